What follows belongs to an exercise in optimizing a design on an open flow for small area; a production flow would make more cautious choices. Where RTL was checked, it was by simulation tests only, not by an equivalence proof against the original. Order is by start time. A run may have started before the one above it ended, and the first run may already hold edits. The series may have gaps, and a smaller design here may also do less where the tests do not look. Function not checked in runs 1, 3 to 5, 8 and 14: the RTL went through the layout flow alone. Power figures rest on the tool's default switching activity, not on a simulated workload.

`flow/constraint.sdc`:
```
create_clock -name core_clock -period 12.0 [get_ports {clk}]
set_input_delay 2.4000 -clock core_clock [delete_from_list [all_inputs] [get_ports {clk}]]
set_output_delay 2.4000 -clock core_clock [all_outputs]
set_load 0.01 [all_outputs]
```
`flow/design.v`:
```
package spwm_pkg;
  localparam int ANGLE_W = 8;
  localparam int SPAN_W  = 12;
  localparam int TICK_W  = 16;
  localparam int PPS_W   = 8;
  localparam int PROD_W  = ANGLE_W + SPAN_W;
  localparam int S91_W   = 19;
  localparam int DEFAULT_MAX_ANGLE = 180;
  localparam logic [TICK_W-1:0] PERIOD_RST    = 16'd20000;
  localparam logic [TICK_W-1:0] MIN_PULSE_RST = 16'd500;
  localparam logic [SPAN_W-1:0] SPAN_RST      = 12'd1900;
  localparam logic [PPS_W-1:0]  PPS_RST       = 8'd50;
  localparam logic [S91_W-1:0]  S91_RST       = 19'd172900;   
  typedef enum logic [1:0] {
    CFG_PERIOD    = 2'd0,
    CFG_MIN_PULSE = 2'd1,
    CFG_SPAN      = 2'd2,
    CFG_PPS       = 2'd3
  } cfg_idx_t;
  typedef enum logic {
    FUNC_TICK = 1'b0,
    FUNC_MOVE = 1'b1
  } func_t;
endpackage
import spwm_pkg::*;
module spwm_width (
  input  logic [ANGLE_W-1:0] angle,
  input  logic [18:0]        s91,
  input  logic [TICK_W-1:0]  min_pulse,
  input  logic [TICK_W-1:0]  period,
  output logic [TICK_W-1:0]  high_width
);
  wire pp1, pp2, pp3, pp4, pp5, pp6, pp7, pp8, pp9, pp10, pp11, pp12, pp13, pp14, pp15, pp16, pp17, pp18, pp19, pp20, pp21, pp22, pp23, pp24, pp25, pp26, pp27, pp28, pp29, pp30, pp31, pp32, pp33, pp34, pp35, pp36, pp37, pp38, pp39, pp40, pp41, pp42, pp43, pp44, pp45, pp46, pp47, pp48, pp49, pp50, pp51, pp52, pp53, pp54, pp55, pp56, pp57, pp58, pp59, pp60, pp61, pp62, pp63, pp64, pp65, pp66, pp67, pp68, pp69, pp70, pp71, pp72, pp73, pp74, pp75, pp76, pp77, pp78, pp79, pp80, pp81, pp82, pp83, pp84, pp85, pp86, pp87, pp88, pp89, pp90, pp91, pp92, pp93, pp94, pp95, pp96, pp97, pp98, pp99, pp100, pp101, pp102, pp103, pp104, pp105, pp106, pp107, pp108, pp109, pp110, pp111, pp112, pp113, pp114, pp115, pp116, pp117, pp118, pp119, pp120, pp121, pp122, pp123, pp124, pp125, pp126, pp127, pp128, pp129, pp130, pp131, pp132, pp133, pp134, hs135, hc136, fs137, fc138, fs139, fc140, fs141, fc142, fs143, fc144, fs145, fc146, fs147, fc148, fs149, fc150, fs151, fc152, fs153, fc154, fs155, fc156, fs157, fc158, fs159, fc160, hs161, hc162, hs163, hc164, fs165, fc166, hs167, hc168, fs169, fc170, fs171, fc172, fs173, fc174, fs175, fc176, fs177, fc178, fs179, fc180, fs181, fc182, fs183, fc184, fs185, fc186, fs187, fc188, fs189, fc190, fs191, fc192, fs193, fc194, fs195, fc196, fs197, fc198, fs199, fc200, fs201, fc202, fs203, fc204, fs205, fc206, fs207, fc208, fs209, fc210, fs211, fc212, fs213, fc214, fs215, fc216, fs217, fc218, fs219, fc220, fs221, fc222, fs223, fc224, fs225, fc226, fs227, fc228, fs229, fc230, hs231, hc232, fs233, fc234, fs235, fc236, fs237, fc238, fs239, fc240, fs241, fc242, fs243, fc244, fs245, fc246, fs247, fc248, fs249, fc250, fs251, fc252, fs253, fc254, fs255, fc256, fs257, fc258, fs259, fc260, fs261, fc262, fs263, fc264, fs265, fc266, fs267, fc268, fs269, fc270, hs271, hc272, fs273, fc274, fs275, fc276, fs277, fc278, fs279, fc280, fs281, fc282, fs283, fc284, fs285, fc286, fs287, fc288, fs289, fc290, fs291, fc292, fs293, fc294, fs295, fc296, fs297, fc298, fs299, fc300, fs301, fc302, fs303, fc304, fs305, fc306, fs307, fc308, fs309, fc310, fs311, fc312, fs313, fc314;
  assign pp1 = angle[0] & s91[0];
  assign pp2 = angle[0] & s91[1];
  assign pp3 = angle[0] & s91[2];
  assign pp4 = angle[0] & s91[3];
  assign pp5 = angle[0] & s91[4];
  assign pp6 = angle[0] & s91[5];
  assign pp7 = angle[0] & s91[6];
  assign pp8 = angle[0] & s91[7];
  assign pp9 = angle[0] & s91[8];
  assign pp10 = angle[0] & s91[9];
  assign pp11 = angle[0] & s91[10];
  assign pp12 = angle[0] & s91[11];
  assign pp13 = angle[0] & s91[12];
  assign pp14 = angle[0] & s91[13];
  assign pp15 = angle[0] & s91[14];
  assign pp16 = angle[0] & s91[15];
  assign pp17 = angle[0] & s91[16];
  assign pp18 = angle[0] & s91[17];
  assign pp19 = angle[0] & s91[18];
  assign pp20 = angle[1] & s91[0];
  assign pp21 = angle[1] & s91[1];
  assign pp22 = angle[1] & s91[2];
  assign pp23 = angle[1] & s91[3];
  assign pp24 = angle[1] & s91[4];
  assign pp25 = angle[1] & s91[5];
  assign pp26 = angle[1] & s91[6];
  assign pp27 = angle[1] & s91[7];
  assign pp28 = angle[1] & s91[8];
  assign pp29 = angle[1] & s91[9];
  assign pp30 = angle[1] & s91[10];
  assign pp31 = angle[1] & s91[11];
  assign pp32 = angle[1] & s91[12];
  assign pp33 = angle[1] & s91[13];
  assign pp34 = angle[1] & s91[14];
  assign pp35 = angle[1] & s91[15];
  assign pp36 = angle[1] & s91[16];
  assign pp37 = angle[1] & s91[17];
  assign pp38 = angle[1] & s91[18];
  assign pp39 = angle[2] & s91[0];
  assign pp40 = angle[2] & s91[1];
  assign pp41 = angle[2] & s91[2];
  assign pp42 = angle[2] & s91[3];
  assign pp43 = angle[2] & s91[4];
  assign pp44 = angle[2] & s91[5];
  assign pp45 = angle[2] & s91[6];
  assign pp46 = angle[2] & s91[7];
  assign pp47 = angle[2] & s91[8];
  assign pp48 = angle[2] & s91[9];
  assign pp49 = angle[2] & s91[10];
  assign pp50 = angle[2] & s91[11];
  assign pp51 = angle[2] & s91[12];
  assign pp52 = angle[2] & s91[13];
  assign pp53 = angle[2] & s91[14];
  assign pp54 = angle[2] & s91[15];
  assign pp55 = angle[2] & s91[16];
  assign pp56 = angle[2] & s91[17];
  assign pp57 = angle[2] & s91[18];
  assign pp58 = angle[3] & s91[0];
  assign pp59 = angle[3] & s91[1];
  assign pp60 = angle[3] & s91[2];
  assign pp61 = angle[3] & s91[3];
  assign pp62 = angle[3] & s91[4];
  assign pp63 = angle[3] & s91[5];
  assign pp64 = angle[3] & s91[6];
  assign pp65 = angle[3] & s91[7];
  assign pp66 = angle[3] & s91[8];
  assign pp67 = angle[3] & s91[9];
  assign pp68 = angle[3] & s91[10];
  assign pp69 = angle[3] & s91[11];
  assign pp70 = angle[3] & s91[12];
  assign pp71 = angle[3] & s91[13];
  assign pp72 = angle[3] & s91[14];
  assign pp73 = angle[3] & s91[15];
  assign pp74 = angle[3] & s91[16];
  assign pp75 = angle[3] & s91[17];
  assign pp76 = angle[3] & s91[18];
  assign pp77 = angle[4] & s91[0];
  assign pp78 = angle[4] & s91[1];
  assign pp79 = angle[4] & s91[2];
  assign pp80 = angle[4] & s91[3];
  assign pp81 = angle[4] & s91[4];
  assign pp82 = angle[4] & s91[5];
  assign pp83 = angle[4] & s91[6];
  assign pp84 = angle[4] & s91[7];
  assign pp85 = angle[4] & s91[8];
  assign pp86 = angle[4] & s91[9];
  assign pp87 = angle[4] & s91[10];
  assign pp88 = angle[4] & s91[11];
  assign pp89 = angle[4] & s91[12];
  assign pp90 = angle[4] & s91[13];
  assign pp91 = angle[4] & s91[14];
  assign pp92 = angle[4] & s91[15];
  assign pp93 = angle[4] & s91[16];
  assign pp94 = angle[4] & s91[17];
  assign pp95 = angle[4] & s91[18];
  assign pp96 = angle[5] & s91[0];
  assign pp97 = angle[5] & s91[1];
  assign pp98 = angle[5] & s91[2];
  assign pp99 = angle[5] & s91[3];
  assign pp100 = angle[5] & s91[4];
  assign pp101 = angle[5] & s91[5];
  assign pp102 = angle[5] & s91[6];
  assign pp103 = angle[5] & s91[7];
  assign pp104 = angle[5] & s91[8];
  assign pp105 = angle[5] & s91[9];
  assign pp106 = angle[5] & s91[10];
  assign pp107 = angle[5] & s91[11];
  assign pp108 = angle[5] & s91[12];
  assign pp109 = angle[5] & s91[13];
  assign pp110 = angle[5] & s91[14];
  assign pp111 = angle[5] & s91[15];
  assign pp112 = angle[5] & s91[16];
  assign pp113 = angle[5] & s91[17];
  assign pp114 = angle[5] & s91[18];
  assign pp115 = angle[6] & s91[0];
  assign pp116 = (angle[7] & s91[0]) | (angle[6] & s91[1]);
  assign pp117 = (angle[7] & s91[1]) | (angle[6] & s91[2]);
  assign pp118 = (angle[7] & s91[2]) | (angle[6] & s91[3]);
  assign pp119 = (angle[7] & s91[3]) | (angle[6] & s91[4]);
  assign pp120 = (angle[7] & s91[4]) | (angle[6] & s91[5]);
  assign pp121 = (angle[7] & s91[5]) | (angle[6] & s91[6]);
  assign pp122 = (angle[7] & s91[6]) | (angle[6] & s91[7]);
  assign pp123 = (angle[7] & s91[7]) | (angle[6] & s91[8]);
  assign pp124 = (angle[7] & s91[8]) | (angle[6] & s91[9]);
  assign pp125 = (angle[7] & s91[9]) | (angle[6] & s91[10]);
  assign pp126 = (angle[7] & s91[10]) | (angle[6] & s91[11]);
  assign pp127 = (angle[7] & s91[11]) | (angle[6] & s91[12]);
  assign pp128 = (angle[7] & s91[12]) | (angle[6] & s91[13]);
  assign pp129 = (angle[7] & s91[13]) | (angle[6] & s91[14]);
  assign pp130 = (angle[7] & s91[14]) | (angle[6] & s91[15]);
  assign pp131 = (angle[7] & s91[15]) | (angle[6] & s91[16]);
  assign pp132 = (angle[7] & s91[16]) | (angle[6] & s91[17]);
  assign pp133 = (angle[7] & s91[17]) | (angle[6] & s91[18]);
  assign pp134 = angle[7] & s91[18];
  assign hs135 = pp7 ^ pp25;
  assign hc136 = pp7 & pp25;
  assign fs137 = pp8 ^ pp26 ^ pp44;
  assign fc138 = (pp8 & pp26) | (pp44 & (pp8 ^ pp26));
  assign fs139 = pp9 ^ pp27 ^ pp45;
  assign fc140 = (pp9 & pp27) | (pp45 & (pp9 ^ pp27));
  assign fs141 = pp10 ^ pp28 ^ pp46;
  assign fc142 = (pp10 & pp28) | (pp46 & (pp10 ^ pp28));
  assign fs143 = pp11 ^ pp29 ^ pp47;
  assign fc144 = (pp11 & pp29) | (pp47 & (pp11 ^ pp29));
  assign fs145 = pp12 ^ pp30 ^ pp48;
  assign fc146 = (pp12 & pp30) | (pp48 & (pp12 ^ pp30));
  assign fs147 = pp13 ^ pp31 ^ pp49;
  assign fc148 = (pp13 & pp31) | (pp49 & (pp13 ^ pp31));
  assign fs149 = pp14 ^ pp32 ^ pp50;
  assign fc150 = (pp14 & pp32) | (pp50 & (pp14 ^ pp32));
  assign fs151 = pp15 ^ pp33 ^ pp51;
  assign fc152 = (pp15 & pp33) | (pp51 & (pp15 ^ pp33));
  assign fs153 = pp16 ^ pp34 ^ pp52;
  assign fc154 = (pp16 & pp34) | (pp52 & (pp16 ^ pp34));
  assign fs155 = pp17 ^ pp35 ^ pp53;
  assign fc156 = (pp17 & pp35) | (pp53 & (pp17 ^ pp35));
  assign fs157 = pp18 ^ pp36 ^ pp54;
  assign fc158 = (pp18 & pp36) | (pp54 & (pp18 ^ pp36));
  assign fs159 = pp19 ^ pp37 ^ pp55;
  assign fc160 = (pp19 & pp37) | (pp55 & (pp19 ^ pp37));
  assign hs161 = pp38 ^ pp56;
  assign hc162 = pp38 & pp56;
  assign hs163 = pp5 ^ pp23;
  assign hc164 = pp5 & pp23;
  assign fs165 = pp6 ^ pp24 ^ pp42;
  assign fc166 = (pp6 & pp24) | (pp42 & (pp6 ^ pp24));
  assign hs167 = pp60 ^ pp78;
  assign hc168 = pp60 & pp78;
  assign fs169 = pp43 ^ pp61 ^ pp79;
  assign fc170 = (pp43 & pp61) | (pp79 & (pp43 ^ pp61));
  assign fs171 = pp97 ^ pp115 ^ hs135;
  assign fc172 = (pp97 & pp115) | (hs135 & (pp97 ^ pp115));
  assign fs173 = pp62 ^ pp80 ^ pp98;
  assign fc174 = (pp62 & pp80) | (pp98 & (pp62 ^ pp80));
  assign fs175 = pp116 ^ fs137 ^ hc136;
  assign fc176 = (pp116 & fs137) | (hc136 & (pp116 ^ fs137));
  assign fs177 = pp63 ^ pp81 ^ pp99;
  assign fc178 = (pp63 & pp81) | (pp99 & (pp63 ^ pp81));
  assign fs179 = pp117 ^ fs139 ^ fc138;
  assign fc180 = (pp117 & fs139) | (fc138 & (pp117 ^ fs139));
  assign fs181 = pp64 ^ pp82 ^ pp100;
  assign fc182 = (pp64 & pp82) | (pp100 & (pp64 ^ pp82));
  assign fs183 = pp118 ^ fs141 ^ fc140;
  assign fc184 = (pp118 & fs141) | (fc140 & (pp118 ^ fs141));
  assign fs185 = pp65 ^ pp83 ^ pp101;
  assign fc186 = (pp65 & pp83) | (pp101 & (pp65 ^ pp83));
  assign fs187 = pp119 ^ fs143 ^ fc142;
  assign fc188 = (pp119 & fs143) | (fc142 & (pp119 ^ fs143));
  assign fs189 = pp66 ^ pp84 ^ pp102;
  assign fc190 = (pp66 & pp84) | (pp102 & (pp66 ^ pp84));
  assign fs191 = pp120 ^ fs145 ^ fc144;
  assign fc192 = (pp120 & fs145) | (fc144 & (pp120 ^ fs145));
  assign fs193 = pp67 ^ pp85 ^ pp103;
  assign fc194 = (pp67 & pp85) | (pp103 & (pp67 ^ pp85));
  assign fs195 = pp121 ^ fs147 ^ fc146;
  assign fc196 = (pp121 & fs147) | (fc146 & (pp121 ^ fs147));
  assign fs197 = pp68 ^ pp86 ^ pp104;
  assign fc198 = (pp68 & pp86) | (pp104 & (pp68 ^ pp86));
  assign fs199 = pp122 ^ fs149 ^ fc148;
  assign fc200 = (pp122 & fs149) | (fc148 & (pp122 ^ fs149));
  assign fs201 = pp69 ^ pp87 ^ pp105;
  assign fc202 = (pp69 & pp87) | (pp105 & (pp69 ^ pp87));
  assign fs203 = pp123 ^ fs151 ^ fc150;
  assign fc204 = (pp123 & fs151) | (fc150 & (pp123 ^ fs151));
  assign fs205 = pp70 ^ pp88 ^ pp106;
  assign fc206 = (pp70 & pp88) | (pp106 & (pp70 ^ pp88));
  assign fs207 = pp124 ^ fs153 ^ fc152;
  assign fc208 = (pp124 & fs153) | (fc152 & (pp124 ^ fs153));
  assign fs209 = pp71 ^ pp89 ^ pp107;
  assign fc210 = (pp71 & pp89) | (pp107 & (pp71 ^ pp89));
  assign fs211 = pp125 ^ fs155 ^ fc154;
  assign fc212 = (pp125 & fs155) | (fc154 & (pp125 ^ fs155));
  assign fs213 = pp72 ^ pp90 ^ pp108;
  assign fc214 = (pp72 & pp90) | (pp108 & (pp72 ^ pp90));
  assign fs215 = pp126 ^ fs157 ^ fc156;
  assign fc216 = (pp126 & fs157) | (fc156 & (pp126 ^ fs157));
  assign fs217 = pp73 ^ pp91 ^ pp109;
  assign fc218 = (pp73 & pp91) | (pp109 & (pp73 ^ pp91));
  assign fs219 = pp127 ^ fs159 ^ fc158;
  assign fc220 = (pp127 & fs159) | (fc158 & (pp127 ^ fs159));
  assign fs221 = pp74 ^ pp92 ^ pp110;
  assign fc222 = (pp74 & pp92) | (pp110 & (pp74 ^ pp92));
  assign fs223 = pp128 ^ hs161 ^ fc160;
  assign fc224 = (pp128 & hs161) | (fc160 & (pp128 ^ hs161));
  assign fs225 = pp57 ^ pp75 ^ pp93;
  assign fc226 = (pp57 & pp75) | (pp93 & (pp57 ^ pp75));
  assign fs227 = pp111 ^ pp129 ^ hc162;
  assign fc228 = (pp111 & pp129) | (hc162 & (pp111 ^ pp129));
  assign fs229 = pp76 ^ pp94 ^ pp112;
  assign fc230 = (pp76 & pp94) | (pp112 & (pp76 ^ pp94));
  assign hs231 = pp4 ^ pp22;
  assign hc232 = pp4 & pp22;
  assign fs233 = pp41 ^ pp59 ^ pp77;
  assign fc234 = (pp41 & pp59) | (pp77 & (pp41 ^ pp59));
  assign fs235 = pp96 ^ fs165 ^ hs167;
  assign fc236 = (pp96 & fs165) | (hs167 & (pp96 ^ fs165));
  assign fs237 = fs169 ^ fs171 ^ fc166;
  assign fc238 = (fs169 & fs171) | (fc166 & (fs169 ^ fs171));
  assign fs239 = fs173 ^ fs175 ^ fc170;
  assign fc240 = (fs173 & fs175) | (fc170 & (fs173 ^ fs175));
  assign fs241 = fs177 ^ fs179 ^ fc174;
  assign fc242 = (fs177 & fs179) | (fc174 & (fs177 ^ fs179));
  assign fs243 = fs181 ^ fs183 ^ fc178;
  assign fc244 = (fs181 & fs183) | (fc178 & (fs181 ^ fs183));
  assign fs245 = fs185 ^ fs187 ^ fc182;
  assign fc246 = (fs185 & fs187) | (fc182 & (fs185 ^ fs187));
  assign fs247 = fs189 ^ fs191 ^ fc186;
  assign fc248 = (fs189 & fs191) | (fc186 & (fs189 ^ fs191));
  assign fs249 = fs193 ^ fs195 ^ fc190;
  assign fc250 = (fs193 & fs195) | (fc190 & (fs193 ^ fs195));
  assign fs251 = fs197 ^ fs199 ^ fc194;
  assign fc252 = (fs197 & fs199) | (fc194 & (fs197 ^ fs199));
  assign fs253 = fs201 ^ fs203 ^ fc198;
  assign fc254 = (fs201 & fs203) | (fc198 & (fs201 ^ fs203));
  assign fs255 = fs205 ^ fs207 ^ fc202;
  assign fc256 = (fs205 & fs207) | (fc202 & (fs205 ^ fs207));
  assign fs257 = fs209 ^ fs211 ^ fc206;
  assign fc258 = (fs209 & fs211) | (fc206 & (fs209 ^ fs211));
  assign fs259 = fs213 ^ fs215 ^ fc210;
  assign fc260 = (fs213 & fs215) | (fc210 & (fs213 ^ fs215));
  assign fs261 = fs217 ^ fs219 ^ fc214;
  assign fc262 = (fs217 & fs219) | (fc214 & (fs217 ^ fs219));
  assign fs263 = fs221 ^ fs223 ^ fc218;
  assign fc264 = (fs221 & fs223) | (fc218 & (fs221 ^ fs223));
  assign fs265 = fs225 ^ fs227 ^ fc222;
  assign fc266 = (fs225 & fs227) | (fc222 & (fs225 ^ fs227));
  assign fs267 = pp130 ^ fs229 ^ fc226;
  assign fc268 = (pp130 & fs229) | (fc226 & (pp130 ^ fs229));
  assign fs269 = pp95 ^ pp113 ^ pp131;
  assign fc270 = (pp95 & pp113) | (pp131 & (pp95 ^ pp113));
  assign hs271 = pp3 ^ pp21;
  assign hc272 = pp3 & pp21;
  assign fs273 = pp40 ^ pp58 ^ hs231;
  assign fc274 = (pp40 & pp58) | (hs231 & (pp40 ^ pp58));
  assign fs275 = hs163 ^ fs233 ^ hc232;
  assign fc276 = (hs163 & fs233) | (hc232 & (hs163 ^ fs233));
  assign fs277 = hc164 ^ fs235 ^ fc234;
  assign fc278 = (hc164 & fs235) | (fc234 & (hc164 ^ fs235));
  assign fs279 = hc168 ^ fs237 ^ fc236;
  assign fc280 = (hc168 & fs237) | (fc236 & (hc168 ^ fs237));
  assign fs281 = fc172 ^ fs239 ^ fc238;
  assign fc282 = (fc172 & fs239) | (fc238 & (fc172 ^ fs239));
  assign fs283 = fc176 ^ fs241 ^ fc240;
  assign fc284 = (fc176 & fs241) | (fc240 & (fc176 ^ fs241));
  assign fs285 = fc180 ^ fs243 ^ fc242;
  assign fc286 = (fc180 & fs243) | (fc242 & (fc180 ^ fs243));
  assign fs287 = fc184 ^ fs245 ^ fc244;
  assign fc288 = (fc184 & fs245) | (fc244 & (fc184 ^ fs245));
  assign fs289 = fc188 ^ fs247 ^ fc246;
  assign fc290 = (fc188 & fs247) | (fc246 & (fc188 ^ fs247));
  assign fs291 = fc192 ^ fs249 ^ fc248;
  assign fc292 = (fc192 & fs249) | (fc248 & (fc192 ^ fs249));
  assign fs293 = fc196 ^ fs251 ^ fc250;
  assign fc294 = (fc196 & fs251) | (fc250 & (fc196 ^ fs251));
  assign fs295 = fc200 ^ fs253 ^ fc252;
  assign fc296 = (fc200 & fs253) | (fc252 & (fc200 ^ fs253));
  assign fs297 = fc204 ^ fs255 ^ fc254;
  assign fc298 = (fc204 & fs255) | (fc254 & (fc204 ^ fs255));
  assign fs299 = fc208 ^ fs257 ^ fc256;
  assign fc300 = (fc208 & fs257) | (fc256 & (fc208 ^ fs257));
  assign fs301 = fc212 ^ fs259 ^ fc258;
  assign fc302 = (fc212 & fs259) | (fc258 & (fc212 ^ fs259));
  assign fs303 = fc216 ^ fs261 ^ fc260;
  assign fc304 = (fc216 & fs261) | (fc260 & (fc216 ^ fs261));
  assign fs305 = fc220 ^ fs263 ^ fc262;
  assign fc306 = (fc220 & fs263) | (fc262 & (fc220 ^ fs263));
  assign fs307 = fc224 ^ fs265 ^ fc264;
  assign fc308 = (fc224 & fs265) | (fc264 & (fc224 ^ fs265));
  assign fs309 = fc228 ^ fs267 ^ fc266;
  assign fc310 = (fc228 & fs267) | (fc266 & (fc228 ^ fs267));
  assign fs311 = fc230 ^ fs269 ^ fc268;
  assign fc312 = (fc230 & fs269) | (fc268 & (fc230 ^ fs269));
  assign fs313 = pp114 ^ pp132 ^ fc270;
  assign fc314 = (pp114 & pp132) | (fc270 & (pp114 ^ pp132));
  wire [25:0] ra = {pp134, pp133, fs313, fs311, fs309, fs307, fs305, fs303, fs301, fs299, fs297, fs295, fs293, fs291, fs289, fs287, fs285, fs283, fs281, fs279, fs277, fs275, fs273, pp39, pp2, pp1};
  wire [25:0] rb = {1'b0, fc314, fc312, fc310, fc308, fc306, fc304, fc302, fc300, fc298, fc296, fc294, fc292, fc290, fc288, fc286, fc284, fc282, fc280, fc278, fc276, fc274, hc272, hs271, pp20, 1'b0};
  wire [26:0] v;
  assign v = 27'(ra) + 27'(rb);
  wire [11:0] h = v[25:14];
  wire [11:0] l = v[13:2];
  wire [11:0] g1 = h & l;
  wire [11:0] p1 = h | l;
  wire [5:0]  g2, p2;
  wire [2:0]  g3, p3;
  for (genvar k = 0; k < 6; k++) begin : g_t2
    assign g2[k] = g1[2*k+1] | (p1[2*k+1] & g1[2*k]);
    assign p2[k] = p1[2*k+1] & p1[2*k];
  end
  for (genvar k = 0; k < 3; k++) begin : g_t3
    assign g3[k] = g2[2*k+1] | (p2[2*k+1] & g2[2*k]);
    assign p3[k] = p2[2*k+1] & p2[2*k];
  end
  wire c = g3[2] | (p3[2] & (g3[1] | (p3[1] & (g3[0] | p3[0]))));
  wire [16:0] s0 = 17'(min_pulse) + 17'(h);
  wire [16:0] ones;
  for (genvar k = 0; k < 17; k++) begin : g_inc
    if (k == 0) begin : g_0
      assign ones[k] = c;
    end else begin : g_k
      assign ones[k] = c & (&s0[k-1:0]);
    end
  end
  wire [16:0] sum = s0 ^ ones;
  wire [16:0] room;
  wire [16:0] bw;
  assign bw[0] = 1'b0;
  for (genvar k = 0; k < 16; k++) begin : g_room
    assign room[k] = period[k] ^ min_pulse[k] ^ bw[k];
    assign bw[k+1] = (~period[k] & min_pulse[k]) | (~(period[k] ^ min_pulse[k]) & bw[k]);
  end
  assign room[16] = bw[16];
  wire        room_neg = room[16];
  wire        room_big = |room[15:12];
  wire [12:0] gt;
  assign gt[0] = 1'b0;
  for (genvar k = 0; k < 12; k++) begin : g_gt
    assign gt[k+1] = (h[k] & ~room[k]) | (~(h[k] ^ room[k]) & gt[k]);
  end
  wire        h_gt = gt[12];
  wire        h_eq = h == room[11:0];
  wire        over = room_neg | (!room_big & (h_gt | (c & h_eq)));
  assign high_width = over ? period : sum[15:0];
endmodule
import spwm_pkg::*;
module servo_pwm_sweep_generator (
  input  logic        clk,
  input  logic        rst_n,
  input  logic        in_tvalid,
  output logic        in_tready,
  input  logic [15:0] in_tdata,
  input  logic        in_tuser,
  output logic        out_tvalid,
  input  logic        out_tready,
  output logic [15:0] out_tdata,
  input  logic        cfg_valid,
  output logic        cfg_ready,
  input  logic [1:0]  cfg_index,
  input  logic [15:0] cfg_data
);
  function automatic logic lt17(input logic [16:0] a, input logic [16:0] b);
    logic r;
    integer i;
    begin
      r = 1'b0;
      for (i = 0; i < 17; i = i + 1)
        r = (~a[i] & b[i]) | (~(a[i] ^ b[i]) & r);
      lt17 = r;
    end
  endfunction
  function automatic logic lt8(input logic [7:0] a, input logic [7:0] b);
    logic r;
    integer i;
    begin
      r = 1'b0;
      for (i = 0; i < 8; i = i + 1)
        r = (~a[i] & b[i]) | (~(a[i] ^ b[i]) & r);
      lt8 = r;
    end
  endfunction
  function automatic logic [7:0] step8(input logic [7:0] a, input logic up,
                                       input logic en);
    logic [7:0] r;
    logic       c;
    integer     i;
    begin
      c = en;
      for (i = 0; i < 8; i = i + 1) begin
        r[i] = a[i] ^ c;
        c    = c & ~(a[i] ^ up);
      end
      step8 = r;
    end
  endfunction
  function automatic logic [7:0] clamp180(input logic [7:0] x);
    logic gt;
    begin
      gt = x[7] & (x[6] | (x[5] & x[4] & (x[3] | (x[2] & (x[1] | x[0])))));
      clamp180 = gt ? 8'd180 : x;
    end
  endfunction
  function automatic logic [S91_W-1:0] times91(input logic [SPAN_W-1:0] s);
    logic [S91_W-1:0] r0, r1, r2, r3, r4, a0, b0, a1, b1, a2, b2, sum;
    logic c;
    integer i;
    begin
      r0 = {1'b0, s, 6'b0};
      r1 = {3'b0, s, 4'b0};
      r2 = {4'b0, s, 3'b0};
      r3 = {6'b0, s, 1'b0};
      r4 = {7'b0, s};
      b0[0] = 1'b0;
      b1[0] = 1'b0;
      b2[0] = 1'b0;
      for (i = 0; i < S91_W; i = i + 1)
        a0[i] = r0[i] ^ r1[i] ^ r2[i];
      for (i = 1; i < S91_W; i = i + 1)
        b0[i] = (r0[i-1] & r1[i-1]) | (r2[i-1] & (r0[i-1] ^ r1[i-1]));
      for (i = 0; i < S91_W; i = i + 1)
        a1[i] = a0[i] ^ b0[i] ^ r3[i];
      for (i = 1; i < S91_W; i = i + 1)
        b1[i] = (a0[i-1] & b0[i-1]) | (r3[i-1] & (a0[i-1] ^ b0[i-1]));
      for (i = 0; i < S91_W; i = i + 1)
        a2[i] = a1[i] ^ b1[i] ^ r4[i];
      for (i = 1; i < S91_W; i = i + 1)
        b2[i] = (a1[i-1] & b1[i-1]) | (r4[i-1] & (a1[i-1] ^ b1[i-1]));
      c = 1'b0;
      for (i = 0; i < S91_W; i = i + 1) begin
        sum[i] = a2[i] ^ b2[i] ^ c;
        c      = (a2[i] & b2[i]) | (c & (a2[i] ^ b2[i]));
      end
      times91 = sum;
    end
  endfunction
  logic [TICK_W-1:0]  period_r, min_pulse_r;
  logic [S91_W-1:0]   s91_r;      
  logic [PPS_W-1:0]   pps_r;
  logic [TICK_W-1:0]  tick_r;
  logic [PPS_W-1:0]   pcount_r;
  logic [ANGLE_W-1:0] angle_r, goal_r;
  logic [TICK_W-1:0]  width_r;
  logic               moving_r;
  logic               out_valid_r, pin_r, reject_r, stepped_r, down_r;
  logic               in_acc, is_move, move_ok, tick_mv;
  logic [ANGLE_W-1:0] start_cl, target_cl, a_step, a_load, shown;
  logic [TICK_W:0]    tick_inc;
  logic [PPS_W-1:0]   pcount_inc;
  logic               wrap, pwrap, at_goal, up, step, stop;
  logic [TICK_W-1:0]  new_width;
  assign cfg_ready  = 1'b1;
  assign in_tready  = !out_valid_r || out_tready;
  assign in_acc     = in_tvalid && in_tready;
  assign is_move    = in_tuser;
  assign move_ok    = is_move && !moving_r;
  assign tick_mv    = !is_move && moving_r;
  assign start_cl   = clamp180(in_tdata[7:0]);
  assign target_cl  = clamp180(in_tdata[15:8]);
  logic [TICK_W:0] tick_cy;
  logic [PPS_W:0]  pcount_cy;
  assign tick_cy[0]   = 1'b1;
  assign pcount_cy[0] = 1'b1;
  for (genvar i = 0; i < TICK_W; i++) begin : g_tick_inc
    assign tick_inc[i]  = tick_r[i] ^ tick_cy[i];
    assign tick_cy[i+1] = tick_r[i] & tick_cy[i];
  end
  assign tick_inc[TICK_W] = tick_cy[TICK_W];
  for (genvar i = 0; i < PPS_W; i++) begin : g_pcount_inc
    assign pcount_inc[i]  = pcount_r[i] ^ pcount_cy[i];
    assign pcount_cy[i+1] = pcount_r[i] & pcount_cy[i];
  end
  assign wrap       = !lt17(tick_inc, 17'(period_r));
  assign pwrap      = !lt8(pcount_inc, pps_r);
  assign at_goal    = angle_r == goal_r;
  assign up         = lt8(angle_r, goal_r);
  assign step       = tick_mv && wrap && pwrap && !at_goal;
  assign stop       = tick_mv && wrap && pwrap && at_goal;
  assign a_step     = step8(angle_r, up, 1'b1);
  assign a_load     = is_move ? start_cl : a_step;
  spwm_width u_width (
    .angle      (a_load),
    .s91        (s91_r),
    .min_pulse  (min_pulse_r),
    .period     (period_r),
    .high_width (new_width)
  );
  always_ff @(posedge clk) begin
    if (!rst_n) begin
      period_r    <= PERIOD_RST;
      min_pulse_r <= MIN_PULSE_RST;
      s91_r       <= S91_RST;
      pps_r       <= PPS_RST;
    end else if (cfg_valid) begin
      case (cfg_index)
        CFG_PERIOD:    period_r    <= cfg_data;
        CFG_MIN_PULSE: min_pulse_r <= cfg_data;
        CFG_SPAN:      s91_r       <= times91(cfg_data[SPAN_W-1:0]);
        default:       pps_r       <= cfg_data[PPS_W-1:0];
      endcase
    end
  end
  always_ff @(posedge clk) begin
    if (!rst_n) begin
      moving_r    <= 1'b0;
      angle_r     <= '0;
      out_valid_r <= 1'b0;
    end else begin
      out_valid_r <= in_acc || (out_valid_r && !out_tready);
      if (in_acc) begin
        if (move_ok) begin
          moving_r <= 1'b1;
          angle_r  <= start_cl;
        end else if (stop) begin
          moving_r <= 1'b0;
        end else if (step) begin
          angle_r  <= a_step;
        end
      end
    end
  end
  always_ff @(posedge clk) begin
    if (in_acc) begin
      if (move_ok) begin
        goal_r   <= target_cl;
        tick_r   <= '0;
        pcount_r <= '0;
      end else if (tick_mv) begin
        if (wrap) begin
          tick_r   <= '0;
          pcount_r <= pwrap ? '0 : pcount_inc;
        end else begin
          tick_r   <= tick_inc[TICK_W-1:0];
        end
      end
      if (move_ok || step) width_r <= new_width;
      pin_r     <= tick_mv && lt17(17'(tick_r), 17'(width_r));
      reject_r  <= is_move && moving_r;
      stepped_r <= step;
      down_r    <= !up;
    end
  end
  assign shown = step8(angle_r, down_r, stepped_r);
  assign out_tvalid = out_valid_r;
  assign out_tdata  = {5'b0, reject_r, moving_r, shown, pin_r};
endmodule
```
`flow/run.sh`:
```
#!/bin/bash
# synth_recipe.tcl (not shown) runs the flow's synth.tcl, then flattens the netlist and writes it again
# the make line also repeats each setting of config.mk as NAME=value (left out here)
make -C /OpenROAD-flow-scripts/flow DESIGN_CONFIG=/design/flow/config.mk WORK_HOME=/design/flow/orfs CLKGATE_MAP_FILE= SYNTH_SCRIPT=/design/flow/synth_recipe.tcl finish
```
`flow/config.mk`:
```
export PLATFORM = sky130hd
export DESIGN_NAME = servo_pwm_sweep_generator
export DESIGN_NICKNAME = servo_pwm_sweep_generator
export VERILOG_FILES = /design/flow/design.v
export SDC_FILE = /design/flow/constraint.sdc
export NUM_CORES = 4
export LEC_CHECK = 0
export CAP_MARGIN = 20
export CORE_MARGIN = 2
export CORE_UTILIZATION = 40
export SLEW_MARGIN = 20
```
==> qor.yml, run 1 <==
ys.flop_type: "dfxtp_1"
die_h_microns: 191
final_max_slew_viol_count: 0
final_cell_mix: "inv_1, nand2_1, fa_1, ha_1"
end_kind: "flip-flop"
avgSynthCellArea_sq_um: 8.75
final_hold_viol_count: 0
htree_levels: 4
hold_buffers: 0
relSlewSlack_pct: 29.6
tritoncts: "built"
path_clk_slew_ns: 0.07
setup_violations: 0
dieArea_sq_um: 36500
wl_per_cell_microns: 16.2
clk_latency_ns: 0.43
rows: 68
drt_pass1_iterations: 5
rsz0062_at_grt: "false"
io_pins: 59
fin_setup_tns_ns: 0
layout_commonest_cell: "inv_1"
async_flop_share_pct: 0
clock_path_buffers: 2
min_period_ns: 11.15
yosysWarnings: 1
cp_num_buf_inv: 5
worstPathRequired_ns: 12.18
gp_congestion: 0.891
gr-usage-all-layers_pct: 19.5
grt_pass1_vias: 11000
min_period_over_period_pct: 93.0
antenna_found_initial: 0
start_util_pct: 40.6
hpwlAfterDp_microns: 27000
cpPeakStageDelay_ns: 0.55
critPathSlowestCell: "clkdlybuf4s50_1"
cts_buffers: 17
path_class: "in2reg"
ctsResizeCount: 0
outcome: "complete, no violations"
startpoint_type: "primary input"
fillers: 3373
grt_start_max_net_pins: 67
netlist_instances: 1598
ys_ff_latch: 121
yosys.area.top_type_share_pct: 20.2
clock_skew_ns: 0.0135
grt.overflow.total: 0
critPathMaxFanout: 19
viasPerCell: 5.18
cts_setup_buffers: 0
seq_area_frac_synth_pct: 21.0
path_common_cell: "a21oi_1"
diodes: 0
drc: 0
drtIter0Drc: 595
synthTopCellsByArea: "fa_1, ha_1, edfxtp_1, dfxtp_1, inv_1"
synth_edf_count: 52
area_growth_pct: 11.1
ant_nets: 0
crit_family: "compound AO/OA/AOI/OAI gates"
crit_arrival_ns: 11.33
grt_pass1_wl_microns: 56200
cts-root-buf: "clkbuf_16"
drt_wl_total_microns: 33800
netlist_area_sq_um: 14000
portBuffers: 52
nNetsFinal: 1939
cts.sinks: 121
core_area_sq_um: 34500
timing.fmax_ghz: 0.0897
synth_cell_types: 87
num_vias: 10800
layout-drive-gt1-share_pct: 5.40
die_x_microns: 191
yosys.area.top_type: "fa_1"
worst_slew_pin_slew_ns: 1.03
hold_class: "reg2reg"
max_cap_violations: 0
==> layer usage <==
| layer | routed length [microns] | global-route usage, % |
|---|---|---|
| met1 | 15800 | 25.6 |
| met2 | 16300 | 34.0 |
| met4 | 491 | 4.95 |
| met3 | 1170 | 2.40 |
| met5 | 0 | 0 |
==> state kept, by name (all words and copies together), names as in the netlist <==
name / flops
pps_r: 8
moving_r: 1
width_r: 16
min_pulse_r: 16
goal_r: 8
angle_r: 8
reject_r: 1
tick_r: 16
stepped_r: 1
out_valid_r: 1
period_r: 16
pin_r: 1
s91_r: 19
pcount_r: 8
down_r: 1
==> final timing paths <==
check,from,endpoint,slack [ns],cells past startpoint
worst min-delay path,pps_r[3],pps_r[3],0.48,2
worst min register to register,pps_r[3],pps_r[3],0.48,2
worst max-delay path,in_tdata[1],width_r[14],0.85,39
worst max register to register,angle_r[3],width_r[14],1.40,44
==> logic make-up (layout without fill, tap and decap cells) <==
kind of cell               Yosys count  after routing  share of synthesized area (%)
and+or+nand+nor                    466            466                           16.0
adders and majority gates          284            284                           33.0
AOI/OAI and AO/OA                  319            319                           16.2
xor gates and xnor gates            55             55                           3.44
muxes                                9              9                          0.689
other                                2              6                         0.0537
buffers and inverters              342            370                           9.59
DFF                                121            121                           21.0
==> tightest hold or removal path: stages (launching register included) <==
cell      delay (ns)
dfxtp_1         0.32
nand2_1         0.05
a21boi_0        0.07
==> cells in the mapped netlist (10+ instances only) <==
| cell | count |
|---|---|
| o21ai_0 | 39 |
| nand3_1 | 31 |
| edfxtp_1 | 52 |
| dfxtp_1 | 69 |
| xnor2_1 | 45 |
| a21o_1 | 43 |
| a21oi_1 | 60 |
| nand2b_1 | 21 |
| xor2_1 | 10 |
| nor2_1 | 41 |
| inv_1 | 260 |
| a22o_1 | 17 |
| fa_1 | 141 |
| o211ai_1 | 20 |
| and2_1 | 69 |
| a211oi_1 | 18 |
| nand2_1 | 208 |
| nor3_1 | 39 |
| buf_4 | 10 |
| clkbuf_1 | 48 |
| ha_1 | 141 |
| buf_1 | 17 |
| a21boi_0 | 39 |
==> metrics by stage <==
stage	utilization (%)	instances	hold WS [ns]	worst slack (ns)	area, sq um
2_1_floorplan	-	1602	0.444	1.47	14000
3_3_place_gp	43.3	2053	0.460	0.437	14900
3_5_place_dp	43.3	2053	0.465	0.207	14900
4_1_cts	45.0	2085	0.475	0.617	15500
5_1_grt	45.1	2085	0.500	0.116	15500
6_report	45.1	2085	0.476	0.846	15500
==> area by class of cell <==
type	count	area, sq um	share of cell area (%)
timing repair buffer	77	703	4.53
multi-input combinational	1139	9740	62.7
tap	455	569	3.67
clock inverter	14	150	0.967
inverter	261	980	6.31
sequential	121	2940	18.9
clock buffer	18	450	2.90
Power of run 1 is not shown: the default activity estimate is doubtful for this run.
==> inputs of run 2 (changes only) <==
--- a/flow/design.v
+++ b/flow/design.v
@@ -165,186 +165,96 @@
   assign pp132 = (angle[7] & s91[16]) | (angle[6] & s91[17]);
   assign pp133 = (angle[7] & s91[17]) | (angle[6] & s91[18]);
   assign pp134 = angle[7] & s91[18];
-  assign hs135 = pp7 ^ pp25;
-  assign hc136 = pp7 & pp25;
-  assign fs137 = pp8 ^ pp26 ^ pp44;
-  assign fc138 = (pp8 & pp26) | (pp44 & (pp8 ^ pp26));
-  assign fs139 = pp9 ^ pp27 ^ pp45;
-  assign fc140 = (pp9 & pp27) | (pp45 & (pp9 ^ pp27));
-  assign fs141 = pp10 ^ pp28 ^ pp46;
-  assign fc142 = (pp10 & pp28) | (pp46 & (pp10 ^ pp28));
-  assign fs143 = pp11 ^ pp29 ^ pp47;
-  assign fc144 = (pp11 & pp29) | (pp47 & (pp11 ^ pp29));
-  assign fs145 = pp12 ^ pp30 ^ pp48;
-  assign fc146 = (pp12 & pp30) | (pp48 & (pp12 ^ pp30));
-  assign fs147 = pp13 ^ pp31 ^ pp49;
-  assign fc148 = (pp13 & pp31) | (pp49 & (pp13 ^ pp31));
-  assign fs149 = pp14 ^ pp32 ^ pp50;
-  assign fc150 = (pp14 & pp32) | (pp50 & (pp14 ^ pp32));
-  assign fs151 = pp15 ^ pp33 ^ pp51;
-  assign fc152 = (pp15 & pp33) | (pp51 & (pp15 ^ pp33));
-  assign fs153 = pp16 ^ pp34 ^ pp52;
-  assign fc154 = (pp16 & pp34) | (pp52 & (pp16 ^ pp34));
-  assign fs155 = pp17 ^ pp35 ^ pp53;
-  assign fc156 = (pp17 & pp35) | (pp53 & (pp17 ^ pp35));
-  assign fs157 = pp18 ^ pp36 ^ pp54;
-  assign fc158 = (pp18 & pp36) | (pp54 & (pp18 ^ pp36));
-  assign fs159 = pp19 ^ pp37 ^ pp55;
-  assign fc160 = (pp19 & pp37) | (pp55 & (pp19 ^ pp37));
-  assign hs161 = pp38 ^ pp56;
-  assign hc162 = pp38 & pp56;
-  assign hs163 = pp5 ^ pp23;
-  assign hc164 = pp5 & pp23;
-  assign fs165 = pp6 ^ pp24 ^ pp42;
-  assign fc166 = (pp6 & pp24) | (pp42 & (pp6 ^ pp24));
-  assign hs167 = pp60 ^ pp78;
-  assign hc168 = pp60 & pp78;
-  assign fs169 = pp43 ^ pp61 ^ pp79;
-  assign fc170 = (pp43 & pp61) | (pp79 & (pp43 ^ pp61));
-  assign fs171 = pp97 ^ pp115 ^ hs135;
-  assign fc172 = (pp97 & pp115) | (hs135 & (pp97 ^ pp115));
-  assign fs173 = pp62 ^ pp80 ^ pp98;
-  assign fc174 = (pp62 & pp80) | (pp98 & (pp62 ^ pp80));
-  assign fs175 = pp116 ^ fs137 ^ hc136;
-  assign fc176 = (pp116 & fs137) | (hc136 & (pp116 ^ fs137));
-  assign fs177 = pp63 ^ pp81 ^ pp99;
-  assign fc178 = (pp63 & pp81) | (pp99 & (pp63 ^ pp81));
-  assign fs179 = pp117 ^ fs139 ^ fc138;
-  assign fc180 = (pp117 & fs139) | (fc138 & (pp117 ^ fs139));
-  assign fs181 = pp64 ^ pp82 ^ pp100;
-  assign fc182 = (pp64 & pp82) | (pp100 & (pp64 ^ pp82));
-  assign fs183 = pp118 ^ fs141 ^ fc140;
-  assign fc184 = (pp118 & fs141) | (fc140 & (pp118 ^ fs141));
-  assign fs185 = pp65 ^ pp83 ^ pp101;
-  assign fc186 = (pp65 & pp83) | (pp101 & (pp65 ^ pp83));
-  assign fs187 = pp119 ^ fs143 ^ fc142;
-  assign fc188 = (pp119 & fs143) | (fc142 & (pp119 ^ fs143));
-  assign fs189 = pp66 ^ pp84 ^ pp102;
-  assign fc190 = (pp66 & pp84) | (pp102 & (pp66 ^ pp84));
-  assign fs191 = pp120 ^ fs145 ^ fc144;
-  assign fc192 = (pp120 & fs145) | (fc144 & (pp120 ^ fs145));
-  assign fs193 = pp67 ^ pp85 ^ pp103;
-  assign fc194 = (pp67 & pp85) | (pp103 & (pp67 ^ pp85));
-  assign fs195 = pp121 ^ fs147 ^ fc146;
-  assign fc196 = (pp121 & fs147) | (fc146 & (pp121 ^ fs147));
-  assign fs197 = pp68 ^ pp86 ^ pp104;
-  assign fc198 = (pp68 & pp86) | (pp104 & (pp68 ^ pp86));
-  assign fs199 = pp122 ^ fs149 ^ fc148;
-  assign fc200 = (pp122 & fs149) | (fc148 & (pp122 ^ fs149));
-  assign fs201 = pp69 ^ pp87 ^ pp105;
-  assign fc202 = (pp69 & pp87) | (pp105 & (pp69 ^ pp87));
-  assign fs203 = pp123 ^ fs151 ^ fc150;
-  assign fc204 = (pp123 & fs151) | (fc150 & (pp123 ^ fs151));
-  assign fs205 = pp70 ^ pp88 ^ pp106;
-  assign fc206 = (pp70 & pp88) | (pp106 & (pp70 ^ pp88));
-  assign fs207 = pp124 ^ fs153 ^ fc152;
-  assign fc208 = (pp124 & fs153) | (fc152 & (pp124 ^ fs153));
-  assign fs209 = pp71 ^ pp89 ^ pp107;
-  assign fc210 = (pp71 & pp89) | (pp107 & (pp71 ^ pp89));
-  assign fs211 = pp125 ^ fs155 ^ fc154;
-  assign fc212 = (pp125 & fs155) | (fc154 & (pp125 ^ fs155));
-  assign fs213 = pp72 ^ pp90 ^ pp108;
-  assign fc214 = (pp72 & pp90) | (pp108 & (pp72 ^ pp90));
-  assign fs215 = pp126 ^ fs157 ^ fc156;
-  assign fc216 = (pp126 & fs157) | (fc156 & (pp126 ^ fs157));
-  assign fs217 = pp73 ^ pp91 ^ pp109;
-  assign fc218 = (pp73 & pp91) | (pp109 & (pp73 ^ pp91));
-  assign fs219 = pp127 ^ fs159 ^ fc158;
-  assign fc220 = (pp127 & fs159) | (fc158 & (pp127 ^ fs159));
-  assign fs221 = pp74 ^ pp92 ^ pp110;
-  assign fc222 = (pp74 & pp92) | (pp110 & (pp74 ^ pp92));
-  assign fs223 = pp128 ^ hs161 ^ fc160;
-  assign fc224 = (pp128 & hs161) | (fc160 & (pp128 ^ hs161));
-  assign fs225 = pp57 ^ pp75 ^ pp93;
-  assign fc226 = (pp57 & pp75) | (pp93 & (pp57 ^ pp75));
-  assign fs227 = pp111 ^ pp129 ^ hc162;
-  assign fc228 = (pp111 & pp129) | (hc162 & (pp111 ^ pp129));
-  assign fs229 = pp76 ^ pp94 ^ pp112;
-  assign fc230 = (pp76 & pp94) | (pp112 & (pp76 ^ pp94));
-  assign hs231 = pp4 ^ pp22;
-  assign hc232 = pp4 & pp22;
-  assign fs233 = pp41 ^ pp59 ^ pp77;
-  assign fc234 = (pp41 & pp59) | (pp77 & (pp41 ^ pp59));
-  assign fs235 = pp96 ^ fs165 ^ hs167;
-  assign fc236 = (pp96 & fs165) | (hs167 & (pp96 ^ fs165));
-  assign fs237 = fs169 ^ fs171 ^ fc166;
-  assign fc238 = (fs169 & fs171) | (fc166 & (fs169 ^ fs171));
-  assign fs239 = fs173 ^ fs175 ^ fc170;
-  assign fc240 = (fs173 & fs175) | (fc170 & (fs173 ^ fs175));
-  assign fs241 = fs177 ^ fs179 ^ fc174;
-  assign fc242 = (fs177 & fs179) | (fc174 & (fs177 ^ fs179));
-  assign fs243 = fs181 ^ fs183 ^ fc178;
-  assign fc244 = (fs181 & fs183) | (fc178 & (fs181 ^ fs183));
-  assign fs245 = fs185 ^ fs187 ^ fc182;
-  assign fc246 = (fs185 & fs187) | (fc182 & (fs185 ^ fs187));
-  assign fs247 = fs189 ^ fs191 ^ fc186;
-  assign fc248 = (fs189 & fs191) | (fc186 & (fs189 ^ fs191));
-  assign fs249 = fs193 ^ fs195 ^ fc190;
-  assign fc250 = (fs193 & fs195) | (fc190 & (fs193 ^ fs195));
-  assign fs251 = fs197 ^ fs199 ^ fc194;
-  assign fc252 = (fs197 & fs199) | (fc194 & (fs197 ^ fs199));
-  assign fs253 = fs201 ^ fs203 ^ fc198;
-  assign fc254 = (fs201 & fs203) | (fc198 & (fs201 ^ fs203));
-  assign fs255 = fs205 ^ fs207 ^ fc202;
-  assign fc256 = (fs205 & fs207) | (fc202 & (fs205 ^ fs207));
-  assign fs257 = fs209 ^ fs211 ^ fc206;
-  assign fc258 = (fs209 & fs211) | (fc206 & (fs209 ^ fs211));
-  assign fs259 = fs213 ^ fs215 ^ fc210;
-  assign fc260 = (fs213 & fs215) | (fc210 & (fs213 ^ fs215));
-  assign fs261 = fs217 ^ fs219 ^ fc214;
-  assign fc262 = (fs217 & fs219) | (fc214 & (fs217 ^ fs219));
-  assign fs263 = fs221 ^ fs223 ^ fc218;
-  assign fc264 = (fs221 & fs223) | (fc218 & (fs221 ^ fs223));
-  assign fs265 = fs225 ^ fs227 ^ fc222;
-  assign fc266 = (fs225 & fs227) | (fc222 & (fs225 ^ fs227));
-  assign fs267 = pp130 ^ fs229 ^ fc226;
-  assign fc268 = (pp130 & fs229) | (fc226 & (pp130 ^ fs229));
-  assign fs269 = pp95 ^ pp113 ^ pp131;
-  assign fc270 = (pp95 & pp113) | (pp131 & (pp95 ^ pp113));
-  assign hs271 = pp3 ^ pp21;
-  assign hc272 = pp3 & pp21;
-  assign fs273 = pp40 ^ pp58 ^ hs231;
-  assign fc274 = (pp40 & pp58) | (hs231 & (pp40 ^ pp58));
-  assign fs275 = hs163 ^ fs233 ^ hc232;
-  assign fc276 = (hs163 & fs233) | (hc232 & (hs163 ^ fs233));
-  assign fs277 = hc164 ^ fs235 ^ fc234;
-  assign fc278 = (hc164 & fs235) | (fc234 & (hc164 ^ fs235));
-  assign fs279 = hc168 ^ fs237 ^ fc236;
-  assign fc280 = (hc168 & fs237) | (fc236 & (hc168 ^ fs237));
-  assign fs281 = fc172 ^ fs239 ^ fc238;
-  assign fc282 = (fc172 & fs239) | (fc238 & (fc172 ^ fs239));
-  assign fs283 = fc176 ^ fs241 ^ fc240;
-  assign fc284 = (fc176 & fs241) | (fc240 & (fc176 ^ fs241));
-  assign fs285 = fc180 ^ fs243 ^ fc242;
-  assign fc286 = (fc180 & fs243) | (fc242 & (fc180 ^ fs243));
-  assign fs287 = fc184 ^ fs245 ^ fc244;
-  assign fc288 = (fc184 & fs245) | (fc244 & (fc184 ^ fs245));
-  assign fs289 = fc188 ^ fs247 ^ fc246;
-  assign fc290 = (fc188 & fs247) | (fc246 & (fc188 ^ fs247));
-  assign fs291 = fc192 ^ fs249 ^ fc248;
-  assign fc292 = (fc192 & fs249) | (fc248 & (fc192 ^ fs249));
-  assign fs293 = fc196 ^ fs251 ^ fc250;
-  assign fc294 = (fc196 & fs251) | (fc250 & (fc196 ^ fs251));
-  assign fs295 = fc200 ^ fs253 ^ fc252;
-  assign fc296 = (fc200 & fs253) | (fc252 & (fc200 ^ fs253));
-  assign fs297 = fc204 ^ fs255 ^ fc254;
-  assign fc298 = (fc204 & fs255) | (fc254 & (fc204 ^ fs255));
-  assign fs299 = fc208 ^ fs257 ^ fc256;
-  assign fc300 = (fc208 & fs257) | (fc256 & (fc208 ^ fs257));
-  assign fs301 = fc212 ^ fs259 ^ fc258;
-  assign fc302 = (fc212 & fs259) | (fc258 & (fc212 ^ fs259));
-  assign fs303 = fc216 ^ fs261 ^ fc260;
-  assign fc304 = (fc216 & fs261) | (fc260 & (fc216 ^ fs261));
-  assign fs305 = fc220 ^ fs263 ^ fc262;
-  assign fc306 = (fc220 & fs263) | (fc262 & (fc220 ^ fs263));
-  assign fs307 = fc224 ^ fs265 ^ fc264;
-  assign fc308 = (fc224 & fs265) | (fc264 & (fc224 ^ fs265));
-  assign fs309 = fc228 ^ fs267 ^ fc266;
-  assign fc310 = (fc228 & fs267) | (fc266 & (fc228 ^ fs267));
-  assign fs311 = fc230 ^ fs269 ^ fc268;
-  assign fc312 = (fc230 & fs269) | (fc268 & (fc230 ^ fs269));
-  assign fs313 = pp114 ^ pp132 ^ fc270;
-  assign fc314 = (pp114 & pp132) | (fc270 & (pp114 ^ pp132));
+  spwm_ha u_hs135 (.a(pp7), .b(pp25), .s(hs135), .co(hc136));
+  spwm_fa u_fs137 (.a(pp8), .b(pp26), .ci(pp44), .s(fs137), .co(fc138));
+  spwm_fa u_fs139 (.a(pp9), .b(pp27), .ci(pp45), .s(fs139), .co(fc140));
+  spwm_fa u_fs141 (.a(pp10), .b(pp28), .ci(pp46), .s(fs141), .co(fc142));
+  spwm_fa u_fs143 (.a(pp11), .b(pp29), .ci(pp47), .s(fs143), .co(fc144));
+  spwm_fa u_fs145 (.a(pp12), .b(pp30), .ci(pp48), .s(fs145), .co(fc146));
+  spwm_fa u_fs147 (.a(pp13), .b(pp31), .ci(pp49), .s(fs147), .co(fc148));
+  spwm_fa u_fs149 (.a(pp14), .b(pp32), .ci(pp50), .s(fs149), .co(fc150));
+  spwm_fa u_fs151 (.a(pp15), .b(pp33), .ci(pp51), .s(fs151), .co(fc152));
+  spwm_fa u_fs153 (.a(pp16), .b(pp34), .ci(pp52), .s(fs153), .co(fc154));
+  spwm_fa u_fs155 (.a(pp17), .b(pp35), .ci(pp53), .s(fs155), .co(fc156));
+  spwm_fa u_fs157 (.a(pp18), .b(pp36), .ci(pp54), .s(fs157), .co(fc158));
+  spwm_fa u_fs159 (.a(pp19), .b(pp37), .ci(pp55), .s(fs159), .co(fc160));
+  spwm_ha u_hs161 (.a(pp38), .b(pp56), .s(hs161), .co(hc162));
+  spwm_ha u_hs163 (.a(pp5), .b(pp23), .s(hs163), .co(hc164));
+  spwm_fa u_fs165 (.a(pp6), .b(pp24), .ci(pp42), .s(fs165), .co(fc166));
+  spwm_ha u_hs167 (.a(pp60), .b(pp78), .s(hs167), .co(hc168));
+  spwm_fa u_fs169 (.a(pp43), .b(pp61), .ci(pp79), .s(fs169), .co(fc170));
+  spwm_fa u_fs171 (.a(pp97), .b(pp115), .ci(hs135), .s(fs171), .co(fc172));
+  spwm_fa u_fs173 (.a(pp62), .b(pp80), .ci(pp98), .s(fs173), .co(fc174));
+  spwm_fa u_fs175 (.a(pp116), .b(fs137), .ci(hc136), .s(fs175), .co(fc176));
+  spwm_fa u_fs177 (.a(pp63), .b(pp81), .ci(pp99), .s(fs177), .co(fc178));
+  spwm_fa u_fs179 (.a(pp117), .b(fs139), .ci(fc138), .s(fs179), .co(fc180));
+  spwm_fa u_fs181 (.a(pp64), .b(pp82), .ci(pp100), .s(fs181), .co(fc182));
+  spwm_fa u_fs183 (.a(pp118), .b(fs141), .ci(fc140), .s(fs183), .co(fc184));
+  spwm_fa u_fs185 (.a(pp65), .b(pp83), .ci(pp101), .s(fs185), .co(fc186));
+  spwm_fa u_fs187 (.a(pp119), .b(fs143), .ci(fc142), .s(fs187), .co(fc188));
+  spwm_fa u_fs189 (.a(pp66), .b(pp84), .ci(pp102), .s(fs189), .co(fc190));
+  spwm_fa u_fs191 (.a(pp120), .b(fs145), .ci(fc144), .s(fs191), .co(fc192));
+  spwm_fa u_fs193 (.a(pp67), .b(pp85), .ci(pp103), .s(fs193), .co(fc194));
+  spwm_fa u_fs195 (.a(pp121), .b(fs147), .ci(fc146), .s(fs195), .co(fc196));
+  spwm_fa u_fs197 (.a(pp68), .b(pp86), .ci(pp104), .s(fs197), .co(fc198));
+  spwm_fa u_fs199 (.a(pp122), .b(fs149), .ci(fc148), .s(fs199), .co(fc200));
+  spwm_fa u_fs201 (.a(pp69), .b(pp87), .ci(pp105), .s(fs201), .co(fc202));
+  spwm_fa u_fs203 (.a(pp123), .b(fs151), .ci(fc150), .s(fs203), .co(fc204));
+  spwm_fa u_fs205 (.a(pp70), .b(pp88), .ci(pp106), .s(fs205), .co(fc206));
+  spwm_fa u_fs207 (.a(pp124), .b(fs153), .ci(fc152), .s(fs207), .co(fc208));
+  spwm_fa u_fs209 (.a(pp71), .b(pp89), .ci(pp107), .s(fs209), .co(fc210));
+  spwm_fa u_fs211 (.a(pp125), .b(fs155), .ci(fc154), .s(fs211), .co(fc212));
+  spwm_fa u_fs213 (.a(pp72), .b(pp90), .ci(pp108), .s(fs213), .co(fc214));
+  spwm_fa u_fs215 (.a(pp126), .b(fs157), .ci(fc156), .s(fs215), .co(fc216));
+  spwm_fa u_fs217 (.a(pp73), .b(pp91), .ci(pp109), .s(fs217), .co(fc218));
+  spwm_fa u_fs219 (.a(pp127), .b(fs159), .ci(fc158), .s(fs219), .co(fc220));
+  spwm_fa u_fs221 (.a(pp74), .b(pp92), .ci(pp110), .s(fs221), .co(fc222));
+  spwm_fa u_fs223 (.a(pp128), .b(hs161), .ci(fc160), .s(fs223), .co(fc224));
+  spwm_fa u_fs225 (.a(pp57), .b(pp75), .ci(pp93), .s(fs225), .co(fc226));
+  spwm_fa u_fs227 (.a(pp111), .b(pp129), .ci(hc162), .s(fs227), .co(fc228));
+  spwm_fa u_fs229 (.a(pp76), .b(pp94), .ci(pp112), .s(fs229), .co(fc230));
+  spwm_ha u_hs231 (.a(pp4), .b(pp22), .s(hs231), .co(hc232));
+  spwm_fa u_fs233 (.a(pp41), .b(pp59), .ci(pp77), .s(fs233), .co(fc234));
+  spwm_fa u_fs235 (.a(pp96), .b(fs165), .ci(hs167), .s(fs235), .co(fc236));
+  spwm_fa u_fs237 (.a(fs169), .b(fs171), .ci(fc166), .s(fs237), .co(fc238));
+  spwm_fa u_fs239 (.a(fs173), .b(fs175), .ci(fc170), .s(fs239), .co(fc240));
+  spwm_fa u_fs241 (.a(fs177), .b(fs179), .ci(fc174), .s(fs241), .co(fc242));
+  spwm_fa u_fs243 (.a(fs181), .b(fs183), .ci(fc178), .s(fs243), .co(fc244));
+  spwm_fa u_fs245 (.a(fs185), .b(fs187), .ci(fc182), .s(fs245), .co(fc246));
+  spwm_fa u_fs247 (.a(fs189), .b(fs191), .ci(fc186), .s(fs247), .co(fc248));
+  spwm_fa u_fs249 (.a(fs193), .b(fs195), .ci(fc190), .s(fs249), .co(fc250));
+  spwm_fa u_fs251 (.a(fs197), .b(fs199), .ci(fc194), .s(fs251), .co(fc252));
+  spwm_fa u_fs253 (.a(fs201), .b(fs203), .ci(fc198), .s(fs253), .co(fc254));
+  spwm_fa u_fs255 (.a(fs205), .b(fs207), .ci(fc202), .s(fs255), .co(fc256));
+  spwm_fa u_fs257 (.a(fs209), .b(fs211), .ci(fc206), .s(fs257), .co(fc258));
+  spwm_fa u_fs259 (.a(fs213), .b(fs215), .ci(fc210), .s(fs259), .co(fc260));
+  spwm_fa u_fs261 (.a(fs217), .b(fs219), .ci(fc214), .s(fs261), .co(fc262));
+  spwm_fa u_fs263 (.a(fs221), .b(fs223), .ci(fc218), .s(fs263), .co(fc264));
+  spwm_fa u_fs265 (.a(fs225), .b(fs227), .ci(fc222), .s(fs265), .co(fc266));
+  spwm_fa u_fs267 (.a(pp130), .b(fs229), .ci(fc226), .s(fs267), .co(fc268));
+  spwm_fa u_fs269 (.a(pp95), .b(pp113), .ci(pp131), .s(fs269), .co(fc270));
+  spwm_ha u_hs271 (.a(pp3), .b(pp21), .s(hs271), .co(hc272));
+  spwm_fa u_fs273 (.a(pp40), .b(pp58), .ci(hs231), .s(fs273), .co(fc274));
+  spwm_fa u_fs275 (.a(hs163), .b(fs233), .ci(hc232), .s(fs275), .co(fc276));
+  spwm_fa u_fs277 (.a(hc164), .b(fs235), .ci(fc234), .s(fs277), .co(fc278));
+  spwm_fa u_fs279 (.a(hc168), .b(fs237), .ci(fc236), .s(fs279), .co(fc280));
+  spwm_fa u_fs281 (.a(fc172), .b(fs239), .ci(fc238), .s(fs281), .co(fc282));
+  spwm_fa u_fs283 (.a(fc176), .b(fs241), .ci(fc240), .s(fs283), .co(fc284));
+  spwm_fa u_fs285 (.a(fc180), .b(fs243), .ci(fc242), .s(fs285), .co(fc286));
+  spwm_fa u_fs287 (.a(fc184), .b(fs245), .ci(fc244), .s(fs287), .co(fc288));
+  spwm_fa u_fs289 (.a(fc188), .b(fs247), .ci(fc246), .s(fs289), .co(fc290));
+  spwm_fa u_fs291 (.a(fc192), .b(fs249), .ci(fc248), .s(fs291), .co(fc292));
+  spwm_fa u_fs293 (.a(fc196), .b(fs251), .ci(fc250), .s(fs293), .co(fc294));
+  spwm_fa u_fs295 (.a(fc200), .b(fs253), .ci(fc252), .s(fs295), .co(fc296));
+  spwm_fa u_fs297 (.a(fc204), .b(fs255), .ci(fc254), .s(fs297), .co(fc298));
+  spwm_fa u_fs299 (.a(fc208), .b(fs257), .ci(fc256), .s(fs299), .co(fc300));
+  spwm_fa u_fs301 (.a(fc212), .b(fs259), .ci(fc258), .s(fs301), .co(fc302));
+  spwm_fa u_fs303 (.a(fc216), .b(fs261), .ci(fc260), .s(fs303), .co(fc304));
+  spwm_fa u_fs305 (.a(fc220), .b(fs263), .ci(fc262), .s(fs305), .co(fc306));
+  spwm_fa u_fs307 (.a(fc224), .b(fs265), .ci(fc264), .s(fs307), .co(fc308));
+  spwm_fa u_fs309 (.a(fc228), .b(fs267), .ci(fc266), .s(fs309), .co(fc310));
+  spwm_fa u_fs311 (.a(fc230), .b(fs269), .ci(fc268), .s(fs311), .co(fc312));
+  spwm_fa u_fs313 (.a(pp114), .b(pp132), .ci(fc270), .s(fs313), .co(fc314));
   wire [25:0] ra = {pp134, pp133, fs313, fs311, fs309, fs307, fs305, fs303, fs301, fs299, fs297, fs295, fs293, fs291, fs289, fs287, fs285, fs283, fs281, fs279, fs277, fs275, fs273, pp39, pp2, pp1};
   wire [25:0] rb = {1'b0, fc314, fc312, fc310, fc308, fc306, fc304, fc302, fc300, fc298, fc296, fc294, fc292, fc290, fc288, fc286, fc284, fc282, fc280, fc278, fc276, fc274, hc272, hs271, pp20, 1'b0};
   wire [26:0] v;
@@ -394,6 +304,25 @@
   wire        over = room_neg | (!room_big & (h_gt | (c & h_eq)));
   assign high_width = over ? period : sum[15:0];
 endmodule
+module spwm_fa (
+  input  logic a,
+  input  logic b,
+  input  logic ci,
+  output logic s,
+  output logic co
+);
+  assign s  = a ^ b ^ ci;
+  assign co = (a & b) | (ci & (a ^ b));
+endmodule
+module spwm_ha (
+  input  logic a,
+  input  logic b,
+  output logic s,
+  output logic co
+);
+  assign s  = a ^ b;
+  assign co = a & b;
+endmodule
 import spwm_pkg::*;
 module servo_pwm_sweep_generator (
   input  logic        clk,
@@ -416,7 +345,7 @@
     begin
       r = 1'b0;
       for (i = 0; i < 17; i = i + 1)
-        r = (~a[i] & b[i]) | (~(a[i] ^ b[i]) & r);
+        r = (~a[i] & b[i]) | (~a[i] & r) | (b[i] & r);
       lt17 = r;
     end
   endfunction
@@ -426,7 +355,7 @@
     begin
       r = 1'b0;
       for (i = 0; i < 8; i = i + 1)
-        r = (~a[i] & b[i]) | (~(a[i] ^ b[i]) & r);
+        r = (~a[i] & b[i]) | (~a[i] & r) | (b[i] & r);
       lt8 = r;
     end
   endfunction
--- a/flow/config.mk
+++ b/flow/config.mk
@@ -8,4 +8,6 @@
 export CAP_MARGIN = 20
 export CORE_MARGIN = 2
 export CORE_UTILIZATION = 40
+export CTS_BUF_LIST = sky130_fd_sc_hd__clkbuf_8
 export SLEW_MARGIN = 20
+export SYNTH_HIERARCHICAL = 1
==> qor.yml, run 2 <==
die_x_microns: 187
synth_commonest_cells: "nand2_1, and2_1, fa_1"
grt.overflow.total: 0
cts_buffers: 17
path_class: "in2reg"
synth_cell_types: 99
timing.fmax_ghz: 0.0902
synth_edf_count: 52
path_common_cell: "fa_1"
gp_congestion: 0.937
antenna_found_initial: 0
fillers: 3309
rows: 67
drt_pass1_iterations: 5
viasPerCell: 5.45
gr-usage-all-layers_pct: 20.0
area_growth_pct: 10.2
avgSynthCellArea_sq_um: 9.16
num_vias: 10700
final_cell_mix: "nand2_1, and2_1, fa_1, inv_1, ha_1"
fin_setup_tns_ns: 0
hpwlAfterDp_microns: 27300
diodes: 0
ys.flop_type: "dfxtp_1"
synthTopCellsByArea: "fa_1, edfxtp_1, dfxtp_1, ha_1, and2_1"
min_period_ns: 11.09
cp_num_buf_inv: 3
grt_pass1_wl_microns: 56600
io_pins: 59
drc: 0
netlist_area_sq_um: 13500
htree_levels: 4
yosysWarnings: 7
cpPeakStageDelay_ns: 0.70
end_kind: "flip-flop"
yosys.area.top_type: "fa_1"
worst_slew_pin_slew_ns: 1.05
hold_buffers: 0
portBuffers: 52
drt_wl_total_microns: 34100
relSlewSlack_pct: 30.0
clock_path_buffers: 2
critPathMaxFanout: 14
max_cap_violations: 0
yosys.area.top_type_share_pct: 21.0
final_hold_viol_count: 0
crit_arrival_ns: 11.38
seq_area_frac_synth_pct: 21.9
rsz0062_at_grt: "false"
worstPathRequired_ns: 12.30
clk_latency_ns: 0.46
synth_most_common_cell: "nand2_1"
layout-drive-gt1-share_pct: 6.01
min_period_over_period_pct: 92.4
startpoint_type: "primary input"
outcome: "complete, no violations"
setup_violations: 0
cts.sinks: 121
netlist_instances: 1470
hold_class: "reg2reg"
ctsResizeCount: 0
critPathSlowestCell: "or4b_2"
tritoncts: "built"
largest_register_ffs: 19
final_max_slew_viol_count: 0
grt_pass1_vias: 10700
dieArea_sq_um: 35100
clock_skew_ns: 0.0200
drtIter0Drc: 747
cts-root-buf: "clkbuf_8"
crit_family: "compound AO/OA/AOI/OAI gates"
async_flop_share_pct: 0
start_util_pct: 40.3
core_area_sq_um: 33400
ant_nets: 0
wl_per_cell_microns: 17.4
path_clk_slew_ns: 0.09
grt_start_max_net_pins: 45
ys_ff_latch: 121
die_h_microns: 187
layout_commonest_cell: "nand2_1"
cts_setup_buffers: 0
top_register: "s91_r"
nNetsFinal: 1787
run 2: changes by cell type in the layout (fill, tap and decap cells not counted), sizes merged, moves of 26 or more:
cell    previous run  this run
ha               141       104
and2              69       141
nand2            209       170
inv              268       123
a21boi            40         3
a21oi             62        88
run 2: worst reg2reg max path, delay by kind of cell, from the launching register on:
family | cells | cell delay (ns)
AOI/OAI and AO/OA | 15 | 3.78
adders and majority gates | 8 | 3.27
and+or+nand+nor | 8 | 2.18
DFF | 1 | 0.54
xor gates and xnor gates | 3 | 0.53
buffers and inverters | 2 | 0.29
run 2: kinds of logic (layout without fill, tap and decap cells):
logic type      Yosys count  after routing  share of synthesized area (%)
compound gates          319            319                           16.5
fa+ha+maj               256            256                           31.5
xor+xnor                 56             56                           3.64
simple gates            538            538                           20.8
mux                       2              2                          0.186
flops                   121            121                           21.9
buf+inv                 176            217                           5.44
other cells               2              6                         0.0558
run 2: worst paths after layout:
check,start,end,slack (ns),cells after the start
worst max-delay path,in_tdata[0],width_r[15],0.91,33
worst min-delay path,min_pulse_r[15],min_pulse_r[15],0.46,2
worst max register to register,angle_r[4],width_r[15],1.31,36
worst min register to register,min_pulse_r[15],min_pulse_r[15],0.46,2
run 2: per-stage QoR:
stage                     area [sq um]  util, %  worst slack, ns  instances  hold slack, ns
after global placement           14400     43.2            0.325       1931           0.445
final                            14800     44.5            0.915       1963           0.460
after CTS                        14800     44.4            0.585       1963           0.465
after floorplan                  13500        -             1.77       1474           0.436
after detailed placement         14400     43.2            0.121       1931           0.453
after global routing             14800     44.5            0.396       1963           0.480
run 2: per-layer routing:
metal	global-route usage, %	vias up	share of wire [%]
li1	-	5151	-
met1	27.6	5262	48
met2	33.4	247	47
met3	1.95	41	3.3
met4	5.54	0	1.7
met5	0	-	0
run 2: cell type report:
cell class / count / area [sq um] / area share, %
multi-input cells: 1177 / 9830 / 66.2
flip-flops and latches: 121 / 2940 / 19.8
repair buffers: 70 / 656 / 4.42
well taps: 448 / 561 / 3.78
inverters: 115 / 442 / 2.98
clock buffers: 17 / 234 / 1.58
clock inverters: 15 / 175 / 1.18
run 2: Yosys stat by module, one instance, submodules excluded:
module | cells inside | flip-flops and latches | copies in the design
spwm_width | 613 | 0 | 1
spwm_ha | 1 | 0 | 6
spwm_fa | 1 | 0 | 84
servo_pwm_sweep_generator | 767 | 121 | 1
Power of run 2 is not shown: the default activity estimate is doubtful for this run.
==> inputs of run 3 (changes only) <==
--- a/flow/design.v
+++ b/flow/design.v
@@ -27,9 +27,10 @@
   input  logic [ANGLE_W-1:0] angle,
   input  logic [18:0]        s91,
   input  logic [TICK_W-1:0]  min_pulse,
-  input  logic [TICK_W-1:0]  period,
-  output logic [TICK_W-1:0]  high_width
+  input  logic [TICK_W-1:0]  period_n,      
+  output logic [TICK_W-1:0]  high_width_n   
 );
+  wire [TICK_W-1:0] period = ~period_n;
   wire pp1, pp2, pp3, pp4, pp5, pp6, pp7, pp8, pp9, pp10, pp11, pp12, pp13, pp14, pp15, pp16, pp17, pp18, pp19, pp20, pp21, pp22, pp23, pp24, pp25, pp26, pp27, pp28, pp29, pp30, pp31, pp32, pp33, pp34, pp35, pp36, pp37, pp38, pp39, pp40, pp41, pp42, pp43, pp44, pp45, pp46, pp47, pp48, pp49, pp50, pp51, pp52, pp53, pp54, pp55, pp56, pp57, pp58, pp59, pp60, pp61, pp62, pp63, pp64, pp65, pp66, pp67, pp68, pp69, pp70, pp71, pp72, pp73, pp74, pp75, pp76, pp77, pp78, pp79, pp80, pp81, pp82, pp83, pp84, pp85, pp86, pp87, pp88, pp89, pp90, pp91, pp92, pp93, pp94, pp95, pp96, pp97, pp98, pp99, pp100, pp101, pp102, pp103, pp104, pp105, pp106, pp107, pp108, pp109, pp110, pp111, pp112, pp113, pp114, pp115, pp116, pp117, pp118, pp119, pp120, pp121, pp122, pp123, pp124, pp125, pp126, pp127, pp128, pp129, pp130, pp131, pp132, pp133, pp134, hs135, hc136, fs137, fc138, fs139, fc140, fs141, fc142, fs143, fc144, fs145, fc146, fs147, fc148, fs149, fc150, fs151, fc152, fs153, fc154, fs155, fc156, fs157, fc158, fs159, fc160, hs161, hc162, hs163, hc164, fs165, fc166, hs167, hc168, fs169, fc170, fs171, fc172, fs173, fc174, fs175, fc176, fs177, fc178, fs179, fc180, fs181, fc182, fs183, fc184, fs185, fc186, fs187, fc188, fs189, fc190, fs191, fc192, fs193, fc194, fs195, fc196, fs197, fc198, fs199, fc200, fs201, fc202, fs203, fc204, fs205, fc206, fs207, fc208, fs209, fc210, fs211, fc212, fs213, fc214, fs215, fc216, fs217, fc218, fs219, fc220, fs221, fc222, fs223, fc224, fs225, fc226, fs227, fc228, fs229, fc230, hs231, hc232, fs233, fc234, fs235, fc236, fs237, fc238, fs239, fc240, fs241, fc242, fs243, fc244, fs245, fc246, fs247, fc248, fs249, fc250, fs251, fc252, fs253, fc254, fs255, fc256, fs257, fc258, fs259, fc260, fs261, fc262, fs263, fc264, fs265, fc266, fs267, fc268, fs269, fc270, hs271, hc272, fs273, fc274, fs275, fc276, fs277, fc278, fs279, fc280, fs281, fc282, fs283, fc284, fs285, fc286, fs287, fc288, fs289, fc290, fs291, fc292, fs293, fc294, fs295, fc296, fs297, fc298, fs299, fc300, fs301, fc302, fs303, fc304, fs305, fc306, fs307, fc308, fs309, fc310, fs311, fc312, fs313, fc314;
   assign pp1 = angle[0] & s91[0];
   assign pp2 = angle[0] & s91[1];
@@ -302,7 +303,7 @@
   wire        h_gt = gt[12];
   wire        h_eq = h == room[11:0];
   wire        over = room_neg | (!room_big & (h_gt | (c & h_eq)));
-  assign high_width = over ? period : sum[15:0];
+  assign high_width_n = over ? period_n : ~sum[15:0];
 endmodule
 module spwm_fa (
   input  logic a,
@@ -323,6 +324,14 @@
   assign s  = a ^ b;
   assign co = a & b;
 endmodule
+module spwm_maj (
+  input  logic a,
+  input  logic b,
+  input  logic c,
+  output logic y
+);
+  assign y = (a & b) | (a & c) | (b & c);
+endmodule
 import spwm_pkg::*;
 module servo_pwm_sweep_generator (
   input  logic        clk,
@@ -339,26 +348,6 @@
   input  logic [1:0]  cfg_index,
   input  logic [15:0] cfg_data
 );
-  function automatic logic lt17(input logic [16:0] a, input logic [16:0] b);
-    logic r;
-    integer i;
-    begin
-      r = 1'b0;
-      for (i = 0; i < 17; i = i + 1)
-        r = (~a[i] & b[i]) | (~a[i] & r) | (b[i] & r);
-      lt17 = r;
-    end
-  endfunction
-  function automatic logic lt8(input logic [7:0] a, input logic [7:0] b);
-    logic r;
-    integer i;
-    begin
-      r = 1'b0;
-      for (i = 0; i < 8; i = i + 1)
-        r = (~a[i] & b[i]) | (~a[i] & r) | (b[i] & r);
-      lt8 = r;
-    end
-  endfunction
   function automatic logic [7:0] step8(input logic [7:0] a, input logic up,
                                        input logic en);
     logic [7:0] r;
@@ -380,46 +369,71 @@
       clamp180 = gt ? 8'd180 : x;
     end
   endfunction
-  function automatic logic [S91_W-1:0] times91(input logic [SPAN_W-1:0] s);
-    logic [S91_W-1:0] r0, r1, r2, r3, r4, a0, b0, a1, b1, a2, b2, sum;
-    logic c;
-    integer i;
-    begin
-      r0 = {1'b0, s, 6'b0};
-      r1 = {3'b0, s, 4'b0};
-      r2 = {4'b0, s, 3'b0};
-      r3 = {6'b0, s, 1'b0};
-      r4 = {7'b0, s};
-      b0[0] = 1'b0;
-      b1[0] = 1'b0;
-      b2[0] = 1'b0;
-      for (i = 0; i < S91_W; i = i + 1)
-        a0[i] = r0[i] ^ r1[i] ^ r2[i];
-      for (i = 1; i < S91_W; i = i + 1)
-        b0[i] = (r0[i-1] & r1[i-1]) | (r2[i-1] & (r0[i-1] ^ r1[i-1]));
-      for (i = 0; i < S91_W; i = i + 1)
-        a1[i] = a0[i] ^ b0[i] ^ r3[i];
-      for (i = 1; i < S91_W; i = i + 1)
-        b1[i] = (a0[i-1] & b0[i-1]) | (r3[i-1] & (a0[i-1] ^ b0[i-1]));
-      for (i = 0; i < S91_W; i = i + 1)
-        a2[i] = a1[i] ^ b1[i] ^ r4[i];
-      for (i = 1; i < S91_W; i = i + 1)
-        b2[i] = (a1[i-1] & b1[i-1]) | (r4[i-1] & (a1[i-1] ^ b1[i-1]));
-      c = 1'b0;
-      for (i = 0; i < S91_W; i = i + 1) begin
-        sum[i] = a2[i] ^ b2[i] ^ c;
-        c      = (a2[i] & b2[i]) | (c & (a2[i] ^ b2[i]));
-      end
-      times91 = sum;
-    end
-  endfunction
-  logic [TICK_W-1:0]  period_r, min_pulse_r;
+  logic [S91_W-1:0] s91_new;
+  wire ts1, tc2, ts3, tc4, ts5, tc6, ts7, tc8, ts9, tc10, ts11, tc12;
+  wire ts13, tc14, ts15, tc16, ts17, tc18, ts19, tc20, ts21, tc22, ts23, tc24;
+  wire ts25, tc26, ts27, tc28, ts29, tc30, ts31, tc32, ts33, tc34, ts35, tc36;
+  wire ts37, tc38, ts39, tc40, ts41, tc42, ts43, tc44, ts45, tc46, ts47, tc48;
+  wire ts49, tc50, ts51, tc52, ts53, tc54, ts55, tc56, ts57, tc58, ts59, tc60;
+  wire ts61, tc62, ts63, tc64, ts65, tc66, ts67, tc68, ts69, tc70, ts71, tc72;
+  wire ts73, tc74, ts75, tc76, ts77, tc78, ts79, tc80, ts81, tc82, ts83, tc84;
+  wire ts85, tc86, ts87, tc88, ts89, tc90, ts91, tc92, ts93, tc94, ts95, tc96;
+  spwm_ha u_ts1 (.a(cfg_data[0]), .b(cfg_data[2]), .s(ts1), .co(tc2));
+  spwm_fa u_ts3 (.a(cfg_data[1]), .b(cfg_data[3]), .ci(cfg_data[4]), .s(ts3), .co(tc4));
+  spwm_fa u_ts5 (.a(cfg_data[2]), .b(cfg_data[4]), .ci(cfg_data[5]), .s(ts5), .co(tc6));
+  spwm_fa u_ts7 (.a(cfg_data[3]), .b(cfg_data[5]), .ci(cfg_data[6]), .s(ts7), .co(tc8));
+  spwm_fa u_ts9 (.a(cfg_data[4]), .b(cfg_data[6]), .ci(cfg_data[7]), .s(ts9), .co(tc10));
+  spwm_fa u_ts11 (.a(cfg_data[5]), .b(cfg_data[7]), .ci(cfg_data[8]), .s(ts11), .co(tc12));
+  spwm_ha u_ts13 (.a(cfg_data[6]), .b(cfg_data[8]), .s(ts13), .co(tc14));
+  spwm_ha u_ts15 (.a(cfg_data[0]), .b(cfg_data[1]), .s(ts15), .co(tc16));
+  spwm_fa u_ts17 (.a(cfg_data[1]), .b(cfg_data[2]), .ci(cfg_data[4]), .s(ts17), .co(tc18));
+  spwm_fa u_ts19 (.a(cfg_data[3]), .b(cfg_data[5]), .ci(cfg_data[6]), .s(ts19), .co(tc20));
+  spwm_fa u_ts21 (.a(cfg_data[6]), .b(cfg_data[7]), .ci(ts3), .s(ts21), .co(tc22));
+  spwm_fa u_ts23 (.a(cfg_data[7]), .b(cfg_data[8]), .ci(ts5), .s(ts23), .co(tc24));
+  spwm_fa u_ts25 (.a(cfg_data[8]), .b(cfg_data[9]), .ci(ts7), .s(ts25), .co(tc26));
+  spwm_fa u_ts27 (.a(cfg_data[9]), .b(cfg_data[10]), .ci(ts9), .s(ts27), .co(tc28));
+  spwm_fa u_ts29 (.a(cfg_data[10]), .b(cfg_data[11]), .ci(ts11), .s(ts29), .co(tc30));
+  spwm_fa u_ts31 (.a(cfg_data[9]), .b(cfg_data[11]), .ci(ts13), .s(ts31), .co(tc32));
+  spwm_fa u_ts33 (.a(cfg_data[7]), .b(cfg_data[9]), .ci(cfg_data[10]), .s(ts33), .co(tc34));
+  spwm_ha u_ts35 (.a(cfg_data[8]), .b(cfg_data[10]), .s(ts35), .co(tc36));
+  spwm_ha u_ts37 (.a(cfg_data[0]), .b(cfg_data[2]), .s(ts37), .co(tc38));
+  spwm_fa u_ts39 (.a(cfg_data[3]), .b(cfg_data[4]), .ci(ts15), .s(ts39), .co(tc40));
+  spwm_fa u_ts41 (.a(cfg_data[5]), .b(ts17), .ci(tc16), .s(ts41), .co(tc42));
+  spwm_fa u_ts43 (.a(ts1), .b(ts19), .ci(tc18), .s(ts43), .co(tc44));
+  spwm_fa u_ts45 (.a(tc2), .b(ts21), .ci(tc20), .s(ts45), .co(tc46));
+  spwm_fa u_ts47 (.a(tc4), .b(ts23), .ci(tc22), .s(ts47), .co(tc48));
+  spwm_fa u_ts49 (.a(tc6), .b(ts25), .ci(tc24), .s(ts49), .co(tc50));
+  spwm_fa u_ts51 (.a(tc8), .b(ts27), .ci(tc26), .s(ts51), .co(tc52));
+  spwm_fa u_ts53 (.a(tc10), .b(ts29), .ci(tc28), .s(ts53), .co(tc54));
+  spwm_fa u_ts55 (.a(tc12), .b(ts31), .ci(tc30), .s(ts55), .co(tc56));
+  spwm_fa u_ts57 (.a(tc14), .b(ts33), .ci(tc32), .s(ts57), .co(tc58));
+  spwm_fa u_ts59 (.a(cfg_data[11]), .b(ts35), .ci(tc34), .s(ts59), .co(tc60));
+  spwm_fa u_ts61 (.a(cfg_data[9]), .b(cfg_data[11]), .ci(tc36), .s(ts61), .co(tc62));
+  spwm_ha u_ts63 (.a(cfg_data[0]), .b(cfg_data[1]), .s(ts63), .co(tc64));
+  spwm_fa u_ts65 (.a(cfg_data[1]), .b(cfg_data[2]), .ci(tc64), .s(ts65), .co(tc66));
+  spwm_fa u_ts67 (.a(cfg_data[3]), .b(ts37), .ci(tc66), .s(ts67), .co(tc68));
+  spwm_fa u_ts69 (.a(ts39), .b(tc38), .ci(tc68), .s(ts69), .co(tc70));
+  spwm_fa u_ts71 (.a(ts41), .b(tc40), .ci(tc70), .s(ts71), .co(tc72));
+  spwm_fa u_ts73 (.a(ts43), .b(tc42), .ci(tc72), .s(ts73), .co(tc74));
+  spwm_fa u_ts75 (.a(ts45), .b(tc44), .ci(tc74), .s(ts75), .co(tc76));
+  spwm_fa u_ts77 (.a(ts47), .b(tc46), .ci(tc76), .s(ts77), .co(tc78));
+  spwm_fa u_ts79 (.a(ts49), .b(tc48), .ci(tc78), .s(ts79), .co(tc80));
+  spwm_fa u_ts81 (.a(ts51), .b(tc50), .ci(tc80), .s(ts81), .co(tc82));
+  spwm_fa u_ts83 (.a(ts53), .b(tc52), .ci(tc82), .s(ts83), .co(tc84));
+  spwm_fa u_ts85 (.a(ts55), .b(tc54), .ci(tc84), .s(ts85), .co(tc86));
+  spwm_fa u_ts87 (.a(ts57), .b(tc56), .ci(tc86), .s(ts87), .co(tc88));
+  spwm_fa u_ts89 (.a(ts59), .b(tc58), .ci(tc88), .s(ts89), .co(tc90));
+  spwm_fa u_ts91 (.a(ts61), .b(tc60), .ci(tc90), .s(ts91), .co(tc92));
+  spwm_fa u_ts93 (.a(cfg_data[10]), .b(tc62), .ci(tc92), .s(ts93), .co(tc94));
+  spwm_ha u_ts95 (.a(cfg_data[11]), .b(tc94), .s(ts95), .co(tc96));
+  assign s91_new = {tc96, ts95, ts93, ts91, ts89, ts87, ts85, ts83, ts81, ts79, ts77, ts75, ts73, ts71, ts69, ts67, ts65, ts63, cfg_data[0]};
+  logic [TICK_W-1:0]  period_n, min_pulse_r;
   logic [S91_W-1:0]   s91_r;      
-  logic [PPS_W-1:0]   pps_r;
+  logic [PPS_W-1:0]   pps_n;
   logic [TICK_W-1:0]  tick_r;
   logic [PPS_W-1:0]   pcount_r;
-  logic [ANGLE_W-1:0] angle_r, goal_r;
-  logic [TICK_W-1:0]  width_r;
+  logic [ANGLE_W-1:0] angle_r, goal_n;
+  logic [TICK_W-1:0]  width_n;
   logic               moving_r;
   logic               out_valid_r, pin_r, reject_r, stepped_r, down_r;
   logic               in_acc, is_move, move_ok, tick_mv;
@@ -427,7 +441,8 @@
   logic [TICK_W:0]    tick_inc;
   logic [PPS_W-1:0]   pcount_inc;
   logic               wrap, pwrap, at_goal, up, step, stop;
-  logic [TICK_W-1:0]  new_width;
+  logic [TICK_W-1:0]  new_width_n;
+  logic               pin_lt;
   assign cfg_ready  = 1'b1;
   assign in_tready  = !out_valid_r || out_tready;
   assign in_acc     = in_tvalid && in_tready;
@@ -438,21 +453,37 @@
   assign target_cl  = clamp180(in_tdata[15:8]);
   logic [TICK_W:0] tick_cy;
   logic [PPS_W:0]  pcount_cy;
-  assign tick_cy[0]   = 1'b1;
-  assign pcount_cy[0] = 1'b1;
-  for (genvar i = 0; i < TICK_W; i++) begin : g_tick_inc
-    assign tick_inc[i]  = tick_r[i] ^ tick_cy[i];
-    assign tick_cy[i+1] = tick_r[i] & tick_cy[i];
+  assign tick_inc[0]   = ~tick_r[0];
+  assign tick_cy[1]    = tick_r[0];
+  assign pcount_inc[0] = ~pcount_r[0];
+  assign pcount_cy[1]  = pcount_r[0];
+  for (genvar i = 1; i < TICK_W; i++) begin : g_tick_inc
+    spwm_ha u_ha (.a(tick_r[i]), .b(tick_cy[i]), .s(tick_inc[i]), .co(tick_cy[i+1]));
   end
   assign tick_inc[TICK_W] = tick_cy[TICK_W];
-  for (genvar i = 0; i < PPS_W; i++) begin : g_pcount_inc
-    assign pcount_inc[i]  = pcount_r[i] ^ pcount_cy[i];
-    assign pcount_cy[i+1] = pcount_r[i] & pcount_cy[i];
-  end
-  assign wrap       = !lt17(tick_inc, 17'(period_r));
-  assign pwrap      = !lt8(pcount_inc, pps_r);
-  assign at_goal    = angle_r == goal_r;
-  assign up         = lt8(angle_r, goal_r);
+  for (genvar i = 1; i < PPS_W; i++) begin : g_pcount_inc
+    spwm_ha u_ha (.a(pcount_r[i]), .b(pcount_cy[i]), .s(pcount_inc[i]), .co(pcount_cy[i+1]));
+  end
+  logic [TICK_W:0]    wrap_nb, pin_nb;
+  logic [PPS_W:0]     pwrap_nb;
+  logic [ANGLE_W:0]   up_nb;
+  assign wrap_nb[0]  = 1'b1;
+  assign pin_nb[0]   = 1'b1;
+  assign pwrap_nb[0] = 1'b1;
+  assign up_nb[0]    = 1'b1;
+  for (genvar i = 0; i < TICK_W; i++) begin : g_cmp16
+    spwm_maj u_wrap (.a(tick_inc[i]), .b(period_n[i]), .c(wrap_nb[i]), .y(wrap_nb[i+1]));
+    spwm_maj u_pin  (.a(tick_r[i]),   .b(width_n[i]),  .c(pin_nb[i]),  .y(pin_nb[i+1]));
+  end
+  for (genvar i = 0; i < PPS_W; i++) begin : g_cmp8
+    spwm_maj u_pwrap (.a(pcount_inc[i]), .b(pps_n[i]),  .c(pwrap_nb[i]), .y(pwrap_nb[i+1]));
+    spwm_maj u_up    (.a(angle_r[i]),    .b(goal_n[i]), .c(up_nb[i]),    .y(up_nb[i+1]));
+  end
+  assign wrap       = tick_inc[TICK_W] | wrap_nb[TICK_W];
+  assign pwrap      = pwrap_nb[PPS_W];
+  assign pin_lt     = ~pin_nb[TICK_W];
+  assign at_goal    = &(angle_r ^ goal_n);
+  assign up         = ~up_nb[ANGLE_W];
   assign step       = tick_mv && wrap && pwrap && !at_goal;
   assign stop       = tick_mv && wrap && pwrap && at_goal;
   assign a_step     = step8(angle_r, up, 1'b1);
@@ -461,21 +492,21 @@
     .angle      (a_load),
     .s91        (s91_r),
     .min_pulse  (min_pulse_r),
-    .period     (period_r),
-    .high_width (new_width)
+    .period_n   (period_n),
+    .high_width_n (new_width_n)
   );
   always_ff @(posedge clk) begin
     if (!rst_n) begin
-      period_r    <= PERIOD_RST;
+      period_n    <= ~PERIOD_RST;
       min_pulse_r <= MIN_PULSE_RST;
       s91_r       <= S91_RST;
-      pps_r       <= PPS_RST;
+      pps_n       <= ~PPS_RST;
     end else if (cfg_valid) begin
       case (cfg_index)
-        CFG_PERIOD:    period_r    <= cfg_data;
+        CFG_PERIOD:    period_n    <= ~cfg_data;
         CFG_MIN_PULSE: min_pulse_r <= cfg_data;
-        CFG_SPAN:      s91_r       <= times91(cfg_data[SPAN_W-1:0]);
-        default:       pps_r       <= cfg_data[PPS_W-1:0];
+        CFG_SPAN:      s91_r       <= s91_new;
+        default:       pps_n       <= ~cfg_data[PPS_W-1:0];
       endcase
     end
   end
@@ -501,7 +532,7 @@
   always_ff @(posedge clk) begin
     if (in_acc) begin
       if (move_ok) begin
-        goal_r   <= target_cl;
+        goal_n   <= ~target_cl;
         tick_r   <= '0;
         pcount_r <= '0;
       end else if (tick_mv) begin
@@ -512,8 +543,8 @@
           tick_r   <= tick_inc[TICK_W-1:0];
         end
       end
-      if (move_ok || step) width_r <= new_width;
-      pin_r     <= tick_mv && lt17(17'(tick_r), 17'(width_r));
+      if (move_ok || step) width_n <= new_width_n;
+      pin_r     <= tick_mv && pin_lt;
       reject_r  <= is_move && moving_r;
       stepped_r <= step;
       down_r    <= !up;
==> qor.yml, run 3 <==
largest_register_ffs: 19
wl_per_cell_microns: 17.7
num_vias: 9670
final_max_slew_viol_count: 0
cts_setup_buffers: 0
critPathMaxFanout: 19
grt_start_max_net_pins: 39
hpwlAfterDp_microns: 25000
drt_wl_total_microns: 31500
setup_violations: 0
yosys.area.top_type: "fa_1"
clock_skew_ns: 0.0171
htree_levels: 4
io_pins: 59
viasPerCell: 5.45
avgSynthCellArea_sq_um: 9.72
layout-drive-gt1-share_pct: 9.77
yosysWarnings: 7
drt_pass1_iterations: 6
crit_arrival_ns: 11.22
synth_commonest_cells: "nand2_1, fa_1, and2_1"
ir_drop_mv: 0.140
final_hold_viol_count: 0
ys_ff_latch: 121
dieArea_sq_um: 33800
netlist_instances: 1332
crit_family: "adder cells"
power.density_nw_per_um2: 259
holdPathEnd: "pps_n[2]"
hold_start: "pps_n[2]"
tritoncts: "built"
rows: 65
min_period_over_period_pct: 91.9
final_cell_mix: "nand2_1, fa_1, and2_1, ha_1, a21oi_1"
synth_edf_count: 52
layoutNonFillerInstCount: 1774
startpoint_type: "flip-flop"
cts-root-buf: "clkbuf_8"
grt.overflow.total: 0
portBuffers: 52
critPathSlowestCell: "o311ai_1"
rsz0062_at_grt: "false"
cts_buffers: 17
start_util_pct: 40.8
hold_class: "reg2reg"
path_common_cell: "maj3_2"
core_area_sq_um: 31700
cp_num_buf_inv: 1
fin_setup_tns_ns: 0
end_kind: "flip-flop"
grt_pass1_vias: 9991
synthTopCellsByArea: "fa_1, edfxtp_1, dfxtp_1, ha_1, and2_1"
ff2ff_setup_slack_ns: 0.97
min_period_ns: 11.03
outcome: "complete, no violations"
top_register: "s91_r"
yosys.area.top_type_share_pct: 22.0
diodes: 0
nNetsFinal: 1628
netlist_area_sq_um: 12900
fin_util_pct: 45.0
max_cap_violations: 0
r2r-start: "angle_r[0]"
die_x_microns: 184
seq_area_frac_synth_pct: 22.7
worst_slew_pin_slew_ns: 1.08
grt_pass1_wl_microns: 52500
antenna_found_initial: 0
clock_path_buffers: 2
drtIter0Drc: 576
worstPathRequired_ns: 12.19
gr-usage-all-layers_pct: 19.7
area_growth_pct: 10.3
timing.fmax_ghz: 0.0906
hold_buffers: 0
reg2reg_to: "width_n[15]"
reg2reg_depth: 37
async_flop_share_pct: 0
gp_congestion: 0.869
synth_most_common_cell: "nand2_1"
cts.sinks: 121
relSlewSlack_pct: 27.5
path_clk_slew_ns: 0.07
drc: 0
placed_cells: 1742
layout_commonest_cell: "nand2_1"
path_class: "reg2reg"
ant_nets: 0
clk_latency_ns: 0.45
min_path_cells: 2
cpPeakStageDelay_ns: 0.60
synth_cell_types: 83
cellLeakagePower_nw: 5.85
die_h_microns: 184
ys.flop_type: "dfxtp_1"
## run 3: changes by cell type in the layout (fill, tap and decap cells not counted), sizes merged, moves of 11 or more
cell	delta
inv	-83
maj3	+39
nand2	-27
xor2	+24
nor2b	-20
ha	-17
nand2b	-17
mux2	+13
a21o	-11
mux2i	+11
## run 3: per-module statistics from Yosys (local to each module, per instance)
module / flip-flops and latches / cells / copies in the design / area (sq um)
spwm_width: 0 / 604 / 1 / 4350
spwm_maj: 0 / 1 / 48 / 11.3
spwm_fa: 0 / 1 / 125 / 20.0
servo_pwm_sweep_generator: 121 / 520 / 1 / 5120
spwm_ha: 0 / 1 / 35 / 12.5
## run 3: power by group
group	internal, W	switching (W)	leakage [nW]
Clock	0.000275	0.000180	0.236
Combinational	0.00111	0.00157	4.56
Sequential	0.000522	0.0000460	1.05
Total	0.00190	0.00180	5.85
## run 3: worst max path at each step
stage / start / to / slack [ns] / depth (start not counted)
after global placement: in_tuser / width_n[15] / 1.01 / 29
after CTS: angle_r[0] / width_n[15] / 0.87 / 37
after floorplan: goal_n[0] / width_n[15] / 1.86 / 38
final: angle_r[0] / width_n[15] / 0.97 / 37
after global routing: angle_r[0] / width_n[12] / 0.06 / 37
after detailed placement: angle_r[0] / width_n[15] / 0.97 / 37
## run 3: worst min-delay path: stages (launching register included)
cell and delay [ns]:
dfxtp_1 0.31, nand2_1 0.05, o211ai_1 0.07
## run 3: through the flow
step	power (W)	setup slack, ns	hold WS, ns	area, sq um
2_1_floorplan	0.00262	1.86	0.457	13000
3_3_place_gp	0.00321	1.01	0.478	13800
3_5_place_dp	0.00323	0.972	0.482	13800
4_1_cts	0.00371	0.872	0.498	14300
5_1_grt	0.00407	0.0645	0.513	14300
6_report	0.00370	0.967	0.493	14300
## run 3: area by class of cell
type	count	area (sq um)
tap	402	503
inverter	41	154
clock buffer	18	248
fill	3067	17400
sequential	121	2940
multi-input combinational	1114	9570
timing repair buffer	64	611
clock inverter	14	243
## run 3: cells by family after synthesis
group,synth area share [%]
simple gates,18.0
fa+ha+maj,34.7
other cells,0.0580
flops,22.7
mux,2.15
buf+inv,3.62
compound gates,13.7
xor+xnor,5.00
## run 3: metal layers
layer / wire (microns) / up-vias / global-route usage (%)
li1: - / 4682 / -
met1: 15100 / 4729 / 27.5
met2: 14600 / 228 / 32.5
met3: 1320 / 31 / 2.46
met4: 509 / 0 / 4.77
met5: 0 / - / 0
## run 3: repair_timing
action                     in CTS  in global routing
setup endpoints to repair       0                  3
resized for setup               0                  1
hold endpoints to repair        0                  0
==> inputs of run 4 (changes only) <==
--- a/flow/design.v
+++ b/flow/design.v
@@ -30,7 +30,6 @@
   input  logic [TICK_W-1:0]  period_n,      
   output logic [TICK_W-1:0]  high_width_n   
 );
-  wire [TICK_W-1:0] period = ~period_n;
   wire pp1, pp2, pp3, pp4, pp5, pp6, pp7, pp8, pp9, pp10, pp11, pp12, pp13, pp14, pp15, pp16, pp17, pp18, pp19, pp20, pp21, pp22, pp23, pp24, pp25, pp26, pp27, pp28, pp29, pp30, pp31, pp32, pp33, pp34, pp35, pp36, pp37, pp38, pp39, pp40, pp41, pp42, pp43, pp44, pp45, pp46, pp47, pp48, pp49, pp50, pp51, pp52, pp53, pp54, pp55, pp56, pp57, pp58, pp59, pp60, pp61, pp62, pp63, pp64, pp65, pp66, pp67, pp68, pp69, pp70, pp71, pp72, pp73, pp74, pp75, pp76, pp77, pp78, pp79, pp80, pp81, pp82, pp83, pp84, pp85, pp86, pp87, pp88, pp89, pp90, pp91, pp92, pp93, pp94, pp95, pp96, pp97, pp98, pp99, pp100, pp101, pp102, pp103, pp104, pp105, pp106, pp107, pp108, pp109, pp110, pp111, pp112, pp113, pp114, pp115, pp116, pp117, pp118, pp119, pp120, pp121, pp122, pp123, pp124, pp125, pp126, pp127, pp128, pp129, pp130, pp131, pp132, pp133, pp134, hs135, hc136, fs137, fc138, fs139, fc140, fs141, fc142, fs143, fc144, fs145, fc146, fs147, fc148, fs149, fc150, fs151, fc152, fs153, fc154, fs155, fc156, fs157, fc158, fs159, fc160, hs161, hc162, hs163, hc164, fs165, fc166, hs167, hc168, fs169, fc170, fs171, fc172, fs173, fc174, fs175, fc176, fs177, fc178, fs179, fc180, fs181, fc182, fs183, fc184, fs185, fc186, fs187, fc188, fs189, fc190, fs191, fc192, fs193, fc194, fs195, fc196, fs197, fc198, fs199, fc200, fs201, fc202, fs203, fc204, fs205, fc206, fs207, fc208, fs209, fc210, fs211, fc212, fs213, fc214, fs215, fc216, fs217, fc218, fs219, fc220, fs221, fc222, fs223, fc224, fs225, fc226, fs227, fc228, fs229, fc230, hs231, hc232, fs233, fc234, fs235, fc236, fs237, fc238, fs239, fc240, fs241, fc242, fs243, fc244, fs245, fc246, fs247, fc248, fs249, fc250, fs251, fc252, fs253, fc254, fs255, fc256, fs257, fc258, fs259, fc260, fs261, fc262, fs263, fc264, fs265, fc266, fs267, fc268, fs269, fc270, hs271, hc272, fs273, fc274, fs275, fc276, fs277, fc278, fs279, fc280, fs281, fc282, fs283, fc284, fs285, fc286, fs287, fc288, fs289, fc290, fs291, fc292, fs293, fc294, fs295, fc296, fs297, fc298, fs299, fc300, fs301, fc302, fs303, fc304, fs305, fc306, fs307, fc308, fs309, fc310, fs311, fc312, fs313, fc314;
   assign pp1 = angle[0] & s91[0];
   assign pp2 = angle[0] & s91[1];
@@ -285,23 +284,22 @@
     end
   end
   wire [16:0] sum = s0 ^ ones;
-  wire [16:0] room;
-  wire [16:0] bw;
-  assign bw[0] = 1'b0;
-  for (genvar k = 0; k < 16; k++) begin : g_room
-    assign room[k] = period[k] ^ min_pulse[k] ^ bw[k];
-    assign bw[k+1] = (~period[k] & min_pulse[k]) | (~(period[k] ^ min_pulse[k]) & bw[k]);
-  end
-  assign room[16] = bw[16];
-  wire        room_neg = room[16];
-  wire        room_big = |room[15:12];
+  wire [16:0] rs;
+  wire [16:0] rc;
+  spwm_ha u_room0 (.a(period_n[0]), .b(min_pulse[0]), .s(rs[0]), .co(rc[1]));
+  for (genvar k = 1; k < 16; k++) begin : g_room
+    spwm_fa u_room (.a(period_n[k]), .b(min_pulse[k]), .ci(rc[k]), .s(rs[k]), .co(rc[k+1]));
+  end
+  assign rs[16] = rc[16];
+  wire        room_neg = rs[16];
+  wire        room_big = ~&rs[15:12];
   wire [12:0] gt;
   assign gt[0] = 1'b0;
   for (genvar k = 0; k < 12; k++) begin : g_gt
-    assign gt[k+1] = (h[k] & ~room[k]) | (~(h[k] ^ room[k]) & gt[k]);
+    assign gt[k+1] = (h[k] & rs[k]) | (h[k] & gt[k]) | (rs[k] & gt[k]);
   end
   wire        h_gt = gt[12];
-  wire        h_eq = h == room[11:0];
+  wire        h_eq = &(h ^ rs[11:0]);
   wire        over = room_neg | (!room_big & (h_gt | (c & h_eq)));
   assign high_width_n = over ? period_n : ~sum[15:0];
 endmodule
@@ -435,7 +433,8 @@
   logic [ANGLE_W-1:0] angle_r, goal_n;
   logic [TICK_W-1:0]  width_n;
   logic               moving_r;
-  logic               out_valid_r, pin_r, reject_r, stepped_r, down_r;
+  logic               out_valid_r, pin_r, reject_r, stepped_r;
+  logic               up_r;       
   logic               in_acc, is_move, move_ok, tick_mv;
   logic [ANGLE_W-1:0] start_cl, target_cl, a_step, a_load, shown;
   logic [TICK_W:0]    tick_inc;
@@ -467,6 +466,7 @@
   logic [TICK_W:0]    wrap_nb, pin_nb;
   logic [PPS_W:0]     pwrap_nb;
   logic [ANGLE_W:0]   up_nb;
+  logic [ANGLE_W-1:0] target_n;
   assign wrap_nb[0]  = 1'b1;
   assign pin_nb[0]   = 1'b1;
   assign pwrap_nb[0] = 1'b1;
@@ -477,13 +477,14 @@
   end
   for (genvar i = 0; i < PPS_W; i++) begin : g_cmp8
     spwm_maj u_pwrap (.a(pcount_inc[i]), .b(pps_n[i]),  .c(pwrap_nb[i]), .y(pwrap_nb[i+1]));
-    spwm_maj u_up    (.a(angle_r[i]),    .b(goal_n[i]), .c(up_nb[i]),    .y(up_nb[i+1]));
+    spwm_maj u_up    (.a(start_cl[i]),   .b(target_n[i]), .c(up_nb[i]),  .y(up_nb[i+1]));
   end
   assign wrap       = tick_inc[TICK_W] | wrap_nb[TICK_W];
   assign pwrap      = pwrap_nb[PPS_W];
   assign pin_lt     = ~pin_nb[TICK_W];
   assign at_goal    = &(angle_r ^ goal_n);
-  assign up         = ~up_nb[ANGLE_W];
+  assign target_n   = ~target_cl;
+  assign up         = up_r;
   assign step       = tick_mv && wrap && pwrap && !at_goal;
   assign stop       = tick_mv && wrap && pwrap && at_goal;
   assign a_step     = step8(angle_r, up, 1'b1);
@@ -532,7 +533,8 @@
   always_ff @(posedge clk) begin
     if (in_acc) begin
       if (move_ok) begin
-        goal_n   <= ~target_cl;
+        goal_n   <= target_n;
+        up_r     <= ~up_nb[ANGLE_W];
         tick_r   <= '0;
         pcount_r <= '0;
       end else if (tick_mv) begin
@@ -547,10 +549,9 @@
       pin_r     <= tick_mv && pin_lt;
       reject_r  <= is_move && moving_r;
       stepped_r <= step;
-      down_r    <= !up;
     end
   end
-  assign shown = step8(angle_r, down_r, stepped_r);
+  assign shown = step8(angle_r, !up_r, stepped_r);
   assign out_tvalid = out_valid_r;
   assign out_tdata  = {5'b0, reject_r, moving_r, shown, pin_r};
 endmodule
==> qor.yml, run 4 <==
grt.overflow.total: 0
portBuffers: 52
clk_latency_ns: 0.44
ant_nets: 0
cts.sinks: 121
cpPeakStageDelay_ns: 0.55
hold_buffers: 0
dieArea_sq_um: 33600
io_pins: 59
layoutNonFillerInstCount: 1734
wl_per_cell_microns: 17.7
grt_pass1_vias: 9756
core_area_sq_um: 31600
setup_violations: 0
rows: 65
cp_num_buf_inv: 4
hold_start: "min_pulse_r[0]"
final_cell_mix: "and2_1, fa_1, nand2_1, ha_1, dfxtp_1"
grt_pass1_wl_microns: 51600
drt_pass1_iterations: 5
crit_arrival_ns: 11.34
tritoncts: "built"
yosysWarnings: 7
yosys.area.top_type: "fa_1"
clock_path_buffers: 2
drtIter0Drc: 520
path_common_cell: "fa_1"
hold_class: "reg2reg"
grt_start_max_net_pins: 35
netlist_area_sq_um: 12900
antenna_found_initial: 0
cts_setup_buffers: 0
viasPerCell: 5.45
path_clk_slew_ns: 0.07
relSlewSlack_pct: 37.9
max_cap_violations: 0
htree_levels: 4
final_hold_viol_count: 0
ctsResizeCount: 0
drc: 0
hpwlAfterDp_microns: 24600
startpoint_type: "primary input"
reg2reg_to: "width_n[15]"
cts_buffers: 17
holdPathEnd: "min_pulse_r[0]"
setup_slack_ns: 0.846
worst_slew_pin_slew_ns: 0.932
avgSynthCellArea_sq_um: 10.1
rsz0062_at_grt: "false"
layout-drive-gt1-share_pct: 11.3
critPathSlowestCell: "fa_1"
largest_register_ffs: 19
critPathMaxFanout: 18
synth_commonest_cells: "and2_1, fa_1, nand2_1"
min_period_over_period_pct: 93.0
timing.fmax_ghz: 0.0897
crit_family: "adder cells"
seq_area_frac_synth_pct: 22.9
min_path_cells: 2
die_h_microns: 183
end_kind: "flip-flop"
ys.flop_type: "dfxtp_1"
synth_edf_count: 52
cp-startpoint: "in_tdata[3]"
die_x_microns: 183
path_class: "in2reg"
synthTopCellsByArea: "fa_1, edfxtp_1, dfxtp_1, ha_1, and2_1"
drt_wl_total_microns: 30700
worstPathRequired_ns: 12.19
area_growth_pct: 9.81
num_vias: 9442
yosys.area.top_type_share_pct: 22.1
ff2ff_setup_slack_ns: 2.44
final_max_slew_viol_count: 0
gr-usage-all-layers_pct: 19.4
clock_skew_ns: 0.0184
start_util_pct: 40.7
async_flop_share_pct: 0
min_period_ns: 11.15
diodes: 0
top_register: "s91_r"
ys_ff_latch: 121
synth_cell_types: 93
place_ws_ns: 0.450
cts-root-buf: "clkbuf_8"
fin_util_pct: 44.7
placed_cells: 1702
gp_congestion: 0.871
r2r-start: "up_r"
nNetsFinal: 1588
outcome: "complete, no violations"
fin_setup_tns_ns: 0
reg2reg_depth: 34
netlist_instances: 1279
## run 4: cells by family (layout without fill, tap and decap cells)
kind of cell               count (synthesis)  count (layout)  synth area share [%]
buffers and inverters                     89             134                  3.33
muxes                                     25              25                  2.37
DFF                                      121             121                  22.9
and+or+nand+nor                          460             460                  18.9
adders and majority gates                277             277                  34.8
xor gates and xnor gates                  70              70                  5.03
AOI/OAI and AO/OA                        235             235                  12.7
other                                      2              10                0.0584
## run 4: how the worst max path moves through the flow
stage	end	slack, ns	cells after the start
2_1_floorplan	width_n[15]	1.51	32
3_3_place_gp	width_n[15]	0.64	35
3_5_place_dp	width_n[15]	0.45	35
4_1_cts	width_n[15]	0.90	35
5_1_grt	width_n[15]	0.30	35
6_report	width_n[15]	0.85	35
## run 4: tightest hold or removal path: cells and delay by family (launching register included)
family           cells  cell delay, ns
AND/OR/NAND/NOR      1            0.06
flip-flops           1            0.33
AO/OA/AOI/OAI        1            0.05
## run 4: final cells by class
class,count,area [sq um]
well taps,402,503
clock buffers,18,248
fillers,3008,17500
inverters,33,124
flip-flops and latches,121,2940
repair buffers,69,646
multi-input cells,1077,9530
clock inverters,14,134
## run 4: per-layer routing
metal  vias to the layer above  wire length [microns]  global-route usage, %  share of wire [%]
li1                       4554                      -                      -                  -
met1                      4654                  15100                   28.0                 49
met2                       202                  13800                   30.8                 45
met3                        32                   1150                   2.42                3.8
met4                         0                    616                   5.47                2.0
met5                         -                      0                      0                  0
## run 4: stage by stage
step	hold WS, ns	area (sq um)
3_3_place_gp	0.476	13700
5_1_grt	0.512	14100
4_1_cts	0.489	14100
6_report	0.487	14100
3_5_place_dp	0.478	13700
2_1_floorplan	0.457	12900
## run 4: modules after synthesis (local to each module, per instance)
module	flip-flops and latches	cell area (sq um)	cells
servo_pwm_sweep_generator	121	5130	515
spwm_width	0	3940	540
spwm_fa	0	20.0	1
spwm_ha	0	12.5	1
spwm_maj	0	11.3	1
Power of run 4 is not shown: the default activity estimate is doubtful for this run.
==> inputs of run 5 (changes only) <==
--- a/flow/config.mk
+++ b/flow/config.mk
@@ -9,5 +9,7 @@
 export CORE_MARGIN = 2
 export CORE_UTILIZATION = 40
 export CTS_BUF_LIST = sky130_fd_sc_hd__clkbuf_8
+export CTS_CLUSTER_DIAMETER = 100
+export CTS_CLUSTER_SIZE = 30
 export SLEW_MARGIN = 20
 export SYNTH_HIERARCHICAL = 1
==> qor.yml, run 5 <==
outcome: "complete, no violations"
min_path_cells: 2
hpwlAfterDp_microns: 24600
min_period_ns: 11.15
tritoncts: "built"
rows: 65
gr-usage-all-layers_pct: 19.4
die_x_microns: 183
hold_ws_ns: 0.487
synthTopCellsByArea: "fa_1, edfxtp_1, dfxtp_1, ha_1, and2_1"
die_h_microns: 183
async_flop_share_pct: 0
hold_class: "reg2reg"
clock_path_buffers: 2
final_cell_mix: "and2_1, fa_1, nand2_1, ha_1, dfxtp_1"
min_period_over_period_pct: 93.0
synth_cell_types: 93
ctsResizeCount: 0
startpoint_type: "primary input"
setup_violations: 0
drt_pass1_iterations: 5
diodes: 0
grt_start_max_net_pins: 35
ff2ff_setup_slack_ns: 2.44
yosys.area.top_type: "fa_1"
ys.flop_type: "dfxtp_1"
hold_buffers: 0
path_clk_slew_ns: 0.07
yosys.area.top_type_share_pct: 22.1
fin_setup_tns_ns: 0
path_class: "in2reg"
start_util_pct: 40.7
gp_congestion: 0.871
cts.sinks: 121
critPathMaxFanout: 18
largest_register_ffs: 19
dieArea_sq_um: 33600
cts_setup_buffers: 0
netlist_area_sq_um: 12900
end_kind: "flip-flop"
grt_pass1_wl_microns: 51600
rsz0062_at_grt: "false"
netlist_instances: 1279
timing.fmax_ghz: 0.0897
area_growth_pct: 9.81
critPathSlowestCell: "fa_1"
synth_commonest_cells: "and2_1, fa_1, nand2_1"
nNetsFinal: 1588
hold_start: "min_pulse_r[0]"
cpPeakStageDelay_ns: 0.55
final_hold_viol_count: 0
drtIter0Drc: 520
htree_levels: 4
fillers: 3008
r2r-start: "up_r"
seq_area_frac_synth_pct: 22.9
top_register: "s91_r"
worst_slew_pin_slew_ns: 0.932
synth_edf_count: 52
viasPerCell: 5.45
ant_nets: 0
worstPathRequired_ns: 12.19
cts-root-buf: "clkbuf_8"
cts_buffers: 17
ys_ff_latch: 121
yosysWarnings: 7
holdPathEnd: "min_pulse_r[0]"
antenna_found_initial: 0
layout-drive-gt1-share_pct: 11.3
clk_latency_ns: 0.44
final_max_slew_viol_count: 0
grt.overflow.total: 0
core_area_sq_um: 31600
reg2reg_depth: 34
max_cap_violations: 0
reg2reg_to: "width_n[15]"
relSlewSlack_pct: 37.9
io_pins: 59
portBuffers: 52
crit_arrival_ns: 11.34
grt_pass1_vias: 9756
avgSynthCellArea_sq_um: 10.1
wl_per_cell_microns: 17.7
fin_util_pct: 44.7
drt_wl_total_microns: 30700
num_vias: 9442
path_common_cell: "fa_1"
clock_skew_ns: 0.0184
drc: 0
run 5: metrics by stage:
| stage | cell area [sq um] | setup slack, ns | std cells |
|---|---|---|---|
| finish | 14100 | 0.846 | 1734 |
| global placement | 13700 | 0.643 | 1701 |
| global route | 14100 | 0.296 | 1734 |
| floorplan | 12900 | 1.51 | 1287 |
| detailed placement | 13700 | 0.450 | 1702 |
| CTS | 14100 | 0.895 | 1734 |
run 5: worst max-delay path by stage:
| stage | start | endpoint | slack, ns | cells after the start |
|---|---|---|---|---|
| 6_report | in_tdata[3] | width_n[15] | 0.85 | 35 |
| 5_1_grt | in_tdata[3] | width_n[15] | 0.30 | 35 |
| 4_1_cts | in_tdata[3] | width_n[15] | 0.90 | 35 |
| 3_5_place_dp | in_tdata[3] | width_n[15] | 0.45 | 35 |
| 3_3_place_gp | in_tdata[3] | width_n[15] | 0.64 | 35 |
| 2_1_floorplan | in_tdata[2] | width_n[15] | 1.51 | 32 |
run 5: cell type report:
cell class,count,area (sq um),share of cell area [%]
clock inverters,14,134,0.947
clock buffers,18,248,1.75
multi-input cells,1077,9530,67.5
well taps,402,503,3.56
repair buffers,69,646,4.57
inverters,33,124,0.877
flip-flops and latches,121,2940,20.8
run 5: cell families (layout without fill, tap and decap cells):
group           after synthesis  in the layout  share of synthesized area, %
compound gates              235            235                          12.7
xor+xnor                     70             70                          5.03
fa+ha+maj                   277            277                          34.8
buf+inv                      89            134                          3.33
flops                       121            121                          22.9
mux                          25             25                          2.37
other cells                   2             10                        0.0584
simple gates                460            460                          18.9
run 5: metal layers:
metal,GRT usage [%],routed length (microns)
met3,2.42,1150
met2,30.8,13800
met4,5.47,616
met5,0,0
met1,28.0,15100
run 5: worst max-delay path, delay by kind of cell:
| family | cells | cell delay, ns |
|---|---|---|
| muxes | 1 | 0.25 |
| xor gates and xnor gates | 3 | 0.62 |
| and+or+nand+nor | 9 | 1.98 |
| buffers and inverters | 4 | 0.95 |
| adders and majority gates | 7 | 2.89 |
| AOI/OAI and AO/OA | 11 | 2.21 |
run 5: modules after synthesis, one instance, submodules excluded:
module / cell area, sq um / flip-flops and latches
servo_pwm_sweep_generator: 5130 / 121
spwm_fa: 20.0 / 0
spwm_ha: 12.5 / 0
spwm_maj: 11.3 / 0
spwm_width: 3940 / 0
Power of run 5 is not shown: the default activity estimate is doubtful for this run.
==> inputs of run 6 (changes only) <==
--- a/flow/design.v
+++ b/flow/design.v
@@ -258,7 +258,147 @@
   wire [25:0] ra = {pp134, pp133, fs313, fs311, fs309, fs307, fs305, fs303, fs301, fs299, fs297, fs295, fs293, fs291, fs289, fs287, fs285, fs283, fs281, fs279, fs277, fs275, fs273, pp39, pp2, pp1};
   wire [25:0] rb = {1'b0, fc314, fc312, fc310, fc308, fc306, fc304, fc302, fc300, fc298, fc296, fc294, fc292, fc290, fc288, fc286, fc284, fc282, fc280, fc278, fc276, fc274, hc272, hs271, pp20, 1'b0};
   wire [26:0] v;
-  assign v = 27'(ra) + 27'(rb);
+  wire vag0_0 = ra[0] & rb[0];
+  wire vap0_0 = ra[0] ^ rb[0];
+  wire vag1_1 = ra[1] & rb[1];
+  wire vap1_1 = ra[1] ^ rb[1];
+  wire vag2_2 = ra[2] & rb[2];
+  wire vap2_2 = ra[2] ^ rb[2];
+  wire vag3_3 = ra[3] & rb[3];
+  wire vap3_3 = ra[3] ^ rb[3];
+  wire vag4_4 = ra[4] & rb[4];
+  wire vap4_4 = ra[4] ^ rb[4];
+  wire vag5_5 = ra[5] & rb[5];
+  wire vap5_5 = ra[5] ^ rb[5];
+  wire vag6_6 = ra[6] & rb[6];
+  wire vap6_6 = ra[6] ^ rb[6];
+  wire vag7_7 = ra[7] & rb[7];
+  wire vap7_7 = ra[7] ^ rb[7];
+  wire vag8_8 = ra[8] & rb[8];
+  wire vap8_8 = ra[8] ^ rb[8];
+  wire vag9_9 = ra[9] & rb[9];
+  wire vap9_9 = ra[9] ^ rb[9];
+  wire vag10_10 = ra[10] & rb[10];
+  wire vap10_10 = ra[10] ^ rb[10];
+  wire vag11_11 = ra[11] & rb[11];
+  wire vap11_11 = ra[11] ^ rb[11];
+  wire vag12_12 = ra[12] & rb[12];
+  wire vap12_12 = ra[12] ^ rb[12];
+  wire vag13_13 = ra[13] & rb[13];
+  wire vap13_13 = ra[13] ^ rb[13];
+  wire vag14_14 = ra[14] & rb[14];
+  wire vap14_14 = ra[14] ^ rb[14];
+  wire vag15_15 = ra[15] & rb[15];
+  wire vap15_15 = ra[15] ^ rb[15];
+  wire vag16_16 = ra[16] & rb[16];
+  wire vap16_16 = ra[16] ^ rb[16];
+  wire vag17_17 = ra[17] & rb[17];
+  wire vap17_17 = ra[17] ^ rb[17];
+  wire vag18_18 = ra[18] & rb[18];
+  wire vap18_18 = ra[18] ^ rb[18];
+  wire vag19_19 = ra[19] & rb[19];
+  wire vap19_19 = ra[19] ^ rb[19];
+  wire vag20_20 = ra[20] & rb[20];
+  wire vap20_20 = ra[20] ^ rb[20];
+  wire vag21_21 = ra[21] & rb[21];
+  wire vap21_21 = ra[21] ^ rb[21];
+  wire vag22_22 = ra[22] & rb[22];
+  wire vap22_22 = ra[22] ^ rb[22];
+  wire vag23_23 = ra[23] & rb[23];
+  wire vap23_23 = ra[23] ^ rb[23];
+  wire vag24_24 = ra[24] & rb[24];
+  wire vap24_24 = ra[24] ^ rb[24];
+  wire vag25_25 = ra[25] & rb[25];
+  wire vap25_25 = ra[25] ^ rb[25];
+  wire vag0_1 = vag1_1 | (vap1_1 & vag0_0);
+  wire vap0_1 = vap1_1 & vap0_0;
+  wire vag2_3 = vag3_3 | (vap3_3 & vag2_2);
+  wire vap2_3 = vap3_3 & vap2_2;
+  wire vag4_5 = vag5_5 | (vap5_5 & vag4_4);
+  wire vap4_5 = vap5_5 & vap4_4;
+  wire vag6_7 = vag7_7 | (vap7_7 & vag6_6);
+  wire vap6_7 = vap7_7 & vap6_6;
+  wire vag8_9 = vag9_9 | (vap9_9 & vag8_8);
+  wire vap8_9 = vap9_9 & vap8_8;
+  wire vag10_11 = vag11_11 | (vap11_11 & vag10_10);
+  wire vap10_11 = vap11_11 & vap10_10;
+  wire vag12_13 = vag13_13 | (vap13_13 & vag12_12);
+  wire vap12_13 = vap13_13 & vap12_12;
+  wire vag14_15 = vag15_15 | (vap15_15 & vag14_14);
+  wire vap14_15 = vap15_15 & vap14_14;
+  wire vag16_17 = vag17_17 | (vap17_17 & vag16_16);
+  wire vap16_17 = vap17_17 & vap16_16;
+  wire vag18_19 = vag19_19 | (vap19_19 & vag18_18);
+  wire vap18_19 = vap19_19 & vap18_18;
+  wire vag20_21 = vag21_21 | (vap21_21 & vag20_20);
+  wire vap20_21 = vap21_21 & vap20_20;
+  wire vag22_23 = vag23_23 | (vap23_23 & vag22_22);
+  wire vap22_23 = vap23_23 & vap22_22;
+  wire vag24_25 = vag25_25 | (vap25_25 & vag24_24);
+  wire vap24_25 = vap25_25 & vap24_24;
+  wire vag0_3 = vag2_3 | (vap2_3 & vag0_1);
+  wire vap0_3 = vap2_3 & vap0_1;
+  wire vag4_7 = vag6_7 | (vap6_7 & vag4_5);
+  wire vap4_7 = vap6_7 & vap4_5;
+  wire vag8_11 = vag10_11 | (vap10_11 & vag8_9);
+  wire vap8_11 = vap10_11 & vap8_9;
+  wire vag12_15 = vag14_15 | (vap14_15 & vag12_13);
+  wire vap12_15 = vap14_15 & vap12_13;
+  wire vag16_19 = vag18_19 | (vap18_19 & vag16_17);
+  wire vap16_19 = vap18_19 & vap16_17;
+  wire vag20_23 = vag22_23 | (vap22_23 & vag20_21);
+  wire vap20_23 = vap22_23 & vap20_21;
+  wire vag0_7 = vag4_7 | (vap4_7 & vag0_3);
+  wire vap0_7 = vap4_7 & vap0_3;
+  wire vag8_15 = vag12_15 | (vap12_15 & vag8_11);
+  wire vap8_15 = vap12_15 & vap8_11;
+  wire vag16_23 = vag20_23 | (vap20_23 & vag16_19);
+  wire vap16_23 = vap20_23 & vap16_19;
+  wire vag0_15 = vag8_15 | (vap8_15 & vag0_7);
+  wire vap0_15 = vap8_15 & vap0_7;
+  wire vag0_23 = vag16_23 | (vap16_23 & vag0_15);
+  wire vap0_23 = vap16_23 & vap0_15;
+  wire vag0_11 = vag8_11 | (vap8_11 & vag0_7);
+  wire vap0_11 = vap8_11 & vap0_7;
+  wire vag0_19 = vag16_19 | (vap16_19 & vag0_15);
+  wire vap0_19 = vap16_19 & vap0_15;
+  wire vag0_5 = vag4_5 | (vap4_5 & vag0_3);
+  wire vap0_5 = vap4_5 & vap0_3;
+  wire vag0_9 = vag8_9 | (vap8_9 & vag0_7);
+  wire vap0_9 = vap8_9 & vap0_7;
+  wire vag0_13 = vag12_13 | (vap12_13 & vag0_11);
+  wire vap0_13 = vap12_13 & vap0_11;
+  wire vag0_17 = vag16_17 | (vap16_17 & vag0_15);
+  wire vap0_17 = vap16_17 & vap0_15;
+  wire vag0_21 = vag20_21 | (vap20_21 & vag0_19);
+  wire vap0_21 = vap20_21 & vap0_19;
+  wire vag0_25 = vag24_25 | (vap24_25 & vag0_23);
+  wire vap0_25 = vap24_25 & vap0_23;
+  wire vag0_2 = vag2_2 | (vap2_2 & vag0_1);
+  wire vap0_2 = vap2_2 & vap0_1;
+  wire vag0_4 = vag4_4 | (vap4_4 & vag0_3);
+  wire vap0_4 = vap4_4 & vap0_3;
+  wire vag0_6 = vag6_6 | (vap6_6 & vag0_5);
+  wire vap0_6 = vap6_6 & vap0_5;
+  wire vag0_8 = vag8_8 | (vap8_8 & vag0_7);
+  wire vap0_8 = vap8_8 & vap0_7;
+  wire vag0_10 = vag10_10 | (vap10_10 & vag0_9);
+  wire vap0_10 = vap10_10 & vap0_9;
+  wire vag0_12 = vag12_12 | (vap12_12 & vag0_11);
+  wire vap0_12 = vap12_12 & vap0_11;
+  wire vag0_14 = vag14_14 | (vap14_14 & vag0_13);
+  wire vap0_14 = vap14_14 & vap0_13;
+  wire vag0_16 = vag16_16 | (vap16_16 & vag0_15);
+  wire vap0_16 = vap16_16 & vap0_15;
+  wire vag0_18 = vag18_18 | (vap18_18 & vag0_17);
+  wire vap0_18 = vap18_18 & vap0_17;
+  wire vag0_20 = vag20_20 | (vap20_20 & vag0_19);
+  wire vap0_20 = vap20_20 & vap0_19;
+  wire vag0_22 = vag22_22 | (vap22_22 & vag0_21);
+  wire vap0_22 = vap22_22 & vap0_21;
+  wire vag0_24 = vag24_24 | (vap24_24 & vag0_23);
+  wire vap0_24 = vap24_24 & vap0_23;
+  assign v = {vag0_25, vap25_25 ^ vag0_24, vap24_24 ^ vag0_23, vap23_23 ^ vag0_22, vap22_22 ^ vag0_21, vap21_21 ^ vag0_20, vap20_20 ^ vag0_19, vap19_19 ^ vag0_18, vap18_18 ^ vag0_17, vap17_17 ^ vag0_16, vap16_16 ^ vag0_15, vap15_15 ^ vag0_14, vap14_14 ^ vag0_13, vap13_13 ^ vag0_12, vap12_12 ^ vag0_11, vap11_11 ^ vag0_10, vap10_10 ^ vag0_9, vap9_9 ^ vag0_8, vap8_8 ^ vag0_7, vap7_7 ^ vag0_6, vap6_6 ^ vag0_5, vap5_5 ^ vag0_4, vap4_4 ^ vag0_3, vap3_3 ^ vag0_2, vap2_2 ^ vag0_1, vap1_1 ^ vag0_0, vap0_0 ^ 1'b0};
   wire [11:0] h = v[25:14];
   wire [11:0] l = v[13:2];
   wire [11:0] g1 = h & l;
@@ -274,7 +414,92 @@
     assign p3[k] = p2[2*k+1] & p2[2*k];
   end
   wire c = g3[2] | (p3[2] & (g3[1] | (p3[1] & (g3[0] | p3[0]))));
-  wire [16:0] s0 = 17'(min_pulse) + 17'(h);
+  wire [16:0] s0;
+  wire sag0_0 = min_pulse[0] & h[0];
+  wire sap0_0 = min_pulse[0] ^ h[0];
+  wire sag1_1 = min_pulse[1] & h[1];
+  wire sap1_1 = min_pulse[1] ^ h[1];
+  wire sag2_2 = min_pulse[2] & h[2];
+  wire sap2_2 = min_pulse[2] ^ h[2];
+  wire sag3_3 = min_pulse[3] & h[3];
+  wire sap3_3 = min_pulse[3] ^ h[3];
+  wire sag4_4 = min_pulse[4] & h[4];
+  wire sap4_4 = min_pulse[4] ^ h[4];
+  wire sag5_5 = min_pulse[5] & h[5];
+  wire sap5_5 = min_pulse[5] ^ h[5];
+  wire sag6_6 = min_pulse[6] & h[6];
+  wire sap6_6 = min_pulse[6] ^ h[6];
+  wire sag7_7 = min_pulse[7] & h[7];
+  wire sap7_7 = min_pulse[7] ^ h[7];
+  wire sag8_8 = min_pulse[8] & h[8];
+  wire sap8_8 = min_pulse[8] ^ h[8];
+  wire sag9_9 = min_pulse[9] & h[9];
+  wire sap9_9 = min_pulse[9] ^ h[9];
+  wire sag10_10 = min_pulse[10] & h[10];
+  wire sap10_10 = min_pulse[10] ^ h[10];
+  wire sag11_11 = min_pulse[11] & h[11];
+  wire sap11_11 = min_pulse[11] ^ h[11];
+  wire sag12_12 = min_pulse[12] & 1'b0;
+  wire sap12_12 = min_pulse[12] ^ 1'b0;
+  wire sag13_13 = min_pulse[13] & 1'b0;
+  wire sap13_13 = min_pulse[13] ^ 1'b0;
+  wire sag14_14 = min_pulse[14] & 1'b0;
+  wire sap14_14 = min_pulse[14] ^ 1'b0;
+  wire sag15_15 = min_pulse[15] & 1'b0;
+  wire sap15_15 = min_pulse[15] ^ 1'b0;
+  wire sag0_1 = sag1_1 | (sap1_1 & sag0_0);
+  wire sap0_1 = sap1_1 & sap0_0;
+  wire sag2_3 = sag3_3 | (sap3_3 & sag2_2);
+  wire sap2_3 = sap3_3 & sap2_2;
+  wire sag4_5 = sag5_5 | (sap5_5 & sag4_4);
+  wire sap4_5 = sap5_5 & sap4_4;
+  wire sag6_7 = sag7_7 | (sap7_7 & sag6_6);
+  wire sap6_7 = sap7_7 & sap6_6;
+  wire sag8_9 = sag9_9 | (sap9_9 & sag8_8);
+  wire sap8_9 = sap9_9 & sap8_8;
+  wire sag10_11 = sag11_11 | (sap11_11 & sag10_10);
+  wire sap10_11 = sap11_11 & sap10_10;
+  wire sag12_13 = sag13_13 | (sap13_13 & sag12_12);
+  wire sap12_13 = sap13_13 & sap12_12;
+  wire sag14_15 = sag15_15 | (sap15_15 & sag14_14);
+  wire sap14_15 = sap15_15 & sap14_14;
+  wire sag0_3 = sag2_3 | (sap2_3 & sag0_1);
+  wire sap0_3 = sap2_3 & sap0_1;
+  wire sag4_7 = sag6_7 | (sap6_7 & sag4_5);
+  wire sap4_7 = sap6_7 & sap4_5;
+  wire sag8_11 = sag10_11 | (sap10_11 & sag8_9);
+  wire sap8_11 = sap10_11 & sap8_9;
+  wire sag12_15 = sag14_15 | (sap14_15 & sag12_13);
+  wire sap12_15 = sap14_15 & sap12_13;
+  wire sag0_7 = sag4_7 | (sap4_7 & sag0_3);
+  wire sap0_7 = sap4_7 & sap0_3;
+  wire sag8_15 = sag12_15 | (sap12_15 & sag8_11);
+  wire sap8_15 = sap12_15 & sap8_11;
+  wire sag0_15 = sag8_15 | (sap8_15 & sag0_7);
+  wire sap0_15 = sap8_15 & sap0_7;
+  wire sag0_11 = sag8_11 | (sap8_11 & sag0_7);
+  wire sap0_11 = sap8_11 & sap0_7;
+  wire sag0_5 = sag4_5 | (sap4_5 & sag0_3);
+  wire sap0_5 = sap4_5 & sap0_3;
+  wire sag0_9 = sag8_9 | (sap8_9 & sag0_7);
+  wire sap0_9 = sap8_9 & sap0_7;
+  wire sag0_13 = sag12_13 | (sap12_13 & sag0_11);
+  wire sap0_13 = sap12_13 & sap0_11;
+  wire sag0_2 = sag2_2 | (sap2_2 & sag0_1);
+  wire sap0_2 = sap2_2 & sap0_1;
+  wire sag0_4 = sag4_4 | (sap4_4 & sag0_3);
+  wire sap0_4 = sap4_4 & sap0_3;
+  wire sag0_6 = sag6_6 | (sap6_6 & sag0_5);
+  wire sap0_6 = sap6_6 & sap0_5;
+  wire sag0_8 = sag8_8 | (sap8_8 & sag0_7);
+  wire sap0_8 = sap8_8 & sap0_7;
+  wire sag0_10 = sag10_10 | (sap10_10 & sag0_9);
+  wire sap0_10 = sap10_10 & sap0_9;
+  wire sag0_12 = sag12_12 | (sap12_12 & sag0_11);
+  wire sap0_12 = sap12_12 & sap0_11;
+  wire sag0_14 = sag14_14 | (sap14_14 & sag0_13);
+  wire sap0_14 = sap14_14 & sap0_13;
+  assign s0 = {sag0_15, sap15_15 ^ sag0_14, sap14_14 ^ sag0_13, sap13_13 ^ sag0_12, sap12_12 ^ sag0_11, sap11_11 ^ sag0_10, sap10_10 ^ sag0_9, sap9_9 ^ sag0_8, sap8_8 ^ sag0_7, sap7_7 ^ sag0_6, sap6_6 ^ sag0_5, sap5_5 ^ sag0_4, sap4_4 ^ sag0_3, sap3_3 ^ sag0_2, sap2_2 ^ sag0_1, sap1_1 ^ sag0_0, sap0_0 ^ 1'b0};
   wire [16:0] ones;
   for (genvar k = 0; k < 17; k++) begin : g_inc
     if (k == 0) begin : g_0
==> flow/flow/run.sh (new file) <==
#!/bin/bash
# The standard layout, with the port buffers that buffer_ports puts on every
# input and output made the smallest buffer cell. Each tool's full output goes
# to a log file of its own in this folder (ORFS's own step logs stay under
# orfs/logs/).
set -euo pipefail
export BUFFER_PORTS_ARGS="-buffer_cell sky130_fd_sc_hd__buf_1"
bash standard.sh finish > standard_flow.log 2>&1
==> flow/standard.sh (new file) <==
#!/bin/bash
# synth_recipe.tcl (not shown) runs the flow's synth.tcl, then flattens the netlist and writes it again
# the make line also repeats each setting of config.mk as NAME=value (left out here)
make -C /OpenROAD-flow-scripts/flow DESIGN_CONFIG=/design/flow/config.mk WORK_HOME=/design/flow/orfs CLKGATE_MAP_FILE= SYNTH_SCRIPT=/design/flow/synth_recipe.tcl "${@:-finish}"
--- a/flow/config.mk
+++ b/flow/config.mk
@@ -9,7 +9,5 @@
 export CORE_MARGIN = 2
 export CORE_UTILIZATION = 40
 export CTS_BUF_LIST = sky130_fd_sc_hd__clkbuf_8
-export CTS_CLUSTER_DIAMETER = 100
-export CTS_CLUSTER_SIZE = 30
 export SLEW_MARGIN = 20
 export SYNTH_HIERARCHICAL = 1
removed: flow/run.sh
==> qor.yml, run 6 <==
path_clk_slew_ns: 0.08
cts-root-buf: "clkbuf_8"
worstPathRequired_ns: 12.20
stdcell_area_sq_um: 13300
start_util_pct: 40.4
seq_area_frac_synth_pct: 23.9
path_class: "in2reg"
crit_arrival_ns: 11.11
path_common_cell: "fa_1"
hpwlAfterDp_microns: 22900
die_h_microns: 180
drt-met1-wl_microns: 13500
outcome: "complete, no violations"
largest_register_ffs: 19
clk_latency_ns: 0.46
htree_levels: 4
grt_pass1_vias: 9125
core_area_sq_um: 30500
drtIter0Drc: 509
die_x_microns: 180
tritoncts: "built"
layout-drive-gt1-share_pct: 9.86
setup_slack_ns: 1.10
drt_pass1_iterations: 7
end_kind: "flip-flop"
final_cell_mix: "fa_1, and2_1, nand2_1, ha_1, dfxtp_1"
synth_edf_count: 52
gp_congestion: 0.879
fin_util_pct: 43.5
cts.sinks: 121
num_vias: 8870
synthTopCellsByArea: "fa_1, edfxtp_1, dfxtp_1, ha_1, and2_1"
io_pins: 59
setup_violations: 0
critPathSlowestCell: "or4b_1"
grt_pass1_wl_microns: 48400
critPathMaxFanout: 18
gr-usage-all-layers_pct: 18.7
grt_start_max_net_pins: 37
netlist_instances: 1201
fin_setup_tns_ns: 0
met2WireLength_microns: 13600
netlist_area_sq_um: 12300
antenna_found_initial: 0
relSlewSlack_pct: 33.0
cpPeakStageDelay_ns: 0.62
cts_setup_buffers: 0
avgSynthCellArea_sq_um: 10.3
async_flop_share_pct: 0
synth_most_common_cell: "fa_1"
max_cap_violations: 0
synth_cell_types: 81
clock_skew_ns: 0.0192
yosysWarnings: 7
rows: 64
met3_length_microns: 1310
ys_ff_latch: 121
worst_slew_pin_slew_ns: 1.00
area_growth_pct: 7.51
timing.fmax_ghz: 0.0917
fillers: 2967
nNetsFinal: 1530
diodes: 0
grt.overflow.total: 0
viasPerCell: 5.36
hold_buffers: 0
wl_per_cell_microns: 17.4
min_period_ns: 10.90
highest_layer: "met4"
drc: 0
layout_commonest_cell: "fa_1"
final_max_slew_viol_count: 0
hold_class: "reg2reg"
yosys.area.top_type: "fa_1"
top_register: "s91_r"
synth_commonest_cells: "fa_1, and2_1, nand2_1"
cts_buffers: 17
ctsResizeCount: 0
ys.flop_type: "dfxtp_1"
final_hold_viol_count: 0
clock_path_buffers: 2
place_ws_ns: 0.600
startpoint_type: "primary input"
yosys.area.top_type_share_pct: 25.6
rsz0062_at_grt: "false"
min_period_over_period_pct: 90.9
portBuffers: 52
dieArea_sq_um: 32300
drt_wl_total_microns: 28800
dpl-instance-area_sq_um: 12900
ant_nets: 0
run 6: cell count changes in the layout (fill, tap and decap cells not counted), sizes merged, moves of 11 or more:
cell           change
a21oi             -11
clkdlybuf4s50     -52
buf               +54
mux2              -15
fa                +16
inv               +25
run 6: modules after synthesis, one instance, submodules excluded:
module / copies in the design / cells inside / flops+latches / cell area, sq um
spwm_width: 1 / 462 / 0 / 3410
spwm_maj: 48 / 1 / 0 / 11.3
spwm_fa: 140 / 1 / 0 / 20.0
servo_pwm_sweep_generator: 1 / 515 / 121 / 5130
spwm_ha: 36 / 1 / 0 / 12.5
run 6: worst max-delay path, delay by kind of cell:
kind	cells	cell delay (ns)
buffers and inverters	3	0.49
AND/OR/NAND/NOR	11	2.28
AO/OA/AOI/OAI	14	2.07
XOR/XNOR	2	0.69
adder cells (fa/ha/maj)	8	3.19
run 6: layout make-up:
cell class	count	area, sq um	area share (%)
clock buffer	17	234	1.76
clock inverter	15	119	0.896
inverter	56	210	1.59
multi-input combinational	978	8920	67.3
sequential	121	2940	22.2
tap	396	495	3.74
timing repair buffer	71	338	2.55
run 6: per-stage QoR:
step / std cells / hold WS (ns)
3_5_place_dp: 1622 / 0.492
6_report: 1654 / 0.504
4_1_cts: 1654 / 0.505
2_1_floorplan: 1209 / 0.457
5_1_grt: 1654 / 0.526
3_3_place_gp: 1622 / 0.474
run 6: routing by layer:
metal / GRT usage [%] / vias to the layer above
met4: 4.65 / 0
li1: - / 4221
met1: 26.3 / 4396
met5: 0 / -
met2: 29.9 / 224
met3: 3.18 / 29
run 6: cells by family (layout without fill, tap and decap cells):
family	Yosys count	after routing	synth area share, %
and+or+nand+nor	413	413	17.3
buffers and inverters	110	159	4.13
DFF	121	121	23.9
xor gates and xnor gates	53	53	3.95
muxes	7	7	0.588
other	2	10	0.0609
adders and majority gates	294	294	38.9
AOI/OAI and AO/OA	201	201	11.2
run 6: final timing paths:
path	from	to	slack, ns	cells after the start
worst max-delay path	in_tdata[2]	width_n[14]	1.10	38
worst min-delay path	pps_n[0]	pps_n[0]	0.50	2
worst max register to register	up_r	width_n[14]	2.30	37
worst min register to register	pps_n[0]	pps_n[0]	0.50	2
Power of run 6 is not shown: the default activity estimate is doubtful for this run.
==> inputs of run 7 (changes only) <==
==> flow/run.sh (new file) <==
#!/bin/bash
# synth_recipe.tcl (not shown) runs the flow's synth.tcl, then flattens the netlist and writes it again
# the make line also repeats each setting of config.mk as NAME=value (left out here)
make -C /OpenROAD-flow-scripts/flow DESIGN_CONFIG=/design/flow/config.mk WORK_HOME=/design/flow/orfs CLKGATE_MAP_FILE= SYNTH_SCRIPT=/design/flow/synth_recipe.tcl finish
removed: flow/flow/run.sh
removed: flow/standard.sh
==> qor.yml, run 7 <==
outcome: "complete, no violations"
worst_slew_pin_slew_ns: 0.811
dieArea_sq_um: 32300
largest_register_ffs: 19
netlist_instances: 1201
synth_most_common_cell: "fa_1"
final_cell_mix: "fa_1, and2_1, nand2_1, ha_1, dfxtp_1"
synth_edf_count: 52
num_vias: 8763
viasPerCell: 5.29
grt_start_max_net_pins: 37
cts_setup_buffers: 0
synth_commonest_cells: "fa_1, and2_1, nand2_1"
cts-root-buf: "clkbuf_8"
yosysWarnings: 7
end_kind: "flip-flop"
crit_arrival_ns: 11.42
path_class: "in2reg"
ant_nets: 0
final_max_slew_viol_count: 0
path_clk_slew_ns: 0.08
rows: 64
portBuffers: 52
nNetsFinal: 1531
relSlewSlack_pct: 45.9
area_growth_pct: 10.4
diodes: 0
gp_congestion: 0.843
cpPeakStageDelay_ns: 0.55
startpoint_type: "primary input"
tritoncts: "built"
synthTopCellsByArea: "fa_1, edfxtp_1, dfxtp_1, ha_1, and2_1"
ys_ff_latch: 121
cts.sinks: 121
netlist_area_sq_um: 12300
yosys.area.top_type_share_pct: 25.6
drc: 0
min_period_over_period_pct: 93.5
cts_buffers: 17
grt.overflow.total: 0
yosys.area.top_type: "fa_1"
path_common_cell: "fa_1"
seq_area_frac_synth_pct: 23.9
rsz0062_at_grt: "false"
drtIter0Drc: 438
wl_per_cell_microns: 17.8
top_register: "s91_r"
timing.fmax_ghz: 0.0891
clock_path_buffers: 2
max_cap_violations: 0
critPathMaxFanout: 18
fin_setup_tns_ns: 0
clock_skew_ns: 0.0173
drt_wl_total_microns: 29400
gr-usage-all-layers_pct: 19.0
hold_class: "reg2reg"
grt_pass1_wl_microns: 49000
ctsResizeCount: 0
drt_pass1_iterations: 5
avgSynthCellArea_sq_um: 10.3
synth_cell_types: 81
async_flop_share_pct: 0
start_util_pct: 40.4
antenna_found_initial: 1
core_area_sq_um: 30500
setup_violations: 0
min_period_ns: 11.22
ys.flop_type: "dfxtp_1"
hpwlAfterDp_microns: 23300
clk_latency_ns: 0.45
grt_pass1_vias: 9091
hold_buffers: 0
worstPathRequired_ns: 12.19
htree_levels: 4
final_hold_viol_count: 0
io_pins: 59
die_h_microns: 180
layout_commonest_cell: "fa_1"
die_x_microns: 180
critPathSlowestCell: "fa_1"
layout-drive-gt1-share_pct: 9.93
[run 7: worst paths after layout]
kind                                     start             end  slack [ns]  cells after the start
worst min register to register  min_pulse_r[0]  min_pulse_r[0]        0.49                      2
worst min-delay path            min_pulse_r[0]  min_pulse_r[0]        0.49                      2
worst max register to register            up_r     width_n[14]        2.42                     35
worst max-delay path               in_tdata[2]     width_n[14]        0.78                     38
[run 7: worst max-delay path: cells and delay by family]
family | cells | cell delay (ns)
buffers and inverters | 4 | 0.91
and+or+nand+nor | 11 | 2.38
adders and majority gates | 9 | 3.32
xor gates and xnor gates | 1 | 0.24
AOI/OAI and AO/OA | 13 | 2.14
[run 7: kinds of logic after synthesis]
| kind of cell | Yosys count | share of synthesized area (%) |
|---|---|---|
| DFF | 121 | 23.9 |
| and+or+nand+nor | 413 | 17.3 |
| adders and majority gates | 294 | 38.9 |
| buffers and inverters | 110 | 4.13 |
| other | 2 | 0.0609 |
| muxes | 7 | 0.588 |
| AOI/OAI and AO/OA | 201 | 11.2 |
| xor gates and xnor gates | 53 | 3.95 |
[run 7: per-layer routing]
layer / up-vias / GRT usage [%] / part of all wire, %
li1: 4215 / - / -
met1: 4355 / 26.7 / 48
met2: 172 / 30.9 / 47
met3: 21 / 2.82 / 3.7
met4: 0 / 4.42 / 1.6
met5: - / 0 / 0
[run 7: per-stage QoR]
| stage | area (sq um) | hold WS, ns | setup WS, ns | utilization (%) | cells |
|---|---|---|---|---|---|
| final | 13600 | 0.488 | 0.779 | 44.6 | 1655 |
| after global routing | 13600 | 0.507 | 0.115 | 44.6 | 1655 |
| after CTS | 13600 | 0.490 | 0.799 | 44.6 | 1655 |
| after detailed placement | 13200 | 0.480 | 0.341 | 43.4 | 1623 |
| after global placement | 13200 | 0.475 | 0.534 | 43.4 | 1623 |
| after floorplan | 12400 | 0.457 | 1.28 | - | 1209 |
[run 7: layout make-up]
cell class / instances / area, sq um
Timing Repair Buffer: 72 / 671
Clock inverter: 14 / 123
Inverter: 56 / 210
Sequential cell: 121 / 2940
Tap cell: 396 / 495
Multi-Input combinational cell: 978 / 8920
Clock buffer: 18 / 248
Fill cell: 2899 / 16900
[run 7: Yosys stat by module (local to each module, per instance)]
module,cell area (sq um),times used,flops+latches,cells inside
servo_pwm_sweep_generator,5130,1,121,515
spwm_fa,20.0,140,0,1
spwm_ha,12.5,36,0,1
spwm_maj,11.3,48,0,1
spwm_width,3410,1,0,462
Power of run 7 is not shown: the default activity estimate is doubtful for this run.
==> inputs of run 8 (changes only) <==
--- a/flow/design.v
+++ b/flow/design.v
@@ -31,141 +31,141 @@
   output logic [TICK_W-1:0]  high_width_n   
 );
   wire pp1, pp2, pp3, pp4, pp5, pp6, pp7, pp8, pp9, pp10, pp11, pp12, pp13, pp14, pp15, pp16, pp17, pp18, pp19, pp20, pp21, pp22, pp23, pp24, pp25, pp26, pp27, pp28, pp29, pp30, pp31, pp32, pp33, pp34, pp35, pp36, pp37, pp38, pp39, pp40, pp41, pp42, pp43, pp44, pp45, pp46, pp47, pp48, pp49, pp50, pp51, pp52, pp53, pp54, pp55, pp56, pp57, pp58, pp59, pp60, pp61, pp62, pp63, pp64, pp65, pp66, pp67, pp68, pp69, pp70, pp71, pp72, pp73, pp74, pp75, pp76, pp77, pp78, pp79, pp80, pp81, pp82, pp83, pp84, pp85, pp86, pp87, pp88, pp89, pp90, pp91, pp92, pp93, pp94, pp95, pp96, pp97, pp98, pp99, pp100, pp101, pp102, pp103, pp104, pp105, pp106, pp107, pp108, pp109, pp110, pp111, pp112, pp113, pp114, pp115, pp116, pp117, pp118, pp119, pp120, pp121, pp122, pp123, pp124, pp125, pp126, pp127, pp128, pp129, pp130, pp131, pp132, pp133, pp134, hs135, hc136, fs137, fc138, fs139, fc140, fs141, fc142, fs143, fc144, fs145, fc146, fs147, fc148, fs149, fc150, fs151, fc152, fs153, fc154, fs155, fc156, fs157, fc158, fs159, fc160, hs161, hc162, hs163, hc164, fs165, fc166, hs167, hc168, fs169, fc170, fs171, fc172, fs173, fc174, fs175, fc176, fs177, fc178, fs179, fc180, fs181, fc182, fs183, fc184, fs185, fc186, fs187, fc188, fs189, fc190, fs191, fc192, fs193, fc194, fs195, fc196, fs197, fc198, fs199, fc200, fs201, fc202, fs203, fc204, fs205, fc206, fs207, fc208, fs209, fc210, fs211, fc212, fs213, fc214, fs215, fc216, fs217, fc218, fs219, fc220, fs221, fc222, fs223, fc224, fs225, fc226, fs227, fc228, fs229, fc230, hs231, hc232, fs233, fc234, fs235, fc236, fs237, fc238, fs239, fc240, fs241, fc242, fs243, fc244, fs245, fc246, fs247, fc248, fs249, fc250, fs251, fc252, fs253, fc254, fs255, fc256, fs257, fc258, fs259, fc260, fs261, fc262, fs263, fc264, fs265, fc266, fs267, fc268, fs269, fc270, hs271, hc272, fs273, fc274, fs275, fc276, fs277, fc278, fs279, fc280, fs281, fc282, fs283, fc284, fs285, fc286, fs287, fc288, fs289, fc290, fs291, fc292, fs293, fc294, fs295, fc296, fs297, fc298, fs299, fc300, fs301, fc302, fs303, fc304, fs305, fc306, fs307, fc308, fs309, fc310, fs311, fc312, fs313, fc314;
-  assign pp1 = angle[0] & s91[0];
-  assign pp2 = angle[0] & s91[1];
-  assign pp3 = angle[0] & s91[2];
-  assign pp4 = angle[0] & s91[3];
-  assign pp5 = angle[0] & s91[4];
-  assign pp6 = angle[0] & s91[5];
-  assign pp7 = angle[0] & s91[6];
-  assign pp8 = angle[0] & s91[7];
-  assign pp9 = angle[0] & s91[8];
-  assign pp10 = angle[0] & s91[9];
-  assign pp11 = angle[0] & s91[10];
-  assign pp12 = angle[0] & s91[11];
-  assign pp13 = angle[0] & s91[12];
-  assign pp14 = angle[0] & s91[13];
-  assign pp15 = angle[0] & s91[14];
-  assign pp16 = angle[0] & s91[15];
-  assign pp17 = angle[0] & s91[16];
-  assign pp18 = angle[0] & s91[17];
-  assign pp19 = angle[0] & s91[18];
-  assign pp20 = angle[1] & s91[0];
-  assign pp21 = angle[1] & s91[1];
-  assign pp22 = angle[1] & s91[2];
-  assign pp23 = angle[1] & s91[3];
-  assign pp24 = angle[1] & s91[4];
-  assign pp25 = angle[1] & s91[5];
-  assign pp26 = angle[1] & s91[6];
-  assign pp27 = angle[1] & s91[7];
-  assign pp28 = angle[1] & s91[8];
-  assign pp29 = angle[1] & s91[9];
-  assign pp30 = angle[1] & s91[10];
-  assign pp31 = angle[1] & s91[11];
-  assign pp32 = angle[1] & s91[12];
-  assign pp33 = angle[1] & s91[13];
-  assign pp34 = angle[1] & s91[14];
-  assign pp35 = angle[1] & s91[15];
-  assign pp36 = angle[1] & s91[16];
-  assign pp37 = angle[1] & s91[17];
-  assign pp38 = angle[1] & s91[18];
-  assign pp39 = angle[2] & s91[0];
-  assign pp40 = angle[2] & s91[1];
-  assign pp41 = angle[2] & s91[2];
-  assign pp42 = angle[2] & s91[3];
-  assign pp43 = angle[2] & s91[4];
-  assign pp44 = angle[2] & s91[5];
-  assign pp45 = angle[2] & s91[6];
-  assign pp46 = angle[2] & s91[7];
-  assign pp47 = angle[2] & s91[8];
-  assign pp48 = angle[2] & s91[9];
-  assign pp49 = angle[2] & s91[10];
-  assign pp50 = angle[2] & s91[11];
-  assign pp51 = angle[2] & s91[12];
-  assign pp52 = angle[2] & s91[13];
-  assign pp53 = angle[2] & s91[14];
-  assign pp54 = angle[2] & s91[15];
-  assign pp55 = angle[2] & s91[16];
-  assign pp56 = angle[2] & s91[17];
-  assign pp57 = angle[2] & s91[18];
-  assign pp58 = angle[3] & s91[0];
-  assign pp59 = angle[3] & s91[1];
-  assign pp60 = angle[3] & s91[2];
-  assign pp61 = angle[3] & s91[3];
-  assign pp62 = angle[3] & s91[4];
-  assign pp63 = angle[3] & s91[5];
-  assign pp64 = angle[3] & s91[6];
-  assign pp65 = angle[3] & s91[7];
-  assign pp66 = angle[3] & s91[8];
-  assign pp67 = angle[3] & s91[9];
-  assign pp68 = angle[3] & s91[10];
-  assign pp69 = angle[3] & s91[11];
-  assign pp70 = angle[3] & s91[12];
-  assign pp71 = angle[3] & s91[13];
-  assign pp72 = angle[3] & s91[14];
-  assign pp73 = angle[3] & s91[15];
-  assign pp74 = angle[3] & s91[16];
-  assign pp75 = angle[3] & s91[17];
-  assign pp76 = angle[3] & s91[18];
-  assign pp77 = angle[4] & s91[0];
-  assign pp78 = angle[4] & s91[1];
-  assign pp79 = angle[4] & s91[2];
-  assign pp80 = angle[4] & s91[3];
-  assign pp81 = angle[4] & s91[4];
-  assign pp82 = angle[4] & s91[5];
-  assign pp83 = angle[4] & s91[6];
-  assign pp84 = angle[4] & s91[7];
-  assign pp85 = angle[4] & s91[8];
-  assign pp86 = angle[4] & s91[9];
-  assign pp87 = angle[4] & s91[10];
-  assign pp88 = angle[4] & s91[11];
-  assign pp89 = angle[4] & s91[12];
-  assign pp90 = angle[4] & s91[13];
-  assign pp91 = angle[4] & s91[14];
-  assign pp92 = angle[4] & s91[15];
-  assign pp93 = angle[4] & s91[16];
-  assign pp94 = angle[4] & s91[17];
-  assign pp95 = angle[4] & s91[18];
-  assign pp96 = angle[5] & s91[0];
-  assign pp97 = angle[5] & s91[1];
-  assign pp98 = angle[5] & s91[2];
-  assign pp99 = angle[5] & s91[3];
-  assign pp100 = angle[5] & s91[4];
-  assign pp101 = angle[5] & s91[5];
-  assign pp102 = angle[5] & s91[6];
-  assign pp103 = angle[5] & s91[7];
-  assign pp104 = angle[5] & s91[8];
-  assign pp105 = angle[5] & s91[9];
-  assign pp106 = angle[5] & s91[10];
-  assign pp107 = angle[5] & s91[11];
-  assign pp108 = angle[5] & s91[12];
-  assign pp109 = angle[5] & s91[13];
-  assign pp110 = angle[5] & s91[14];
-  assign pp111 = angle[5] & s91[15];
-  assign pp112 = angle[5] & s91[16];
-  assign pp113 = angle[5] & s91[17];
-  assign pp114 = angle[5] & s91[18];
-  assign pp115 = angle[6] & s91[0];
-  assign pp116 = (angle[7] & s91[0]) | (angle[6] & s91[1]);
-  assign pp117 = (angle[7] & s91[1]) | (angle[6] & s91[2]);
-  assign pp118 = (angle[7] & s91[2]) | (angle[6] & s91[3]);
-  assign pp119 = (angle[7] & s91[3]) | (angle[6] & s91[4]);
-  assign pp120 = (angle[7] & s91[4]) | (angle[6] & s91[5]);
-  assign pp121 = (angle[7] & s91[5]) | (angle[6] & s91[6]);
-  assign pp122 = (angle[7] & s91[6]) | (angle[6] & s91[7]);
-  assign pp123 = (angle[7] & s91[7]) | (angle[6] & s91[8]);
-  assign pp124 = (angle[7] & s91[8]) | (angle[6] & s91[9]);
-  assign pp125 = (angle[7] & s91[9]) | (angle[6] & s91[10]);
-  assign pp126 = (angle[7] & s91[10]) | (angle[6] & s91[11]);
-  assign pp127 = (angle[7] & s91[11]) | (angle[6] & s91[12]);
-  assign pp128 = (angle[7] & s91[12]) | (angle[6] & s91[13]);
-  assign pp129 = (angle[7] & s91[13]) | (angle[6] & s91[14]);
-  assign pp130 = (angle[7] & s91[14]) | (angle[6] & s91[15]);
-  assign pp131 = (angle[7] & s91[15]) | (angle[6] & s91[16]);
-  assign pp132 = (angle[7] & s91[16]) | (angle[6] & s91[17]);
-  assign pp133 = (angle[7] & s91[17]) | (angle[6] & s91[18]);
-  assign pp134 = angle[7] & s91[18];
-  spwm_ha u_hs135 (.a(pp7), .b(pp25), .s(hs135), .co(hc136));
+  assign pp1 = ~(angle[0] & s91[0]);
+  assign pp2 = ~(angle[0] & s91[1]);
+  assign pp3 = ~(angle[0] & s91[2]);
+  assign pp4 = ~(angle[0] & s91[3]);
+  assign pp5 = ~(angle[0] & s91[4]);
+  assign pp6 = ~(angle[0] & s91[5]);
+  assign pp7 = ~(angle[0] & s91[6]);
+  assign pp8 = ~(angle[0] & s91[7]);
+  assign pp9 = ~(angle[0] & s91[8]);
+  assign pp10 = ~(angle[0] & s91[9]);
+  assign pp11 = ~(angle[0] & s91[10]);
+  assign pp12 = ~(angle[0] & s91[11]);
+  assign pp13 = ~(angle[0] & s91[12]);
+  assign pp14 = ~(angle[0] & s91[13]);
+  assign pp15 = ~(angle[0] & s91[14]);
+  assign pp16 = ~(angle[0] & s91[15]);
+  assign pp17 = ~(angle[0] & s91[16]);
+  assign pp18 = ~(angle[0] & s91[17]);
+  assign pp19 = ~(angle[0] & s91[18]);
+  assign pp20 = ~(angle[1] & s91[0]);
+  assign pp21 = ~(angle[1] & s91[1]);
+  assign pp22 = ~(angle[1] & s91[2]);
+  assign pp23 = ~(angle[1] & s91[3]);
+  assign pp24 = ~(angle[1] & s91[4]);
+  assign pp25 = ~(angle[1] & s91[5]);
+  assign pp26 = ~(angle[1] & s91[6]);
+  assign pp27 = ~(angle[1] & s91[7]);
+  assign pp28 = ~(angle[1] & s91[8]);
+  assign pp29 = ~(angle[1] & s91[9]);
+  assign pp30 = ~(angle[1] & s91[10]);
+  assign pp31 = ~(angle[1] & s91[11]);
+  assign pp32 = ~(angle[1] & s91[12]);
+  assign pp33 = ~(angle[1] & s91[13]);
+  assign pp34 = ~(angle[1] & s91[14]);
+  assign pp35 = ~(angle[1] & s91[15]);
+  assign pp36 = ~(angle[1] & s91[16]);
+  assign pp37 = ~(angle[1] & s91[17]);
+  assign pp38 = ~(angle[1] & s91[18]);
+  assign pp39 = ~(angle[2] & s91[0]);
+  assign pp40 = ~(angle[2] & s91[1]);
+  assign pp41 = ~(angle[2] & s91[2]);
+  assign pp42 = ~(angle[2] & s91[3]);
+  assign pp43 = ~(angle[2] & s91[4]);
+  assign pp44 = ~(angle[2] & s91[5]);
+  assign pp45 = ~(angle[2] & s91[6]);
+  assign pp46 = ~(angle[2] & s91[7]);
+  assign pp47 = ~(angle[2] & s91[8]);
+  assign pp48 = ~(angle[2] & s91[9]);
+  assign pp49 = ~(angle[2] & s91[10]);
+  assign pp50 = ~(angle[2] & s91[11]);
+  assign pp51 = ~(angle[2] & s91[12]);
+  assign pp52 = ~(angle[2] & s91[13]);
+  assign pp53 = ~(angle[2] & s91[14]);
+  assign pp54 = ~(angle[2] & s91[15]);
+  assign pp55 = ~(angle[2] & s91[16]);
+  assign pp56 = ~(angle[2] & s91[17]);
+  assign pp57 = ~(angle[2] & s91[18]);
+  assign pp58 = ~(angle[3] & s91[0]);
+  assign pp59 = ~(angle[3] & s91[1]);
+  assign pp60 = ~(angle[3] & s91[2]);
+  assign pp61 = ~(angle[3] & s91[3]);
+  assign pp62 = ~(angle[3] & s91[4]);
+  assign pp63 = ~(angle[3] & s91[5]);
+  assign pp64 = ~(angle[3] & s91[6]);
+  assign pp65 = ~(angle[3] & s91[7]);
+  assign pp66 = ~(angle[3] & s91[8]);
+  assign pp67 = ~(angle[3] & s91[9]);
+  assign pp68 = ~(angle[3] & s91[10]);
+  assign pp69 = ~(angle[3] & s91[11]);
+  assign pp70 = ~(angle[3] & s91[12]);
+  assign pp71 = ~(angle[3] & s91[13]);
+  assign pp72 = ~(angle[3] & s91[14]);
+  assign pp73 = ~(angle[3] & s91[15]);
+  assign pp74 = ~(angle[3] & s91[16]);
+  assign pp75 = ~(angle[3] & s91[17]);
+  assign pp76 = ~(angle[3] & s91[18]);
+  assign pp77 = ~(angle[4] & s91[0]);
+  assign pp78 = ~(angle[4] & s91[1]);
+  assign pp79 = ~(angle[4] & s91[2]);
+  assign pp80 = ~(angle[4] & s91[3]);
+  assign pp81 = ~(angle[4] & s91[4]);
+  assign pp82 = ~(angle[4] & s91[5]);
+  assign pp83 = ~(angle[4] & s91[6]);
+  assign pp84 = ~(angle[4] & s91[7]);
+  assign pp85 = ~(angle[4] & s91[8]);
+  assign pp86 = ~(angle[4] & s91[9]);
+  assign pp87 = ~(angle[4] & s91[10]);
+  assign pp88 = ~(angle[4] & s91[11]);
+  assign pp89 = ~(angle[4] & s91[12]);
+  assign pp90 = ~(angle[4] & s91[13]);
+  assign pp91 = ~(angle[4] & s91[14]);
+  assign pp92 = ~(angle[4] & s91[15]);
+  assign pp93 = ~(angle[4] & s91[16]);
+  assign pp94 = ~(angle[4] & s91[17]);
+  assign pp95 = ~(angle[4] & s91[18]);
+  assign pp96 = ~(angle[5] & s91[0]);
+  assign pp97 = ~(angle[5] & s91[1]);
+  assign pp98 = ~(angle[5] & s91[2]);
+  assign pp99 = ~(angle[5] & s91[3]);
+  assign pp100 = ~(angle[5] & s91[4]);
+  assign pp101 = ~(angle[5] & s91[5]);
+  assign pp102 = ~(angle[5] & s91[6]);
+  assign pp103 = ~(angle[5] & s91[7]);
+  assign pp104 = ~(angle[5] & s91[8]);
+  assign pp105 = ~(angle[5] & s91[9]);
+  assign pp106 = ~(angle[5] & s91[10]);
+  assign pp107 = ~(angle[5] & s91[11]);
+  assign pp108 = ~(angle[5] & s91[12]);
+  assign pp109 = ~(angle[5] & s91[13]);
+  assign pp110 = ~(angle[5] & s91[14]);
+  assign pp111 = ~(angle[5] & s91[15]);
+  assign pp112 = ~(angle[5] & s91[16]);
+  assign pp113 = ~(angle[5] & s91[17]);
+  assign pp114 = ~(angle[5] & s91[18]);
+  assign pp115 = ~(angle[6] & s91[0]);
+  assign pp116 = ~((angle[7] & s91[0]) | (angle[6] & s91[1]));
+  assign pp117 = ~((angle[7] & s91[1]) | (angle[6] & s91[2]));
+  assign pp118 = ~((angle[7] & s91[2]) | (angle[6] & s91[3]));
+  assign pp119 = ~((angle[7] & s91[3]) | (angle[6] & s91[4]));
+  assign pp120 = ~((angle[7] & s91[4]) | (angle[6] & s91[5]));
+  assign pp121 = ~((angle[7] & s91[5]) | (angle[6] & s91[6]));
+  assign pp122 = ~((angle[7] & s91[6]) | (angle[6] & s91[7]));
+  assign pp123 = ~((angle[7] & s91[7]) | (angle[6] & s91[8]));
+  assign pp124 = ~((angle[7] & s91[8]) | (angle[6] & s91[9]));
+  assign pp125 = ~((angle[7] & s91[9]) | (angle[6] & s91[10]));
+  assign pp126 = ~((angle[7] & s91[10]) | (angle[6] & s91[11]));
+  assign pp127 = ~((angle[7] & s91[11]) | (angle[6] & s91[12]));
+  assign pp128 = ~((angle[7] & s91[12]) | (angle[6] & s91[13]));
+  assign pp129 = ~((angle[7] & s91[13]) | (angle[6] & s91[14]));
+  assign pp130 = ~((angle[7] & s91[14]) | (angle[6] & s91[15]));
+  assign pp131 = ~((angle[7] & s91[15]) | (angle[6] & s91[16]));
+  assign pp132 = ~((angle[7] & s91[16]) | (angle[6] & s91[17]));
+  assign pp133 = ~((angle[7] & s91[17]) | (angle[6] & s91[18]));
+  assign pp134 = ~(angle[7] & s91[18]);
+  spwm_fa u_hs135 (.a(pp7), .b(pp25), .ci(1'b1), .s(hs135), .co(hc136));
   spwm_fa u_fs137 (.a(pp8), .b(pp26), .ci(pp44), .s(fs137), .co(fc138));
   spwm_fa u_fs139 (.a(pp9), .b(pp27), .ci(pp45), .s(fs139), .co(fc140));
   spwm_fa u_fs141 (.a(pp10), .b(pp28), .ci(pp46), .s(fs141), .co(fc142));
@@ -178,10 +178,10 @@
   spwm_fa u_fs155 (.a(pp17), .b(pp35), .ci(pp53), .s(fs155), .co(fc156));
   spwm_fa u_fs157 (.a(pp18), .b(pp36), .ci(pp54), .s(fs157), .co(fc158));
   spwm_fa u_fs159 (.a(pp19), .b(pp37), .ci(pp55), .s(fs159), .co(fc160));
-  spwm_ha u_hs161 (.a(pp38), .b(pp56), .s(hs161), .co(hc162));
-  spwm_ha u_hs163 (.a(pp5), .b(pp23), .s(hs163), .co(hc164));
+  spwm_fa u_hs161 (.a(pp38), .b(pp56), .ci(1'b1), .s(hs161), .co(hc162));
+  spwm_fa u_hs163 (.a(pp5), .b(pp23), .ci(1'b1), .s(hs163), .co(hc164));
   spwm_fa u_fs165 (.a(pp6), .b(pp24), .ci(pp42), .s(fs165), .co(fc166));
-  spwm_ha u_hs167 (.a(pp60), .b(pp78), .s(hs167), .co(hc168));
+  spwm_fa u_hs167 (.a(pp60), .b(pp78), .ci(1'b1), .s(hs167), .co(hc168));
   spwm_fa u_fs169 (.a(pp43), .b(pp61), .ci(pp79), .s(fs169), .co(fc170));
   spwm_fa u_fs171 (.a(pp97), .b(pp115), .ci(hs135), .s(fs171), .co(fc172));
   spwm_fa u_fs173 (.a(pp62), .b(pp80), .ci(pp98), .s(fs173), .co(fc174));
@@ -213,7 +213,7 @@
   spwm_fa u_fs225 (.a(pp57), .b(pp75), .ci(pp93), .s(fs225), .co(fc226));
   spwm_fa u_fs227 (.a(pp111), .b(pp129), .ci(hc162), .s(fs227), .co(fc228));
   spwm_fa u_fs229 (.a(pp76), .b(pp94), .ci(pp112), .s(fs229), .co(fc230));
-  spwm_ha u_hs231 (.a(pp4), .b(pp22), .s(hs231), .co(hc232));
+  spwm_fa u_hs231 (.a(pp4), .b(pp22), .ci(1'b1), .s(hs231), .co(hc232));
   spwm_fa u_fs233 (.a(pp41), .b(pp59), .ci(pp77), .s(fs233), .co(fc234));
   spwm_fa u_fs235 (.a(pp96), .b(fs165), .ci(hs167), .s(fs235), .co(fc236));
   spwm_fa u_fs237 (.a(fs169), .b(fs171), .ci(fc166), .s(fs237), .co(fc238));
@@ -233,7 +233,7 @@
   spwm_fa u_fs265 (.a(fs225), .b(fs227), .ci(fc222), .s(fs265), .co(fc266));
   spwm_fa u_fs267 (.a(pp130), .b(fs229), .ci(fc226), .s(fs267), .co(fc268));
   spwm_fa u_fs269 (.a(pp95), .b(pp113), .ci(pp131), .s(fs269), .co(fc270));
-  spwm_ha u_hs271 (.a(pp3), .b(pp21), .s(hs271), .co(hc272));
+  spwm_fa u_hs271 (.a(pp3), .b(pp21), .ci(1'b1), .s(hs271), .co(hc272));
   spwm_fa u_fs273 (.a(pp40), .b(pp58), .ci(hs231), .s(fs273), .co(fc274));
   spwm_fa u_fs275 (.a(hs163), .b(fs233), .ci(hc232), .s(fs275), .co(fc276));
   spwm_fa u_fs277 (.a(hc164), .b(fs235), .ci(fc234), .s(fs277), .co(fc278));
@@ -255,8 +255,8 @@
   spwm_fa u_fs309 (.a(fc228), .b(fs267), .ci(fc266), .s(fs309), .co(fc310));
   spwm_fa u_fs311 (.a(fc230), .b(fs269), .ci(fc268), .s(fs311), .co(fc312));
   spwm_fa u_fs313 (.a(pp114), .b(pp132), .ci(fc270), .s(fs313), .co(fc314));
-  wire [25:0] ra = {pp134, pp133, fs313, fs311, fs309, fs307, fs305, fs303, fs301, fs299, fs297, fs295, fs293, fs291, fs289, fs287, fs285, fs283, fs281, fs279, fs277, fs275, fs273, pp39, pp2, pp1};
-  wire [25:0] rb = {1'b0, fc314, fc312, fc310, fc308, fc306, fc304, fc302, fc300, fc298, fc296, fc294, fc292, fc290, fc288, fc286, fc284, fc282, fc280, fc278, fc276, fc274, hc272, hs271, pp20, 1'b0};
+  wire [25:0] ra = {~pp134, ~pp133, ~fs313, ~fs311, ~fs309, ~fs307, ~fs305, ~fs303, ~fs301, ~fs299, ~fs297, ~fs295, ~fs293, ~fs291, ~fs289, ~fs287, ~fs285, ~fs283, ~fs281, ~fs279, ~fs277, ~fs275, ~fs273, ~pp39, ~pp2, ~pp1};
+  wire [25:0] rb = {1'b0, ~fc314, ~fc312, ~fc310, ~fc308, ~fc306, ~fc304, ~fc302, ~fc300, ~fc298, ~fc296, ~fc294, ~fc292, ~fc290, ~fc288, ~fc286, ~fc284, ~fc282, ~fc280, ~fc278, ~fc276, ~fc274, ~hc272, ~hs271, ~pp20, 1'b0};
   wire [26:0] v;
   wire vag0_0 = ra[0] & rb[0];
   wire vap0_0 = ra[0] ^ rb[0];
==> flow/flow/run.sh (new file) <==
#!/bin/bash
# The standard layout, with the port buffers that buffer_ports puts on every
# input and output made the smallest buffer cell. Each tool's full output goes
# to a log file of its own in this folder (ORFS's own step logs stay under
# orfs/logs/).
set -euo pipefail
export BUFFER_PORTS_ARGS="-buffer_cell sky130_fd_sc_hd__buf_1"
bash standard.sh finish > standard_flow.log 2>&1
==> flow/standard.sh (new file) <==
#!/bin/bash
# synth_recipe.tcl (not shown) runs the flow's synth.tcl, then flattens the netlist and writes it again
# the make line also repeats each setting of config.mk as NAME=value (left out here)
make -C /OpenROAD-flow-scripts/flow DESIGN_CONFIG=/design/flow/config.mk WORK_HOME=/design/flow/orfs CLKGATE_MAP_FILE= SYNTH_SCRIPT=/design/flow/synth_recipe.tcl "${@:-finish}"
removed: flow/run.sh
==> qor.yml, run 8 <==
met3_length_microns: 1230
timing.fmax_ghz: 0.0885
yosysWarnings: 7
hold_buffers: 0
antenna_found_initial: 0
top_register: "s91_r"
gp_congestion: 0.913
yosys.area.top_type_share_pct: 26.9
path_class: "in2reg"
met2WireLength_microns: 13100
rows: 63
yosys.area.top_type: "fa_1"
ant_nets: 0
synth_commonest_cells: "nand2_1, fa_1, ha_1"
path_common_cell: "fa_1"
die_h_microns: 179
cts-root-buf: "clkbuf_8"
place_ws_ns: 0.288
worst_slew_pin_slew_ns: 1.03
clk_latency_ns: 0.45
avgSynthCellArea_sq_um: 9.84
gr-usage-all-layers_pct: 18.9
final_max_slew_viol_count: 0
fillers: 2894
die_x_microns: 179
startpoint_type: "primary input"
highest_layer: "met4"
outcome: "complete, no violations"
layout_commonest_cell: "nand2_1"
min_period_over_period_pct: 94.1
synth_most_common_cell: "nand2_1"
portBuffers: 52
drt_wl_total_microns: 28200
setup_violations: 0
io_pins: 59
ys_ff_latch: 121
clock_skew_ns: 0.0167
critPathSlowestCell: "fa_1"
netlist_instances: 1240
synthTopCellsByArea: "fa_1, edfxtp_1, dfxtp_1, ha_1, nand2_1"
drt-met1-wl_microns: 13400
end_kind: "flip-flop"
final_cell_mix: "nand2_1, fa_1, ha_1, inv_1, dfxtp_1"
regArea_sq_um: 2940
synth_cell_types: 77
largest_register_ffs: 19
ctsResizeCount: 0
fin_util_pct: 44.0
grt_pass1_wl_microns: 46800
drt_pass1_iterations: 5
critPathMaxFanout: 6
area_growth_pct: 7.61
path_clk_slew_ns: 0.08
rsz0062_at_grt: "false"
start_util_pct: 40.9
min_period_ns: 11.30
crit_arrival_ns: 11.48
layout-drive-gt1-share_pct: 10.1
drtIter0Drc: 496
max_cap_violations: 0
ys.flop_type: "dfxtp_1"
wl_per_cell_microns: 16.9
clock_path_buffers: 2
final_hold_viol_count: 0
viasPerCell: 5.26
synth_edf_count: 52
seq_area_frac_synth_pct: 24.1
relSlewSlack_pct: 31.1
cts_setup_buffers: 0
cts.sinks: 121
tritoncts: "built"
fin_setup_tns_ns: 0
async_flop_share_pct: 0
grt_pass1_vias: 9004
nNetsFinal: 1549
num_vias: 8768
cts_buffers: 17
core_area_sq_um: 29800
worstPathRequired_ns: 12.18
drc: 0
netlist_area_sq_um: 12200
grt_start_max_net_pins: 37
htree_levels: 4
hpwlAfterDp_microns: 22400
dieArea_sq_um: 31900
multi_input_area_sq_um: 8640
hold_class: "reg2reg"
diodes: 0
grt.overflow.total: 0
setup_slack_ns: 0.704
cpPeakStageDelay_ns: 0.58
## run 8: cell count changes after synthesis, sizes merged, moves of 10 or more
cell,change
buf,+10
inv,+21
a22oi,+18
nand2,+118
and2,-110
a22o,-18
clkbuf,+16
## run 8: cells by family after synthesis
kind of cell | share of synthesized area, %
simple gates | 15.1
fa+ha+maj | 39.7
compound gates | 10.8
buf+inv | 5.62
flops | 24.1
xor+xnor | 3.92
mux | 0.636
other cells | 0.0923
## run 8: per-module statistics from Yosys, one instance, submodules excluded
module                     flip-flops and latches  cells inside  copies in the design
spwm_ha                                         0             1                    30
spwm_maj                                        0             1                    48
spwm_fa                                         0             1                   146
servo_pwm_sweep_generator                     121           515                     1
spwm_width                                      0           501                     1
## run 8: critical path, delay by kind of cell
family,cells,cell delay (ns)
adder cells (fa/ha/maj),8,3.65
AO/OA/AOI/OAI,19,3.25
AND/OR/NAND/NOR,10,1.77
buffers and inverters,4,0.40
## run 8: per-layer routing
metal  GRT usage, %  vias up
met4           5.05        0
met3           3.03       33
met1           26.1     4303
met2           30.9      216
li1               -     4216
met5              0        -
## run 8: final timing paths
| kind | start | end | slack, ns | cells past startpoint |
|---|---|---|---|---|
| setup reg to reg | up_r | width_n[14] | 2.12 | 40 |
| hold reg to reg | pps_n[0] | pps_n[0] | 0.50 | 2 |
| setup / recovery | in_tdata[3] | width_n[14] | 0.70 | 41 |
| hold / removal | pps_n[0] | pps_n[0] | 0.50 | 2 |
## run 8: stage by stage
| step | std cells | hold slack (ns) | area, sq um |
|---|---|---|---|
| after global placement | 1635 | 0.478 | 12700 |
| after CTS | 1667 | 0.505 | 13100 |
| after global routing | 1667 | 0.532 | 13100 |
| final | 1667 | 0.499 | 13100 |
| after floorplan | 1253 | 0.433 | 12200 |
| after detailed placement | 1635 | 0.483 | 12700 |
## run 8: cell type report
| cell class | instances | area share (%) |
|---|---|---|
| Tap cell | 390 | 3.72 |
| Clock inverter | 15 | 1.29 |
| Multi-Input combinational cell | 975 | 65.9 |
| Sequential cell | 121 | 22.4 |
| Clock buffer | 17 | 1.78 |
| Timing Repair Buffer | 72 | 2.73 |
| Inverter | 77 | 2.20 |
Power of run 8 is not shown: the default activity estimate is doubtful for this run.
==> inputs of run 9 (changes only) <==
--- a/flow/design.v
+++ b/flow/design.v
@@ -414,7 +414,7 @@
     assign p3[k] = p2[2*k+1] & p2[2*k];
   end
   wire c = g3[2] | (p3[2] & (g3[1] | (p3[1] & (g3[0] | p3[0]))));
-  wire [16:0] s0;
+  wire [16:0] sum;
   wire sag0_0 = min_pulse[0] & h[0];
   wire sap0_0 = min_pulse[0] ^ h[0];
   wire sag1_1 = min_pulse[1] & h[1];
@@ -499,16 +499,7 @@
   wire sap0_12 = sap12_12 & sap0_11;
   wire sag0_14 = sag14_14 | (sap14_14 & sag0_13);
   wire sap0_14 = sap14_14 & sap0_13;
-  assign s0 = {sag0_15, sap15_15 ^ sag0_14, sap14_14 ^ sag0_13, sap13_13 ^ sag0_12, sap12_12 ^ sag0_11, sap11_11 ^ sag0_10, sap10_10 ^ sag0_9, sap9_9 ^ sag0_8, sap8_8 ^ sag0_7, sap7_7 ^ sag0_6, sap6_6 ^ sag0_5, sap5_5 ^ sag0_4, sap4_4 ^ sag0_3, sap3_3 ^ sag0_2, sap2_2 ^ sag0_1, sap1_1 ^ sag0_0, sap0_0 ^ 1'b0};
-  wire [16:0] ones;
-  for (genvar k = 0; k < 17; k++) begin : g_inc
-    if (k == 0) begin : g_0
-      assign ones[k] = c;
-    end else begin : g_k
-      assign ones[k] = c & (&s0[k-1:0]);
-    end
-  end
-  wire [16:0] sum = s0 ^ ones;
+  assign sum = {(sag0_15 | (sap0_15 & c)), sap15_15 ^ (sag0_14 | (sap0_14 & c)), sap14_14 ^ (sag0_13 | (sap0_13 & c)), sap13_13 ^ (sag0_12 | (sap0_12 & c)), sap12_12 ^ (sag0_11 | (sap0_11 & c)), sap11_11 ^ (sag0_10 | (sap0_10 & c)), sap10_10 ^ (sag0_9 | (sap0_9 & c)), sap9_9 ^ (sag0_8 | (sap0_8 & c)), sap8_8 ^ (sag0_7 | (sap0_7 & c)), sap7_7 ^ (sag0_6 | (sap0_6 & c)), sap6_6 ^ (sag0_5 | (sap0_5 & c)), sap5_5 ^ (sag0_4 | (sap0_4 & c)), sap4_4 ^ (sag0_3 | (sap0_3 & c)), sap3_3 ^ (sag0_2 | (sap0_2 & c)), sap2_2 ^ (sag0_1 | (sap0_1 & c)), sap1_1 ^ (sag0_0 | (sap0_0 & c)), sap0_0 ^ c};
   wire [16:0] rs;
   wire [16:0] rc;
   spwm_ha u_room0 (.a(period_n[0]), .b(min_pulse[0]), .s(rs[0]), .co(rc[1]));
==> flow/flow/run.sh (replaced) <==
#!/bin/bash
# The standard layout with three changes to how it is made: the port buffers
# that buffer_ports puts on every input and output are the smallest buffer
# cell, the buffers synthesis inserted are removed at floorplan (the resizer
# buffers again where needed), and after global routing the resizer downsizes
# cells on paths with slack to spare. Each tool's full output goes to a log
# file of its own in this folder (ORFS's own step logs stay under orfs/logs/).
set -euo pipefail
export BUFFER_PORTS_ARGS="-buffer_cell sky130_fd_sc_hd__buf_1"
export REMOVE_ABC_BUFFERS=1
export RECOVER_POWER=100
bash standard.sh finish > standard_flow.log 2>&1
==> qor.yml, run 9 <==
outcome: "failed layout checks"
so_faults: "max-capacitance violations, max-slew violations"
die_h_microns: 177
ant_nets: 0
gp_congestion: 0.911
critPathMaxFanout: 18
drc: 0
synth_most_common_cell: "nand2_1"
regArea_sq_um: 2940
avgSynthCellArea_sq_um: 9.85
drtIter0Drc: 614
timing.fmax_ghz: 0.0952
viasPerCell: 5.33
gr-usage-all-layers_pct: 19.3
end_kind: "flip-flop"
path_common_cell: "fa_1"
rows: 63
die_x_microns: 177
netlist_area_sq_um: 12000
num_vias: 8760
cts-root-buf: "clkbuf_8"
layout_commonest_cell: "nand2_1"
setup_violations: 0
crit_arrival_ns: 10.72
clock_skew_ns: 0.0155
netlist_instances: 1219
synth_commonest_cells: "nand2_1, fa_1, ha_1"
dieArea_sq_um: 31400
worstPathRequired_ns: 12.21
layout-drive-gt1-share_pct: 7.59
cts_buffers: 17
hold_buffers: 0
start_util_pct: 40.6
path_clk_slew_ns: 0.08
cpPeakStageDelay_ns: 0.67
yosysWarnings: 7
critPathSlowestCell: "clkbuf_1"
yosys.area.top_type_share_pct: 26.5
synth_edf_count: 52
htree_levels: 4
io_pins: 59
grt.overflow.total: 0
async_flop_share_pct: 0
hold_class: "reg2reg"
final_hold_viol_count: 0
yosys.area.top_type: "fa_1"
worst_slew_pin_slew_ns: 1.74
clk_latency_ns: 0.46
ys.flop_type: "dfxtp_1"
drt_wl_total_microns: 28400
grt_pass1_vias: 8800
wl_per_cell_microns: 17.3
relSlewSlack_pct: -15.8
grt_pass1_wl_microns: 46900
min_period_ns: 10.51
nNetsFinal: 1517
cts.sinks: 121
final_max_slew_viol_count: 49
synth_cell_types: 72
final_cell_mix: "nand2_1, fa_1, ha_1, inv_1, a21oi_1"
drt_pass1_iterations: 6
fillers: 2894
path_class: "in2reg"
seq_area_frac_synth_pct: 24.5
startpoint_type: "primary input"
multi_input_area_sq_um: 8440
rsz0062_at_grt: "false"
ys_ff_latch: 121
portBuffers: 52
clock_path_buffers: 2
max_cap_violations: 2
min_period_over_period_pct: 87.6
ctsResizeCount: 0
area_growth_pct: 6.70
synthTopCellsByArea: "fa_1, edfxtp_1, dfxtp_1, ha_1, nand2_1"
top_register: "s91_r"
core_area_sq_um: 29600
cts_setup_buffers: 0
tritoncts: "built"
grt_start_max_net_pins: 35
diodes: 0
largest_register_ffs: 19
hpwlAfterDp_microns: 22700
fin_setup_tns_ns: 0
antenna_found_initial: 0
==> run 9: path summary, 6_finish.rpt <==
| kind | cells past startpoint | start | slack, ns | to |
|---|---|---|---|---|
| worst max-delay path | 32 | in_tdata[3] | 1.49 | width_n[15] |
| worst min register to register | 2 | pps_n[3] | 0.50 | pps_n[3] |
| worst min-delay path | 2 | pps_n[3] | 0.50 | pps_n[3] |
| worst max register to register | 32 | up_r | 3.39 | width_n[15] |
==> run 9: cell type report <==
class	count	share of cell area [%]
Sequential cell	121	23.0
Multi-Input combinational cell	960	65.9
Clock inverter	15	1.24
Inverter	75	2.20
Timing Repair Buffer	64	2.05
Clock buffer	17	1.83
Tap cell	390	3.81
==> run 9: through the flow <==
stage	instance area (sq um)	hold slack [ns]	cells	utilization (%)	setup WS (ns)
6_report	12800	0.496	1642	43.3	1.49
3_5_place_dp	12500	0.485	1610	42.2	1.61
5_1_grt	12800	0.516	1642	43.3	0.759
3_3_place_gp	12500	0.480	1610	42.2	1.69
4_1_cts	12900	0.500	1642	43.5	2.02
2_1_floorplan	11700	0.462	1156	-	1.87
==> run 9: cells by family (layout without fill, tap and decap cells) <==
| kind of cell | after synthesis | count (layout) | synth area share, % |
|---|---|---|---|
| mux | 13 | 13 | 1.17 |
| fa+ha+maj | 288 | 288 | 39.4 |
| xor+xnor | 50 | 50 | 3.77 |
| compound gates | 202 | 202 | 11.2 |
| other cells | 3 | 16 | 0.0938 |
| flops | 121 | 121 | 24.5 |
| buf+inv | 151 | 171 | 5.45 |
| simple gates | 391 | 391 | 14.3 |
==> run 9: metal layers <==
metal,vias up,GRT usage (%),wire length [microns]
met5,-,0,0
met1,4334,26.9,13100
met2,260,31.0,13300
li1,4133,-,-
met3,33,3.65,1590
met4,0,4.37,463
==> run 9: critical path: cells and delay by family <==
kind	cells	cell delay [ns]
muxes	1	0.26
and+or+nand+nor	7	1.40
adders and majority gates	7	3.39
xor gates and xnor gates	1	0.09
AOI/OAI and AO/OA	12	2.23
buffers and inverters	4	0.94
==> run 9: per-module statistics from Yosys, one instance, submodules excluded <==
module / copies in the design / cells inside / flip-flops and latches / cell area (sq um)
spwm_ha: 30 / 1 / 0 / 12.5
spwm_maj: 48 / 1 / 0 / 11.3
spwm_fa: 146 / 1 / 0 / 20.0
servo_pwm_sweep_generator: 1 / 515 / 121 / 5130
spwm_width: 1 / 480 / 0 / 3030
Power of run 9 is not shown: the default activity estimate is doubtful for this run.
==> inputs of run 10 (changes only) <==
==> flow/flow/run.sh (replaced) <==
#!/bin/bash
# The standard layout, with the port buffers that buffer_ports puts on every
# input and output made the smallest buffer cell. Each tool's full output goes
# to a log file of its own in this folder (ORFS's own step logs stay under
# orfs/logs/).
set -euo pipefail
export BUFFER_PORTS_ARGS="-buffer_cell sky130_fd_sc_hd__buf_1"
bash standard.sh finish > standard_flow.log 2>&1
==> qor.yml, run 10 <==
outcome: "complete, no violations"
end_kind: "flip-flop"
synth_commonest_cells: "nand2_1, fa_1, ha_1"
clk_latency_ns: 0.45
seq_area_frac_synth_pct: 24.5
layout_commonest_cell: "nand2_1"
r2r-start: "up_r"
ant_nets: 0
clock_skew_ns: 0.0144
rows: 63
num_vias: 8664
synthTopCellsByArea: "fa_1, edfxtp_1, dfxtp_1, ha_1, nand2_1"
rsz0062_at_grt: "false"
top_register: "s91_r"
gp_congestion: 0.885
area_growth_pct: 7.20
wl_per_cell_microns: 17.4
ys.flop_type: "dfxtp_1"
hold_start: "pps_n[0]"
final_cell_mix: "nand2_1, fa_1, ha_1, inv_1, a21oi_1"
antenna_found_initial: 0
startpoint_type: "primary input"
synth_edf_count: 52
htree_levels: 4
final_hold_viol_count: 0
path_clk_slew_ns: 0.08
grt.overflow.total: 0
yosys.area.top_type_share_pct: 26.5
cts_buffers: 17
timing.fmax_ghz: 0.0977
holdPathEnd: "pps_n[0]"
reg2reg_depth: 32
fin_setup_tns_ns: 0
netlist_instances: 1219
avgSynthCellArea_sq_um: 9.85
min_path_cells: 2
min_period_over_period_pct: 85.3
drt_wl_total_microns: 28600
ff2ff_setup_slack_ns: 3.36
io_pins: 59
start_util_pct: 40.6
gr-usage-all-layers_pct: 19.2
yosys.area.top_type: "fa_1"
cts.sinks: 121
cpPeakStageDelay_ns: 0.57
path_common_cell: "fa_1"
relSlewSlack_pct: 35.3
async_flop_share_pct: 0
ys_ff_latch: 121
dieArea_sq_um: 31400
ctsResizeCount: 0
core_area_sq_um: 29600
netlist_area_sq_um: 12000
cts_setup_buffers: 0
path_class: "in2reg"
yosysWarnings: 7
synth_most_common_cell: "nand2_1"
drt_pass1_iterations: 5
grt_pass1_vias: 8752
hold_class: "reg2reg"
grt_pass1_wl_microns: 46800
max_cap_violations: 0
viasPerCell: 5.28
crit_arrival_ns: 10.44
tritoncts: "built"
diodes: 0
critPathMaxFanout: 13
drtIter0Drc: 575
layout-drive-gt1-share_pct: 10.2
dpl-instance-area_sq_um: 12500
largest_register_ffs: 19
stdcell_area_sq_um: 12900
final_max_slew_viol_count: 0
hpwlAfterDp_microns: 22400
cts-root-buf: "clkbuf_8"
die_x_microns: 177
worst_slew_pin_slew_ns: 0.970
die_h_microns: 177
reg2reg_to: "width_n[15]"
min_period_ns: 10.23
setup_violations: 0
clock_path_buffers: 2
nNetsFinal: 1517
grt_start_max_net_pins: 37
synth_cell_types: 72
worstPathRequired_ns: 12.20
hold_buffers: 0
critPathSlowestCell: "fa_1"
drc: 0
portBuffers: 52
## run 10: changes by cell type in the layout (fill, tap and decap cells not counted), sizes merged
cell / before / now
buf: 54 / 64
clkbuf: 27 / 18
clkinv: 10 / 8
clkinvlp: 1 / 3
bufinv: 3 / 2
## run 10: area by class of cell
cell class                      instances  area (sq um)
Fill cell                            2887         16700
Multi-Input combinational cell        960          8480
Sequential cell                       121          2940
Tap cell                              390           488
Timing Repair Buffer                   64           285
Inverter                               75           282
Clock buffer                           18           248
Clock inverter                         14           149
## run 10: worst max-delay path by stage
stage / start / to / slack (ns)
after floorplan: in_tdata[2] / width_n[15] / 2.05
after CTS: in_tdata[2] / width_n[15] / 1.85
after global placement: in_tdata[2] / width_n[15] / 1.53
final: in_tdata[3] / width_n[15] / 1.77
after detailed placement: in_tdata[2] / width_n[15] / 1.41
after global routing: in_tdata[2] / width_n[5] / 1.31
## run 10: worst max-delay path: cells and delay by family
kind | cells | cell delay (ns)
AO/OA/AOI/OAI | 14 | 3.08
XOR/XNOR | 2 | 0.66
adder cells (fa/ha/maj) | 6 | 2.71
buffers and inverters | 3 | 0.44
multiplexers | 1 | 0.26
AND/OR/NAND/NOR | 5 | 0.87
## run 10: kinds of logic (layout without fill, tap and decap cells)
family          after synthesis  in the layout  share of synthesized area (%)
compound gates              202            202                           11.2
xor+xnor                     50             50                           3.77
fa+ha+maj                   288            288                           39.4
buf+inv                     151            171                           5.45
flops                       121            121                           24.5
mux                          13             13                           1.17
other cells                   3             16                         0.0938
simple gates                391            391                           14.3
## run 10: modules after synthesis (local to each module, per instance)
module                     cell area [sq um]  cells
spwm_ha                                 12.5      1
spwm_fa                                 20.0      1
servo_pwm_sweep_generator               5130    515
spwm_maj                                11.3      1
spwm_width                              3030    480
## run 10: metal layers
| layer | part of all wire (%) | GRT usage, % | vias up | routed length [microns] |
|---|---|---|---|---|
| met1 | 47 | 26.9 | 4321 | 13500 |
| met5 | 0 | 0 | - | 0 |
| met4 | 1.3 | 4.51 | 0 | 376 |
| met3 | 4.3 | 3.16 | 24 | 1230 |
| li1 | - | - | 4122 | - |
| met2 | 47 | 31.2 | 197 | 13500 |
## run 10: through the flow
step / hold slack (ns) / std cells / setup WS, ns / utilization, %
floorplan: 0.435 / 1232 / 2.05 / -
global placement: 0.480 / 1610 / 1.53 / 42.2
detailed placement: 0.487 / 1610 / 1.41 / 42.2
CTS: 0.502 / 1642 / 1.85 / 43.5
global route: 0.520 / 1642 / 1.31 / 43.5
finish: 0.498 / 1642 / 1.77 / 43.5
Power of run 10 is not shown: the default activity estimate is doubtful for this run.
==> inputs of run 11 (changes only) <==
==> flow/flow/run.sh (replaced) <==
#!/bin/bash
# The standard layout with three changes to how it is made: the port buffers
# that buffer_ports puts on every input and output are the smallest buffer
# cell, the buffers synthesis inserted are removed at floorplan (the resizer
# buffers again where needed).
# Each tool's full output goes to a log
# file of its own in this folder (ORFS's own step logs stay under orfs/logs/).
set -euo pipefail
export BUFFER_PORTS_ARGS="-buffer_cell sky130_fd_sc_hd__buf_1"
export REMOVE_ABC_BUFFERS=1
bash standard.sh finish > standard_flow.log 2>&1
==> qor.yml, run 11 <==
grt_pass1_vias: 8800
min_path_cells: 2
antenna_found_initial: 0
yosysWarnings: 7
holdPathEnd: "pps_n[3]"
timing.fmax_ghz: 0.100
synth_commonest_cells: "nand2_1, fa_1, ha_1"
top_register: "s91_r"
synth_cell_types: 72
final_cell_mix: "nand2_1, fa_1, ha_1, inv_1, a21oi_1"
largest_register_ffs: 19
critPathMaxFanout: 18
avgSynthCellArea_sq_um: 9.85
drt_wl_total_microns: 28500
ys_ff_latch: 121
cts_setup_buffers: 0
synthTopCellsByArea: "fa_1, edfxtp_1, dfxtp_1, ha_1, nand2_1"
reg2reg_to: "width_n[15]"
htree_levels: 4
die_x_microns: 177
synth_most_common_cell: "nand2_1"
crit_arrival_ns: 10.22
path_clk_slew_ns: 0.08
clock_path_buffers: 2
diodes: 0
path_common_cell: "fa_1"
async_flop_share_pct: 0
min_period_over_period_pct: 83.4
ff2ff_setup_slack_ns: 3.39
final_hold_viol_count: 0
nNetsFinal: 1517
die_h_microns: 177
cpPeakStageDelay_ns: 0.64
tritoncts: "built"
drt_pass1_iterations: 5
critPathSlowestCell: "fa_1"
wl_per_cell_microns: 17.4
max_cap_violations: 0
ant_nets: 0
worst_slew_pin_slew_ns: 0.953
hold_start: "pps_n[3]"
end_kind: "flip-flop"
dieArea_sq_um: 31400
path_class: "in2reg"
rows: 63
layout-drive-gt1-share_pct: 9.82
area_growth_pct: 7.15
netlist_area_sq_um: 12000
io_pins: 59
cts-root-buf: "clkbuf_8"
drc: 0
gr-usage-all-layers_pct: 19.3
cts.sinks: 121
hold_class: "reg2reg"
worstPathRequired_ns: 12.21
final_max_slew_viol_count: 0
gp_congestion: 0.911
grt_start_max_net_pins: 35
layout_commonest_cell: "nand2_1"
netlist_instances: 1219
synth_edf_count: 52
hold_buffers: 0
setup_violations: 0
outcome: "complete, no violations"
yosys.area.top_type_share_pct: 26.5
fin_setup_tns_ns: 0
grt.overflow.total: 0
start_util_pct: 40.6
reg2reg_depth: 30
seq_area_frac_synth_pct: 24.5
rsz0062_at_grt: "false"
num_vias: 8725
ctsResizeCount: 0
clk_latency_ns: 0.46
portBuffers: 52
min_period_ns: 10.00
cts_buffers: 17
viasPerCell: 5.31
hpwlAfterDp_microns: 22700
grt_pass1_wl_microns: 46900
r2r-start: "up_r"
ys.flop_type: "dfxtp_1"
core_area_sq_um: 29600
clock_skew_ns: 0.0196
yosys.area.top_type: "fa_1"
startpoint_type: "primary input"
relSlewSlack_pct: 36.5
drtIter0Drc: 603
==> run 11: changes by cell type in the layout (fill, tap and decap cells not counted), sizes merged <==
cell	delta
clkbuf	-1
bufinv	+1
clkinvlp	-2
clkinv	+2
==> run 11: area by class of cell <==
type,instances,area [sq um]
Clock inverter,15,159
Multi-Input combinational cell,960,8470
Tap cell,390,488
Timing Repair Buffer,64,285
Fill cell,2876,16700
Sequential cell,121,2940
Inverter,75,282
Clock buffer,17,234
==> run 11: per-layer routing <==
metal	routed length (microns)	part of all wire, %	vias up	GRT usage, %
li1	-	-	4137	-
met1	13200	46	4308	26.9
met2	13400	47	252	31.0
met3	1500	5.3	28	3.65
met4	396	1.4	0	4.37
met5	0	0	-	0
==> run 11: Yosys stat by module, one instance, submodules excluded <==
module	flops+latches	area, sq um	cells
spwm_maj	0	11.3	1
spwm_ha	0	12.5	1
servo_pwm_sweep_generator	121	5130	515
spwm_width	0	3030	480
spwm_fa	0	20.0	1
==> run 11: through the flow <==
step	utilization (%)	setup slack [ns]	hold WS, ns	std cells	area, sq um
final	43.5	2.00	0.496	1642	12900
after global routing	43.5	1.33	0.516	1642	12900
after CTS	43.5	2.02	0.500	1642	12900
after detailed placement	42.2	1.61	0.485	1610	12500
after global placement	42.2	1.69	0.480	1610	12500
after floorplan	-	1.87	0.462	1156	11700
==> run 11: logic make-up after synthesis <==
| group | after synthesis | share of synthesized area, % |
|---|---|---|
| other | 3 | 0.0938 |
| AOI/OAI and AO/OA | 202 | 11.2 |
| and+or+nand+nor | 391 | 14.3 |
| buffers and inverters | 151 | 5.45 |
| DFF | 121 | 24.5 |
| xor gates and xnor gates | 50 | 3.77 |
| muxes | 13 | 1.17 |
| adders and majority gates | 288 | 39.4 |
==> run 11: worst max-delay path by stage <==
| stage | startpoint | endpoint | cells after the start |
|---|---|---|---|
| after floorplan | in_tdata[2] | width_n[12] | 26 |
| after global placement | in_tdata[2] | width_n[15] | 32 |
| after detailed placement | in_tdata[3] | width_n[15] | 33 |
| after CTS | in_tdata[3] | width_n[15] | 33 |
| after global routing | in_tdata[2] | width_n[15] | 32 |
| final | in_tdata[3] | width_n[15] | 32 |
==> run 11: critical path, delay by kind of cell <==
| kind | cells | cell delay, ns |
|---|---|---|
| buf+inv | 4 | 0.53 |
| xor+xnor | 1 | 0.09 |
| compound gates | 12 | 2.23 |
| mux | 1 | 0.26 |
| simple gates | 7 | 1.30 |
| fa+ha+maj | 7 | 3.37 |
Power of run 11 is not shown: the default activity estimate is doubtful for this run.
==> inputs of run 12 (changes only) <==
==> flow/flow/run.sh (replaced) <==
#!/bin/bash
# The standard layout, with the port buffers that buffer_ports puts on every
# input and output made the smallest buffer cell. Each tool's full output goes
# to a log file of its own in this folder (ORFS's own step logs stay under
# orfs/logs/).
set -euo pipefail
export BUFFER_PORTS_ARGS="-buffer_cell sky130_fd_sc_hd__buf_1"
bash standard.sh finish > standard_flow.log 2>&1
--- a/flow/config.mk
+++ b/flow/config.mk
@@ -8,6 +8,6 @@
 export CAP_MARGIN = 20
 export CORE_MARGIN = 2
 export CORE_UTILIZATION = 40
-export CTS_BUF_LIST = sky130_fd_sc_hd__clkbuf_8
+export CTS_BUF_LIST = sky130_fd_sc_hd__clkbuf_4 sky130_fd_sc_hd__clkbuf_8
 export SLEW_MARGIN = 20
 export SYNTH_HIERARCHICAL = 1
==> qor.yml, run 12 <==
diodes: 0
ys_ff_latch: 121
ctsResizeCount: 0
synth_most_common_cell: "nand2_1"
wl_per_cell_microns: 17.4
nNetsFinal: 1517
hold_class: "reg2reg"
core_area_sq_um: 29600
tritoncts: "built"
cpPeakStageDelay_ns: 0.57
rsz0062_at_grt: "false"
ff2ff_setup_slack_ns: 3.36
worst_slew_pin_slew_ns: 0.970
hpwlAfterDp_microns: 22400
start_util_pct: 40.6
grt_pass1_wl_microns: 46800
avgSynthCellArea_sq_um: 9.85
outcome: "complete, no violations"
path_class: "in2reg"
viasPerCell: 5.28
r2r-start: "up_r"
crit_arrival_ns: 10.44
end_kind: "flip-flop"
final_max_slew_viol_count: 0
layout-drive-gt1-share_pct: 10.2
final_cell_mix: "nand2_1, fa_1, ha_1, inv_1, a21oi_1"
layout_commonest_cell: "nand2_1"
cts_buffers: 17
min_period_ns: 10.23
synth_edf_count: 52
drt_pass1_iterations: 5
dieArea_sq_um: 31400
critPathMaxFanout: 13
portBuffers: 52
die_x_microns: 177
place_ws_ns: 1.41
rows: 63
reg2reg_depth: 32
critPathSlowestCell: "fa_1"
clock_skew_ns: 0.0144
path_clk_slew_ns: 0.08
cts_setup_buffers: 0
drc: 0
die_h_microns: 177
grt_pass1_vias: 8752
netlist_area_sq_um: 12000
fillers: 2887
io_pins: 59
grt.overflow.total: 0
path_common_cell: "fa_1"
gp_congestion: 0.885
drtIter0Drc: 575
yosysWarnings: 7
netlist_instances: 1219
async_flop_share_pct: 0
ant_nets: 0
gr-usage-all-layers_pct: 19.2
htree_levels: 4
hold_buffers: 0
cts.sinks: 121
area_growth_pct: 7.20
setup_violations: 0
hold_start: "pps_n[0]"
max_cap_violations: 0
yosys.area.top_type: "fa_1"
drt_wl_total_microns: 28600
worstPathRequired_ns: 12.20
cp-startpoint: "in_tdata[3]"
seq_area_frac_synth_pct: 24.5
top_register: "s91_r"
ys.flop_type: "dfxtp_1"
timing.fmax_ghz: 0.0977
antenna_found_initial: 0
clock_path_buffers: 2
final_hold_viol_count: 0
synthTopCellsByArea: "fa_1, edfxtp_1, dfxtp_1, ha_1, nand2_1"
synth_cell_types: 72
num_vias: 8664
fin_setup_tns_ns: 0
startpoint_type: "primary input"
yosys.area.top_type_share_pct: 26.5
min_path_cells: 2
grt_start_max_net_pins: 37
relSlewSlack_pct: 35.3
setup_slack_ns: 1.77
synth_commonest_cells: "nand2_1, fa_1, ha_1"
cts-root-buf: "clkbuf_8"
min_period_over_period_pct: 85.3
largest_register_ffs: 19
clk_latency_ns: 0.45
## run 12: Yosys stat by module, one instance, submodules excluded
module                     times used  cell area [sq um]
spwm_width                          1               3030
servo_pwm_sweep_generator           1               5130
spwm_fa                           146               20.0
spwm_ha                            30               12.5
spwm_maj                           48               11.3
## run 12: path summary, 6_finish.rpt
check,to
worst max-delay path,width_n[15]
worst min register to register,pps_n[0]
worst max register to register,width_n[15]
worst min-delay path,pps_n[0]
## run 12: final cells by class
type                       count  area [sq um]  area share (%)
multi-input combinational    960          8480            65.9
tap                          390           488            3.79
timing repair buffer          64           285            2.22
inverter                      75           282            2.19
sequential                   121          2940            22.9
clock inverter                14           149            1.16
clock buffer                  18           248            1.92
## run 12: per-stage QoR
stage	hold slack [ns]	utilization [%]	instances	cell area, sq um
finish	0.498	43.5	1642	12900
floorplan	0.435	-	1232	12100
global placement	0.480	42.2	1610	12500
global route	0.520	43.5	1642	12900
CTS	0.502	43.5	1642	12900
detailed placement	0.487	42.2	1610	12500
## run 12: logic make-up (layout without fill, tap and decap cells)
group                    count (synthesis)  count (layout)  share of synthesized area (%)
AND/OR/NAND/NOR                        391             391                           14.3
flip-flops                             121             121                           24.5
AO/OA/AOI/OAI                          202             202                           11.2
buffers and inverters                  151             171                           5.45
other                                    3              16                         0.0938
XOR/XNOR                                50              50                           3.77
adder cells (fa/ha/maj)                288             288                           39.4
multiplexers                            13              13                           1.17
## run 12: worst max-delay path, delay by kind of cell
kind / cells / cell delay [ns]
adders and majority gates: 6 / 2.71
muxes: 1 / 0.26
and+or+nand+nor: 5 / 0.87
AOI/OAI and AO/OA: 14 / 3.08
buffers and inverters: 3 / 0.44
xor gates and xnor gates: 2 / 0.66
## run 12: layer usage
| metal | global-route usage (%) | part of all wire (%) | vias to the layer above |
|---|---|---|---|
| met3 | 3.16 | 4.3 | 24 |
| met2 | 31.2 | 47 | 197 |
| met4 | 4.51 | 1.3 | 0 |
| li1 | - | - | 4122 |
| met5 | 0 | 0 | - |
| met1 | 26.9 | 47 | 4321 |
Power of run 12 is not shown: the default activity estimate is doubtful for this run.
==> inputs of run 13 (changes only) <==
--- a/flow/design.v
+++ b/flow/design.v
@@ -165,7 +165,8 @@
   assign pp132 = ~((angle[7] & s91[16]) | (angle[6] & s91[17]));
   assign pp133 = ~((angle[7] & s91[17]) | (angle[6] & s91[18]));
   assign pp134 = ~(angle[7] & s91[18]);
-  spwm_fa u_hs135 (.a(pp7), .b(pp25), .ci(1'b1), .s(hs135), .co(hc136));
+  assign hs135 = ~(pp7 ^ pp25);
+  assign hc136 = pp7 | pp25;
   spwm_fa u_fs137 (.a(pp8), .b(pp26), .ci(pp44), .s(fs137), .co(fc138));
   spwm_fa u_fs139 (.a(pp9), .b(pp27), .ci(pp45), .s(fs139), .co(fc140));
   spwm_fa u_fs141 (.a(pp10), .b(pp28), .ci(pp46), .s(fs141), .co(fc142));
@@ -178,10 +179,13 @@
   spwm_fa u_fs155 (.a(pp17), .b(pp35), .ci(pp53), .s(fs155), .co(fc156));
   spwm_fa u_fs157 (.a(pp18), .b(pp36), .ci(pp54), .s(fs157), .co(fc158));
   spwm_fa u_fs159 (.a(pp19), .b(pp37), .ci(pp55), .s(fs159), .co(fc160));
-  spwm_fa u_hs161 (.a(pp38), .b(pp56), .ci(1'b1), .s(hs161), .co(hc162));
-  spwm_fa u_hs163 (.a(pp5), .b(pp23), .ci(1'b1), .s(hs163), .co(hc164));
+  assign hs161 = ~(pp38 ^ pp56);
+  assign hc162 = pp38 | pp56;
+  assign hs163 = ~(pp5 ^ pp23);
+  assign hc164 = pp5 | pp23;
   spwm_fa u_fs165 (.a(pp6), .b(pp24), .ci(pp42), .s(fs165), .co(fc166));
-  spwm_fa u_hs167 (.a(pp60), .b(pp78), .ci(1'b1), .s(hs167), .co(hc168));
+  assign hs167 = ~(pp60 ^ pp78);
+  assign hc168 = pp60 | pp78;
   spwm_fa u_fs169 (.a(pp43), .b(pp61), .ci(pp79), .s(fs169), .co(fc170));
   spwm_fa u_fs171 (.a(pp97), .b(pp115), .ci(hs135), .s(fs171), .co(fc172));
   spwm_fa u_fs173 (.a(pp62), .b(pp80), .ci(pp98), .s(fs173), .co(fc174));
@@ -213,7 +217,8 @@
   spwm_fa u_fs225 (.a(pp57), .b(pp75), .ci(pp93), .s(fs225), .co(fc226));
   spwm_fa u_fs227 (.a(pp111), .b(pp129), .ci(hc162), .s(fs227), .co(fc228));
   spwm_fa u_fs229 (.a(pp76), .b(pp94), .ci(pp112), .s(fs229), .co(fc230));
-  spwm_fa u_hs231 (.a(pp4), .b(pp22), .ci(1'b1), .s(hs231), .co(hc232));
+  assign hs231 = ~(pp4 ^ pp22);
+  assign hc232 = pp4 | pp22;
   spwm_fa u_fs233 (.a(pp41), .b(pp59), .ci(pp77), .s(fs233), .co(fc234));
   spwm_fa u_fs235 (.a(pp96), .b(fs165), .ci(hs167), .s(fs235), .co(fc236));
   spwm_fa u_fs237 (.a(fs169), .b(fs171), .ci(fc166), .s(fs237), .co(fc238));
@@ -233,7 +238,8 @@
   spwm_fa u_fs265 (.a(fs225), .b(fs227), .ci(fc222), .s(fs265), .co(fc266));
   spwm_fa u_fs267 (.a(pp130), .b(fs229), .ci(fc226), .s(fs267), .co(fc268));
   spwm_fa u_fs269 (.a(pp95), .b(pp113), .ci(pp131), .s(fs269), .co(fc270));
-  spwm_fa u_hs271 (.a(pp3), .b(pp21), .ci(1'b1), .s(hs271), .co(hc272));
+  assign hs271 = ~(pp3 ^ pp21);
+  assign hc272 = pp3 | pp21;
   spwm_fa u_fs273 (.a(pp40), .b(pp58), .ci(hs231), .s(fs273), .co(fc274));
   spwm_fa u_fs275 (.a(hs163), .b(fs233), .ci(hc232), .s(fs275), .co(fc276));
   spwm_fa u_fs277 (.a(hc164), .b(fs235), .ci(fc234), .s(fs277), .co(fc278));
@@ -679,19 +685,19 @@
   for (genvar i = 1; i < PPS_W; i++) begin : g_pcount_inc
     spwm_ha u_ha (.a(pcount_r[i]), .b(pcount_cy[i]), .s(pcount_inc[i]), .co(pcount_cy[i+1]));
   end
-  logic [TICK_W:0]    wrap_nb, pin_nb;
-  logic [PPS_W:0]     pwrap_nb;
-  logic [ANGLE_W:0]   up_nb;
+  logic [TICK_W:1]    wrap_nb, pin_nb;
+  logic [PPS_W:1]     pwrap_nb;
+  logic [ANGLE_W:1]   up_nb;
   logic [ANGLE_W-1:0] target_n;
-  assign wrap_nb[0]  = 1'b1;
-  assign pin_nb[0]   = 1'b1;
-  assign pwrap_nb[0] = 1'b1;
-  assign up_nb[0]    = 1'b1;
-  for (genvar i = 0; i < TICK_W; i++) begin : g_cmp16
+  assign wrap_nb[1]  = tick_inc[0] | period_n[0];
+  assign pin_nb[1]   = tick_r[0] | width_n[0];
+  assign pwrap_nb[1] = pcount_inc[0] | pps_n[0];
+  assign up_nb[1]    = start_cl[0] | target_n[0];
+  for (genvar i = 1; i < TICK_W; i++) begin : g_cmp16
     spwm_maj u_wrap (.a(tick_inc[i]), .b(period_n[i]), .c(wrap_nb[i]), .y(wrap_nb[i+1]));
     spwm_maj u_pin  (.a(tick_r[i]),   .b(width_n[i]),  .c(pin_nb[i]),  .y(pin_nb[i+1]));
   end
-  for (genvar i = 0; i < PPS_W; i++) begin : g_cmp8
+  for (genvar i = 1; i < PPS_W; i++) begin : g_cmp8
     spwm_maj u_pwrap (.a(pcount_inc[i]), .b(pps_n[i]),  .c(pwrap_nb[i]), .y(pwrap_nb[i+1]));
     spwm_maj u_up    (.a(start_cl[i]),   .b(target_n[i]), .c(up_nb[i]),  .y(up_nb[i+1]));
   end
--- a/flow/config.mk
+++ b/flow/config.mk
@@ -8,6 +8,6 @@
 export CAP_MARGIN = 20
 export CORE_MARGIN = 2
 export CORE_UTILIZATION = 40
-export CTS_BUF_LIST = sky130_fd_sc_hd__clkbuf_4 sky130_fd_sc_hd__clkbuf_8
+export CTS_BUF_LIST = sky130_fd_sc_hd__clkbuf_8
 export SLEW_MARGIN = 20
 export SYNTH_HIERARCHICAL = 1
==> qor.yml, run 13 <==
grt_pass1_wl_microns: 46300
worstPathRequired_ns: 12.15
crit_arrival_ns: 10.58
tritoncts: "built"
io_pins: 59
reg2reg_depth: 28
min_period_ns: 10.43
muxShareOfSynthArea_pct: 0.698
clk_latency_ns: 0.44
min_period_over_period_pct: 87.0
hold_buffers: 0
grt.overflow.total: 0
layout-drive-gt1-share_pct: 9.86
synth_cell_types: 79
gp_congestion: 0.903
synthXorXnorAreaFrac_pct: 3.18
clock_path_buffers: 2
timing.fmax_ghz: 0.0958
max_cap_violations: 0
ant_nets: 0
outcome: "complete, no violations"
largest_register_ffs: 19
regArea_sq_um: 2940
synth_compound_area_share_pct: 12.0
ys_ff_latch: 121
die_h_microns: 177
dpl-instance-area_sq_um: 12500
netlist_instances: 1228
netlist_area_sq_um: 12000
synth_comb_area_leader: "adder cells"
min_path_cells: 2
synthTopCellsByArea: "fa_1, edfxtp_1, dfxtp_1, ha_1, nand2_1"
seq_area_frac_synth_pct: 24.5
stdcell_area_sq_um: 12900
fillers: 2910
drc: 0
path_class: "in2reg"
final_hold_viol_count: 0
final_cell_mix: "nand2_1, fa_1, inv_1, ha_1, dfxtp_1"
drtIter0Drc: 498
critPathMaxFanout: 19
die_x_microns: 177
diodes: 0
grt_start_max_net_pins: 35
multi_input_area_sq_um: 8420
yosysWarnings: 7
htree_levels: 4
synth_fa_ha_area_share_pct: 38.8
layoutNonFillerInstCount: 1647
drt_pass1_iterations: 5
hold_start: "pps_n[0]"
synth_commonest_cells: "nand2_1, fa_1, inv_1"
async_flop_share_pct: 0
nNetsFinal: 1522
startpoint_type: "primary input"
synth_most_common_cell: "nand2_1"
dieArea_sq_um: 31400
top_register: "s91_r"
cts_buffers: 17
gr-usage-all-layers_pct: 18.8
synth_simple_gate_area_share_pct: 15.0
yosys.area.top_type_share_pct: 25.5
ff2ff_setup_slack_ns: 2.96
cpPeakStageDelay_ns: 0.56
path_clk_slew_ns: 0.07
setup_violations: 0
portBuffers: 52
layout_commonest_cell: "nand2_1"
relSlewSlack_pct: 27.5
path_common_cell: "fa_1"
placed_cells: 1615
cts_setup_buffers: 0
rows: 63
drt_wl_total_microns: 28000
hpwlAfterDp_microns: 22300
clock_skew_ns: 0.0136
start_util_pct: 40.6
worst_slew_pin_slew_ns: 1.09
viasPerCell: 5.32
area_growth_pct: 7.17
ctsResizeCount: 0
ys.flop_type: "dfxtp_1"
num_vias: 8757
cts.sinks: 121
final_max_slew_viol_count: 0
critPathSlowestCell: "fa_1"
r2r-start: "angle_r[0]"
cts-root-buf: "clkbuf_8"
reg2reg_to: "width_n[1]"
core_area_sq_um: 29600
wl_per_cell_microns: 17.0
rsz0062_at_grt: "false"
antenna_found_initial: 0
avgSynthCellArea_sq_um: 9.77
holdPathEnd: "pps_n[0]"
synth_edf_count: 52
fin_setup_tns_ns: 0
grt_pass1_vias: 8745
end_kind: "flip-flop"
hold_class: "reg2reg"
yosys.area.top_type: "fa_1"
[run 13: per-stage QoR]
| stage | hold WS [ns] | worst slack (ns) | utilization, % |
|---|---|---|---|
| final | 0.484 | 1.57 | 43.5 |
| after detailed placement | 0.468 | 1.13 | 42.2 |
| after floorplan | 0.435 | 1.79 | - |
| after CTS | 0.485 | 1.61 | 43.5 |
| after global routing | 0.531 | 0.997 | 43.5 |
| after global placement | 0.458 | 1.35 | 42.2 |
[run 13: worst max-delay path, delay by kind of cell]
kind,cells,cell delay [ns]
adder cells (fa/ha/maj),6,2.91
AND/OR/NAND/NOR,4,0.42
AO/OA/AOI/OAI,19,4.43
buffers and inverters,3,0.40
[run 13: logic make-up after synthesis]
logic type               after synthesis
AO/OA/AOI/OAI                        211
XOR/XNOR                              41
adder cells (fa/ha/maj)              285
buffers and inverters                161
flip-flops                           121
multiplexers                           8
other                                  2
AND/OR/NAND/NOR                      399
[run 13: worst max-delay path by stage]
stage / startpoint / endpoint / slack, ns / cells after the start
2_1_floorplan: in_tdata[2] / width_n[12] / 1.79 / 30
3_3_place_gp: in_tdata[2] / width_n[12] / 1.35 / 30
3_5_place_dp: in_tdata[2] / width_n[12] / 1.13 / 32
4_1_cts: in_tdata[2] / width_n[12] / 1.61 / 32
5_1_grt: in_tdata[3] / width_n[12] / 1.0 / 32
6_report: in_tdata[3] / width_n[12] / 1.57 / 32
[run 13: final cells by class]
cell class                      instances  area share [%]
Timing Repair Buffer                   67            2.39
Inverter                               87            2.54
Clock buffer                           19            2.03
Clock inverter                         13           0.943
Sequential cell                       121            22.9
Tap cell                              390            3.79
Multi-Input combinational cell        950            65.4
[run 13: metal layers]
| metal | GRT usage, % | up-vias | wire length (microns) |
|---|---|---|---|
| met3 | 2.34 | 28 | 1150 |
| li1 | - | 4179 | - |
| met2 | 29.6 | 216 | 12800 |
| met5 | 0 | - | 0 |
| met1 | 27.4 | 4334 | 13500 |
| met4 | 5.23 | 0 | 501 |
[run 13: Yosys stat by module, one instance, submodules excluded]
module | area, sq um | cells | flip-flops and latches
servo_pwm_sweep_generator | 5150 | 514 | 121
spwm_fa | 20.0 | 1 | 0
spwm_ha | 12.5 | 1 | 0
spwm_maj | 11.3 | 1 | 0
spwm_width | 3180 | 500 | 0
Power of run 13 is not shown: the default activity estimate is doubtful for this run.
==> inputs of run 14 (changes only) <==
--- a/flow/design.v
+++ b/flow/design.v
@@ -582,6 +582,21 @@
       step8 = r;
     end
   endfunction
+  function automatic logic [7:0] step12(input logic [7:0] a, input logic up,
+                                        input logic two);
+    logic [7:0] r;
+    logic       c;
+    integer     i;
+    begin
+      r[0] = a[0] ^ ~two;
+      c    = two | ~(a[0] ^ up);
+      for (i = 1; i < 8; i = i + 1) begin
+        r[i] = a[i] ^ c;
+        c    = c & ~(a[i] ^ up);
+      end
+      step12 = r;
+    end
+  endfunction
   function automatic logic [7:0] clamp180(input logic [7:0] x);
     logic gt;
     begin
@@ -652,13 +667,13 @@
   logic [PPS_W-1:0]   pps_n;
   logic [TICK_W-1:0]  tick_r;
   logic [PPS_W-1:0]   pcount_r;
-  logic [ANGLE_W-1:0] angle_r, goal_n;
+  logic [ANGLE_W-1:0] shown_r, goal_n;    
   logic [TICK_W-1:0]  width_n;
   logic               moving_r;
-  logic               out_valid_r, pin_r, reject_r, stepped_r;
-  logic               up_r;       
+  logic               out_valid_r, pin_r, reject_r;
+  logic               stepped_r;  
   logic               in_acc, is_move, move_ok, tick_mv;
-  logic [ANGLE_W-1:0] start_cl, target_cl, a_step, a_load, shown;
+  logic [ANGLE_W-1:0] start_cl, target_cl, a_step, a_load, angle;
   logic [TICK_W:0]    tick_inc;
   logic [PPS_W-1:0]   pcount_inc;
   logic               wrap, pwrap, at_goal, up, step, stop;
@@ -692,24 +707,25 @@
   assign wrap_nb[1]  = tick_inc[0] | period_n[0];
   assign pin_nb[1]   = tick_r[0] | width_n[0];
   assign pwrap_nb[1] = pcount_inc[0] | pps_n[0];
-  assign up_nb[1]    = start_cl[0] | target_n[0];
+  assign up_nb[1]    = shown_r[0] | goal_n[0];
   for (genvar i = 1; i < TICK_W; i++) begin : g_cmp16
     spwm_maj u_wrap (.a(tick_inc[i]), .b(period_n[i]), .c(wrap_nb[i]), .y(wrap_nb[i+1]));
     spwm_maj u_pin  (.a(tick_r[i]),   .b(width_n[i]),  .c(pin_nb[i]),  .y(pin_nb[i+1]));
   end
   for (genvar i = 1; i < PPS_W; i++) begin : g_cmp8
     spwm_maj u_pwrap (.a(pcount_inc[i]), .b(pps_n[i]),  .c(pwrap_nb[i]), .y(pwrap_nb[i+1]));
-    spwm_maj u_up    (.a(start_cl[i]),   .b(target_n[i]), .c(up_nb[i]),  .y(up_nb[i+1]));
+    spwm_maj u_up    (.a(shown_r[i]),    .b(goal_n[i]), .c(up_nb[i]),    .y(up_nb[i+1]));
   end
   assign wrap       = tick_inc[TICK_W] | wrap_nb[TICK_W];
   assign pwrap      = pwrap_nb[PPS_W];
   assign pin_lt     = ~pin_nb[TICK_W];
-  assign at_goal    = &(angle_r ^ goal_n);
   assign target_n   = ~target_cl;
-  assign up         = up_r;
+  assign up         = ~up_nb[ANGLE_W];
+  assign angle      = step8(shown_r, up, stepped_r);
+  assign at_goal    = &(angle ^ goal_n);
   assign step       = tick_mv && wrap && pwrap && !at_goal;
   assign stop       = tick_mv && wrap && pwrap && at_goal;
-  assign a_step     = step8(angle_r, up, 1'b1);
+  assign a_step     = step12(shown_r, up, stepped_r);
   assign a_load     = is_move ? start_cl : a_step;
   spwm_width u_width (
     .angle      (a_load),
@@ -736,18 +752,18 @@
   always_ff @(posedge clk) begin
     if (!rst_n) begin
       moving_r    <= 1'b0;
-      angle_r     <= '0;
+      shown_r     <= '0;
+      stepped_r   <= 1'b0;
       out_valid_r <= 1'b0;
     end else begin
       out_valid_r <= in_acc || (out_valid_r && !out_tready);
       if (in_acc) begin
+        shown_r   <= move_ok ? start_cl : angle;
+        stepped_r <= step;
         if (move_ok) begin
           moving_r <= 1'b1;
-          angle_r  <= start_cl;
         end else if (stop) begin
           moving_r <= 1'b0;
-        end else if (step) begin
-          angle_r  <= a_step;
         end
       end
     end
@@ -756,7 +772,6 @@
     if (in_acc) begin
       if (move_ok) begin
         goal_n   <= target_n;
-        up_r     <= ~up_nb[ANGLE_W];
         tick_r   <= '0;
         pcount_r <= '0;
       end else if (tick_mv) begin
@@ -770,10 +785,8 @@
       if (move_ok || step) width_n <= new_width_n;
       pin_r     <= tick_mv && pin_lt;
       reject_r  <= is_move && moving_r;
-      stepped_r <= step;
     end
   end
-  assign shown = step8(angle_r, !up_r, stepped_r);
   assign out_tvalid = out_valid_r;
-  assign out_tdata  = {5'b0, reject_r, moving_r, shown, pin_r};
+  assign out_tdata  = {5'b0, reject_r, moving_r, shown_r, pin_r};
 endmodule
==> qor.yml, run 14 <==
outcome: "complete, no violations"
async_flop_share_pct: 0
min_period_over_period_pct: 93.2
ir_drop_mv: 0.130
critPathMaxFanout: 19
reg2reg_depth: 39
cpPeakStageDelay_ns: 0.55
gr-usage-all-layers_pct: 19.6
grt_pass1_vias: 9178
drt_wl_total_microns: 28900
grt_util_met3_pct: 2.96
dpl-instance-area_sq_um: 12600
synth_edf_count: 50
path_common_cell: "maj3_2"
stdcell_area_sq_um: 12900
yosys.area.top_type_share_pct: 25.4
grt_pass1_wl_microns: 48200
clock_skew_ns: 0.00753
final_cell_mix: "nand2_1, fa_1, ha_1, inv_1, dfxtp_1"
timing.fmax_ghz: 0.0895
seq_area_frac_synth_pct: 24.1
synth_most_common_cell: "nand2_1"
clk_latency_ns: 0.45
synth_cell_types: 82
tritoncts: "built"
htree_levels: 4
rows: 63
busiest_layer: "met2"
antenna_found_initial: 0
synthTopCellsByArea: "fa_1, edfxtp_1, dfxtp_1, ha_1, nand2_1"
diodes: 0
cts_setup_buffers: 0
synth_commonest_cells: "nand2_1, fa_1, ha_1"
portBuffers: 52
end_kind: "flip-flop"
grt_util_met1_pct: 25.7
cts.sinks: 120
ctsResizeCount: 0
dieArea_sq_um: 31500
die_h_microns: 178
crit_arrival_ns: 11.38
fin_setup_tns_ns: 0
nNetsFinal: 1507
drc: 0
power_w: 0.00276
final_max_slew_viol_count: 0
wl_per_cell_microns: 17.7
met2_usage_pct: 33.7
top_register: "s91_r"
area_growth_pct: 7.05
cellLeakagePower_nw: 5.05
drt_pass1_iterations: 5
critPathSlowestCell: "fa_1"
layout-drive-gt1-share_pct: 11.4
fillers: 2961
relSlewSlack_pct: 31.4
avgSynthCellArea_sq_um: 9.98
io_pins: 59
min_period_ns: 11.18
gp_congestion: 0.900
worstPathRequired_ns: 12.20
yosysWarnings: 7
final_hold_viol_count: 0
r2r-start: "goal_n[0]"
hold_buffers: 0
reg2reg_to: "width_n[12]"
grt_start_max_net_pins: 42
hpwlAfterDp_microns: 22900
max_cap_violations: 0
netlist_area_sq_um: 12100
layout_commonest_cell: "nand2_1"
yosys.area.top_type: "fa_1"
largest_register_ffs: 19
clock_path_buffers: 2
num_vias: 8791
power.density_nw_per_um2: 214
hold_class: "reg2reg"
die_x_microns: 178
hold_ws_ns: 0.495
path_class: "reg2reg"
path_clk_slew_ns: 0.08
ys.flop_type: "dfxtp_1"
ys_ff_latch: 120
viasPerCell: 5.39
ant_nets: 0
rsz0062_at_grt: "false"
cts_buffers: 17
drtIter0Drc: 541
fin_util_pct: 43.5
ff2ff_setup_slack_ns: 0.82
worst_slew_pin_slew_ns: 1.03
start_util_pct: 40.7
core_area_sq_um: 29600
setup_violations: 0
cts-root-buf: "clkbuf_8"
netlist_instances: 1208
cp-startpoint: "goal_n[0]"
grt.overflow.total: 0
startpoint_type: "flip-flop"
setup.worst_path.end: "width_n[12]"
## run 14: where the power goes
part | internal [W] | total, W | leakage [nW] | switching [W]
Clock | 0.000142 | 0.000320 | 0.158 | 0.000178
Sequential | 0.000511 | 0.000551 | 1.04 | 0.0000403
Combinational | 0.000846 | 0.00189 | 3.85 | 0.00104
## run 14: cells by family (layout without fill, tap and decap cells)
group                      count (synthesis)  count (layout)  synth area share [%]
DFF                                      120             120                  24.1
muxes                                     18              18                  1.97
buffers and inverters                    145             175                  5.01
xor gates and xnor gates                  50              50                  4.18
and+or+nand+nor                          388             388                  14.8
adders and majority gates                283             283                  38.4
other                                      2               6                0.0623
AOI/OAI and AO/OA                        202             202                  11.4
## run 14: through the flow
stage,cells,setup slack (ns)
6_report,1632,0.822
2_1_floorplan,1212,1.11
5_1_grt,1632,0.0706
3_3_place_gp,1600,0.769
4_1_cts,1632,0.514
3_5_place_dp,1600,0.541
## run 14: per-module statistics from Yosys (local to each module, per instance)
module | copies in the design | area [sq um] | cells
servo_pwm_sweep_generator | 1 | 5150 | 525
spwm_fa | 140 | 20.0 | 1
spwm_ha | 30 | 12.5 | 1
spwm_maj | 44 | 11.3 | 1
spwm_width | 1 | 3230 | 469
## run 14: how the worst min path moves through the flow
stage / start / to / slack (ns) / cells after the start
2_1_floorplan: s91_r[18] / s91_r[18] / 0.43 / 2
4_1_cts: pps_n[0] / pps_n[0] / 0.49 / 2
6_report: pps_n[0] / pps_n[0] / 0.50 / 2
3_5_place_dp: pps_n[0] / pps_n[0] / 0.48 / 2
3_3_place_gp: pps_n[0] / pps_n[0] / 0.48 / 2
5_1_grt: pps_n[2] / pps_n[2] / 0.52 / 2
## run 14: final cells by class
cell class	instances	area, sq um	share of cell area, %
Sequential cell	120	2900	22.5
Clock buffer	17	234	1.81
Clock inverter	15	104	0.805
Timing Repair Buffer	70	332	2.57
Tap cell	390	488	3.78
Inverter	73	274	2.12
Multi-Input combinational cell	947	8570	66.4
## run 14: worst max-delay path, delay by kind of cell, from the launching register on
| kind | cells | cell delay, ns |
|---|---|---|
| multiplexers | 1 | 0.36 |
| AO/OA/AOI/OAI | 9 | 1.92 |
| adder cells (fa/ha/maj) | 14 | 5.14 |
| AND/OR/NAND/NOR | 10 | 2.19 |
| flip-flops | 1 | 0.42 |
| buffers and inverters | 3 | 0.43 |
| XOR/XNOR | 2 | 0.46 |
## run 14: metal layers
metal  part of all wire (%)  vias up
met5                      0        -
met3                    4.0       31
li1                       -     4160
met2                     49      207
met1                     45     4393
met4                    1.7        0
==> inputs of run 15 (changes only) <==
==> flow/design.v: back to that of run 13 <==
==> flow/flow/run.sh (replaced) <==
#!/bin/bash
# The standard layout with two changes to how it is made: the port buffers
# that buffer_ports puts on every input and output are the smallest buffer
# cell, and the clock tree uses a strong root buffer with small buffers below
# it. Each tool's full output goes to a log file of its own in this folder
# (ORFS's own step logs stay under orfs/logs/).
set -euo pipefail
export BUFFER_PORTS_ARGS="-buffer_cell sky130_fd_sc_hd__buf_1"
export CTS_ARGS="-sink_clustering_enable -repair_clock_nets -root_buf sky130_fd_sc_hd__clkbuf_16 -buf_list sky130_fd_sc_hd__clkbuf_4"
bash standard.sh finish > standard_flow.log 2>&1
==> qor.yml, run 15 <==
synth_commonest_cells: "nand2_1, fa_1, inv_1"
antenna_found_initial: 0
hold_buffers: 0
holdPathEnd: "pps_n[0]"
netlist_instances: 1228
min_period_ns: 10.48
cp_num_buf_inv: 3
top_register: "s91_r"
die_h_microns: 177
seq_area_frac_synth_pct: 24.5
final_cell_mix: "nand2_1, fa_1, inv_1, ha_1, dfxtp_1"
gp_congestion: 0.903
min_period_over_period_pct: 87.3
final_hold_viol_count: 0
synth_most_common_cell: "nand2_1"
cts-root-buf: "clkbuf_16"
area_growth_pct: 6.26
gr-usage-all-layers_pct: 18.8
drc: 0
ff2ff_setup_slack_ns: 3.01
drt_wl_total_microns: 28000
cts_setup_buffers: 0
cts.sinks: 121
ys.flop_type: "dfxtp_1"
hpwlAfterDp_microns: 22300
tritoncts: "built"
grt_util_met1_pct: 27.4
synth_edf_count: 52
avgSynthCellArea_sq_um: 9.77
multi_input_area_sq_um: 8420
hold_start: "pps_n[0]"
critPathMaxFanout: 19
critPathSlowestCell: "fa_1"
wl_per_cell_microns: 17.0
die_x_microns: 177
dpl-instance-area_sq_um: 12500
start_util_pct: 40.6
regArea_sq_um: 2940
rows: 63
worstPathRequired_ns: 12.09
stdcell_area_sq_um: 12800
grt_pass1_wl_microns: 46300
fillers: 2932
end_kind: "flip-flop"
rsz0062_at_grt: "false"
outcome: "complete, no violations"
reg2reg_depth: 28
met2_usage_pct: 29.7
path_clk_slew_ns: 0.11
dieArea_sq_um: 31400
path_common_cell: "fa_1"
crit_arrival_ns: 10.57
yosys.area.top_type_share_pct: 25.5
startpoint_type: "primary input"
layout_commonest_cell: "nand2_1"
layoutNonFillerInstCount: 1647
setup_violations: 0
r2r-start: "angle_r[0]"
path_class: "in2reg"
netlist_area_sq_um: 12000
yosys.area.top_type: "fa_1"
nNetsFinal: 1522
grt_util_met3_pct: 2.41
portBuffers: 52
ctsResizeCount: 0
yosysWarnings: 7
final_max_slew_viol_count: 0
layout-drive-gt1-share_pct: 9.71
drtIter0Drc: 571
clk_latency_ns: 0.37
async_flop_share_pct: 0
largest_register_ffs: 19
drt_pass1_iterations: 5
synthTopCellsByArea: "fa_1, edfxtp_1, dfxtp_1, ha_1, nand2_1"
core_area_sq_um: 29600
clock_path_buffers: 2
worst_slew_pin_slew_ns: 1.08
placed_cells: 1615
reg2reg_to: "width_n[1]"
crit_family: "compound AO/OA/AOI/OAI gates"
max_cap_violations: 0
relSlewSlack_pct: 28.1
ys_ff_latch: 121
diodes: 0
viasPerCell: 5.31
grt_start_max_net_pins: 35
timing.fmax_ghz: 0.0954
io_pins: 59
ant_nets: 0
synth_cell_types: 79
cts_buffers: 17
busiest_layer: "met2"
hold_class: "reg2reg"
clock_skew_ns: 0.0243
fin_setup_tns_ns: 0
grt.overflow.total: 0
grt_pass1_vias: 8700
min_path_cells: 2
htree_levels: 4
num_vias: 8740
cpPeakStageDelay_ns: 0.56
run 15: cell types whose count changed after synthesis, sizes merged, moves of 6 or more:
| cell | previous run | this run |
|---|---|---|
| nor2 | 36 | 59 |
| nand2 | 224 | 218 |
| o211ai | 19 | 26 |
| a21oi | 56 | 63 |
| inv | 72 | 86 |
| nand3 | 30 | 19 |
| mux2 | 16 | 3 |
run 15: area by class of cell:
class	instances	area share, %
clock buffers	17	1.14
clock inverters	15	1.01
inverters	87	2.56
multi-input cells	950	66.0
flip-flops and latches	121	23.1
well taps	390	3.83
repair buffers	67	2.41
run 15: cell families (layout without fill, tap and decap cells):
family / Yosys count / after routing / share of synthesized area [%]
mux: 8 / 8 / 0.698
flops: 121 / 121 / 24.5
buf+inv: 161 / 186 / 5.70
xor+xnor: 41 / 41 / 3.18
compound gates: 211 / 211 / 12.0
simple gates: 399 / 399 / 15.0
other cells: 2 / 6 / 0.0626
fa+ha+maj: 285 / 285 / 38.8
run 15: how the worst max path moves through the flow:
| stage | from | end | slack, ns | cells past startpoint |
|---|---|---|---|---|
| finish | in_tdata[2] | width_n[12] | 1.52 | 32 |
| floorplan | in_tdata[2] | width_n[12] | 1.79 | 30 |
| global placement | in_tdata[2] | width_n[12] | 1.35 | 30 |
| global route | in_tdata[3] | width_n[12] | 0.93 | 32 |
| CTS | in_tdata[2] | width_n[12] | 1.54 | 32 |
| detailed placement | in_tdata[2] | width_n[12] | 1.13 | 32 |
run 15: per-stage QoR:
stage               util (%)  hold slack [ns]  setup slack, ns
CTS                     43.1            0.495             1.54
finish                  43.1            0.493             1.52
floorplan                  -            0.435             1.79
global route            43.1            0.537            0.931
detailed placement      42.2            0.468             1.13
global placement        42.2            0.458             1.35
run 15: per-layer routing:
| metal | vias to the layer above | wire, microns |
|---|---|---|
| li1 | 4181 | - |
| met1 | 4356 | 13800 |
| met2 | 179 | 12800 |
| met3 | 24 | 948 |
| met4 | 0 | 461 |
| met5 | - | 0 |
run 15: Yosys stat by module (local to each module, per instance):
module | area, sq um | flip-flops and latches | cells inside
spwm_fa | 20.0 | 0 | 1
servo_pwm_sweep_generator | 5150 | 121 | 514
spwm_width | 3180 | 0 | 500
spwm_ha | 12.5 | 0 | 1
spwm_maj | 11.3 | 0 | 1
run 15: worst reg2reg max path: cells and delay by family, from the launching register on:
family / cells / cell delay (ns)
multiplexers: 1 / 0.42
XOR/XNOR: 1 / 0.20
adder cells (fa/ha/maj): 6 / 2.75
buffers and inverters: 2 / 0.16
flip-flops: 1 / 0.48
AND/OR/NAND/NOR: 7 / 2.17
AO/OA/AOI/OAI: 11 / 2.57
Power of run 15 is not shown: the default activity estimate is doubtful for this run.
==> inputs of run 16 (changes only) <==
==> flow/flow/run.sh (replaced) <==
#!/bin/bash
# The standard layout, with the port buffers that buffer_ports puts on every
# input and output made the smallest buffer cell. Each tool's full output goes
# to a log file of its own in this folder (ORFS's own step logs stay under
# orfs/logs/).
set -euo pipefail
export BUFFER_PORTS_ARGS="-buffer_cell sky130_fd_sc_hd__buf_1"
bash standard.sh finish > standard_flow.log 2>&1
--- a/flow/config.mk
+++ b/flow/config.mk
@@ -7,7 +7,7 @@
 export LEC_CHECK = 0
 export CAP_MARGIN = 20
 export CORE_MARGIN = 2
-export CORE_UTILIZATION = 40
+export CORE_UTILIZATION = 65
 export CTS_BUF_LIST = sky130_fd_sc_hd__clkbuf_8
 export SLEW_MARGIN = 20
 export SYNTH_HIERARCHICAL = 1
==> qor.yml, run 16 <==
ctsResizeCount: 0
wl_per_cell_microns: 18.2
synth_cell_types: 79
cts_setup_buffers: 0
outcome: "complete, no violations"
yosysWarnings: 7
ant_nets: 0
clock_path_buffers: 2
die_x_microns: 140
holdPathEnd: "pps_n[2]"
avgSynthCellArea_sq_um: 9.77
area_growth_pct: 5.34
seq_area_frac_synth_pct: 24.5
synth_commonest_cells: "nand2_1, fa_1, inv_1"
diodes: 0
yosys.area.top_type_share_pct: 25.5
ff2ff_setup_slack_ns: 2.91
hold_ws_ns: 0.506
hold_start: "pps_n[2]"
fin_setup_tns_ns: 0
cts_buffers: 17
stdcell_area_sq_um: 12600
ys_ff_latch: 121
min_path_cells: 2
critPathMaxFanout: 19
critPathSlowestCell: "fa_1"
path_class: "in2reg"
timing.fmax_ghz: 0.0960
rows: 49
portBuffers: 52
grt_pass1_vias: 8886
crit_arrival_ns: 10.59
hpwlAfterDp_microns: 21100
r2r-start: "angle_r[0]"
hold_buffers: 0
htree_levels: 4
drt_wl_total_microns: 27000
final_cell_mix: "nand2_1, fa_1, inv_1, ha_1, dfxtp_1"
nNetsFinal: 1519
end_kind: "flip-flop"
grt_pass1_wl_microns: 45200
io_pins: 59
netlist_area_sq_um: 12000
gr-usage-all-layers_pct: 29.1
top_register: "s91_r"
dieArea_sq_um: 19600
drt_pass1_iterations: 5
final_max_slew_viol_count: 0
worst_slew_pin_slew_ns: 1.07
die_h_microns: 140
reg2reg_depth: 28
cp_num_buf_inv: 3
tritoncts: "built"
drc: 0
clock_skew_ns: 0.0142
viasPerCell: 5.92
relSlewSlack_pct: 28.9
reg2reg_to: "width_n[12]"
synth_most_common_cell: "nand2_1"
dpl-instance-area_sq_um: 12200
path_clk_slew_ns: 0.09
clk_latency_ns: 0.45
final_hold_viol_count: 0
max_cap_violations: 0
crit_family: "compound AO/OA/AOI/OAI gates"
worstPathRequired_ns: 12.18
min_period_ns: 10.42
gp_congestion: 0.896
hold_class: "reg2reg"
ys.flop_type: "dfxtp_1"
start_util_pct: 66.6
fillers: 1434
synthTopCellsByArea: "fa_1, edfxtp_1, dfxtp_1, ha_1, nand2_1"
grt.overflow.total: 0
drtIter0Drc: 722
layout_commonest_cell: "nand2_1"
netlist_instances: 1228
layout-drive-gt1-share_pct: 9.65
core_area_sq_um: 18000
path_common_cell: "fa_1"
cts-root-buf: "clkbuf_8"
cts.sinks: 121
min_period_over_period_pct: 86.8
num_vias: 8775
rsz0062_at_grt: "false"
cpPeakStageDelay_ns: 0.58
yosys.area.top_type: "fa_1"
largest_register_ffs: 19
grt_start_max_net_pins: 35
setup_violations: 0
synth_edf_count: 52
fin_util_pct: 70.1
async_flop_share_pct: 0
startpoint_type: "primary input"
antenna_found_initial: 0
-- run 16: worst min-delay path, stage by stage, from the launching register on --
cell and delay [ns]:
dfxtp_1 0.33, nand2_1 0.06, o211ai_1 0.07
-- run 16: cells by family (layout without fill, tap and decap cells) --
kind of cell | count (synthesis) | count (layout) | synth area share, %
AOI/OAI and AO/OA | 211 | 211 | 12.0
xor gates and xnor gates | 41 | 41 | 3.18
adders and majority gates | 285 | 285 | 38.8
buffers and inverters | 161 | 183 | 5.70
DFF | 121 | 121 | 24.5
muxes | 8 | 8 | 0.698
other | 2 | 6 | 0.0626
and+or+nand+nor | 399 | 399 | 15.0
-- run 16: final cells by class --
class,instances,area (sq um),area share [%]
Multi-Input combinational cell,950,8410,66.5
Tap cell,229,287,2.27
Clock inverter,15,151,1.20
Timing Repair Buffer,64,289,2.29
Clock buffer,17,234,1.85
Sequential cell,121,2940,23.3
Inverter,87,327,2.58
-- run 16: stage by stage --
stage	std cells	worst slack [ns]
final	1483	1.58
after CTS	1482	1.59
after global placement	1450	1.29
after floorplan	1232	1.79
after global routing	1483	0.888
after detailed placement	1450	1.11
-- run 16: worst max path at each step --
stage / from / endpoint / depth (start not counted)
2_1_floorplan: in_tdata[2] / width_n[12] / 30
3_3_place_gp: in_tdata[2] / width_n[1] / 30
3_5_place_dp: in_tdata[2] / width_n[1] / 30
4_1_cts: in_tdata[2] / width_n[12] / 30
5_1_grt: in_tdata[2] / width_n[12] / 30
6_report: in_tdata[2] / width_n[12] / 30
-- run 16: modules after synthesis, one instance, submodules excluded --
| module | flip-flops and latches | cells inside | area, sq um | times used |
|---|---|---|---|---|
| spwm_ha | 0 | 1 | 12.5 | 30 |
| spwm_fa | 0 | 1 | 20.0 | 140 |
| spwm_maj | 0 | 1 | 11.3 | 44 |
| spwm_width | 0 | 500 | 3180 | 1 |
| servo_pwm_sweep_generator | 121 | 514 | 5150 | 1 |
-- run 16: routing by layer --
metal	vias up	part of all wire (%)	global-route usage (%)
li1	4180	-	-
met1	4301	45	41.6
met2	254	48	46.4
met3	40	5.2	4.48
met4	0	2.1	8.89
met5	-	0	0
Power of run 16 is not shown: the default activity estimate is doubtful for this run.
==> inputs of run 17 (changes only) <==
--- a/flow/design.v
+++ b/flow/design.v
@@ -570,23 +570,23 @@
 );
   function automatic logic [7:0] step8(input logic [7:0] a, input logic up,
                                        input logic en);
-    logic [7:0] r;
-    logic       c;
+    logic [7:0] t;
+    logic [7:0] c;
     integer     i;
     begin
-      c = en;
-      for (i = 0; i < 8; i = i + 1) begin
-        r[i] = a[i] ^ c;
-        c    = c & ~(a[i] ^ up);
-      end
-      step8 = r;
+      t = a ^ {8{~up}};
+      c[0] = en;
+      for (i = 1; i < 8; i = i + 1)
+        c[i] = c[i-1] & t[i-1];
+      step8 = a ^ c;
     end
   endfunction
   function automatic logic [7:0] clamp180(input logic [7:0] x);
     logic gt;
     begin
       gt = x[7] & (x[6] | (x[5] & x[4] & (x[3] | (x[2] & (x[1] | x[0])))));
-      clamp180 = gt ? 8'd180 : x;
+      clamp180 = {x[7], x[6] & ~gt, x[5] | gt, x[4] | gt,
+                  x[3] & ~gt, x[2] | gt, x[1] & ~gt, x[0] & ~gt};
     end
   endfunction
   logic [S91_W-1:0] s91_new;
==> qor.yml, run 17 <==
die_x_microns: 140
area_growth_pct: 5.42
path_clk_slew_ns: 0.07
netlist_area_sq_um: 11900
drt_wl_total_microns: 27400
diodes: 0
htree_levels: 4
rows: 49
final_cell_mix: "nand2_1, fa_1, inv_1, ha_1, a21oi_1"
top_register: "s91_r"
synthTopCellsByArea: "fa_1, edfxtp_1, dfxtp_1, ha_1, nand2_1"
max_cap_violations: 0
yosys.area.top_type_share_pct: 25.6
min_path_cells: 2
rsz0062_at_grt: "false"
ys_ff_latch: 121
hold_class: "reg2reg"
cts_setup_buffers: 0
num_vias: 8877
crit_arrival_ns: 10.51
cts_buffers: 17
netlist_instances: 1232
final_max_slew_viol_count: 0
clock_skew_ns: 0.0101
fin_setup_tns_ns: 0
placed_cells: 1453
min_period_ns: 10.36
hold_ws_ns: 0.502
ant_nets: 0
drtIter0Drc: 489
layout-drive-gt1-share_pct: 9.08
worstPathRequired_ns: 12.15
end_kind: "flip-flop"
avgSynthCellArea_sq_um: 9.70
cts.sinks: 121
setup_violations: 0
ys.flop_type: "dfxtp_1"
critPathSlowestCell: "fa_1"
grt_start_max_net_pins: 37
tritoncts: "built"
reg2reg_depth: 27
critPathMaxFanout: 19
worst_slew_pin_slew_ns: 0.999
clock_path_buffers: 2
io_pins: 59
yosysWarnings: 7
core_area_sq_um: 18000
layoutNonFillerInstCount: 1485
gp_congestion: 0.948
portBuffers: 52
largest_register_ffs: 19
start_util_pct: 66.3
antenna_found_initial: 0
async_flop_share_pct: 0
min_period_over_period_pct: 86.3
cpPeakStageDelay_ns: 0.57
die_h_microns: 140
nNetsFinal: 1521
relSlewSlack_pct: 32.9
cts-root-buf: "clkbuf_8"
synth_cell_types: 73
ctsResizeCount: 0
grt_pass1_vias: 8828
dieArea_sq_um: 19500
hpwlAfterDp_microns: 21700
drt_pass1_iterations: 5
grt_pass1_wl_microns: 46000
layout_commonest_cell: "nand2_1"
startpoint_type: "primary input"
gr-usage-all-layers_pct: 29.9
path_class: "in2reg"
outcome: "complete, no violations"
drc: 0
wl_per_cell_microns: 18.5
hold_buffers: 0
synth_commonest_cells: "nand2_1, fa_1, inv_1"
clk_latency_ns: 0.44
synth_edf_count: 52
seq_area_frac_synth_pct: 24.6
yosys.area.top_type: "fa_1"
viasPerCell: 5.98
path_common_cell: "fa_1"
final_hold_viol_count: 0
grt.overflow.total: 0
timing.fmax_ghz: 0.0965
synth_most_common_cell: "nand2_1"
run 17: cell types whose count changed after synthesis, moves of 3 or more:
cell and delta:
and3_1 -3, a21oi_1 +9, buf_2 +5, a211oi_1 -9, nand3_1 +5, nand2_1 +3, nor2_1 +9, buf_4 -4
run 17: cell families after synthesis:
group / Yosys count / synth area share [%]
fa+ha+maj: 285 / 38.9
mux: 8 / 0.702
compound gates: 208 / 11.7
other cells: 2 / 0.0629
buf+inv: 162 / 5.66
flops: 121 / 24.6
xor+xnor: 43 / 3.34
simple gates: 403 / 15.0
run 17: final timing paths:
path | from | end | slack [ns]
worst max-delay path | in_tdata[2] | width_n[12] | 1.64
worst min-delay path | pps_n[0] | pps_n[0] | 0.50
worst max register to register | angle_r[0] | width_n[12] | 3.03
worst min register to register | pps_n[0] | pps_n[0] | 0.50
run 17: per-stage QoR:
step / area, sq um / utilization (%) / setup WS, ns
CTS: 12600 / 69.9 / 1.68
global route: 12600 / 69.9 / 0.818
finish: 12600 / 69.9 / 1.64
detailed placement: 12200 / 67.7 / 1.20
global placement: 12200 / 67.7 / 1.47
floorplan: 12000 / - / 1.79
run 17: layout make-up:
type,count,area (sq um)
Inverter,88,330
Timing Repair Buffer,62,270
Tap cell,229,287
Sequential cell,121,2940
Fill cell,1426,5430
Multi-Input combinational cell,953,8370
Clock inverter,15,160
Clock buffer,17,234
run 17: critical path, delay by kind of cell:
kind,cells,cell delay [ns]
AO/OA/AOI/OAI,18,4.50
adder cells (fa/ha/maj),6,2.90
buffers and inverters,3,0.37
AND/OR/NAND/NOR,3,0.35
run 17: metal layers:
metal	GRT usage (%)	part of all wire (%)	vias up
li1	-	-	4168
met1	43.1	44	4371
met2	47.7	48	306
met3	4.23	6.0	32
met4	8.89	1.8	0
met5	0	0	-
run 17: Yosys stat by module, one instance, submodules excluded:
module                     copies in the design  cells  cell area [sq um]  flops+latches
servo_pwm_sweep_generator                     1    518               5090            121
spwm_width                                    1    500               3180              0
spwm_fa                                     140      1               20.0              0
spwm_ha                                      30      1               12.5              0
spwm_maj                                     44      1               11.3              0
Power of run 17 is not shown: the default activity estimate is doubtful for this run.
==> inputs of run 18 (changes only) <==
--- a/flow/config.mk
+++ b/flow/config.mk
@@ -9,5 +9,7 @@
 export CORE_MARGIN = 2
 export CORE_UTILIZATION = 65
 export CTS_BUF_LIST = sky130_fd_sc_hd__clkbuf_8
+export GPL_TIMING_DRIVEN = 0
 export SLEW_MARGIN = 20
 export SYNTH_HIERARCHICAL = 1
+export TNS_END_PERCENT = 0
==> qor.yml, run 18 <==
drt_pass1_iterations: 5
antenna_found_initial: 0
nNetsFinal: 1585
wl_per_cell_microns: 17.9
grt_start_max_net_pins: 26
cts_setup_buffers: 0
cts-root-buf: "clkbuf_8"
path_common_cell: "fa_1"
start_util_pct: 66.3
drc: 0
largest_register_ffs: 19
synth_commonest_cells: "nand2_1, fa_1, inv_1"
layout-drive-gt1-share_pct: 9.62
max_cap_violations: 0
min_period_over_period_pct: 94.0
place_ws_ns: 0.287
ant_nets: 0
die_x_microns: 140
area_growth_pct: 7.35
ys_ff_latch: 121
diodes: 0
drt_wl_total_microns: 27700
critPathMaxFanout: 10
cp_num_buf_inv: 4
final_cell_mix: "nand2_1, fa_1, inv_1, ha_1, a21oi_1"
cpPeakStageDelay_ns: 0.61
hold_buffers: 0
path_class: "in2reg"
critPathSlowestCell: "fa_1"
drtIter0Drc: 737
clock_skew_ns: 0.0181
end_kind: "flip-flop"
gr-usage-all-layers_pct: 30.1
tritoncts: "built"
io_pins: 59
crit_arrival_ns: 11.47
netlist_instances: 1232
top_register: "s91_r"
setup_violations: 0
relSlewSlack_pct: 47.6
avgSynthCellArea_sq_um: 9.70
timing.fmax_ghz: 0.0886
startpoint_type: "primary input"
hold_class: "reg2reg"
rows: 49
cts.sinks: 121
worstPathRequired_ns: 12.18
async_flop_share_pct: 0
clock_path_buffers: 2
core_area_sq_um: 18000
synth_most_common_cell: "nand2_1"
htree_levels: 4
dieArea_sq_um: 19500
stdcell_area_sq_um: 12800
clk_latency_ns: 0.44
yosys.area.top_type: "fa_1"
setup_slack_ns: 0.714
final_hold_viol_count: 0
grt_pass1_vias: 9021
grt.overflow.total: 0
num_vias: 9001
synth_edf_count: 52
hpwlAfterDp_microns: 22700
synthTopCellsByArea: "fa_1, edfxtp_1, dfxtp_1, ha_1, nand2_1"
final_max_slew_viol_count: 0
layout_commonest_cell: "nand2_1"
gp_congestion: 0.901
yosys.area.top_type_share_pct: 25.6
portBuffers: 51
ctsResizeCount: 0
yosysWarnings: 7
synth_cell_types: 73
min_period_ns: 11.29
worst_slew_pin_slew_ns: 0.786
crit_family: "compound AO/OA/AOI/OAI gates"
dpl-instance-area_sq_um: 12500
ys.flop_type: "dfxtp_1"
seq_area_frac_synth_pct: 24.6
outcome: "complete, no violations"
grt_pass1_wl_microns: 46100
rsz0062_at_grt: "false"
netlist_area_sq_um: 11900
viasPerCell: 5.81
die_h_microns: 140
path_clk_slew_ns: 0.09
fin_setup_tns_ns: 0
cts_buffers: 17
## run 18: cell counts after synthesis
No cell type changed its count.
## run 18: modules after synthesis, one instance, submodules excluded
| module | cell area (sq um) | copies in the design | flops+latches |
|---|---|---|---|
| spwm_fa | 20.0 | 140 | 0 |
| spwm_maj | 11.3 | 44 | 0 |
| servo_pwm_sweep_generator | 5090 | 1 | 121 |
| spwm_width | 3180 | 1 | 0 |
| spwm_ha | 12.5 | 30 | 0 |
## run 18: tightest hold or removal path, delay by kind of cell (launching register included)
| kind | cells | cell delay (ns) |
|---|---|---|
| DFF | 1 | 0.31 |
| AOI/OAI and AO/OA | 1 | 0.05 |
| and+or+nand+nor | 1 | 0.05 |
## run 18: cells by family after synthesis
kind of cell	share of synthesized area [%]
compound gates	11.7
xor+xnor	3.34
fa+ha+maj	38.9
buf+inv	5.66
flops	24.6
mux	0.702
other cells	0.0629
simple gates	15.0
## run 18: path summary, 6_finish.rpt
| kind | from | to | slack (ns) | depth (start not counted) |
|---|---|---|---|---|
| worst min-delay path | s91_r[14] | s91_r[14] | 0.46 | 2 |
| worst max register to register | angle_r[3] | width_n[12] | 2.04 | 32 |
| worst min register to register | s91_r[14] | s91_r[14] | 0.46 | 2 |
| worst max-delay path | in_tdata[2] | width_n[12] | 0.71 | 31 |
## run 18: area by class of cell
class,count,area (sq um)
Fill cell,1390,5200
Clock inverter,15,134
Timing Repair Buffer,52,199
Buffer,74,349
Multi-Input combinational cell,953,8350
Clock buffer,17,234
Inverter,88,330
Tap cell,229,287
Sequential cell,121,2940
## run 18: stage by stage
step	hold slack, ns	util (%)	cells
2_1_floorplan	0.435	-	1236
3_3_place_gp	0.445	69.0	1516
3_5_place_dp	0.449	69.1	1517
4_1_cts	0.461	71.2	1549
5_1_grt	0.483	71.2	1549
6_report	0.456	71.2	1549
## run 18: metal layers
layer	vias up	GRT usage (%)	wire length, microns
met5	-	0	0
met1	4391	42.3	12400
met4	0	9.26	642
met3	46	6.23	1600
li1	4303	-	-
met2	261	47.5	13100
Power of run 18 is not shown: the default activity estimate is doubtful for this run.

[static timing again, ports no longer ideal]
The flow's constraints put no driver on any port. The routed layouts listed below were extracted and timed again, unchanged, in two steps. Step 1 assumes that a clkbuf_16 drives the clock port and a buf_2 every other input. Step 2, shift: input delay + t, output delay - t, t = (earliest + latest rising clock arrival at the registers) / 2. This alone moves slack from input paths to output paths. a / b / c = ideal / step 1 / step 2; a / b = the first two.
| run | shift t [ns] | setup WS [ns] | clock arrival spread, ns |
|---|---|---|---|
| run 1 | 0.469 | 0.846 / 0.867 / 0.398 | 0.013 / 0.014 |
| run 2 | 0.497 | 0.915 / 0.939 / 0.442 | 0.020 / 0.020 |
| run 3 | 0.480 | 0.967 / 0.967 / 0.967 | 0.017 / 0.018 |
| run 4 | 0.479 | 0.846 / 0.863 / 0.384 | 0.018 / 0.018 |
| run 5 | 0.479 | 0.846 / 0.863 / 0.384 | 0.018 / 0.018 |
| run 6 | 0.487 | 1.095 / 1.112 / 0.625 | 0.019 / 0.020 |
| run 7 | 0.483 | 0.779 / 0.791 / 0.308 | 0.017 / 0.017 |
| run 8 | 0.487 | 0.704 / 0.724 / 0.237 | 0.018 / 0.018 |
| run 9 | 0.489 | 1.491 / 1.510 / 1.021 | 0.016 / 0.016 |
| run 10 | 0.482 | 1.766 / 1.782 / 1.300 | 0.015 / 0.015 |
| run 11 | 0.490 | 1.997 / 2.013 / 1.523 | 0.019 / 0.020 |
| run 12 | 0.482 | 1.766 / 1.782 / 1.300 | 0.015 / 0.015 |
| run 13 | 0.474 | 1.565 / 1.582 / 1.108 | 0.014 / 0.014 |
| run 14 | 0.484 | 0.822 / 0.822 / 0.822 | 0.009 / 0.009 |
| run 15 | 0.407 | 1.519 / 1.544 / 1.137 | 0.025 / 0.025 |
| run 16 | 0.489 | 1.584 / 1.605 / 1.116 | 0.014 / 0.014 |
| run 17 | 0.483 | 1.638 / 1.661 / 1.178 | 0.010 / 0.011 |
| run 18 | 0.477 | 0.714 / 0.733 / 0.257 | 0.019 / 0.019 |
For run 11, which loses most, drivers alone change the setup slack by +0.016 ns; drivers and shift together by -0.474 ns.
